This design comes from an exercise in tuning for small area, a short achievable clock period and few clock cycles on the open sky130 flow, not from production work. At most, simulation tests tie the RTL to the original design; equivalence was not proved. Order is by start time. A run may have started before the one above it ended, and the first run may already hold edits. Not every run is shown, and edits may drop behaviour that the tests do not exercise. Function not checked in runs 1 to 4 and 6: the RTL went through the layout flow alone. No driver is modelled on the clock port, so clocking that relies on it looks cheaper here than on a real chip.

`design/flow/flow/run.sh`:
```
#!/bin/bash
# The standard layout, with post-cts and post-route timing repair aiming
# for setup slack well above what the 13.5 ns clock needs, so that the
# resizer also shortens paths the clock alone would leave slow.
set -euo pipefail
bash standard.sh SETUP_SLACK_MARGIN=9 finish > standard_make.log 2>&1
```
`design/flow/standard.sh`:
```
#!/bin/bash
# synth_recipe.tcl (not shown) runs the flow's synth.tcl, then flattens the netlist and writes it again
# the make line also repeats each setting of config.mk as NAME=value (left out here)
make -C /OpenROAD-flow-scripts/flow DESIGN_CONFIG=/design/flow/config.mk WORK_HOME=/design/flow/orfs CLKGATE_MAP_FILE= SYNTH_SCRIPT=/design/flow/synth_recipe.tcl "${@:-finish}"
```
`design/flow/config.mk`:
```
export PLATFORM = sky130hd
export DESIGN_NAME = conv_top
export DESIGN_NICKNAME = conv_top
export VERILOG_FILES = /design/flow/design.v
export SDC_FILE = /design/flow/constraint.sdc
export NUM_CORES = 4
export LEC_CHECK = 0
export CAP_MARGIN = 20
export CORE_MARGIN = 2
export CORE_UTILIZATION = 40
export SLEW_MARGIN = 20
export SYNTH_HIERARCHICAL = 1
export SYNTH_MINIMUM_KEEP_SIZE = 0
```
`design/flow/constraint.sdc`:
```
create_clock -name core_clock -period 13.5 [get_ports {clk}]
set_input_delay 2.7000 -clock core_clock [delete_from_list [all_inputs] [get_ports {clk}]]
set_output_delay 2.7000 -clock core_clock [all_outputs]
set_load 0.01 [all_outputs]
```
`design/flow/design.v`:
```
`timescale 1ns/1ps
module conv_mac (
  input  logic        clk,
  input  logic [459:0] srv,   
  output logic [19:0] res
);
  wire [19:0] sr0 = srv[19:0];
  wire [19:0] sr1 = srv[39:20];
  wire [19:0] sr2 = srv[59:40];
  wire [19:0] sr3 = srv[79:60];
  wire [19:0] sr4 = srv[99:80];
  wire [19:0] sr5 = srv[119:100];
  wire [19:0] sr6 = srv[139:120];
  wire [19:0] sr7 = srv[159:140];
  wire [19:0] sr8 = srv[179:160];
  wire [19:0] sr9 = srv[199:180];
  wire [19:0] sr10 = srv[219:200];
  wire [19:0] sr11 = srv[239:220];
  wire [19:0] sr12 = srv[259:240];
  wire [19:0] sr13 = srv[279:260];
  wire [19:0] sr14 = srv[299:280];
  wire [19:0] sr15 = srv[319:300];
  wire [19:0] sr16 = srv[339:320];
  wire [19:0] sr17 = srv[359:340];
  wire [19:0] sr18 = srv[379:360];
  wire [19:0] sr19 = srv[399:380];
  wire [19:0] sr20 = srv[419:400];
  wire [19:0] sr21 = srv[439:420];
  wire [19:0] sr22 = srv[459:440];
  logic [21:0] pa0;
  always_ff @(posedge clk) pa0 <= 22'($signed(sr10)) - (22'($signed(sr21)) <<< 1);
  logic [20:0] pa1;
  always_ff @(posedge clk) pa1 <= 21'($signed(sr1)) - 21'($signed(sr11));
  logic [21:0] pa2;
  always_ff @(posedge clk) pa2 <= 22'($signed(sr20)) - (22'($signed(sr19)) <<< 1);
  wire s1, c2;
  conv_fa u_s1 (.a(sr22[4]), .b(pa0[7]), .c(pa0[4]), .s(s1), .co(c2));
  wire s3, c4;
  conv_fa u_s3 (.a(sr22[5]), .b(pa0[8]), .c(pa0[5]), .s(s3), .co(c4));
  wire s5, c6;
  conv_fa u_s5 (.a(sr12[9]), .b(pa1[12]), .c(pa1[2]), .s(s5), .co(c6));
  wire s7, c8;
  conv_fa u_s7 (.a(pa1[0]), .b(sr20[12]), .c(sr20[7]), .s(s7), .co(c8));
  wire s9, c10;
  conv_fa u_s9 (.a(sr20[4]), .b(sr1[3]), .c(sr1[0]), .s(s9), .co(c10));
  wire s11, c12;
  conv_fa u_s11 (.a(sr22[6]), .b(pa0[9]), .c(pa0[6]), .s(s11), .co(c12));
  wire s13, c14;
  conv_fa u_s13 (.a(sr12[10]), .b(pa1[13]), .c(pa1[3]), .s(s13), .co(c14));
  wire s15, c16;
  conv_fa u_s15 (.a(pa1[1]), .b(sr20[13]), .c(sr20[8]), .s(s15), .co(c16));
  wire s17, c18;
  conv_fa u_s17 (.a(sr20[5]), .b(sr1[4]), .c(sr1[1]), .s(s17), .co(c18));
  wire s19, c20;
  conv_fa u_s19 (.a(sr10[9]), .b(sr0[10]), .c(sr0[3]), .s(s19), .co(c20));
  wire s21 = sr22[2] ^ pa0[13];
  wire c22 = sr22[2] & pa0[13];
  wire s23, c24;
  conv_fa u_s23 (.a(sr22[7]), .b(sr22[0]), .c(pa0[10]), .s(s23), .co(c24));
  wire s25, c26;
  conv_fa u_s25 (.a(pa0[7]), .b(sr12[11]), .c(pa1[14]), .s(s25), .co(c26));
  wire s27, c28;
  conv_fa u_s27 (.a(pa1[4]), .b(pa1[2]), .c(sr20[14]), .s(s27), .co(c28));
  wire s29, c30;
  conv_fa u_s29 (.a(sr20[9]), .b(sr20[6]), .c(sr20[0]), .s(s29), .co(c30));
  wire s31, c32;
  conv_fa u_s31 (.a(sr1[5]), .b(sr1[2]), .c(sr10[10]), .s(s31), .co(c32));
  wire s33, c34;
  conv_fa u_s33 (.a(sr10[0]), .b(sr0[11]), .c(sr0[4]), .s(s33), .co(c34));
  wire s35, c36;
  conv_fa u_s35 (.a(sr22[3]), .b(pa0[14]), .c(pa0[2]), .s(s35), .co(c36));
  wire s37, c38;
  conv_fa u_s37 (.a(sr12[9]), .b(pa1[12]), .c(pa1[8]), .s(s37), .co(c38));
  wire s39, c40;
  conv_fa u_s39 (.a(sr22[8]), .b(sr22[1]), .c(pa0[11]), .s(s39), .co(c40));
  wire s41, c42;
  conv_fa u_s41 (.a(pa0[8]), .b(pa0[0]), .c(sr12[12]), .s(s41), .co(c42));
  wire s43, c44;
  conv_fa u_s43 (.a(pa1[15]), .b(pa1[5]), .c(pa1[3]), .s(s43), .co(c44));
  wire s45, c46;
  conv_fa u_s45 (.a(sr20[15]), .b(sr20[10]), .c(sr20[7]), .s(s45), .co(c46));
  wire s47, c48;
  conv_fa u_s47 (.a(sr20[1]), .b(sr1[6]), .c(sr1[3]), .s(s47), .co(c48));
  wire s49, c50;
  conv_fa u_s49 (.a(sr1[0]), .b(sr10[11]), .c(sr10[1]), .s(s49), .co(c50));
  wire s51, c52;
  conv_fa u_s51 (.a(sr0[12]), .b(sr0[5]), .c(sr0[3]), .s(s51), .co(c52));
  wire s53, c54;
  conv_fa u_s53 (.a(sr22[4]), .b(pa0[15]), .c(pa0[3]), .s(s53), .co(c54));
  wire s55, c56;
  conv_fa u_s55 (.a(sr12[10]), .b(pa1[13]), .c(pa1[9]), .s(s55), .co(c56));
  wire s57, c58;
  conv_fa u_s57 (.a(pa1[7]), .b(pa1[0]), .c(sr20[4]), .s(s57), .co(c58));
  wire s59, c60;
  conv_fa u_s59 (.a(pa2[13]), .b(pa2[3]), .c(sr1[13]), .s(s59), .co(c60));
  wire s61, c62;
  conv_fa u_s61 (.a(sr22[9]), .b(sr22[2]), .c(pa0[12]), .s(s61), .co(c62));
  wire s63, c64;
  conv_fa u_s63 (.a(pa0[9]), .b(pa0[1]), .c(sr12[13]), .s(s63), .co(c64));
  wire s65, c66;
  conv_fa u_s65 (.a(pa1[16]), .b(pa1[6]), .c(pa1[4]), .s(s65), .co(c66));
  wire s67, c68;
  conv_fa u_s67 (.a(sr20[16]), .b(sr20[11]), .c(sr20[8]), .s(s67), .co(c68));
  wire s69, c70;
  conv_fa u_s69 (.a(sr20[2]), .b(sr1[7]), .c(sr1[4]), .s(s69), .co(c70));
  wire s71, c72;
  conv_fa u_s71 (.a(sr1[1]), .b(sr10[12]), .c(sr10[2]), .s(s71), .co(c72));
  wire s73, c74;
  conv_fa u_s73 (.a(sr0[13]), .b(sr0[6]), .c(sr0[4]), .s(s73), .co(c74));
  wire s75, c76;
  conv_fa u_s75 (.a(sr22[5]), .b(pa0[16]), .c(pa0[4]), .s(s75), .co(c76));
  wire s77, c78;
  conv_fa u_s77 (.a(sr12[11]), .b(sr12[0]), .c(pa1[14]), .s(s77), .co(c78));
  wire s79, c80;
  conv_fa u_s79 (.a(pa1[10]), .b(pa1[8]), .c(pa1[1]), .s(s79), .co(c80));
  wire s81, c82;
  conv_fa u_s81 (.a(sr20[5]), .b(pa2[14]), .c(pa2[4]), .s(s81), .co(c82));
  wire s83, c84;
  conv_fa u_s83 (.a(sr1[14]), .b(sr1[12]), .c(sr1[10]), .s(s83), .co(c84));
  wire s85 = sr10[14] ^ sr10[10];
  wire c86 = sr10[14] & sr10[10];
  wire s87, c88;
  conv_fa u_s87 (.a(sr22[10]), .b(sr22[3]), .c(pa0[13]), .s(s87), .co(c88));
  wire s89, c90;
  conv_fa u_s89 (.a(pa0[10]), .b(pa0[2]), .c(sr12[14]), .s(s89), .co(c90));
  wire s91, c92;
  conv_fa u_s91 (.a(pa1[17]), .b(pa1[7]), .c(pa1[5]), .s(s91), .co(c92));
  wire s93, c94;
  conv_fa u_s93 (.a(sr20[17]), .b(sr20[12]), .c(sr20[9]), .s(s93), .co(c94));
  wire s95, c96;
  conv_fa u_s95 (.a(sr20[3]), .b(sr1[8]), .c(sr1[5]), .s(s95), .co(c96));
  wire s97, c98;
  conv_fa u_s97 (.a(sr1[2]), .b(sr10[13]), .c(sr10[3]), .s(s97), .co(c98));
  wire s99, c100;
  conv_fa u_s99 (.a(sr0[14]), .b(sr0[7]), .c(sr0[5]), .s(s99), .co(c100));
  wire s101, c102;
  conv_fa u_s101 (.a(sr22[6]), .b(pa0[17]), .c(pa0[5]), .s(s101), .co(c102));
  wire s103, c104;
  conv_fa u_s103 (.a(sr12[12]), .b(sr12[1]), .c(pa1[15]), .s(s103), .co(c104));
  wire s105, c106;
  conv_fa u_s105 (.a(pa1[11]), .b(pa1[9]), .c(pa1[2]), .s(s105), .co(c106));
  wire s107, c108;
  conv_fa u_s107 (.a(sr20[6]), .b(pa2[15]), .c(pa2[5]), .s(s107), .co(c108));
  wire s109, c110;
  conv_fa u_s109 (.a(sr1[15]), .b(sr1[13]), .c(sr1[11]), .s(s109), .co(c110));
  wire s111, c112;
  conv_fa u_s111 (.a(sr10[15]), .b(sr10[11]), .c(sr10[6]), .s(s111), .co(c112));
  wire s113, c114;
  conv_fa u_s113 (.a(sr0[17]), .b(sr0[12]), .c(~sr0[3]), .s(s113), .co(c114));
  wire s115, c116;
  conv_fa u_s115 (.a(sr22[11]), .b(sr22[4]), .c(pa0[14]), .s(s115), .co(c116));
  wire s117, c118;
  conv_fa u_s117 (.a(pa0[11]), .b(pa0[3]), .c(sr12[15]), .s(s117), .co(c118));
  wire s119, c120;
  conv_fa u_s119 (.a(pa1[18]), .b(pa1[8]), .c(pa1[6]), .s(s119), .co(c120));
  wire s121, c122;
  conv_fa u_s121 (.a(sr20[18]), .b(sr20[13]), .c(sr20[10]), .s(s121), .co(c122));
  wire s123, c124;
  conv_fa u_s123 (.a(sr20[4]), .b(sr1[9]), .c(sr1[6]), .s(s123), .co(c124));
  wire s125, c126;
  conv_fa u_s125 (.a(sr1[3]), .b(sr10[14]), .c(sr10[4]), .s(s125), .co(c126));
  wire s127, c128;
  conv_fa u_s127 (.a(sr0[15]), .b(sr0[8]), .c(sr0[6]), .s(s127), .co(c128));
  wire s129, c130;
  conv_fa u_s129 (.a(sr22[7]), .b(pa0[18]), .c(pa0[6]), .s(s129), .co(c130));
  wire s131, c132;
  conv_fa u_s131 (.a(sr12[13]), .b(sr12[2]), .c(pa1[16]), .s(s131), .co(c132));
  wire s133, c134;
  conv_fa u_s133 (.a(pa1[12]), .b(pa1[10]), .c(pa1[3]), .s(s133), .co(c134));
  wire s135, c136;
  conv_fa u_s135 (.a(sr20[7]), .b(pa2[16]), .c(pa2[6]), .s(s135), .co(c136));
  wire s137, c138;
  conv_fa u_s137 (.a(sr1[16]), .b(sr1[14]), .c(sr1[12]), .s(s137), .co(c138));
  wire s139, c140;
  conv_fa u_s139 (.a(sr10[16]), .b(sr10[12]), .c(sr10[7]), .s(s139), .co(c140));
  wire s141, c142;
  conv_fa u_s141 (.a(sr0[18]), .b(sr0[13]), .c(~sr0[4]), .s(s141), .co(c142));
  wire s143, c144;
  conv_fa u_s143 (.a(sr22[12]), .b(sr22[5]), .c(pa0[15]), .s(s143), .co(c144));
  wire s145, c146;
  conv_fa u_s145 (.a(pa0[12]), .b(pa0[4]), .c(sr12[16]), .s(s145), .co(c146));
  wire s147, c148;
  conv_fa u_s147 (.a(pa1[19]), .b(pa1[9]), .c(pa1[7]), .s(s147), .co(c148));
  wire s149, c150;
  conv_fa u_s149 (.a(sr20[14]), .b(sr20[11]), .c(sr20[5]), .s(s149), .co(c150));
  wire s151, c152;
  conv_fa u_s151 (.a(sr1[10]), .b(sr1[7]), .c(sr1[4]), .s(s151), .co(c152));
  wire s153, c154;
  conv_fa u_s153 (.a(sr10[15]), .b(sr10[5]), .c(sr0[19]), .s(s153), .co(c154));
  wire s155, c156;
  conv_fa u_s155 (.a(sr0[16]), .b(sr0[9]), .c(sr0[7]), .s(s155), .co(c156));
  wire s157, c158;
  conv_fa u_s157 (.a(sr22[8]), .b(pa0[19]), .c(pa0[7]), .s(s157), .co(c158));
  wire s159, c160;
  conv_fa u_s159 (.a(sr12[14]), .b(sr12[3]), .c(pa1[17]), .s(s159), .co(c160));
  wire s161, c162;
  conv_fa u_s161 (.a(pa1[13]), .b(pa1[11]), .c(pa1[4]), .s(s161), .co(c162));
  wire s163, c164;
  conv_fa u_s163 (.a(sr20[19]), .b(sr20[8]), .c(pa2[17]), .s(s163), .co(c164));
  wire s165, c166;
  conv_fa u_s165 (.a(pa2[7]), .b(sr1[17]), .c(sr1[15]), .s(s165), .co(c166));
  wire s167, c168;
  conv_fa u_s167 (.a(sr1[13]), .b(sr10[17]), .c(sr10[13]), .s(s167), .co(c168));
  wire s169, c170;
  conv_fa u_s169 (.a(sr10[8]), .b(sr0[14]), .c(~sr0[5]), .s(s169), .co(c170));
  wire s171, c172;
  conv_fa u_s171 (.a(sr22[13]), .b(sr22[6]), .c(pa0[16]), .s(s171), .co(c172));
  wire s173, c174;
  conv_fa u_s173 (.a(pa0[13]), .b(pa0[5]), .c(sr12[17]), .s(s173), .co(c174));
  wire s175, c176;
  conv_fa u_s175 (.a(pa1[10]), .b(pa1[8]), .c(sr20[15]), .s(s175), .co(c176));
  wire s177, c178;
  conv_fa u_s177 (.a(sr20[12]), .b(sr20[6]), .c(sr1[11]), .s(s177), .co(c178));
  wire s179, c180;
  conv_fa u_s179 (.a(sr1[8]), .b(sr1[5]), .c(sr10[16]), .s(s179), .co(c180));
  wire s181, c182;
  conv_fa u_s181 (.a(sr10[6]), .b(sr0[17]), .c(sr0[10]), .s(s181), .co(c182));
  wire s183, c184;
  conv_fa u_s183 (.a(sr22[9]), .b(pa0[20]), .c(pa0[8]), .s(s183), .co(c184));
  wire s185, c186;
  conv_fa u_s185 (.a(sr12[15]), .b(sr12[4]), .c(pa1[20]), .s(s185), .co(c186));
  wire s187, c188;
  conv_fa u_s187 (.a(pa1[18]), .b(pa1[14]), .c(pa1[12]), .s(s187), .co(c188));
  wire s189, c190;
  conv_fa u_s189 (.a(pa1[5]), .b(sr20[9]), .c(pa2[18]), .s(s189), .co(c190));
  wire s191, c192;
  conv_fa u_s191 (.a(pa2[8]), .b(sr1[18]), .c(sr1[16]), .s(s191), .co(c192));
  wire s193, c194;
  conv_fa u_s193 (.a(sr1[14]), .b(sr10[18]), .c(sr10[14]), .s(s193), .co(c194));
  wire s195, c196;
  conv_fa u_s195 (.a(sr10[9]), .b(sr0[15]), .c(~sr0[8]), .s(s195), .co(c196));
  wire s197, c198;
  conv_fa u_s197 (.a(sr22[14]), .b(sr22[7]), .c(pa0[21]), .s(s197), .co(c198));
  wire s199, c200;
  conv_fa u_s199 (.a(pa0[17]), .b(pa0[14]), .c(pa0[6]), .s(s199), .co(c200));
  wire s201, c202;
  conv_fa u_s201 (.a(sr12[18]), .b(pa1[11]), .c(pa1[9]), .s(s201), .co(c202));
  wire s203, c204;
  conv_fa u_s203 (.a(sr20[16]), .b(sr20[13]), .c(sr20[7]), .s(s203), .co(c204));
  wire s205, c206;
  conv_fa u_s205 (.a(sr1[19]), .b(sr1[12]), .c(sr1[9]), .s(s205), .co(c206));
  wire s207, c208;
  conv_fa u_s207 (.a(sr1[6]), .b(sr10[19]), .c(sr10[17]), .s(s207), .co(c208));
  wire s209, c210;
  conv_fa u_s209 (.a(sr10[7]), .b(sr0[18]), .c(sr0[11]), .s(s209), .co(c210));
  wire s211, c212;
  conv_fa u_s211 (.a(sr22[10]), .b(pa0[9]), .c(sr12[16]), .s(s211), .co(c212));
  wire s213, c214;
  conv_fa u_s213 (.a(sr12[5]), .b(pa1[19]), .c(pa1[15]), .s(s213), .co(c214));
  wire s215, c216;
  conv_fa u_s215 (.a(pa1[13]), .b(pa1[6]), .c(sr20[10]), .s(s215), .co(c216));
  wire s217, c218;
  conv_fa u_s217 (.a(pa2[19]), .b(pa2[9]), .c(sr1[17]), .s(s217), .co(c218));
  wire s219, c220;
  conv_fa u_s219 (.a(sr1[15]), .b(sr10[15]), .c(sr10[10]), .s(s219), .co(c220));
  wire s221 = sr0[16] ^ ~sr0[9];
  wire c222 = sr0[16] & ~sr0[9];
  wire s223, c224;
  conv_fa u_s223 (.a(sr22[15]), .b(sr22[8]), .c(pa0[18]), .s(s223), .co(c224));
  wire s225, c226;
  conv_fa u_s225 (.a(pa0[15]), .b(pa0[7]), .c(pa1[20]), .s(s225), .co(c226));
  wire s227, c228;
  conv_fa u_s227 (.a(pa1[12]), .b(pa1[10]), .c(sr20[17]), .s(s227), .co(c228));
  wire s229, c230;
  conv_fa u_s229 (.a(sr20[14]), .b(sr20[8]), .c(sr1[13]), .s(s229), .co(c230));
  wire s231, c232;
  conv_fa u_s231 (.a(sr1[10]), .b(sr1[7]), .c(sr10[18]), .s(s231), .co(c232));
  wire s233, c234;
  conv_fa u_s233 (.a(sr10[8]), .b(sr0[12]), .c(sr0[10]), .s(s233), .co(c234));
  wire s235, c236;
  conv_fa u_s235 (.a(sr22[11]), .b(pa0[10]), .c(sr12[19]), .s(s235), .co(c236));
  wire s237, c238;
  conv_fa u_s237 (.a(sr12[17]), .b(sr12[6]), .c(pa1[16]), .s(s237), .co(c238));
  wire s239, c240;
  conv_fa u_s239 (.a(pa1[14]), .b(pa1[7]), .c(sr20[11]), .s(s239), .co(c240));
  wire s241, c242;
  conv_fa u_s241 (.a(pa2[20]), .b(pa2[10]), .c(sr1[18]), .s(s241), .co(c242));
  wire s243, c244;
  conv_fa u_s243 (.a(sr1[16]), .b(sr10[16]), .c(sr10[11]), .s(s243), .co(c244));
  wire s245, c246;
  conv_fa u_s245 (.a(sr22[16]), .b(sr22[9]), .c(pa0[19]), .s(s245), .co(c246));
  wire s247, c248;
  conv_fa u_s247 (.a(pa0[16]), .b(pa0[8]), .c(pa1[13]), .s(s247), .co(c248));
  wire s249, c250;
  conv_fa u_s249 (.a(pa1[11]), .b(sr20[18]), .c(sr20[15]), .s(s249), .co(c250));
  wire s251, c252;
  conv_fa u_s251 (.a(sr20[9]), .b(pa2[21]), .c(sr1[19]), .s(s251), .co(c252));
  wire s253, c254;
  conv_fa u_s253 (.a(sr1[14]), .b(sr1[11]), .c(sr1[8]), .s(s253), .co(c254));
  wire s255, c256;
  conv_fa u_s255 (.a(sr10[9]), .b(sr0[13]), .c(sr0[11]), .s(s255), .co(c256));
  wire s257, c258;
  conv_fa u_s257 (.a(sr22[12]), .b(pa0[11]), .c(sr12[18]), .s(s257), .co(c258));
  wire s259, c260;
  conv_fa u_s259 (.a(sr12[7]), .b(pa1[17]), .c(pa1[15]), .s(s259), .co(c260));
  wire s261, c262;
  conv_fa u_s261 (.a(sr22[17]), .b(sr22[10]), .c(pa0[20]), .s(s261), .co(c262));
  wire s263, c264;
  conv_fa u_s263 (.a(pa0[17]), .b(pa0[9]), .c(sr12[19]), .s(s263), .co(c264));
  wire s265, c266;
  conv_fa u_s265 (.a(pa1[14]), .b(pa1[12]), .c(sr20[16]), .s(s265), .co(c266));
  wire s267, c268;
  conv_fa u_s267 (.a(sr20[10]), .b(sr1[15]), .c(sr1[12]), .s(s267), .co(c268));
  wire s269, c270;
  conv_fa u_s269 (.a(sr1[9]), .b(sr10[10]), .c(sr0[19]), .s(s269), .co(c270));
  wire s271 = sr22[13] ^ pa0[12];
  wire c272 = sr22[13] & pa0[12];
  wire s273, c274;
  conv_fa u_s273 (.a(sr22[18]), .b(sr22[11]), .c(pa0[18]), .s(s273), .co(c274));
  wire s275, c276;
  conv_fa u_s275 (.a(pa0[10]), .b(pa1[15]), .c(pa1[13]), .s(s275), .co(c276));
  wire s277, c278;
  conv_fa u_s277 (.a(sr20[17]), .b(sr20[11]), .c(sr1[19]), .s(s277), .co(c278));
  wire s279 = pa0[6] ^ sr12[1];
  wire c280 = pa0[6] & sr12[1];
  wire s281, c282;
  conv_fa u_s281 (.a(sr22[0]), .b(pa0[3]), .c(pa0[0]), .s(s281), .co(c282));
  wire s283 = pa0[7] ^ sr12[2];
  wire c284 = pa0[7] & sr12[2];
  wire s285, c286;
  conv_fa u_s285 (.a(sr22[1]), .b(pa0[4]), .c(pa0[1]), .s(s285), .co(c286));
  wire s287, c288;
  conv_fa u_s287 (.a(sr12[5]), .b(pa1[8]), .c(sr20[8]), .s(s287), .co(c288));
  wire s289, c290;
  conv_fa u_s289 (.a(sr20[3]), .b(sr20[0]), .c(sr10[4]), .s(s289), .co(c290));
  wire s291, c292;
  conv_fa u_s291 (.a(sr22[2]), .b(pa0[5]), .c(pa0[2]), .s(s291), .co(c292));
  wire s293, c294;
  conv_fa u_s293 (.a(sr12[6]), .b(pa1[9]), .c(sr20[9]), .s(s293), .co(c294));
  wire s295, c296;
  conv_fa u_s295 (.a(sr20[4]), .b(sr20[1]), .c(sr1[0]), .s(s295), .co(c296));
  wire s297, c298;
  conv_fa u_s297 (.a(pa0[9]), .b(sr12[4]), .c(pa1[7]), .s(s297), .co(c298));
  wire s299, c300;
  conv_fa u_s299 (.a(sr22[3]), .b(pa0[6]), .c(pa0[3]), .s(s299), .co(c300));
  wire s301, c302;
  conv_fa u_s301 (.a(sr12[7]), .b(pa1[10]), .c(pa1[0]), .s(s301), .co(c302));
  wire s303, c304;
  conv_fa u_s303 (.a(sr20[10]), .b(sr20[5]), .c(sr20[2]), .s(s303), .co(c304));
  wire s305, c306;
  conv_fa u_s305 (.a(sr1[1]), .b(sr10[6]), .c(sr0[7]), .s(s305), .co(c306));
  wire s307, c308;
  conv_fa u_s307 (.a(pa0[10]), .b(sr12[5]), .c(pa1[8]), .s(s307), .co(c308));
  wire s309, c310;
  conv_fa u_s309 (.a(pa1[4]), .b(pa1[2]), .c(pa2[8]), .s(s309), .co(c310));
  wire s311, c312;
  conv_fa u_s311 (.a(s1), .b(sr12[8]), .c(pa1[11]), .s(s311), .co(c312));
  wire s313, c314;
  conv_fa u_s313 (.a(pa1[1]), .b(sr20[11]), .c(sr20[6]), .s(s313), .co(c314));
  wire s315, c316;
  conv_fa u_s315 (.a(sr20[3]), .b(sr1[2]), .c(sr10[7]), .s(s315), .co(c316));
  wire s317, c318;
  conv_fa u_s317 (.a(sr22[0]), .b(pa0[11]), .c(sr12[6]), .s(s317), .co(c318));
  wire s319, c320;
  conv_fa u_s319 (.a(pa1[9]), .b(pa1[5]), .c(pa1[3]), .s(s319), .co(c320));
  wire s321, c322;
  conv_fa u_s321 (.a(sr20[0]), .b(pa2[9]), .c(sr1[9]), .s(s321), .co(c322));
  wire s323, c324;
  conv_fa u_s323 (.a(sr1[7]), .b(sr1[5]), .c(sr10[9]), .s(s323), .co(c324));
  wire s325 = sr10[5] ^ sr10[0];
  wire c326 = sr10[5] & sr10[0];
  wire s327, c328;
  conv_fa u_s327 (.a(s3), .b(s5), .c(s7), .s(s327), .co(c328));
  wire s329, c330;
  conv_fa u_s329 (.a(s9), .b(sr10[8]), .c(sr0[9]), .s(s329), .co(c330));
  wire s331, c332;
  conv_fa u_s331 (.a(sr0[2]), .b(sr0[0]), .c(c2), .s(s331), .co(c332));
  wire s333, c334;
  conv_fa u_s333 (.a(sr22[1]), .b(pa0[12]), .c(pa0[0]), .s(s333), .co(c334));
  wire s335, c336;
  conv_fa u_s335 (.a(sr12[7]), .b(pa1[10]), .c(pa1[6]), .s(s335), .co(c336));
  wire s337, c338;
  conv_fa u_s337 (.a(pa1[4]), .b(sr20[1]), .c(pa2[10]), .s(s337), .co(c338));
  wire s339, c340;
  conv_fa u_s339 (.a(pa2[0]), .b(sr1[10]), .c(sr1[8]), .s(s339), .co(c340));
  wire s341, c342;
  conv_fa u_s341 (.a(sr1[6]), .b(sr10[10]), .c(sr10[6]), .s(s341), .co(c342));
  wire s343 = sr10[1] ^ sr0[12];
  wire c344 = sr10[1] & sr0[12];
  wire s345, c346;
  conv_fa u_s345 (.a(s11), .b(s13), .c(s15), .s(s345), .co(c346));
  wire s347, c348;
  conv_fa u_s347 (.a(s17), .b(s19), .c(sr0[1]), .s(s347), .co(c348));
  wire s349, c350;
  conv_fa u_s349 (.a(c4), .b(c6), .c(c8), .s(s349), .co(c350));
  wire s351, c352;
  conv_fa u_s351 (.a(s21), .b(pa0[1]), .c(sr12[8]), .s(s351), .co(c352));
  wire s353, c354;
  conv_fa u_s353 (.a(pa1[11]), .b(pa1[7]), .c(pa1[5]), .s(s353), .co(c354));
  wire s355, c356;
  conv_fa u_s355 (.a(sr20[2]), .b(pa2[11]), .c(pa2[1]), .s(s355), .co(c356));
  wire s357, c358;
  conv_fa u_s357 (.a(sr1[11]), .b(sr1[9]), .c(sr1[7]), .s(s357), .co(c358));
  wire s359, c360;
  conv_fa u_s359 (.a(sr10[11]), .b(sr10[7]), .c(sr10[2]), .s(s359), .co(c360));
  wire s361, c362;
  conv_fa u_s361 (.a(sr0[13]), .b(sr0[8]), .c(~c10), .s(s361), .co(c362));
  wire s363, c364;
  conv_fa u_s363 (.a(s23), .b(s25), .c(s27), .s(s363), .co(c364));
  wire s365, c366;
  conv_fa u_s365 (.a(s29), .b(s31), .c(s33), .s(s365), .co(c366));
  wire s367, c368;
  conv_fa u_s367 (.a(sr0[2]), .b(sr0[0]), .c(c12), .s(s367), .co(c368));
  wire s369, c370;
  conv_fa u_s369 (.a(c14), .b(c16), .c(c18), .s(s369), .co(c370));
  wire s371, c372;
  conv_fa u_s371 (.a(s35), .b(s37), .c(pa1[6]), .s(s371), .co(c372));
  wire s373, c374;
  conv_fa u_s373 (.a(sr20[3]), .b(pa2[12]), .c(pa2[2]), .s(s373), .co(c374));
  wire s375, c376;
  conv_fa u_s375 (.a(sr1[12]), .b(sr1[10]), .c(sr1[8]), .s(s375), .co(c376));
  wire s377, c378;
  conv_fa u_s377 (.a(sr10[12]), .b(sr10[8]), .c(sr10[3]), .s(s377), .co(c378));
  wire s379, c380;
  conv_fa u_s379 (.a(sr0[14]), .b(sr0[9]), .c(c22), .s(s379), .co(c380));
  wire s381, c382;
  conv_fa u_s381 (.a(s39), .b(s41), .c(s43), .s(s381), .co(c382));
  wire s383, c384;
  conv_fa u_s383 (.a(s45), .b(s47), .c(s49), .s(s383), .co(c384));
  wire s385, c386;
  conv_fa u_s385 (.a(s51), .b(sr0[1]), .c(c24), .s(s385), .co(c386));
  wire s387, c388;
  conv_fa u_s387 (.a(c26), .b(c28), .c(c30), .s(s387), .co(c388));
  wire s389, c390;
  conv_fa u_s389 (.a(s53), .b(s55), .c(s57), .s(s389), .co(c390));
  wire s391, c392;
  conv_fa u_s391 (.a(s59), .b(sr1[11]), .c(sr1[9]), .s(s391), .co(c392));
  wire s393, c394;
  conv_fa u_s393 (.a(sr10[13]), .b(sr10[9]), .c(sr10[4]), .s(s393), .co(c394));
  wire s395, c396;
  conv_fa u_s395 (.a(sr0[15]), .b(sr0[10]), .c(c36), .s(s395), .co(c396));
  wire s397, c398;
  conv_fa u_s397 (.a(~c38), .b(c32), .c(c34), .s(s397), .co(c398));
  wire s399, c400;
  conv_fa u_s399 (.a(s61), .b(s63), .c(s65), .s(s399), .co(c400));
  wire s401, c402;
  conv_fa u_s401 (.a(s67), .b(s69), .c(s71), .s(s401), .co(c402));
  wire s403, c404;
  conv_fa u_s403 (.a(s73), .b(sr0[2]), .c(c40), .s(s403), .co(c404));
  wire s405, c406;
  conv_fa u_s405 (.a(c42), .b(c44), .c(c46), .s(s405), .co(c406));
  wire s407, c408;
  conv_fa u_s407 (.a(c48), .b(c50), .c(c52), .s(s407), .co(c408));
  wire s409, c410;
  conv_fa u_s409 (.a(s75), .b(s77), .c(s79), .s(s409), .co(c410));
  wire s411, c412;
  conv_fa u_s411 (.a(s81), .b(s83), .c(s85), .s(s411), .co(c412));
  wire s413, c414;
  conv_fa u_s413 (.a(sr10[5]), .b(sr0[16]), .c(sr0[11]), .s(s413), .co(c414));
  wire s415, c416;
  conv_fa u_s415 (.a(c54), .b(c56), .c(c58), .s(s415), .co(c416));
  wire s417, c418;
  conv_fa u_s417 (.a(s87), .b(s89), .c(s91), .s(s417), .co(c418));
  wire s419, c420;
  conv_fa u_s419 (.a(s93), .b(s95), .c(s97), .s(s419), .co(c420));
  wire s421, c422;
  conv_fa u_s421 (.a(s99), .b(c62), .c(c64), .s(s421), .co(c422));
  wire s423, c424;
  conv_fa u_s423 (.a(c66), .b(c68), .c(c70), .s(s423), .co(c424));
  wire s425, c426;
  conv_fa u_s425 (.a(s101), .b(s103), .c(s105), .s(s425), .co(c426));
  wire s427, c428;
  conv_fa u_s427 (.a(s107), .b(s109), .c(s111), .s(s427), .co(c428));
  wire s429, c430;
  conv_fa u_s429 (.a(s113), .b(c76), .c(c78), .s(s429), .co(c430));
  wire s431, c432;
  conv_fa u_s431 (.a(c80), .b(c82), .c(c84), .s(s431), .co(c432));
  wire s433, c434;
  conv_fa u_s433 (.a(~c86), .b(c72), .c(c74), .s(s433), .co(c434));
  wire s435, c436;
  conv_fa u_s435 (.a(s115), .b(s117), .c(s119), .s(s435), .co(c436));
  wire s437, c438;
  conv_fa u_s437 (.a(s121), .b(s123), .c(s125), .s(s437), .co(c438));
  wire s439, c440;
  conv_fa u_s439 (.a(s127), .b(c88), .c(c90), .s(s439), .co(c440));
  wire s441, c442;
  conv_fa u_s441 (.a(c92), .b(c94), .c(c96), .s(s441), .co(c442));
  wire s443, c444;
  conv_fa u_s443 (.a(s129), .b(s131), .c(s133), .s(s443), .co(c444));
  wire s445, c446;
  conv_fa u_s445 (.a(s135), .b(s137), .c(s139), .s(s445), .co(c446));
  wire s447, c448;
  conv_fa u_s447 (.a(s141), .b(c102), .c(c104), .s(s447), .co(c448));
  wire s449, c450;
  conv_fa u_s449 (.a(c106), .b(c108), .c(c110), .s(s449), .co(c450));
  wire s451, c452;
  conv_fa u_s451 (.a(c112), .b(c114), .c(~c98), .s(s451), .co(c452));
  wire s453, c454;
  conv_fa u_s453 (.a(s143), .b(s145), .c(s147), .s(s453), .co(c454));
  wire s455, c456;
  conv_fa u_s455 (.a(s149), .b(s151), .c(s153), .s(s455), .co(c456));
  wire s457, c458;
  conv_fa u_s457 (.a(s155), .b(c116), .c(c118), .s(s457), .co(c458));
  wire s459, c460;
  conv_fa u_s459 (.a(c120), .b(c122), .c(c124), .s(s459), .co(c460));
  wire s461, c462;
  conv_fa u_s461 (.a(s157), .b(s159), .c(s161), .s(s461), .co(c462));
  wire s463, c464;
  conv_fa u_s463 (.a(s163), .b(s165), .c(s167), .s(s463), .co(c464));
  wire s465, c466;
  conv_fa u_s465 (.a(s169), .b(c130), .c(c132), .s(s465), .co(c466));
  wire s467, c468;
  conv_fa u_s467 (.a(c134), .b(c136), .c(c138), .s(s467), .co(c468));
  wire s469, c470;
  conv_fa u_s469 (.a(c140), .b(c142), .c(~c126), .s(s469), .co(c470));
  wire s471, c472;
  conv_fa u_s471 (.a(s171), .b(s173), .c(s175), .s(s471), .co(c472));
  wire s473, c474;
  conv_fa u_s473 (.a(s177), .b(s179), .c(s181), .s(s473), .co(c474));
  wire s475, c476;
  conv_fa u_s475 (.a(c144), .b(c146), .c(c148), .s(s475), .co(c476));
  wire s477, c478;
  conv_fa u_s477 (.a(c150), .b(c152), .c(c154), .s(s477), .co(c478));
  wire s479, c480;
  conv_fa u_s479 (.a(s183), .b(s185), .c(s187), .s(s479), .co(c480));
  wire s481, c482;
  conv_fa u_s481 (.a(s189), .b(s191), .c(s193), .s(s481), .co(c482));
  wire s483, c484;
  conv_fa u_s483 (.a(s195), .b(sr0[6]), .c(c158), .s(s483), .co(c484));
  wire s485, c486;
  conv_fa u_s485 (.a(c160), .b(c162), .c(c164), .s(s485), .co(c486));
  wire s487, c488;
  conv_fa u_s487 (.a(c166), .b(c168), .c(c170), .s(s487), .co(c488));
  wire s489, c490;
  conv_fa u_s489 (.a(s197), .b(s199), .c(s201), .s(s489), .co(c490));
  wire s491, c492;
  conv_fa u_s491 (.a(s203), .b(s205), .c(s207), .s(s491), .co(c492));
  wire s493, c494;
  conv_fa u_s493 (.a(s209), .b(sr0[7]), .c(c172), .s(s493), .co(c494));
  wire s495, c496;
  conv_fa u_s495 (.a(c174), .b(c176), .c(c178), .s(s495), .co(c496));
  wire s497, c498;
  conv_fa u_s497 (.a(c180), .b(c182), .c(sr0[6]), .s(s497), .co(c498));
  wire s499, c500;
  conv_fa u_s499 (.a(s211), .b(s213), .c(s215), .s(s499), .co(c500));
  wire s501, c502;
  conv_fa u_s501 (.a(s217), .b(s219), .c(s221), .s(s501), .co(c502));
  wire s503, c504;
  conv_fa u_s503 (.a(c184), .b(c186), .c(c188), .s(s503), .co(c504));
  wire s505, c506;
  conv_fa u_s505 (.a(c190), .b(c192), .c(c194), .s(s505), .co(c506));
  wire s507, c508;
  conv_fa u_s507 (.a(s223), .b(s225), .c(s227), .s(s507), .co(c508));
  wire s509, c510;
  conv_fa u_s509 (.a(s229), .b(s231), .c(s233), .s(s509), .co(c510));
  wire s511, c512;
  conv_fa u_s511 (.a(sr0[8]), .b(c198), .c(c200), .s(s511), .co(c512));
  wire s513, c514;
  conv_fa u_s513 (.a(c202), .b(c204), .c(c206), .s(s513), .co(c514));
  wire s515, c516;
  conv_fa u_s515 (.a(s235), .b(s237), .c(s239), .s(s515), .co(c516));
  wire s517, c518;
  conv_fa u_s517 (.a(s241), .b(s243), .c(sr0[19]), .s(s517), .co(c518));
  wire s519, c520;
  conv_fa u_s519 (.a(sr0[17]), .b(c212), .c(c214), .s(s519), .co(c520));
  wire s521, c522;
  conv_fa u_s521 (.a(c216), .b(c218), .c(c220), .s(s521), .co(c522));
  wire s523, c524;
  conv_fa u_s523 (.a(~c222), .b(c208), .c(c210), .s(s523), .co(c524));
  wire s525, c526;
  conv_fa u_s525 (.a(s245), .b(s247), .c(s249), .s(s525), .co(c526));
  wire s527, c528;
  conv_fa u_s527 (.a(s251), .b(s253), .c(s255), .s(s527), .co(c528));
  wire s529, c530;
  conv_fa u_s529 (.a(sr0[9]), .b(c224), .c(c226), .s(s529), .co(c530));
  wire s531, c532;
  conv_fa u_s531 (.a(c228), .b(c230), .c(c232), .s(s531), .co(c532));
  wire s533, c534;
  conv_fa u_s533 (.a(s257), .b(s259), .c(pa1[8]), .s(s533), .co(c534));
  wire s535, c536;
  conv_fa u_s535 (.a(sr20[12]), .b(pa2[11]), .c(sr1[17]), .s(s535), .co(c536));
  wire s537, c538;
  conv_fa u_s537 (.a(sr10[19]), .b(sr10[17]), .c(sr10[12]), .s(s537), .co(c538));
  wire s539, c540;
  conv_fa u_s539 (.a(sr0[18]), .b(c236), .c(c238), .s(s539), .co(c540));
  wire s541, c542;
  conv_fa u_s541 (.a(c240), .b(c242), .c(c244), .s(s541), .co(c542));
  wire s543, c544;
  conv_fa u_s543 (.a(s261), .b(s263), .c(s265), .s(s543), .co(c544));
  wire s545, c546;
  conv_fa u_s545 (.a(s267), .b(s269), .c(sr0[14]), .s(s545), .co(c546));
  wire s547, c548;
  conv_fa u_s547 (.a(sr0[12]), .b(sr0[10]), .c(c246), .s(s547), .co(c548));
  wire s549, c550;
  conv_fa u_s549 (.a(c248), .b(c250), .c(c252), .s(s549), .co(c550));
  wire s551, c552;
  conv_fa u_s551 (.a(s271), .b(sr12[8]), .c(pa1[18]), .s(s551), .co(c552));
  wire s553, c554;
  conv_fa u_s553 (.a(pa1[16]), .b(pa1[9]), .c(sr20[19]), .s(s553), .co(c554));
  wire s555, c556;
  conv_fa u_s555 (.a(sr20[13]), .b(pa2[12]), .c(sr1[18]), .s(s555), .co(c556));
  wire s557, c558;
  conv_fa u_s557 (.a(sr10[18]), .b(sr10[13]), .c(c258), .s(s557), .co(c558));
  wire s559, c560;
  conv_fa u_s559 (.a(~c260), .b(c254), .c(c256), .s(s559), .co(c560));
  wire s561, c562;
  conv_fa u_s561 (.a(s273), .b(s275), .c(s277), .s(s561), .co(c562));
  wire s563, c564;
  conv_fa u_s563 (.a(sr1[16]), .b(sr1[13]), .c(sr1[10]), .s(s563), .co(c564));
  wire s565, c566;
  conv_fa u_s565 (.a(sr10[19]), .b(sr10[11]), .c(sr0[15]), .s(s565), .co(c566));
  wire s567, c568;
  conv_fa u_s567 (.a(sr0[13]), .b(sr0[11]), .c(c262), .s(s567), .co(c568));
  wire s569, c570;
  conv_fa u_s569 (.a(c264), .b(c266), .c(c268), .s(s569), .co(c570));
  wire s571, c572;
  conv_fa u_s571 (.a(sr22[14]), .b(pa0[21]), .c(pa0[13]), .s(s571), .co(c572));
  wire s573, c574;
  conv_fa u_s573 (.a(sr12[9]), .b(pa1[19]), .c(pa1[17]), .s(s573), .co(c574));
  wire s575, c576;
  conv_fa u_s575 (.a(pa1[10]), .b(sr20[14]), .c(pa2[13]), .s(s575), .co(c576));
  wire s577, c578;
  conv_fa u_s577 (.a(sr10[14]), .b(c272), .c(~c270), .s(s577), .co(c578));
  wire s579, c580;
  conv_fa u_s579 (.a(sr22[12]), .b(pa0[19]), .c(pa0[11]), .s(s579), .co(c580));
  wire s581, c582;
  conv_fa u_s581 (.a(pa1[20]), .b(pa1[16]), .c(pa1[14]), .s(s581), .co(c582));
  wire s583, c584;
  conv_fa u_s583 (.a(sr20[18]), .b(sr20[12]), .c(sr1[17]), .s(s583), .co(c584));
  wire s585, c586;
  conv_fa u_s585 (.a(sr1[14]), .b(sr1[11]), .c(sr10[12]), .s(s585), .co(c586));
  wire s587, c588;
  conv_fa u_s587 (.a(sr0[16]), .b(sr0[14]), .c(sr0[12]), .s(s587), .co(c588));
  wire s589, c590;
  conv_fa u_s589 (.a(c274), .b(c276), .c(c278), .s(s589), .co(c590));
  wire s591, c592;
  conv_fa u_s591 (.a(sr22[19]), .b(sr22[15]), .c(pa0[14]), .s(s591), .co(c592));
  wire s593, c594;
  conv_fa u_s593 (.a(sr12[10]), .b(pa1[18]), .c(pa1[11]), .s(s593), .co(c594));
  wire s595, c596;
  conv_fa u_s595 (.a(sr20[15]), .b(pa2[14]), .c(sr10[15]), .s(s595), .co(c596));
  wire s597, c598;
  conv_fa u_s597 (.a(sr22[13]), .b(pa0[20]), .c(pa0[12]), .s(s597), .co(c598));
  wire s599, c600;
  conv_fa u_s599 (.a(pa1[17]), .b(pa1[15]), .c(sr20[13]), .s(s599), .co(c600));
  wire s601, c602;
  conv_fa u_s601 (.a(sr1[18]), .b(sr1[15]), .c(sr1[12]), .s(s601), .co(c602));
  wire s603, c604;
  conv_fa u_s603 (.a(sr10[13]), .b(sr0[17]), .c(sr0[15]), .s(s603), .co(c604));
  wire s605, c606;
  conv_fa u_s605 (.a(sr22[16]), .b(pa0[15]), .c(sr12[11]), .s(s605), .co(c606));
  wire s607, c608;
  conv_fa u_s607 (.a(pa1[19]), .b(pa1[12]), .c(sr20[19]), .s(s607), .co(c608));
  wire s609, c610;
  conv_fa u_s609 (.a(sr22[14]), .b(pa0[13]), .c(pa1[20]), .s(s609), .co(c610));
  wire s611, c612;
  conv_fa u_s611 (.a(pa1[18]), .b(pa1[16]), .c(sr20[14]), .s(s611), .co(c612));
  wire s613, c614;
  conv_fa u_s613 (.a(sr1[16]), .b(sr1[13]), .c(sr10[14]), .s(s613), .co(c614));
  wire s615, c616;
  conv_fa u_s615 (.a(sr0[18]), .b(sr0[16]), .c(sr0[14]), .s(s615), .co(c616));
  wire s617, c618;
  conv_fa u_s617 (.a(sr22[15]), .b(pa0[14]), .c(pa1[19]), .s(s617), .co(c618));
  wire s619, c620;
  conv_fa u_s619 (.a(pa1[17]), .b(sr20[15]), .c(sr1[17]), .s(s619), .co(c620));
  wire s621 = pa0[4] ^ pa1[2];
  wire c622 = pa0[4] & pa1[2];
  wire s623, c624;
  conv_fa u_s623 (.a(pa0[1]), .b(sr12[2]), .c(pa1[5]), .s(s623), .co(c624));
  wire s625, c626;
  conv_fa u_s625 (.a(sr20[5]), .b(sr20[0]), .c(sr10[1]), .s(s625), .co(c626));
  wire s627, c628;
  conv_fa u_s627 (.a(pa0[2]), .b(sr12[3]), .c(pa1[6]), .s(s627), .co(c628));
  wire s629, c630;
  conv_fa u_s629 (.a(sr20[6]), .b(sr20[1]), .c(sr10[2]), .s(s629), .co(c630));
  wire s631, c632;
  conv_fa u_s631 (.a(s279), .b(pa1[4]), .c(pa1[0]), .s(s631), .co(c632));
  wire s633, c634;
  conv_fa u_s633 (.a(pa2[4]), .b(sr1[4]), .c(sr1[2]), .s(s633), .co(c634));
  wire s635, c636;
  conv_fa u_s635 (.a(s281), .b(sr12[4]), .c(pa1[7]), .s(s635), .co(c636));
  wire s637, c638;
  conv_fa u_s637 (.a(sr20[7]), .b(sr20[2]), .c(sr10[3]), .s(s637), .co(c638));
  wire s639, c640;
  conv_fa u_s639 (.a(s283), .b(pa1[5]), .c(pa1[1]), .s(s639), .co(c640));
  wire s641, c642;
  conv_fa u_s641 (.a(pa2[5]), .b(sr1[5]), .c(sr1[3]), .s(s641), .co(c642));
  wire s643, c644;
  conv_fa u_s643 (.a(sr1[1]), .b(sr10[5]), .c(sr10[1]), .s(s643), .co(c644));
  wire s645, c646;
  conv_fa u_s645 (.a(s285), .b(s287), .c(s289), .s(s645), .co(c646));
  wire s647, c648;
  conv_fa u_s647 (.a(pa0[8]), .b(sr12[3]), .c(pa1[6]), .s(s647), .co(c648));
  wire s649, c650;
  conv_fa u_s649 (.a(pa1[2]), .b(pa1[0]), .c(pa2[6]), .s(s649), .co(c650));
  wire s651, c652;
  conv_fa u_s651 (.a(sr1[6]), .b(sr1[4]), .c(sr1[2]), .s(s651), .co(c652));
  wire s653, c654;
  conv_fa u_s653 (.a(sr10[6]), .b(sr10[2]), .c(sr0[8]), .s(s653), .co(c654));
  wire s655 = sr0[3] ^ c284;
  wire c656 = sr0[3] & c284;
  wire s657, c658;
  conv_fa u_s657 (.a(s291), .b(s293), .c(s295), .s(s657), .co(c658));
  wire s659, c660;
  conv_fa u_s659 (.a(sr10[5]), .b(sr0[6]), .c(c286), .s(s659), .co(c660));
  wire s661, c662;
  conv_fa u_s661 (.a(s297), .b(pa1[3]), .c(pa1[1]), .s(s661), .co(c662));
  wire s663, c664;
  conv_fa u_s663 (.a(pa2[7]), .b(sr1[7]), .c(sr1[5]), .s(s663), .co(c664));
  wire s665, c666;
  conv_fa u_s665 (.a(sr1[3]), .b(sr10[7]), .c(sr10[3]), .s(s665), .co(c666));
  wire s667, c668;
  conv_fa u_s667 (.a(sr0[9]), .b(sr0[4]), .c(~c288), .s(s667), .co(c668));
  wire s669, c670;
  conv_fa u_s669 (.a(s299), .b(s301), .c(s303), .s(s669), .co(c670));
  wire s671, c672;
  conv_fa u_s671 (.a(s305), .b(sr0[0]), .c(c292), .s(s671), .co(c672));
  wire s673, c674;
  conv_fa u_s673 (.a(s307), .b(s309), .c(sr1[8]), .s(s673), .co(c674));
  wire s675, c676;
  conv_fa u_s675 (.a(sr1[6]), .b(sr1[4]), .c(sr10[8]), .s(s675), .co(c676));
  wire s677, c678;
  conv_fa u_s677 (.a(sr10[4]), .b(sr0[10]), .c(sr0[5]), .s(s677), .co(c678));
  wire s679, c680;
  conv_fa u_s679 (.a(~c298), .b(c294), .c(c296), .s(s679), .co(c680));
  wire s681, c682;
  conv_fa u_s681 (.a(s311), .b(s313), .c(s315), .s(s681), .co(c682));
  wire s683, c684;
  conv_fa u_s683 (.a(sr0[8]), .b(sr0[1]), .c(c300), .s(s683), .co(c684));
  wire s685, c686;
  conv_fa u_s685 (.a(c302), .b(c304), .c(c306), .s(s685), .co(c686));
  wire s687, c688;
  conv_fa u_s687 (.a(s317), .b(s319), .c(s321), .s(s687), .co(c688));
  wire s689, c690;
  conv_fa u_s689 (.a(s323), .b(s325), .c(sr0[11]), .s(s689), .co(c690));
  wire s691, c692;
  conv_fa u_s691 (.a(sr0[6]), .b(c308), .c(c310), .s(s691), .co(c692));
  wire s693, c694;
  conv_fa u_s693 (.a(s327), .b(s329), .c(s331), .s(s693), .co(c694));
  wire s695, c696;
  conv_fa u_s695 (.a(c312), .b(c314), .c(c316), .s(s695), .co(c696));
  wire s697, c698;
  conv_fa u_s697 (.a(s333), .b(s335), .c(s337), .s(s697), .co(c698));
  wire s699, c700;
  conv_fa u_s699 (.a(s339), .b(s341), .c(s343), .s(s699), .co(c700));
  wire s701, c702;
  conv_fa u_s701 (.a(sr0[7]), .b(c318), .c(c320), .s(s701), .co(c702));
  wire s703, c704;
  conv_fa u_s703 (.a(c322), .b(c324), .c(c326), .s(s703), .co(c704));
  wire s705, c706;
  conv_fa u_s705 (.a(s345), .b(s347), .c(s349), .s(s705), .co(c706));
  wire s707, c708;
  conv_fa u_s707 (.a(c328), .b(c330), .c(c332), .s(s707), .co(c708));
  wire s709, c710;
  conv_fa u_s709 (.a(s351), .b(s353), .c(s355), .s(s709), .co(c710));
  wire s711, c712;
  conv_fa u_s711 (.a(s357), .b(s359), .c(s361), .s(s711), .co(c712));
  wire s713, c714;
  conv_fa u_s713 (.a(c334), .b(c336), .c(c338), .s(s713), .co(c714));
  wire s715, c716;
  conv_fa u_s715 (.a(c340), .b(c342), .c(c344), .s(s715), .co(c716));
  wire s717, c718;
  conv_fa u_s717 (.a(s363), .b(s365), .c(s367), .s(s717), .co(c718));
  wire s719, c720;
  conv_fa u_s719 (.a(s369), .b(c20), .c(c346), .s(s719), .co(c720));
  wire s721, c722;
  conv_fa u_s721 (.a(s371), .b(s373), .c(s375), .s(s721), .co(c722));
  wire s723, c724;
  conv_fa u_s723 (.a(s377), .b(s379), .c(c352), .s(s723), .co(c724));
  wire s725, c726;
  conv_fa u_s725 (.a(c354), .b(c356), .c(c358), .s(s725), .co(c726));
  wire s727, c728;
  conv_fa u_s727 (.a(c360), .b(c362), .c(~c348), .s(s727), .co(c728));
  wire s729, c730;
  conv_fa u_s729 (.a(s381), .b(s383), .c(s385), .s(s729), .co(c730));
  wire s731, c732;
  conv_fa u_s731 (.a(s387), .b(s397), .c(c364), .s(s731), .co(c732));
  wire s733, c734;
  conv_fa u_s733 (.a(c366), .b(c368), .c(c370), .s(s733), .co(c734));
  wire s735, c736;
  conv_fa u_s735 (.a(s389), .b(s391), .c(s393), .s(s735), .co(c736));
  wire s737, c738;
  conv_fa u_s737 (.a(s395), .b(c372), .c(c374), .s(s737), .co(c738));
  wire s739, c740;
  conv_fa u_s739 (.a(c376), .b(c378), .c(c380), .s(s739), .co(c740));
  wire s741, c742;
  conv_fa u_s741 (.a(s399), .b(s401), .c(s403), .s(s741), .co(c742));
  wire s743, c744;
  conv_fa u_s743 (.a(s405), .b(s407), .c(c382), .s(s743), .co(c744));
  wire s745, c746;
  conv_fa u_s745 (.a(c384), .b(c386), .c(c388), .s(s745), .co(c746));
  wire s747, c748;
  conv_fa u_s747 (.a(s409), .b(s411), .c(s413), .s(s747), .co(c748));
  wire s749, c750;
  conv_fa u_s749 (.a(s415), .b(c60), .c(c390), .s(s749), .co(c750));
  wire s751, c752;
  conv_fa u_s751 (.a(c392), .b(c394), .c(c396), .s(s751), .co(c752));
  wire s753, c754;
  conv_fa u_s753 (.a(s417), .b(s419), .c(s421), .s(s753), .co(c754));
  wire s755, c756;
  conv_fa u_s755 (.a(s423), .b(s433), .c(c400), .s(s755), .co(c756));
  wire s757, c758;
  conv_fa u_s757 (.a(c402), .b(c404), .c(c406), .s(s757), .co(c758));
  wire s759, c760;
  conv_fa u_s759 (.a(s425), .b(s427), .c(s429), .s(s759), .co(c760));
  wire s761, c762;
  conv_fa u_s761 (.a(s431), .b(c410), .c(c412), .s(s761), .co(c762));
  wire s763, c764;
  conv_fa u_s763 (.a(c414), .b(c416), .c(~c408), .s(s763), .co(c764));
  wire s765, c766;
  conv_fa u_s765 (.a(s435), .b(s437), .c(s439), .s(s765), .co(c766));
  wire s767, c768;
  conv_fa u_s767 (.a(s441), .b(c100), .c(c418), .s(s767), .co(c768));
  wire s769, c770;
  conv_fa u_s769 (.a(c420), .b(c422), .c(c424), .s(s769), .co(c770));
  wire s771, c772;
  conv_fa u_s771 (.a(s443), .b(s445), .c(s447), .s(s771), .co(c772));
  wire s773, c774;
  conv_fa u_s773 (.a(s449), .b(s451), .c(c426), .s(s773), .co(c774));
  wire s775, c776;
  conv_fa u_s775 (.a(c428), .b(c430), .c(c432), .s(s775), .co(c776));
  wire s777, c778;
  conv_fa u_s777 (.a(s453), .b(s455), .c(s457), .s(s777), .co(c778));
  wire s779, c780;
  conv_fa u_s779 (.a(s459), .b(c128), .c(c436), .s(s779), .co(c780));
  wire s781, c782;
  conv_fa u_s781 (.a(c438), .b(c440), .c(c442), .s(s781), .co(c782));
  wire s783, c784;
  conv_fa u_s783 (.a(s461), .b(s463), .c(s465), .s(s783), .co(c784));
  wire s785, c786;
  conv_fa u_s785 (.a(s467), .b(s469), .c(c444), .s(s785), .co(c786));
  wire s787, c788;
  conv_fa u_s787 (.a(c446), .b(c448), .c(c450), .s(s787), .co(c788));
  wire s789, c790;
  conv_fa u_s789 (.a(s471), .b(s473), .c(s475), .s(s789), .co(c790));
  wire s791, c792;
  conv_fa u_s791 (.a(s477), .b(c156), .c(c454), .s(s791), .co(c792));
  wire s793, c794;
  conv_fa u_s793 (.a(c456), .b(c458), .c(c460), .s(s793), .co(c794));
  wire s795, c796;
  conv_fa u_s795 (.a(s479), .b(s481), .c(s483), .s(s795), .co(c796));
  wire s797, c798;
  conv_fa u_s797 (.a(s485), .b(s487), .c(c462), .s(s797), .co(c798));
  wire s799, c800;
  conv_fa u_s799 (.a(c464), .b(c466), .c(c468), .s(s799), .co(c800));
  wire s801, c802;
  conv_fa u_s801 (.a(s489), .b(s491), .c(s493), .s(s801), .co(c802));
  wire s803, c804;
  conv_fa u_s803 (.a(s495), .b(s497), .c(c472), .s(s803), .co(c804));
  wire s805, c806;
  conv_fa u_s805 (.a(c474), .b(c476), .c(c478), .s(s805), .co(c806));
  wire s807, c808;
  conv_fa u_s807 (.a(s499), .b(s501), .c(s503), .s(s807), .co(c808));
  wire s809, c810;
  conv_fa u_s809 (.a(s505), .b(c196), .c(c480), .s(s809), .co(c810));
  wire s811, c812;
  conv_fa u_s811 (.a(c482), .b(c484), .c(c486), .s(s811), .co(c812));
  wire s813, c814;
  conv_fa u_s813 (.a(s507), .b(s509), .c(s511), .s(s813), .co(c814));
  wire s815, c816;
  conv_fa u_s815 (.a(s513), .b(s523), .c(c490), .s(s815), .co(c816));
  wire s817, c818;
  conv_fa u_s817 (.a(c492), .b(c494), .c(c496), .s(s817), .co(c818));
  wire s819, c820;
  conv_fa u_s819 (.a(s515), .b(s517), .c(s519), .s(s819), .co(c820));
  wire s821, c822;
  conv_fa u_s821 (.a(s521), .b(c500), .c(c502), .s(s821), .co(c822));
  wire s823, c824;
  conv_fa u_s823 (.a(c504), .b(c506), .c(~c498), .s(s823), .co(c824));
  wire s825, c826;
  conv_fa u_s825 (.a(s525), .b(s527), .c(s529), .s(s825), .co(c826));
  wire s827, c828;
  conv_fa u_s827 (.a(s531), .b(c234), .c(c508), .s(s827), .co(c828));
  wire s829, c830;
  conv_fa u_s829 (.a(c510), .b(c512), .c(c514), .s(s829), .co(c830));
  wire s831, c832;
  conv_fa u_s831 (.a(s533), .b(s535), .c(s537), .s(s831), .co(c832));
  wire s833, c834;
  conv_fa u_s833 (.a(s539), .b(s541), .c(c516), .s(s833), .co(c834));
  wire s835, c836;
  conv_fa u_s835 (.a(c518), .b(c520), .c(c522), .s(s835), .co(c836));
  wire s837, c838;
  conv_fa u_s837 (.a(s543), .b(s545), .c(s547), .s(s837), .co(c838));
  wire s839, c840;
  conv_fa u_s839 (.a(s549), .b(s559), .c(c526), .s(s839), .co(c840));
  wire s841, c842;
  conv_fa u_s841 (.a(c528), .b(c530), .c(c532), .s(s841), .co(c842));
  wire s843, c844;
  conv_fa u_s843 (.a(s551), .b(s553), .c(s555), .s(s843), .co(c844));
  wire s845, c846;
  conv_fa u_s845 (.a(s557), .b(c534), .c(c536), .s(s845), .co(c846));
  wire s847, c848;
  conv_fa u_s847 (.a(c538), .b(c540), .c(c542), .s(s847), .co(c848));
  wire s849, c850;
  conv_fa u_s849 (.a(s561), .b(s563), .c(s565), .s(s849), .co(c850));
  wire s851, c852;
  conv_fa u_s851 (.a(s567), .b(s569), .c(c544), .s(s851), .co(c852));
  wire s853, c854;
  conv_fa u_s853 (.a(c546), .b(c548), .c(c550), .s(s853), .co(c854));
  wire s855, c856;
  conv_fa u_s855 (.a(s571), .b(s573), .c(s575), .s(s855), .co(c856));
  wire s857, c858;
  conv_fa u_s857 (.a(s577), .b(c552), .c(c554), .s(s857), .co(c858));
  wire s859, c860;
  conv_fa u_s859 (.a(c556), .b(c558), .c(~c560), .s(s859), .co(c860));
  wire s861, c862;
  conv_fa u_s861 (.a(s579), .b(s581), .c(s583), .s(s861), .co(c862));
  wire s863, c864;
  conv_fa u_s863 (.a(s585), .b(s587), .c(s589), .s(s863), .co(c864));
  wire s865, c866;
  conv_fa u_s865 (.a(c562), .b(c564), .c(c566), .s(s865), .co(c866));
  wire s867, c868;
  conv_fa u_s867 (.a(s591), .b(s593), .c(s595), .s(s867), .co(c868));
  wire s869, c870;
  conv_fa u_s869 (.a(c572), .b(c574), .c(c576), .s(s869), .co(c870));
  wire s871, c872;
  conv_fa u_s871 (.a(~c578), .b(c568), .c(c570), .s(s871), .co(c872));
  wire s873, c874;
  conv_fa u_s873 (.a(s597), .b(s599), .c(s601), .s(s873), .co(c874));
  wire s875, c876;
  conv_fa u_s875 (.a(s603), .b(sr0[13]), .c(c580), .s(s875), .co(c876));
  wire s877, c878;
  conv_fa u_s877 (.a(c582), .b(c584), .c(c586), .s(s877), .co(c878));
  wire s879, c880;
  conv_fa u_s879 (.a(s605), .b(s607), .c(sr20[16]), .s(s879), .co(c880));
  wire s881, c882;
  conv_fa u_s881 (.a(pa2[15]), .b(sr10[16]), .c(c592), .s(s881), .co(c882));
  wire s883, c884;
  conv_fa u_s883 (.a(c594), .b(c596), .c(~c588), .s(s883), .co(c884));
  wire s885, c886;
  conv_fa u_s885 (.a(s609), .b(s611), .c(s613), .s(s885), .co(c886));
  wire s887, c888;
  conv_fa u_s887 (.a(s615), .b(c598), .c(c600), .s(s887), .co(c888));
  wire s889, c890;
  conv_fa u_s889 (.a(sr22[17]), .b(pa0[21]), .c(pa0[16]), .s(s889), .co(c890));
  wire s891, c892;
  conv_fa u_s891 (.a(sr12[12]), .b(pa1[13]), .c(sr20[17]), .s(s891), .co(c892));
  wire s893, c894;
  conv_fa u_s893 (.a(pa2[16]), .b(sr1[19]), .c(sr10[17]), .s(s893), .co(c894));
  wire s895, c896;
  conv_fa u_s895 (.a(c606), .b(c608), .c(~c602), .s(s895), .co(c896));
  wire s897, c898;
  conv_fa u_s897 (.a(s617), .b(s619), .c(sr1[14]), .s(s897), .co(c898));
  wire s899, c900;
  conv_fa u_s899 (.a(sr10[15]), .b(sr0[17]), .c(sr0[15]), .s(s899), .co(c900));
  wire s901, c902;
  conv_fa u_s901 (.a(c610), .b(c612), .c(c614), .s(s901), .co(c902));
  wire s903, c904;
  conv_fa u_s903 (.a(sr22[18]), .b(pa0[17]), .c(sr12[13]), .s(s903), .co(c904));
  wire s905, c906;
  conv_fa u_s905 (.a(pa1[14]), .b(sr20[18]), .c(pa2[17]), .s(s905), .co(c906));
  wire s907, c908;
  conv_fa u_s907 (.a(sr10[18]), .b(sr0[19]), .c(~c616), .s(s907), .co(c908));
  wire s909, c910;
  conv_fa u_s909 (.a(sr22[19]), .b(sr22[16]), .c(pa0[15]), .s(s909), .co(c910));
  wire s911, c912;
  conv_fa u_s911 (.a(pa1[18]), .b(sr20[19]), .c(sr20[16]), .s(s911), .co(c912));
  wire s913, c914;
  conv_fa u_s913 (.a(sr1[18]), .b(sr1[15]), .c(sr10[19]), .s(s913), .co(c914));
  wire s915, c916;
  conv_fa u_s915 (.a(sr10[16]), .b(sr0[18]), .c(sr0[16]), .s(s915), .co(c916));
  wire s917, c918;
  conv_fa u_s917 (.a(pa0[18]), .b(sr12[14]), .c(pa1[20]), .s(s917), .co(c918));
  wire s919, c920;
  conv_fa u_s919 (.a(pa1[15]), .b(pa2[18]), .c(~c618), .s(s919), .co(c920));
  wire s921, c922;
  conv_fa u_s921 (.a(sr22[17]), .b(pa0[16]), .c(pa1[19]), .s(s921), .co(c922));
  wire s923, c924;
  conv_fa u_s923 (.a(sr20[17]), .b(sr1[16]), .c(sr10[17]), .s(s923), .co(c924));
  wire s925, c926;
  conv_fa u_s925 (.a(pa0[19]), .b(sr12[15]), .c(pa1[16]), .s(s925), .co(c926));
  wire s927 = pa2[19] ^ sr1[19];
  wire c928 = pa2[19] & sr1[19];
  wire s929, c930;
  conv_fa u_s929 (.a(sr22[18]), .b(pa0[17]), .c(sr20[18]), .s(s929), .co(c930));
  wire s931 = pa0[3] ^ pa1[1];
  wire c932 = pa0[3] & pa1[1];
  wire s933, c934;
  conv_fa u_s933 (.a(pa0[0]), .b(sr12[1]), .c(pa1[4]), .s(s933), .co(c934));
  wire s935, c936;
  conv_fa u_s935 (.a(sr20[4]), .b(sr10[0]), .c(sr0[1]), .s(s935), .co(c936));
  wire s937 = s621 ^ pa2[2];
  wire c938 = s621 & pa2[2];
  wire s939, c940;
  conv_fa u_s939 (.a(s623), .b(s625), .c(sr0[2]), .s(s939), .co(c940));
  wire s941, c942;
  conv_fa u_s941 (.a(pa0[5]), .b(sr12[0]), .c(pa1[3]), .s(s941), .co(c942));
  wire s943, c944;
  conv_fa u_s943 (.a(pa2[3]), .b(sr1[3]), .c(sr1[1]), .s(s943), .co(c944));
  wire s945 = sr10[3] ^ sr0[5];
  wire c946 = sr10[3] & sr0[5];
  wire s947, c948;
  conv_fa u_s947 (.a(s627), .b(s629), .c(sr0[3]), .s(s947), .co(c948));
  wire s949, c950;
  conv_fa u_s949 (.a(s631), .b(s633), .c(sr1[0]), .s(s949), .co(c950));
  wire s951, c952;
  conv_fa u_s951 (.a(sr10[4]), .b(sr10[0]), .c(sr0[6]), .s(s951), .co(c952));
  wire s953, c954;
  conv_fa u_s953 (.a(~sr0[1]), .b(c624), .c(c626), .s(s953), .co(c954));
  wire s955, c956;
  conv_fa u_s955 (.a(s635), .b(s637), .c(sr0[4]), .s(s955), .co(c956));
  wire s957, c958;
  conv_fa u_s957 (.a(s639), .b(s641), .c(s643), .s(s957), .co(c958));
  wire s959, c960;
  conv_fa u_s959 (.a(sr0[7]), .b(sr0[2]), .c(c280), .s(s959), .co(c960));
  wire s961, c962;
  conv_fa u_s961 (.a(c632), .b(c634), .c(~c628), .s(s961), .co(c962));
  wire s963, c964;
  conv_fa u_s963 (.a(s645), .b(sr0[5]), .c(c282), .s(s963), .co(c964));
  wire s965, c966;
  conv_fa u_s965 (.a(s647), .b(s649), .c(s651), .s(s965), .co(c966));
  wire s967, c968;
  conv_fa u_s967 (.a(s653), .b(s655), .c(c640), .s(s967), .co(c968));
  wire s969, c970;
  conv_fa u_s969 (.a(c642), .b(c644), .c(~c636), .s(s969), .co(c970));
  wire s971, c972;
  conv_fa u_s971 (.a(s657), .b(s659), .c(c290), .s(s971), .co(c972));
  wire s973, c974;
  conv_fa u_s973 (.a(s661), .b(s663), .c(s665), .s(s973), .co(c974));
  wire s975, c976;
  conv_fa u_s975 (.a(s667), .b(c648), .c(c650), .s(s975), .co(c976));
  wire s977, c978;
  conv_fa u_s977 (.a(c652), .b(c654), .c(c656), .s(s977), .co(c978));
  wire s979, c980;
  conv_fa u_s979 (.a(s669), .b(s671), .c(s679), .s(s979), .co(c980));
  wire s981, c982;
  conv_fa u_s981 (.a(s673), .b(s675), .c(s677), .s(s981), .co(c982));
  wire s983, c984;
  conv_fa u_s983 (.a(c662), .b(c664), .c(c666), .s(s983), .co(c984));
  wire s985, c986;
  conv_fa u_s985 (.a(~c668), .b(c658), .c(c660), .s(s985), .co(c986));
  wire s987, c988;
  conv_fa u_s987 (.a(s681), .b(s683), .c(s685), .s(s987), .co(c988));
  wire s989, c990;
  conv_fa u_s989 (.a(c670), .b(c672), .c(c680), .s(s989), .co(c990));
  wire s991, c992;
  conv_fa u_s991 (.a(s687), .b(s689), .c(s691), .s(s991), .co(c992));
  wire s993, c994;
  conv_fa u_s993 (.a(c674), .b(c676), .c(c678), .s(s993), .co(c994));
  wire s995, c996;
  conv_fa u_s995 (.a(s693), .b(s695), .c(c682), .s(s995), .co(c996));
  wire s997, c998;
  conv_fa u_s997 (.a(s697), .b(s699), .c(s701), .s(s997), .co(c998));
  wire s999, c1000;
  conv_fa u_s999 (.a(s703), .b(c688), .c(c690), .s(s999), .co(c1000));
  wire s1001, c1002;
  conv_fa u_s1001 (.a(~c692), .b(c684), .c(c686), .s(s1001), .co(c1002));
  wire s1003, c1004;
  conv_fa u_s1003 (.a(s705), .b(s707), .c(c694), .s(s1003), .co(c1004));
  wire s1005, c1006;
  conv_fa u_s1005 (.a(s709), .b(s711), .c(s713), .s(s1005), .co(c1006));
  wire s1007, c1008;
  conv_fa u_s1007 (.a(s715), .b(c698), .c(c700), .s(s1007), .co(c1008));
  wire s1009, c1010;
  conv_fa u_s1009 (.a(c702), .b(c704), .c(~c696), .s(s1009), .co(c1010));
  wire s1011, c1012;
  conv_fa u_s1011 (.a(s717), .b(s719), .c(c350), .s(s1011), .co(c1012));
  wire s1013, c1014;
  conv_fa u_s1013 (.a(s721), .b(s723), .c(s725), .s(s1013), .co(c1014));
  wire s1015, c1016;
  conv_fa u_s1015 (.a(s727), .b(c710), .c(c712), .s(s1015), .co(c1016));
  wire s1017, c1018;
  conv_fa u_s1017 (.a(c714), .b(c716), .c(~c706), .s(s1017), .co(c1018));
  wire s1019, c1020;
  conv_fa u_s1019 (.a(s729), .b(s731), .c(s733), .s(s1019), .co(c1020));
  wire s1021, c1022;
  conv_fa u_s1021 (.a(s735), .b(s737), .c(s739), .s(s1021), .co(c1022));
  wire s1023, c1024;
  conv_fa u_s1023 (.a(c722), .b(c724), .c(c726), .s(s1023), .co(c1024));
  wire s1025, c1026;
  conv_fa u_s1025 (.a(~c728), .b(c718), .c(c720), .s(s1025), .co(c1026));
  wire s1027, c1028;
  conv_fa u_s1027 (.a(s741), .b(s743), .c(s745), .s(s1027), .co(c1028));
  wire s1029, c1030;
  conv_fa u_s1029 (.a(c398), .b(c730), .c(c732), .s(s1029), .co(c1030));
  wire s1031, c1032;
  conv_fa u_s1031 (.a(s747), .b(s749), .c(s751), .s(s1031), .co(c1032));
  wire s1033, c1034;
  conv_fa u_s1033 (.a(c736), .b(c738), .c(c740), .s(s1033), .co(c1034));
  wire s1035, c1036;
  conv_fa u_s1035 (.a(s753), .b(s755), .c(s757), .s(s1035), .co(c1036));
  wire s1037, c1038;
  conv_fa u_s1037 (.a(c742), .b(c744), .c(c746), .s(s1037), .co(c1038));
  wire s1039, c1040;
  conv_fa u_s1039 (.a(s759), .b(s761), .c(s763), .s(s1039), .co(c1040));
  wire s1041, c1042;
  conv_fa u_s1041 (.a(c748), .b(c750), .c(c752), .s(s1041), .co(c1042));
  wire s1043, c1044;
  conv_fa u_s1043 (.a(s765), .b(s767), .c(s769), .s(s1043), .co(c1044));
  wire s1045, c1046;
  conv_fa u_s1045 (.a(c434), .b(c754), .c(c756), .s(s1045), .co(c1046));
  wire s1047, c1048;
  conv_fa u_s1047 (.a(s771), .b(s773), .c(s775), .s(s1047), .co(c1048));
  wire s1049, c1050;
  conv_fa u_s1049 (.a(c760), .b(c762), .c(c764), .s(s1049), .co(c1050));
  wire s1051, c1052;
  conv_fa u_s1051 (.a(s777), .b(s779), .c(s781), .s(s1051), .co(c1052));
  wire s1053, c1054;
  conv_fa u_s1053 (.a(c766), .b(c768), .c(c770), .s(s1053), .co(c1054));
  wire s1055, c1056;
  conv_fa u_s1055 (.a(s783), .b(s785), .c(s787), .s(s1055), .co(c1056));
  wire s1057, c1058;
  conv_fa u_s1057 (.a(c452), .b(c772), .c(c774), .s(s1057), .co(c1058));
  wire s1059, c1060;
  conv_fa u_s1059 (.a(s789), .b(s791), .c(s793), .s(s1059), .co(c1060));
  wire s1061, c1062;
  conv_fa u_s1061 (.a(c778), .b(c780), .c(c782), .s(s1061), .co(c1062));
  wire s1063, c1064;
  conv_fa u_s1063 (.a(s795), .b(s797), .c(s799), .s(s1063), .co(c1064));
  wire s1065, c1066;
  conv_fa u_s1065 (.a(c470), .b(c784), .c(c786), .s(s1065), .co(c1066));
  wire s1067, c1068;
  conv_fa u_s1067 (.a(s801), .b(s803), .c(s805), .s(s1067), .co(c1068));
  wire s1069, c1070;
  conv_fa u_s1069 (.a(c790), .b(c792), .c(c794), .s(s1069), .co(c1070));
  wire s1071, c1072;
  conv_fa u_s1071 (.a(s807), .b(s809), .c(s811), .s(s1071), .co(c1072));
  wire s1073, c1074;
  conv_fa u_s1073 (.a(c488), .b(c796), .c(c798), .s(s1073), .co(c1074));
  wire s1075, c1076;
  conv_fa u_s1075 (.a(s813), .b(s815), .c(s817), .s(s1075), .co(c1076));
  wire s1077, c1078;
  conv_fa u_s1077 (.a(c802), .b(c804), .c(c806), .s(s1077), .co(c1078));
  wire s1079, c1080;
  conv_fa u_s1079 (.a(s819), .b(s821), .c(s823), .s(s1079), .co(c1080));
  wire s1081, c1082;
  conv_fa u_s1081 (.a(c808), .b(c810), .c(c812), .s(s1081), .co(c1082));
  wire s1083, c1084;
  conv_fa u_s1083 (.a(s825), .b(s827), .c(s829), .s(s1083), .co(c1084));
  wire s1085, c1086;
  conv_fa u_s1085 (.a(c524), .b(c814), .c(c816), .s(s1085), .co(c1086));
  wire s1087, c1088;
  conv_fa u_s1087 (.a(s831), .b(s833), .c(s835), .s(s1087), .co(c1088));
  wire s1089, c1090;
  conv_fa u_s1089 (.a(c820), .b(c822), .c(c824), .s(s1089), .co(c1090));
  wire s1091, c1092;
  conv_fa u_s1091 (.a(s837), .b(s839), .c(s841), .s(s1091), .co(c1092));
  wire s1093, c1094;
  conv_fa u_s1093 (.a(c826), .b(c828), .c(c830), .s(s1093), .co(c1094));
  wire s1095, c1096;
  conv_fa u_s1095 (.a(s843), .b(s845), .c(s847), .s(s1095), .co(c1096));
  wire s1097, c1098;
  conv_fa u_s1097 (.a(c832), .b(c834), .c(c836), .s(s1097), .co(c1098));
  wire s1099, c1100;
  conv_fa u_s1099 (.a(s849), .b(s851), .c(s853), .s(s1099), .co(c1100));
  wire s1101, c1102;
  conv_fa u_s1101 (.a(c838), .b(c840), .c(c842), .s(s1101), .co(c1102));
  wire s1103, c1104;
  conv_fa u_s1103 (.a(s855), .b(s857), .c(s859), .s(s1103), .co(c1104));
  wire s1105, c1106;
  conv_fa u_s1105 (.a(c844), .b(c846), .c(c848), .s(s1105), .co(c1106));
  wire s1107, c1108;
  conv_fa u_s1107 (.a(s861), .b(s863), .c(s865), .s(s1107), .co(c1108));
  wire s1109, c1110;
  conv_fa u_s1109 (.a(s871), .b(c850), .c(c852), .s(s1109), .co(c1110));
  wire s1111, c1112;
  conv_fa u_s1111 (.a(s867), .b(s869), .c(c856), .s(s1111), .co(c1112));
  wire s1113, c1114;
  conv_fa u_s1113 (.a(c858), .b(c860), .c(~c854), .s(s1113), .co(c1114));
  wire s1115, c1116;
  conv_fa u_s1115 (.a(s873), .b(s875), .c(s877), .s(s1115), .co(c1116));
  wire s1117, c1118;
  conv_fa u_s1117 (.a(c590), .b(c862), .c(c864), .s(s1117), .co(c1118));
  wire s1119, c1120;
  conv_fa u_s1119 (.a(s879), .b(s881), .c(s883), .s(s1119), .co(c1120));
  wire s1121, c1122;
  conv_fa u_s1121 (.a(c868), .b(c870), .c(~c866), .s(s1121), .co(c1122));
  wire s1123, c1124;
  conv_fa u_s1123 (.a(s885), .b(s887), .c(c604), .s(s1123), .co(c1124));
  wire s1125, c1126;
  conv_fa u_s1125 (.a(c874), .b(c876), .c(c878), .s(s1125), .co(c1126));
  wire s1127, c1128;
  conv_fa u_s1127 (.a(s889), .b(s891), .c(s893), .s(s1127), .co(c1128));
  wire s1129, c1130;
  conv_fa u_s1129 (.a(s895), .b(c880), .c(c882), .s(s1129), .co(c1130));
  wire s1131, c1132;
  conv_fa u_s1131 (.a(s897), .b(s899), .c(s901), .s(s1131), .co(c1132));
  wire s1133, c1134;
  conv_fa u_s1133 (.a(s903), .b(s905), .c(s907), .s(s1133), .co(c1134));
  wire s1135, c1136;
  conv_fa u_s1135 (.a(c890), .b(c892), .c(c894), .s(s1135), .co(c1136));
  wire s1137, c1138;
  conv_fa u_s1137 (.a(~c896), .b(c886), .c(c888), .s(s1137), .co(c1138));
  wire s1139, c1140;
  conv_fa u_s1139 (.a(s909), .b(s911), .c(s913), .s(s1139), .co(c1140));
  wire s1141, c1142;
  conv_fa u_s1141 (.a(s915), .b(c620), .c(c898), .s(s1141), .co(c1142));
  wire s1143, c1144;
  conv_fa u_s1143 (.a(s917), .b(s919), .c(c904), .s(s1143), .co(c1144));
  wire s1145, c1146;
  conv_fa u_s1145 (.a(c906), .b(c908), .c(~c900), .s(s1145), .co(c1146));
  wire s1147, c1148;
  conv_fa u_s1147 (.a(s921), .b(s923), .c(sr0[17]), .s(s1147), .co(c1148));
  wire s1149, c1150;
  conv_fa u_s1149 (.a(c910), .b(c912), .c(c914), .s(s1149), .co(c1150));
  wire s1151, c1152;
  conv_fa u_s1151 (.a(s925), .b(s927), .c(sr0[19]), .s(s1151), .co(c1152));
  wire s1153, c1154;
  conv_fa u_s1153 (.a(c918), .b(c920), .c(~c916), .s(s1153), .co(c1154));
  wire s1155, c1156;
  conv_fa u_s1155 (.a(s929), .b(sr1[17]), .c(sr10[18]), .s(s1155), .co(c1156));
  wire s1157, c1158;
  conv_fa u_s1157 (.a(sr0[18]), .b(c922), .c(c924), .s(s1157), .co(c1158));
  wire s1159, c1160;
  conv_fa u_s1159 (.a(pa0[20]), .b(sr12[16]), .c(pa1[20]), .s(s1159), .co(c1160));
  wire s1161, c1162;
  conv_fa u_s1161 (.a(pa1[17]), .b(pa2[20]), .c(c926), .s(s1161), .co(c1162));
  wire s1163, c1164;
  conv_fa u_s1163 (.a(pa0[21]), .b(pa0[18]), .c(pa2[21]), .s(s1163), .co(c1164));
  wire s1165, c1166;
  conv_fa u_s1165 (.a(sr22[19]), .b(sr12[17]), .c(pa1[18]), .s(s1165), .co(c1166));
  wire s1167, c1168;
  conv_fa u_s1167 (.a(sr20[19]), .b(sr10[19]), .c(sr0[19]), .s(s1167), .co(c1168));
  wire s1169, c1170;
  conv_fa u_s1169 (.a(pa0[2]), .b(pa1[0]), .c(pa2[0]), .s(s1169), .co(c1170));
  wire s1171, c1172;
  conv_fa u_s1171 (.a(sr12[0]), .b(pa1[3]), .c(sr20[3]), .s(s1171), .co(c1172));
  wire s1173, c1174;
  conv_fa u_s1173 (.a(s931), .b(pa2[1]), .c(sr1[1]), .s(s1173), .co(c1174));
  wire s1175, c1176;
  conv_fa u_s1175 (.a(s937), .b(sr1[2]), .c(sr1[0]), .s(s1175), .co(c1176));
  wire s1177, c1178;
  conv_fa u_s1177 (.a(sr10[2]), .b(sr0[4]), .c(c932), .s(s1177), .co(c1178));
  wire s1179 = s933 ^ s935;
  wire c1180 = s933 | s935;
  wire s1181, c1182;
  conv_fa u_s1181 (.a(s939), .b(c934), .c(c936), .s(s1181), .co(c1182));
  wire s1183, c1184;
  conv_fa u_s1183 (.a(s941), .b(s943), .c(s945), .s(s1183), .co(c1184));
  wire s1185, c1186;
  conv_fa u_s1185 (.a(sr0[0]), .b(c622), .c(c938), .s(s1185), .co(c1186));
  wire s1187, c1188;
  conv_fa u_s1187 (.a(s947), .b(s953), .c(c940), .s(s1187), .co(c1188));
  wire s1189, c1190;
  conv_fa u_s1189 (.a(s949), .b(s951), .c(c942), .s(s1189), .co(c1190));
  wire s1191 = c944 ^ c946;
  wire c1192 = c944 | c946;
  wire s1193, c1194;
  conv_fa u_s1193 (.a(s955), .b(c630), .c(c948), .s(s1193), .co(c1194));
  wire s1195, c1196;
  conv_fa u_s1195 (.a(s957), .b(s959), .c(s961), .s(s1195), .co(c1196));
  wire s1197, c1198;
  conv_fa u_s1197 (.a(c950), .b(c952), .c(~c954), .s(s1197), .co(c1198));
  wire s1199, c1200;
  conv_fa u_s1199 (.a(s963), .b(c638), .c(c956), .s(s1199), .co(c1200));
  wire s1201, c1202;
  conv_fa u_s1201 (.a(s965), .b(s967), .c(s969), .s(s1201), .co(c1202));
  wire s1203, c1204;
  conv_fa u_s1203 (.a(c958), .b(c960), .c(c962), .s(s1203), .co(c1204));
  wire s1205, c1206;
  conv_fa u_s1205 (.a(s971), .b(c646), .c(c964), .s(s1205), .co(c1206));
  wire s1207, c1208;
  conv_fa u_s1207 (.a(s973), .b(s975), .c(s977), .s(s1207), .co(c1208));
  wire s1209, c1210;
  conv_fa u_s1209 (.a(c966), .b(c968), .c(c970), .s(s1209), .co(c1210));
  wire s1211, c1212;
  conv_fa u_s1211 (.a(s979), .b(s985), .c(c972), .s(s1211), .co(c1212));
  wire s1213, c1214;
  conv_fa u_s1213 (.a(s981), .b(s983), .c(c974), .s(s1213), .co(c1214));
  wire s1215 = c976 ^ c978;
  wire c1216 = c976 | c978;
  wire s1217, c1218;
  conv_fa u_s1217 (.a(s987), .b(s989), .c(c980), .s(s1217), .co(c1218));
  wire s1219, c1220;
  conv_fa u_s1219 (.a(s991), .b(s993), .c(c982), .s(s1219), .co(c1220));
  wire s1221 = c984 ^ ~c986;
  wire c1222 = c984 | ~c986;
  wire s1223, c1224;
  conv_fa u_s1223 (.a(s995), .b(s1001), .c(c988), .s(s1223), .co(c1224));
  wire s1225, c1226;
  conv_fa u_s1225 (.a(s997), .b(s999), .c(c992), .s(s1225), .co(c1226));
  wire s1227 = c994 ^ ~c990;
  wire c1228 = c994 | ~c990;
  wire s1229, c1230;
  conv_fa u_s1229 (.a(s1003), .b(c996), .c(c1002), .s(s1229), .co(c1230));
  wire s1231, c1232;
  conv_fa u_s1231 (.a(s1005), .b(s1007), .c(s1009), .s(s1231), .co(c1232));
  wire s1233 = c998 ^ c1000;
  wire c1234 = c998 | c1000;
  wire s1235, c1236;
  conv_fa u_s1235 (.a(s1011), .b(c708), .c(c1004), .s(s1235), .co(c1236));
  wire s1237, c1238;
  conv_fa u_s1237 (.a(s1013), .b(s1015), .c(s1017), .s(s1237), .co(c1238));
  wire s1239, c1240;
  conv_fa u_s1239 (.a(c1006), .b(c1008), .c(c1010), .s(s1239), .co(c1240));
  wire s1241, c1242;
  conv_fa u_s1241 (.a(s1019), .b(s1025), .c(c1012), .s(s1241), .co(c1242));
  wire s1243, c1244;
  conv_fa u_s1243 (.a(s1021), .b(s1023), .c(c1014), .s(s1243), .co(c1244));
  wire s1245 = c1016 ^ c1018;
  wire c1246 = c1016 | c1018;
  wire s1247, c1248;
  conv_fa u_s1247 (.a(s1027), .b(s1029), .c(c734), .s(s1247), .co(c1248));
  wire s1249, c1250;
  conv_fa u_s1249 (.a(s1031), .b(s1033), .c(c1022), .s(s1249), .co(c1250));
  wire s1251, c1252;
  conv_fa u_s1251 (.a(~c1024), .b(c1020), .c(c1026), .s(s1251), .co(c1252));
  wire s1253, c1254;
  conv_fa u_s1253 (.a(s1035), .b(s1037), .c(c1028), .s(s1253), .co(c1254));
  wire s1255, c1256;
  conv_fa u_s1255 (.a(s1039), .b(s1041), .c(c1032), .s(s1255), .co(c1256));
  wire s1257 = c1034 ^ ~c1030;
  wire c1258 = c1034 | ~c1030;
  wire s1259, c1260;
  conv_fa u_s1259 (.a(s1043), .b(s1045), .c(c758), .s(s1259), .co(c1260));
  wire s1261, c1262;
  conv_fa u_s1261 (.a(s1047), .b(s1049), .c(c1040), .s(s1261), .co(c1262));
  wire s1263, c1264;
  conv_fa u_s1263 (.a(~c1042), .b(c1036), .c(c1038), .s(s1263), .co(c1264));
  wire s1265, c1266;
  conv_fa u_s1265 (.a(s1051), .b(s1053), .c(c1044), .s(s1265), .co(c1266));
  wire s1267, c1268;
  conv_fa u_s1267 (.a(s1055), .b(s1057), .c(c776), .s(s1267), .co(c1268));
  wire s1269, c1270;
  conv_fa u_s1269 (.a(c1048), .b(c1050), .c(~c1046), .s(s1269), .co(c1270));
  wire s1271, c1272;
  conv_fa u_s1271 (.a(s1059), .b(s1061), .c(c1052), .s(s1271), .co(c1272));
  wire s1273, c1274;
  conv_fa u_s1273 (.a(s1063), .b(s1065), .c(c788), .s(s1273), .co(c1274));
  wire s1275, c1276;
  conv_fa u_s1275 (.a(c1056), .b(c1058), .c(~c1054), .s(s1275), .co(c1276));
  wire s1277, c1278;
  conv_fa u_s1277 (.a(s1067), .b(s1069), .c(c1060), .s(s1277), .co(c1278));
  wire s1279, c1280;
  conv_fa u_s1279 (.a(s1071), .b(s1073), .c(c800), .s(s1279), .co(c1280));
  wire s1281, c1282;
  conv_fa u_s1281 (.a(c1064), .b(c1066), .c(~c1062), .s(s1281), .co(c1282));
  wire s1283, c1284;
  conv_fa u_s1283 (.a(s1075), .b(s1077), .c(c1068), .s(s1283), .co(c1284));
  wire s1285, c1286;
  conv_fa u_s1285 (.a(s1079), .b(s1081), .c(c1072), .s(s1285), .co(c1286));
  wire s1287 = c1074 ^ ~c1070;
  wire c1288 = c1074 | ~c1070;
  wire s1289, c1290;
  conv_fa u_s1289 (.a(s1083), .b(s1085), .c(c818), .s(s1289), .co(c1290));
  wire s1291, c1292;
  conv_fa u_s1291 (.a(s1087), .b(s1089), .c(c1080), .s(s1291), .co(c1292));
  wire s1293, c1294;
  conv_fa u_s1293 (.a(~c1082), .b(c1076), .c(c1078), .s(s1293), .co(c1294));
  wire s1295, c1296;
  conv_fa u_s1295 (.a(s1091), .b(s1093), .c(c1084), .s(s1295), .co(c1296));
  wire s1297, c1298;
  conv_fa u_s1297 (.a(s1095), .b(s1097), .c(c1088), .s(s1297), .co(c1298));
  wire s1299 = c1090 ^ ~c1086;
  wire c1300 = c1090 | ~c1086;
  wire s1301, c1302;
  conv_fa u_s1301 (.a(s1099), .b(s1101), .c(c1092), .s(s1301), .co(c1302));
  wire s1303, c1304;
  conv_fa u_s1303 (.a(s1103), .b(s1105), .c(c1096), .s(s1303), .co(c1304));
  wire s1305 = c1098 ^ ~c1094;
  wire c1306 = c1098 | ~c1094;
  wire s1307, c1308;
  conv_fa u_s1307 (.a(s1107), .b(s1109), .c(c1100), .s(s1307), .co(c1308));
  wire s1309, c1310;
  conv_fa u_s1309 (.a(s1111), .b(s1113), .c(c1104), .s(s1309), .co(c1310));
  wire s1311 = c1106 ^ ~c1102;
  wire c1312 = c1106 | ~c1102;
  wire s1313, c1314;
  conv_fa u_s1313 (.a(s1115), .b(s1117), .c(c872), .s(s1313), .co(c1314));
  wire s1315, c1316;
  conv_fa u_s1315 (.a(s1119), .b(s1121), .c(c1112), .s(s1315), .co(c1316));
  wire s1317, c1318;
  conv_fa u_s1317 (.a(~c1114), .b(c1108), .c(c1110), .s(s1317), .co(c1318));
  wire s1319, c1320;
  conv_fa u_s1319 (.a(s1123), .b(s1125), .c(c1116), .s(s1319), .co(c1320));
  wire s1321, c1322;
  conv_fa u_s1321 (.a(s1127), .b(s1129), .c(c884), .s(s1321), .co(c1322));
  wire s1323, c1324;
  conv_fa u_s1323 (.a(c1120), .b(c1122), .c(~c1118), .s(s1323), .co(c1324));
  wire s1325, c1326;
  conv_fa u_s1325 (.a(s1131), .b(s1137), .c(c1124), .s(s1325), .co(c1326));
  wire s1327, c1328;
  conv_fa u_s1327 (.a(s1133), .b(s1135), .c(c1128), .s(s1327), .co(c1328));
  wire s1329 = c1130 ^ ~c1126;
  wire c1330 = c1130 | ~c1126;
  wire s1331, c1332;
  conv_fa u_s1331 (.a(s1139), .b(s1141), .c(c902), .s(s1331), .co(c1332));
  wire s1333, c1334;
  conv_fa u_s1333 (.a(s1143), .b(s1145), .c(c1134), .s(s1333), .co(c1334));
  wire s1335, c1336;
  conv_fa u_s1335 (.a(~c1136), .b(c1132), .c(c1138), .s(s1335), .co(c1336));
  wire s1337, c1338;
  conv_fa u_s1337 (.a(s1147), .b(s1149), .c(c1140), .s(s1337), .co(c1338));
  wire s1339, c1340;
  conv_fa u_s1339 (.a(s1151), .b(s1153), .c(c1144), .s(s1339), .co(c1340));
  wire s1341 = c1146 ^ ~c1142;
  wire c1342 = c1146 | ~c1142;
  wire s1343, c1344;
  conv_fa u_s1343 (.a(s1155), .b(s1157), .c(c1148), .s(s1343), .co(c1344));
  wire s1345, c1346;
  conv_fa u_s1345 (.a(s1159), .b(s1161), .c(c928), .s(s1345), .co(c1346));
  wire s1347, c1348;
  conv_fa u_s1347 (.a(c1152), .b(c1154), .c(~c1150), .s(s1347), .co(c1348));
  wire s1349, c1350;
  conv_fa u_s1349 (.a(s1163), .b(sr1[18]), .c(c930), .s(s1349), .co(c1350));
  wire s1351, c1352;
  conv_fa u_s1351 (.a(s1165), .b(s1167), .c(c1160), .s(s1351), .co(c1352));
  wire s1353, c1354;
  conv_fa u_s1353 (.a(~c1162), .b(c1156), .c(c1158), .s(s1353), .co(c1354));
  wire s1355, c1356;
  conv_fa u_s1355 (.a(sr12[18]), .b(pa1[19]), .c(sr1[19]), .s(s1355), .co(c1356));
  wire s1357, c1358;
  conv_fa u_s1357 (.a(c1166), .b(c1168), .c(~pa0[19]), .s(s1357), .co(c1358));
  wire s1359 = pa0[20] ^ sr12[19];
  wire c1360 = pa0[20] | sr12[19];
  wire s1361 = pa0[1] ^ sr0[1];
  wire c1362 = pa0[1] & sr0[1];
  wire s1363, c1364;
  conv_fa u_s1363 (.a(s1169), .b(sr1[0]), .c(sr10[0]), .s(s1363), .co(c1364));
  wire s1365 = sr0[2] ^ ~pa1[2];
  wire c1366 = sr0[2] & ~pa1[2];
  wire s1367, c1368;
  conv_fa u_s1367 (.a(s1173), .b(sr10[1]), .c(sr0[3]), .s(s1367), .co(c1368));
  wire s1369, c1370;
  conv_fa u_s1369 (.a(~c1170), .b(s1171), .c(sr0[0]), .s(s1369), .co(c1370));
  wire s1371, c1372;
  conv_fa u_s1371 (.a(s1175), .b(s1177), .c(s1179), .s(s1371), .co(c1372));
  wire s1373 = c1174 ^ ~c1172;
  wire c1374 = c1174 | ~c1172;
  wire s1375, c1376;
  conv_fa u_s1375 (.a(s1183), .b(s1185), .c(c1176), .s(s1375), .co(c1376));
  wire s1377, c1378;
  conv_fa u_s1377 (.a(~c1178), .b(s1181), .c(c1180), .s(s1377), .co(c1378));
  wire s1379, c1380;
  conv_fa u_s1379 (.a(s1187), .b(s1191), .c(c1182), .s(s1379), .co(c1380));
  wire s1381, c1382;
  conv_fa u_s1381 (.a(s1189), .b(c1184), .c(c1186), .s(s1381), .co(c1382));
  wire s1383, c1384;
  conv_fa u_s1383 (.a(s1195), .b(s1197), .c(c1190), .s(s1383), .co(c1384));
  wire s1385, c1386;
  conv_fa u_s1385 (.a(~c1192), .b(s1193), .c(c1188), .s(s1385), .co(c1386));
  wire s1387, c1388;
  conv_fa u_s1387 (.a(s1201), .b(s1203), .c(c1196), .s(s1387), .co(c1388));
  wire s1389, c1390;
  conv_fa u_s1389 (.a(~c1198), .b(s1199), .c(c1194), .s(s1389), .co(c1390));
  wire s1391, c1392;
  conv_fa u_s1391 (.a(s1207), .b(s1209), .c(c1202), .s(s1391), .co(c1392));
  wire s1393, c1394;
  conv_fa u_s1393 (.a(~c1204), .b(s1205), .c(c1200), .s(s1393), .co(c1394));
  wire s1395, c1396;
  conv_fa u_s1395 (.a(s1211), .b(s1215), .c(c1206), .s(s1395), .co(c1396));
  wire s1397, c1398;
  conv_fa u_s1397 (.a(s1213), .b(c1208), .c(c1210), .s(s1397), .co(c1398));
  wire s1399, c1400;
  conv_fa u_s1399 (.a(s1217), .b(s1221), .c(c1212), .s(s1399), .co(c1400));
  wire s1401, c1402;
  conv_fa u_s1401 (.a(s1219), .b(c1214), .c(c1216), .s(s1401), .co(c1402));
  wire s1403, c1404;
  conv_fa u_s1403 (.a(s1223), .b(s1227), .c(c1218), .s(s1403), .co(c1404));
  wire s1405, c1406;
  conv_fa u_s1405 (.a(s1225), .b(c1220), .c(c1222), .s(s1405), .co(c1406));
  wire s1407, c1408;
  conv_fa u_s1407 (.a(s1229), .b(s1233), .c(c1224), .s(s1407), .co(c1408));
  wire s1409, c1410;
  conv_fa u_s1409 (.a(s1231), .b(c1226), .c(c1228), .s(s1409), .co(c1410));
  wire s1411, c1412;
  conv_fa u_s1411 (.a(s1237), .b(s1239), .c(c1232), .s(s1411), .co(c1412));
  wire s1413, c1414;
  conv_fa u_s1413 (.a(~c1234), .b(s1235), .c(c1230), .s(s1413), .co(c1414));
  wire s1415, c1416;
  conv_fa u_s1415 (.a(s1241), .b(s1245), .c(c1236), .s(s1415), .co(c1416));
  wire s1417, c1418;
  conv_fa u_s1417 (.a(s1243), .b(c1238), .c(c1240), .s(s1417), .co(c1418));
  wire s1419, c1420;
  conv_fa u_s1419 (.a(s1247), .b(s1251), .c(c1242), .s(s1419), .co(c1420));
  wire s1421, c1422;
  conv_fa u_s1421 (.a(s1249), .b(c1244), .c(c1246), .s(s1421), .co(c1422));
  wire s1423, c1424;
  conv_fa u_s1423 (.a(s1253), .b(s1257), .c(c1248), .s(s1423), .co(c1424));
  wire s1425, c1426;
  conv_fa u_s1425 (.a(s1255), .b(c1250), .c(~c1252), .s(s1425), .co(c1426));
  wire s1427, c1428;
  conv_fa u_s1427 (.a(s1259), .b(s1263), .c(c1254), .s(s1427), .co(c1428));
  wire s1429, c1430;
  conv_fa u_s1429 (.a(s1261), .b(c1256), .c(c1258), .s(s1429), .co(c1430));
  wire s1431, c1432;
  conv_fa u_s1431 (.a(s1265), .b(c1260), .c(c1264), .s(s1431), .co(c1432));
  wire s1433, c1434;
  conv_fa u_s1433 (.a(s1267), .b(s1269), .c(c1262), .s(s1433), .co(c1434));
  wire s1435, c1436;
  conv_fa u_s1435 (.a(s1273), .b(s1275), .c(c1268), .s(s1435), .co(c1436));
  wire s1437, c1438;
  conv_fa u_s1437 (.a(~c1270), .b(s1271), .c(c1266), .s(s1437), .co(c1438));
  wire s1439, c1440;
  conv_fa u_s1439 (.a(s1279), .b(s1281), .c(c1274), .s(s1439), .co(c1440));
  wire s1441, c1442;
  conv_fa u_s1441 (.a(~c1276), .b(s1277), .c(c1272), .s(s1441), .co(c1442));
  wire s1443, c1444;
  conv_fa u_s1443 (.a(s1283), .b(s1287), .c(c1278), .s(s1443), .co(c1444));
  wire s1445, c1446;
  conv_fa u_s1445 (.a(s1285), .b(c1280), .c(c1282), .s(s1445), .co(c1446));
  wire s1447, c1448;
  conv_fa u_s1447 (.a(s1289), .b(s1293), .c(c1284), .s(s1447), .co(c1448));
  wire s1449, c1450;
  conv_fa u_s1449 (.a(s1291), .b(c1286), .c(c1288), .s(s1449), .co(c1450));
  wire s1451, c1452;
  conv_fa u_s1451 (.a(s1295), .b(s1299), .c(c1290), .s(s1451), .co(c1452));
  wire s1453, c1454;
  conv_fa u_s1453 (.a(s1297), .b(c1292), .c(~c1294), .s(s1453), .co(c1454));
  wire s1455, c1456;
  conv_fa u_s1455 (.a(s1301), .b(s1305), .c(c1296), .s(s1455), .co(c1456));
  wire s1457, c1458;
  conv_fa u_s1457 (.a(s1303), .b(c1298), .c(c1300), .s(s1457), .co(c1458));
  wire s1459, c1460;
  conv_fa u_s1459 (.a(s1307), .b(s1311), .c(c1302), .s(s1459), .co(c1460));
  wire s1461, c1462;
  conv_fa u_s1461 (.a(s1309), .b(c1304), .c(c1306), .s(s1461), .co(c1462));
  wire s1463, c1464;
  conv_fa u_s1463 (.a(s1313), .b(s1317), .c(c1308), .s(s1463), .co(c1464));
  wire s1465, c1466;
  conv_fa u_s1465 (.a(s1315), .b(c1310), .c(c1312), .s(s1465), .co(c1466));
  wire s1467, c1468;
  conv_fa u_s1467 (.a(s1319), .b(c1314), .c(c1318), .s(s1467), .co(c1468));
  wire s1469, c1470;
  conv_fa u_s1469 (.a(s1321), .b(s1323), .c(c1316), .s(s1469), .co(c1470));
  wire s1471, c1472;
  conv_fa u_s1471 (.a(s1325), .b(s1329), .c(c1320), .s(s1471), .co(c1472));
  wire s1473, c1474;
  conv_fa u_s1473 (.a(s1327), .b(c1322), .c(c1324), .s(s1473), .co(c1474));
  wire s1475, c1476;
  conv_fa u_s1475 (.a(s1331), .b(s1335), .c(c1326), .s(s1475), .co(c1476));
  wire s1477, c1478;
  conv_fa u_s1477 (.a(s1333), .b(c1328), .c(c1330), .s(s1477), .co(c1478));
  wire s1479, c1480;
  conv_fa u_s1479 (.a(s1337), .b(s1341), .c(c1332), .s(s1479), .co(c1480));
  wire s1481, c1482;
  conv_fa u_s1481 (.a(s1339), .b(c1334), .c(~c1336), .s(s1481), .co(c1482));
  wire s1483, c1484;
  conv_fa u_s1483 (.a(s1345), .b(s1347), .c(c1340), .s(s1483), .co(c1484));
  wire s1485, c1486;
  conv_fa u_s1485 (.a(~c1342), .b(s1343), .c(c1338), .s(s1485), .co(c1486));
  wire s1487, c1488;
  conv_fa u_s1487 (.a(s1349), .b(s1353), .c(c1344), .s(s1487), .co(c1488));
  wire s1489, c1490;
  conv_fa u_s1489 (.a(s1351), .b(c1346), .c(c1348), .s(s1489), .co(c1490));
  wire s1491, c1492;
  conv_fa u_s1491 (.a(s1355), .b(s1357), .c(c1164), .s(s1491), .co(c1492));
  wire s1493, c1494;
  conv_fa u_s1493 (.a(~c1352), .b(c1350), .c(c1354), .s(s1493), .co(c1494));
  wire s1495, c1496;
  conv_fa u_s1495 (.a(s1359), .b(c1356), .c(c1358), .s(s1495), .co(c1496));
  wire s1497 = ~pa1[20] ^ ~c1164;
  wire c1498 = ~pa1[20] | ~c1164;
  logic q0_0;
  logic q0_1;
  logic q0_2;
  logic q0_3;
  logic q1_0;
  logic q1_1;
  logic q1_2;
  logic q2_0;
  logic q2_1;
  logic q2_2;
  logic q2_3;
  logic q3_0;
  logic q3_1;
  logic q3_2;
  logic q3_3;
  logic q4_0;
  logic q4_1;
  logic q4_2;
  logic q4_3;
  logic q5_0;
  logic q5_1;
  logic q5_2;
  logic q5_3;
  logic q6_0;
  logic q6_1;
  logic q6_2;
  logic q6_3;
  logic q7_0;
  logic q7_1;
  logic q7_2;
  logic q7_3;
  logic q8_0;
  logic q8_1;
  logic q8_2;
  logic q8_3;
  logic q9_0;
  logic q9_1;
  logic q9_2;
  logic q9_3;
  logic q10_0;
  logic q10_1;
  logic q10_2;
  logic q10_3;
  logic q11_0;
  logic q11_1;
  logic q11_2;
  logic q11_3;
  logic q12_0;
  logic q12_1;
  logic q12_2;
  logic q12_3;
  logic q13_0;
  logic q13_1;
  logic q13_2;
  logic q13_3;
  logic q14_0;
  logic q14_1;
  logic q14_2;
  logic q14_3;
  logic q15_0;
  logic q15_1;
  logic q15_2;
  logic q15_3;
  logic q16_0;
  logic q16_1;
  logic q16_2;
  logic q16_3;
  logic q17_0;
  logic q17_1;
  logic q17_2;
  logic q17_3;
  logic q18_0;
  logic q18_1;
  logic q18_2;
  logic q18_3;
  logic q19_0;
  logic q19_1;
  logic q19_2;
  logic q19_3;
  logic q20_0;
  logic q20_1;
  logic q20_2;
  logic q20_3;
  logic q21_0;
  logic q21_1;
  logic q21_2;
  logic q21_3;
  logic q22_0;
  logic q22_1;
  logic q22_2;
  logic q22_3;
  logic q23_0;
  logic q23_1;
  logic q23_2;
  logic q23_3;
  logic q24_0;
  logic q24_1;
  logic q24_2;
  logic q24_3;
  logic q25_0;
  logic q25_1;
  logic q25_2;
  logic q25_3;
  logic q26_0;
  logic q26_1;
  logic q26_2;
  logic q26_3;
  logic q27_0;
  logic q27_1;
  logic q27_2;
  logic q27_3;
  logic q28_0;
  logic q28_1;
  logic q28_2;
  logic q28_3;
  logic q29_0;
  logic q29_1;
  logic q29_2;
  logic q29_3;
  logic q30_0;
  logic q30_1;
  logic q30_2;
  logic q30_3;
  logic q31_0;
  logic q31_1;
  logic q31_2;
  logic q31_3;
  logic q32_0;
  logic q32_1;
  logic q32_2;
  logic q32_3;
  logic q33_0;
  logic q33_1;
  logic q33_2;
  logic q33_3;
  logic q34_0;
  logic q34_1;
  logic q34_2;
  logic q34_3;
  logic q35_0;
  logic q35_1;
  logic q35_2;
  logic q35_3;
  always_ff @(posedge clk) begin
    q0_0 <= pa0[0];
    q0_1 <= sr0[0];
    q0_2 <= pa1[0];
    q0_3 <= sr20[0];
    q1_0 <= s1361;
    q1_1 <= pa1[1];
    q1_2 <= sr20[1];
    q2_0 <= s1363;
    q2_1 <= s1365;
    q2_2 <= sr20[2];
    q2_3 <= c1362;
    q3_0 <= s1367;
    q3_1 <= s1369;
    q3_2 <= c1364;
    q3_3 <= c1366;
    q4_0 <= s1371;
    q4_1 <= s1373;
    q4_2 <= c1368;
    q4_3 <= c1370;
    q5_0 <= s1375;
    q5_1 <= s1377;
    q5_2 <= c1372;
    q5_3 <= c1374;
    q6_0 <= s1379;
    q6_1 <= s1381;
    q6_2 <= c1376;
    q6_3 <= c1378;
    q7_0 <= s1383;
    q7_1 <= s1385;
    q7_2 <= c1380;
    q7_3 <= c1382;
    q8_0 <= s1387;
    q8_1 <= s1389;
    q8_2 <= c1384;
    q8_3 <= c1386;
    q9_0 <= s1391;
    q9_1 <= s1393;
    q9_2 <= c1388;
    q9_3 <= c1390;
    q10_0 <= s1395;
    q10_1 <= s1397;
    q10_2 <= c1392;
    q10_3 <= c1394;
    q11_0 <= s1399;
    q11_1 <= s1401;
    q11_2 <= c1396;
    q11_3 <= c1398;
    q12_0 <= s1403;
    q12_1 <= s1405;
    q12_2 <= c1400;
    q12_3 <= c1402;
    q13_0 <= s1407;
    q13_1 <= s1409;
    q13_2 <= c1404;
    q13_3 <= c1406;
    q14_0 <= s1411;
    q14_1 <= s1413;
    q14_2 <= c1408;
    q14_3 <= c1410;
    q15_0 <= s1415;
    q15_1 <= s1417;
    q15_2 <= c1412;
    q15_3 <= c1414;
    q16_0 <= s1419;
    q16_1 <= s1421;
    q16_2 <= c1416;
    q16_3 <= c1418;
    q17_0 <= s1423;
    q17_1 <= s1425;
    q17_2 <= c1420;
    q17_3 <= c1422;
    q18_0 <= s1427;
    q18_1 <= s1429;
    q18_2 <= c1424;
    q18_3 <= c1426;
    q19_0 <= s1431;
    q19_1 <= s1433;
    q19_2 <= c1428;
    q19_3 <= c1430;
    q20_0 <= s1435;
    q20_1 <= s1437;
    q20_2 <= c1432;
    q20_3 <= c1434;
    q21_0 <= s1439;
    q21_1 <= s1441;
    q21_2 <= c1436;
    q21_3 <= c1438;
    q22_0 <= s1443;
    q22_1 <= s1445;
    q22_2 <= c1440;
    q22_3 <= c1442;
    q23_0 <= s1447;
    q23_1 <= s1449;
    q23_2 <= c1444;
    q23_3 <= c1446;
    q24_0 <= s1451;
    q24_1 <= s1453;
    q24_2 <= c1448;
    q24_3 <= c1450;
    q25_0 <= s1455;
    q25_1 <= s1457;
    q25_2 <= c1452;
    q25_3 <= c1454;
    q26_0 <= s1459;
    q26_1 <= s1461;
    q26_2 <= c1456;
    q26_3 <= c1458;
    q27_0 <= s1463;
    q27_1 <= s1465;
    q27_2 <= c1460;
    q27_3 <= c1462;
    q28_0 <= s1467;
    q28_1 <= s1469;
    q28_2 <= c1464;
    q28_3 <= c1466;
    q29_0 <= s1471;
    q29_1 <= s1473;
    q29_2 <= c1468;
    q29_3 <= c1470;
    q30_0 <= s1475;
    q30_1 <= s1477;
    q30_2 <= c1472;
    q30_3 <= c1474;
    q31_0 <= s1479;
    q31_1 <= s1481;
    q31_2 <= c1476;
    q31_3 <= c1478;
    q32_0 <= s1483;
    q32_1 <= s1485;
    q32_2 <= c1480;
    q32_3 <= c1482;
    q33_0 <= s1487;
    q33_1 <= s1489;
    q33_2 <= c1484;
    q33_3 <= c1486;
    q34_0 <= s1491;
    q34_1 <= s1493;
    q34_2 <= c1488;
    q34_3 <= c1490;
    q35_0 <= s1495;
    q35_1 <= s1497;
    q35_2 <= c1492;
    q35_3 <= c1494;
  end
  wire s1499 = q0_0 ^ q0_1;
  wire c1500 = q0_0 & q0_1;
  wire s1501, c1502;
  conv_fa u_s1501 (.a(~q1_0), .b(q1_1), .c(q1_2), .s(s1501), .co(c1502));
  wire s1503, c1504;
  conv_fa u_s1503 (.a(q2_0), .b(q2_1), .c(q2_3), .s(s1503), .co(c1504));
  wire s1505, c1506;
  conv_fa u_s1505 (.a(q3_0), .b(q3_2), .c(q3_3), .s(s1505), .co(c1506));
  wire s1507, c1508;
  conv_fa u_s1507 (.a(q4_0), .b(q4_2), .c(~q4_1), .s(s1507), .co(c1508));
  wire s1509, c1510;
  conv_fa u_s1509 (.a(q5_0), .b(q5_2), .c(q5_3), .s(s1509), .co(c1510));
  wire s1511, c1512;
  conv_fa u_s1511 (.a(q6_1), .b(q6_2), .c(~q6_0), .s(s1511), .co(c1512));
  wire s1513, c1514;
  conv_fa u_s1513 (.a(q7_0), .b(q7_3), .c(~q7_1), .s(s1513), .co(c1514));
  wire s1515, c1516;
  conv_fa u_s1515 (.a(q8_0), .b(q8_2), .c(~q8_1), .s(s1515), .co(c1516));
  wire s1517, c1518;
  conv_fa u_s1517 (.a(q9_0), .b(q9_2), .c(~q9_1), .s(s1517), .co(c1518));
  wire s1519, c1520;
  conv_fa u_s1519 (.a(q10_1), .b(q10_2), .c(~q10_0), .s(s1519), .co(c1520));
  wire s1521, c1522;
  conv_fa u_s1521 (.a(q11_1), .b(q11_3), .c(~q11_0), .s(s1521), .co(c1522));
  wire s1523, c1524;
  conv_fa u_s1523 (.a(q12_1), .b(q12_3), .c(~q12_0), .s(s1523), .co(c1524));
  wire s1525, c1526;
  conv_fa u_s1525 (.a(q13_1), .b(q13_3), .c(~q13_0), .s(s1525), .co(c1526));
  wire s1527, c1528;
  conv_fa u_s1527 (.a(q14_0), .b(q14_3), .c(~q14_1), .s(s1527), .co(c1528));
  wire s1529, c1530;
  conv_fa u_s1529 (.a(q15_1), .b(q15_2), .c(~q15_0), .s(s1529), .co(c1530));
  wire s1531, c1532;
  conv_fa u_s1531 (.a(q16_1), .b(q16_3), .c(~q16_0), .s(s1531), .co(c1532));
  wire s1533, c1534;
  conv_fa u_s1533 (.a(q17_1), .b(q17_3), .c(~q17_0), .s(s1533), .co(c1534));
  wire s1535, c1536;
  conv_fa u_s1535 (.a(q18_1), .b(q18_3), .c(~q18_0), .s(s1535), .co(c1536));
  wire s1537, c1538;
  conv_fa u_s1537 (.a(q19_1), .b(q19_3), .c(~q19_0), .s(s1537), .co(c1538));
  wire s1539, c1540;
  conv_fa u_s1539 (.a(q20_0), .b(q20_3), .c(~q20_1), .s(s1539), .co(c1540));
  wire s1541, c1542;
  conv_fa u_s1541 (.a(q21_0), .b(q21_2), .c(~q21_1), .s(s1541), .co(c1542));
  wire s1543, c1544;
  conv_fa u_s1543 (.a(q22_1), .b(q22_2), .c(~q22_0), .s(s1543), .co(c1544));
  wire s1545, c1546;
  conv_fa u_s1545 (.a(q23_1), .b(q23_3), .c(~q23_0), .s(s1545), .co(c1546));
  wire s1547, c1548;
  conv_fa u_s1547 (.a(q24_1), .b(q24_3), .c(~q24_0), .s(s1547), .co(c1548));
  wire s1549, c1550;
  conv_fa u_s1549 (.a(q25_1), .b(q25_3), .c(~q25_0), .s(s1549), .co(c1550));
  wire s1551, c1552;
  conv_fa u_s1551 (.a(q26_1), .b(q26_3), .c(~q26_0), .s(s1551), .co(c1552));
  wire s1553, c1554;
  conv_fa u_s1553 (.a(q27_1), .b(q27_3), .c(~q27_0), .s(s1553), .co(c1554));
  wire s1555, c1556;
  conv_fa u_s1555 (.a(q28_1), .b(q28_3), .c(~q28_0), .s(s1555), .co(c1556));
  wire s1557, c1558;
  conv_fa u_s1557 (.a(q29_1), .b(q29_3), .c(~q29_0), .s(s1557), .co(c1558));
  wire s1559, c1560;
  conv_fa u_s1559 (.a(q30_1), .b(q30_3), .c(~q30_0), .s(s1559), .co(c1560));
  wire s1561, c1562;
  conv_fa u_s1561 (.a(q31_1), .b(q31_3), .c(~q31_0), .s(s1561), .co(c1562));
  wire s1563, c1564;
  conv_fa u_s1563 (.a(q32_0), .b(q32_3), .c(~q32_1), .s(s1563), .co(c1564));
  wire s1565, c1566;
  conv_fa u_s1565 (.a(q33_1), .b(q33_2), .c(~q33_0), .s(s1565), .co(c1566));
  wire s1567, c1568;
  conv_fa u_s1567 (.a(q34_0), .b(q34_3), .c(~q34_1), .s(s1567), .co(c1568));
  wire s1569, c1570;
  conv_fa u_s1569 (.a(q35_0), .b(q35_2), .c(~q35_1), .s(s1569), .co(c1570));
  wire s1571 = s1499 ^ ~q0_2;
  wire c1572 = s1499 & ~q0_2;
  wire s1573 = c1500 ^ ~s1501;
  wire c1574 = c1500 | ~s1501;
  wire s1575, c1576;
  conv_fa u_s1575 (.a(~s1503), .b(q2_2), .c(c1502), .s(s1575), .co(c1576));
  wire s1577, c1578;
  conv_fa u_s1577 (.a(s1505), .b(c1504), .c(~q3_1), .s(s1577), .co(c1578));
  wire s1579, c1580;
  conv_fa u_s1579 (.a(s1507), .b(c1506), .c(~q4_3), .s(s1579), .co(c1580));
  wire s1581, c1582;
  conv_fa u_s1581 (.a(s1509), .b(c1508), .c(~q5_1), .s(s1581), .co(c1582));
  wire s1583, c1584;
  conv_fa u_s1583 (.a(s1511), .b(c1510), .c(~q6_3), .s(s1583), .co(c1584));
  wire s1585, c1586;
  conv_fa u_s1585 (.a(s1513), .b(c1512), .c(~q7_2), .s(s1585), .co(c1586));
  wire s1587, c1588;
  conv_fa u_s1587 (.a(s1515), .b(c1514), .c(~q8_3), .s(s1587), .co(c1588));
  wire s1589, c1590;
  conv_fa u_s1589 (.a(s1517), .b(c1516), .c(~q9_3), .s(s1589), .co(c1590));
  wire s1591, c1592;
  conv_fa u_s1591 (.a(s1519), .b(c1518), .c(~q10_3), .s(s1591), .co(c1592));
  wire s1593, c1594;
  conv_fa u_s1593 (.a(s1521), .b(c1520), .c(~q11_2), .s(s1593), .co(c1594));
  wire s1595, c1596;
  conv_fa u_s1595 (.a(s1523), .b(c1522), .c(~q12_2), .s(s1595), .co(c1596));
  wire s1597, c1598;
  conv_fa u_s1597 (.a(s1525), .b(c1524), .c(~q13_2), .s(s1597), .co(c1598));
  wire s1599, c1600;
  conv_fa u_s1599 (.a(s1527), .b(c1526), .c(~q14_2), .s(s1599), .co(c1600));
  wire s1601, c1602;
  conv_fa u_s1601 (.a(s1529), .b(c1528), .c(~q15_3), .s(s1601), .co(c1602));
  wire s1603, c1604;
  conv_fa u_s1603 (.a(s1531), .b(c1530), .c(~q16_2), .s(s1603), .co(c1604));
  wire s1605, c1606;
  conv_fa u_s1605 (.a(s1533), .b(c1532), .c(~q17_2), .s(s1605), .co(c1606));
  wire s1607, c1608;
  conv_fa u_s1607 (.a(s1535), .b(c1534), .c(~q18_2), .s(s1607), .co(c1608));
  wire s1609, c1610;
  conv_fa u_s1609 (.a(s1537), .b(c1536), .c(~q19_2), .s(s1609), .co(c1610));
  wire s1611, c1612;
  conv_fa u_s1611 (.a(s1539), .b(c1538), .c(~q20_2), .s(s1611), .co(c1612));
  wire s1613, c1614;
  conv_fa u_s1613 (.a(s1541), .b(c1540), .c(~q21_3), .s(s1613), .co(c1614));
  wire s1615, c1616;
  conv_fa u_s1615 (.a(s1543), .b(c1542), .c(~q22_3), .s(s1615), .co(c1616));
  wire s1617, c1618;
  conv_fa u_s1617 (.a(s1545), .b(c1544), .c(~q23_2), .s(s1617), .co(c1618));
  wire s1619, c1620;
  conv_fa u_s1619 (.a(s1547), .b(c1546), .c(~q24_2), .s(s1619), .co(c1620));
  wire s1621, c1622;
  conv_fa u_s1621 (.a(s1549), .b(c1548), .c(~q25_2), .s(s1621), .co(c1622));
  wire s1623, c1624;
  conv_fa u_s1623 (.a(s1551), .b(c1550), .c(~q26_2), .s(s1623), .co(c1624));
  wire s1625, c1626;
  conv_fa u_s1625 (.a(s1553), .b(c1552), .c(~q27_2), .s(s1625), .co(c1626));
  wire s1627, c1628;
  conv_fa u_s1627 (.a(s1555), .b(c1554), .c(~q28_2), .s(s1627), .co(c1628));
  wire s1629, c1630;
  conv_fa u_s1629 (.a(s1557), .b(c1556), .c(~q29_2), .s(s1629), .co(c1630));
  wire s1631, c1632;
  conv_fa u_s1631 (.a(s1559), .b(c1558), .c(~q30_2), .s(s1631), .co(c1632));
  wire s1633, c1634;
  conv_fa u_s1633 (.a(s1561), .b(c1560), .c(~q31_2), .s(s1633), .co(c1634));
  wire s1635, c1636;
  conv_fa u_s1635 (.a(s1563), .b(c1562), .c(~q32_2), .s(s1635), .co(c1636));
  wire s1637, c1638;
  conv_fa u_s1637 (.a(s1565), .b(c1564), .c(~q33_3), .s(s1637), .co(c1638));
  wire s1639, c1640;
  conv_fa u_s1639 (.a(s1567), .b(c1566), .c(~q34_2), .s(s1639), .co(c1640));
  wire s1641, c1642;
  conv_fa u_s1641 (.a(s1569), .b(c1568), .c(~q35_3), .s(s1641), .co(c1642));
  wire [35:0] ra = {s1641, s1639, s1637, s1635, s1633, s1631, s1629, s1627, s1625, s1623, s1621, s1619, s1617, s1615, s1613, s1611, s1609, s1607, s1605, s1603, s1601, s1599, s1597, s1595, s1593, s1591, s1589, s1587, s1585, s1583, s1581, s1579, s1577, ~s1575, ~s1573, s1571};
  wire [35:0] rb = {c1640, c1638, c1636, c1634, c1632, c1630, c1628, c1626, c1624, c1622, c1620, c1618, c1616, c1614, c1612, c1610, c1608, c1606, c1604, c1602, c1600, c1598, c1596, c1594, c1592, c1590, c1588, c1586, c1584, c1582, c1580, c1578, ~c1576, c1574, c1572, ~q0_3};
  wire [35:0] s = ra + rb;
  always_ff @(posedge clk) begin
    res <= s[35] ? 20'd0 : s[35:16];
  end
endmodule
module conv_fa (
  input  logic a, b, c,
  output logic s, co
);
  assign s  = a ^ b ^ c;
  assign co = (a & b) | (a & c) | (b & c);
endmodule
`timescale 1ns/1ps
module conv_top #(
  parameter int IMG_BITS = 6
) (
  input  logic                  clk,
  input  logic                  reset,
  input  logic                  ready,
  input  logic signed [19:0]    idata,
  output logic                  busy,
  output logic [2*IMG_BITS-1:0] iaddr,
  output logic                  cwr,
  output logic [2*IMG_BITS-1:0] caddr_wr,
  output logic signed [19:0]    cdata_wr
);
typedef logic signed [19:0] pixel_t;
localparam int STRIP_ROWS = 8;
  localparam int L  = STRIP_ROWS + 2;   
  localparam int SR = 2 * L + 3;
  logic       rd_act;    
  logic       rd_first;  
  logic [3:0] ri;        
  logic [6:0] rx;        
  logic [5:0] arow;      
  logic       start;
  logic       col_end;
  logic       pad;
  assign start   = ready && !busy;
  assign col_end = (ri == 4'(L - 1));
  assign pad     = rx[6] || (ri == 4'd0 && arow == 6'd63) || (col_end && arow == 6'd0);
  assign iaddr   = {arow, rx[5:0]};
  always_ff @(posedge clk or posedge reset) begin
    if (reset) begin
      rd_act   <= 1'b0;
      rd_first <= 1'b0;
      ri       <= '0;
      rx       <= '0;
      arow     <= '0;
    end else if (start) begin
      rd_act   <= 1'b1;
      rd_first <= 1'b1;
      ri       <= '0;
      rx       <= 7'd64;
      arow     <= 6'd63 - 6'(STRIP_ROWS);
    end else if (rd_act) begin
      if (!col_end) begin
        ri   <= ri + 1'b1;
        arow <= arow + 1'b1;
      end else begin
        ri <= '0;
        if (!rx[6]) begin
          rx   <= rx + 1'b1;
          arow <= arow - 6'(L - 1);
        end else begin
          rx       <= '0;
          arow     <= arow - 6'(L - 1) + 6'(STRIP_ROWS);
          rd_first <= 1'b0;
          if (!rd_first && arow == 6'd0) rd_act <= 1'b0;
        end
      end
    end
  end
  logic rd_valid;
  assign rd_valid = rd_act && !rd_first && (ri >= 4'd2) && (rx != 7'd0);
  pixel_t sr [SR];
  always_ff @(posedge clk) begin
    sr[0] <= pad ? '0 : idata;
    for (int i = 1; i < SR; i++) sr[i] <= sr[i-1];
  end
  logic [20*SR-1:0] srv;
  always_comb for (int i = 0; i < SR; i++) srv[20*i +: 20] = sr[i];
  conv_mac u_mac (
    .clk(clk),
    .srv(srv),
    .res(cdata_wr)
  );
  logic v1, v2;
  logic last_wr;
  assign last_wr = cwr && (caddr_wr == '1);
  always_ff @(posedge clk or posedge reset) begin
    if (reset) begin
      v1       <= 1'b0;
      v2       <= 1'b0;
      cwr      <= 1'b0;
      caddr_wr <= '0;
      busy     <= 1'b0;
    end else begin
      v1  <= rd_valid;
      v2  <= v1;
      cwr <= v2;
      if (start) begin
        busy     <= 1'b1;
        caddr_wr <= '0;
      end else if (last_wr) begin
        busy <= 1'b0;
      end
      if (cwr) begin
        if (caddr_wr[8:6] != 3'd7) begin
          caddr_wr[11:6] <= caddr_wr[11:6] + 1'b1;
        end else if (caddr_wr[5:0] != 6'd63) begin
          caddr_wr[11:6] <= caddr_wr[11:6] - 6'd7;
          caddr_wr[5:0]  <= caddr_wr[5:0] + 1'b1;
        end else begin
          caddr_wr[11:6] <= caddr_wr[11:6] + 1'b1;
          caddr_wr[5:0]  <= '0;
        end
      end
    end
  end
endmodule
typedef logic signed [19:0] pixel_t;
localparam int STRIP_ROWS = 8;
```
==> impl_metrics.env, run 1 <==
export IMPL_hold_class="flip-flop to flip-flop"
export IMPL_placed_cell_area_um2=39400
export IMPL_cap_violations=0
export IMPL_track_usage_pct=24.7
export IMPL_drive_gt1_share_pct=8.31
export IMPL_postCtsHoldBufs=0
export IMPL_min_period_over_period_pct=32.8
export IMPL_synth_flop_cell="dfxtp_1"
export IMPL_die_w_um=308
export IMPL_overflow=0
export IMPL_clockRootBuffer="clkbuf_16"
export IMPL_critPathArrivalTime_ns=4.98
export IMPL_cp_cell_sequence="fa_1, fa_1, fa_1, fa_1, fa_1, fa_1"
export IMPL_cp_max_fo=7
export IMPL_cp_data_required_time_ns=14.05
export IMPL_synthArstFlopShare_pct=4.85
export IMPL_wl_per_cell_um=28.6
export IMPL_drt_total_wl_mm=113
export IMPL_r2r_cells=6
export IMPL_max_freq_ghz=0.226
export IMPL_cp_top_family="adder cells"
export IMPL_synth_seq_cells=721
export IMPL_clkLatencyLatePin_ns=0.65
export IMPL_yosys_top_cells_area="fa_1 (43%), dfxtp_1 (37%), ha_1 (4.6%), inv_1 (2.6%), dfrtp_1 (2.4%)"
export IMPL_fin_ws_ns=9.07
export IMPL_startpoint_type="flip-flop"
export IMPL_drc=0
export IMPL_synth_cell_type_count=72
export IMPL_synth_common_cells="fa_1 (788), dfxtp_1 (686), inv_1 (260)"
export IMPL_area_growth_pct=14.3
export IMPL_min_period_ns=4.43
export IMPL_clock_sinks=721
export IMPL_cpPeakStageDelay_ns=1.03
export IMPL_synth_edf_count=0
export IMPL_hpwl_mm=88.3
export IMPL_fin_nets=3666
export IMPL_grt_pass1_vias=22700
export IMPL_criticalPathCategory="flip-flop to flip-flop"
export IMPL_drt_initial_drc_count=1489
export IMPL_synth_warnings=9
export IMPL_synth_seq_area_share_pct=39.5
export IMPL_via_per_inst=5.10
export IMPL_die_h_um=308
export IMPL_clock_path_buffers=3
export IMPL_cts_htree_levels=3
export IMPL_grt_pass1_wl_mm=162
export IMPL_yosysMostFrequentCell="fa_1"
export IMPL_endpoint_kind="flip-flop"
export IMPL_syn_area_per_cell_um2=14.6
export IMPL_clkSlewWorstSetupHoldPaths_ns=0.07
export IMPL_io_buffers=67
export IMPL_fin_setup_tns_ns=0
export IMPL_worst_pin_slew_ns=1.15
export IMPL_rsz0062_at_grt="false"
export IMPL_status="complete, no violations"
export IMPL_io_pins=69
export IMPL_crit_cells=6
export IMPL_grt_max_degree=40
export IMPL_cp_common_cell="fa_1"
export IMPL_rows=111
export IMPL_post_place_ws_ns=8.44
export IMPL_postRouteAntennaNets=0
export IMPL_setup_violations_final=0
export IMPL_dr_total_vias=20200
export IMPL_synth_nets=3485
export IMPL_hold_worst_slack_ns=0.318
export IMPL_die_area_um2=94900
export IMPL_coreArea_um2=91700
export IMPL_cts_buffers=76
export IMPL_first_pass_iters=7
export IMPL_synthesis_area_um2=37000
export IMPL_skew_ns=0.0317
export IMPL_synth_top_area_cell="fa_1"
export IMPL_path_buf_inv=0
export IMPL_cts_tree="built"
export IMPL_cp_slowest_cell="dfxtp_1"
export IMPL_start_util_pct=40.3
export IMPL_postLayoutCellArea_um2=42300
export IMPL_finalMaxSlewViolations=0
export IMPL_hold_viol_final=0
export IMPL_slew_headroom_pct=23.1
export IMPL_syn_inst=2537
export IMPL_hold_depth=0
export IMPL_netlist_area_leader_share_pct=42.7
export IMPL_fillers=8053
export IMPL_antenna_found_initial=6
export IMPL_routabilityCongestion=0.975
## layout by cell type, fill, tap and decap left out, types with 8 or more instances in the layout
cell	n
clkbuf_8	11
a31oi_1	10
inv_1	260
buf_4	63
and2_1	8
xnor2_1	50
nand4_1	13
o21ai_0	45
clkinv_2	15
nor2_1	71
nand2_1	61
ha_1	137
clkdlybuf4s50_1	67
clkbuf_16	77
nand3_1	27
xor2_1	22
a21oi_1	58
bufinv_16	10
and3_1	10
nor3_1	22
o21a_1	13
dfxtp_1	685
dfrtp_1	25
a211oi_1	9
a21o_1	25
nor3b_1	24
nor2b_1	19
clkbuf_1	11
fa_1	788
dfrtp_2	10
## logic make-up after synthesis
logic type      synth area share [%]
other cells                   0.0101
flops                           39.5
compound gates                  3.96
xor+xnor                        1.75
mux                            0.230
simple gates                    4.16
buf+inv                         3.08
fa+ha+maj                       47.3
## per-layer routing
metal | up-vias | GRT usage [%] | wire (um) | part of all wire, %
li1 | 8421 | - | - | -
met3 | 186 | 3.76 | 6160 | 5.4
met5 | - | 0 | 0 | 0
met2 | 685 | 40.3 | 54100 | 48
met4 | 0 | 8.45 | 4140 | 3.6
met1 | 10900 | 33.7 | 49100 | 43
## per-module statistics from Yosys, one instance, submodules excluded
module | cells | times used
conv_mac | 1018 | 1
conv_fa | 1 | 785
conv_top | 734 | 1
## final timing paths
| kind | from | endpoint | slack, ns |
|---|---|---|---|
| worst max-delay path | u_mac.pa1[13] | u_mac.q15_1 | 9.07 |
| worst max register to register | u_mac.pa1[13] | u_mac.q15_1 | 9.07 |
| worst min-delay path | sr[15][13] | sr[16][13] | 0.32 |
| min in group asynchronous | reset | caddr_wr[0] | 2.48 |
| max in group asynchronous | reset | arow[0] | 10.64 |
| worst min register to register | sr[15][13] | sr[16][13] | 0.32 |
## final cells by class
class,instances,area [um^2],area share (%)
clock buffer,99,2120,5.01
sequential,721,14600,34.6
inverter,260,976,2.31
timing repair buffer,131,1150,2.73
tap,1186,1480,3.51
clock inverter,40,596,1.41
multi-input combinational,1528,21300,50.4
antenna,1,2.50,0.00592
## per-stage QoR
| stage | util (%) | cells |
|---|---|---|
| 5_1_grt | 46.1 | 3965 |
| 2_1_floorplan | - | 2537 |
| 3_3_place_gp | 43.0 | 3824 |
| 4_1_cts | 46.0 | 3963 |
| 6_report | 46.1 | 3966 |
| 3_5_place_dp | 43.0 | 3824 |
## sequential cells by signal (all words and copies together) (netlist names), 4 cells and up
name,cells
ri,4
sr,460
rx,7
u_mac.pa0,22
u_mac.res,19
caddr_wr,12
u_mac.pa2,22
u_mac.pa1,21
arow,6
## what timing repair did
action	4_1_cts	5_1_grt
gates resized for setup	12	14
endpoints found under the setup margin	24	24
pin swaps	2	4
setup buffers	0	2
Power of run 1 is not shown: default switching activity piles up to over one toggle a cycle in this logic, so the estimate is an artifact.
==> run 2, diff against run 1 <==
==> design/flow/run.sh (new file) <==
#!/bin/bash
# synth_recipe.tcl (not shown) runs the flow's synth.tcl, then flattens the netlist and writes it again
# the make line also repeats each setting of config.mk as NAME=value (left out here)
make -C /OpenROAD-flow-scripts/flow DESIGN_CONFIG=/design/flow/config.mk WORK_HOME=/design/flow/orfs CLKGATE_MAP_FILE= SYNTH_SCRIPT=/design/flow/synth_recipe.tcl finish
removed: design/flow/flow/run.sh
removed: design/flow/standard.sh
==> impl_metrics.env, run 2 <==
export IMPL_die_area_um2=94900
export IMPL_grt_pass1_vias=22700
export IMPL_io_pins=69
export IMPL_largest_register="sr"
export IMPL_yosysMostFrequentCell="fa_1"
export IMPL_drt_total_wl_mm=113
export IMPL_clkSlewWorstSetupHoldPaths_ns=0.07
export IMPL_cts_resized=0
export IMPL_slew_headroom_pct=23.4
export IMPL_rsz0062_at_grt="false"
export IMPL_endpoint_kind="flip-flop"
export IMPL_hold_class="flip-flop to flip-flop"
export IMPL_critPathArrivalTime_ns=5.22
export IMPL_fin_setup_tns_ns=0
export IMPL_routabilityCongestion=0.975
export IMPL_finalMaxSlewViolations=0
export IMPL_fin_util_pct=46.0
export IMPL_synth_cell_type_count=72
export IMPL_diodes=0
export IMPL_hold_depth=0
export IMPL_io_buffers=67
export IMPL_cp_slowest_cell="or4b_4"
export IMPL_min_period_over_period_pct=34.8
export IMPL_synth_top_area_cell="fa_1"
export IMPL_synth_seq_area_share_pct=39.5
export IMPL_postRouteAntennaNets=0
export IMPL_largestRegisters="sr (460), u_mac.pa0 (22), u_mac.pa2 (22)"
export IMPL_cpPeakStageDelay_ns=0.56
export IMPL_skew_ns=0.0304
export IMPL_hold_viol_final=0
export IMPL_clkLatencyLatePin_ns=0.65
export IMPL_max_freq_ghz=0.213
export IMPL_final_cell_mix="fa_1 (788), dfxtp_1 (686), inv_1 (260)"
export IMPL_fin_nets=3664
export IMPL_postCtsHoldBufs=0
export IMPL_synthesis_area_um2=37000
export IMPL_first_pass_iters=5
export IMPL_cp_top_family="compound AO/OA/AOI/OAI gates"
export IMPL_clock_sinks=721
export IMPL_synth_edf_count=0
export IMPL_hpwl_mm=88.3
export IMPL_grt_pass1_wl_mm=162
export IMPL_largest_reg_flops=460
export IMPL_layout_commonest_cell="fa_1"
export IMPL_min_period_ns=4.70
export IMPL_setup_violations_final=0
export IMPL_overflow=0
export IMPL_cts_tree="built"
export IMPL_synth_flop_cell="dfxtp_1"
export IMPL_synth_seq_cells=721
export IMPL_clock_path_buffers=3
export IMPL_die_w_um=308
export IMPL_dr_total_vias=20200
export IMPL_antenna_found_initial=6
export IMPL_fillers=8067
export IMPL_path_buf_inv=3
export IMPL_wl_per_cell_um=28.6
export IMPL_clockRootBuffer="clkbuf_16"
export IMPL_hp_start="sr[15][13]"
export IMPL_drive_gt1_share_pct=7.49
export IMPL_grt_max_degree=40
export IMPL_hold_worst_slack_ns=0.319
export IMPL_r2r_end="u_mac.res[10]"
export IMPL_worst_pin_slew_ns=1.15
export IMPL_cp_cell_sequence="inv_1, fa_1, fa_1, ha_1, a211oi_1, o21ai_1, a41oi_1, a2111oi_0, buf_4, or4b_4, a41o_1, a21oi_2, xnor2_2, buf_4, nor4_1"
export IMPL_rr_startpoint="u_mac.q8_1"
export IMPL_coreArea_um2=91700
export IMPL_cts_buffers=76
export IMPL_area_growth_pct=14.0
export IMPL_rows=111
export IMPL_cts_setup_buffers=0
export IMPL_drt_initial_drc_count=1540
export IMPL_start_util_pct=40.3
export IMPL_syn_inst=2537
export IMPL_cp_data_required_time_ns=14.03
export IMPL_synthArstFlopShare_pct=4.85
export IMPL_final_seq_area_um2=14600
export IMPL_cap_violations=0
export IMPL_criticalPathCategory="flip-flop to flip-flop"
export IMPL_status="complete, no violations"
export IMPL_r2r_cells=15
export IMPL_track_usage_pct=24.7
export IMPL_startpoint_type="flip-flop"
export IMPL_syn_area_per_cell_um2=14.6
export IMPL_holdPathEnd="sr[16][13]"
export IMPL_yosys_top_cells_area="fa_1 (43%), dfxtp_1 (37%), ha_1 (4.6%), inv_1 (2.6%), dfrtp_1 (2.4%)"
export IMPL_synth_warnings=9
export IMPL_multi_input_area_um2=21200
export IMPL_synth_common_cells="fa_1 (788), dfxtp_1 (686), inv_1 (260)"
export IMPL_synth_nets=3485
export IMPL_r2r_slack_ns=8.80
export IMPL_cts_htree_levels=3
export IMPL_netlist_area_leader_share_pct=42.7
export IMPL_die_h_um=308
export IMPL_cp_max_fo=18
export IMPL_drc=0
export IMPL_via_per_inst=5.11
[run 2: cell counts after synthesis]
No cell type changed its count.
[run 2: Yosys stat by module (local to each module, per instance)]
module	cell area, um^2	cells	flip-flops and latches
conv_top	11600	734	495
conv_mac	9680	1018	226
conv_fa	20.0	1	0
[run 2: logic make-up after synthesis]
family,after synthesis,synth area share [%]
AO/OA/AOI/OAI,225,3.96
XOR/XNOR,73,1.75
adder cells (fa/ha/maj),925,47.3
buffers and inverters,288,3.08
flip-flops,721,39.5
multiplexers,8,0.230
other,1,0.0101
AND/OR/NAND/NOR,296,4.16
[run 2: cell type report]
| type | count | share of cell area (%) |
|---|---|---|
| timing repair buffer | 129 | 2.70 |
| multi-input combinational | 1528 | 50.4 |
| tap | 1186 | 3.52 |
| clock buffer | 99 | 5.03 |
| clock inverter | 40 | 1.41 |
| sequential | 721 | 34.7 |
| inverter | 260 | 2.32 |
[run 2: layer usage]
layer | GRT usage (%) | part of all wire [%]
met1 | 33.7 | 43
met2 | 40.3 | 48
met3 | 3.76 | 6.0
met4 | 8.45 | 3.6
met5 | 0 | 0
[run 2: how the worst max path moves through the flow]
stage / slack (ns) / endpoint / depth (start not counted) / start
after floorplan: 9.63 / u_mac.res[11] / 15 / u_mac.q2_0
after global placement: 8.72 / caddr_wr[0] / 4 / ready
after detailed placement: 8.44 / caddr_wr[3] / 5 / ready
after CTS: 8.72 / u_mac.res[10] / 16 / u_mac.q2_0
after global routing: 8.52 / u_mac.res[10] / 16 / u_mac.q2_0
final: 8.80 / u_mac.res[10] / 15 / u_mac.q8_1
[run 2: through the flow]
stage	worst slack, ns	cells	instance area, um^2
after floorplan	9.63	2537	37000
after global placement	8.72	3824	39400
after detailed placement	8.44	3824	39400
after CTS	8.72	3963	42200
after global routing	8.52	3963	42200
final	8.80	3963	42200
Power of run 2 is left out for the same reason.
==> run 3, diff against run 2 <==
==> design/flow/flow/run.sh (new file) <==
#!/bin/bash
# The standard layout, with post-cts and post-route timing repair aiming
# for setup slack well above what the 13.5 ns clock needs, so that the
# resizer also shortens paths the clock alone would leave slow.
set -euo pipefail
bash standard.sh SETUP_SLACK_MARGIN=9.6 finish > standard_make.log 2>&1
==> design/flow/standard.sh (new file) <==
#!/bin/bash
# synth_recipe.tcl (not shown) runs the flow's synth.tcl, then flattens the netlist and writes it again
# the make line also repeats each setting of config.mk as NAME=value (left out here)
make -C /OpenROAD-flow-scripts/flow DESIGN_CONFIG=/design/flow/config.mk WORK_HOME=/design/flow/orfs CLKGATE_MAP_FILE= SYNTH_SCRIPT=/design/flow/synth_recipe.tcl "${@:-finish}"
removed: design/flow/run.sh
==> impl_metrics.env, run 3 <==
export IMPL_endpoint_kind="flip-flop"
export IMPL_slew_headroom_pct=53.3
export IMPL_yosysMostFrequentCell="fa_1"
export IMPL_synth_top_area_cell="fa_1"
export IMPL_rr_startpoint="u_mac.q20_1"
export IMPL_hp_start="sr[15][13]"
export IMPL_synthesis_area_um2=37000
export IMPL_postLayoutCellArea_um2=43400
export IMPL_io_pins=69
export IMPL_grt_pass1_vias=23100
export IMPL_synth_seq_cells=721
export IMPL_clock_path_buffers=3
export IMPL_wl_per_cell_um=28.7
export IMPL_fin_ws_ns=9.31
export IMPL_fin_nets=3715
export IMPL_synth_edf_count=0
export IMPL_clockRootBuffer="clkbuf_16"
export IMPL_criticalPathCategory="flip-flop to flip-flop"
export IMPL_synth_xor_area_share_pct=1.75
export IMPL_rows=111
export IMPL_diodes=0
export IMPL_cp_data_required_time_ns=14.02
export IMPL_coreArea_um2=91700
export IMPL_synth_common_cells="fa_1 (788), dfxtp_1 (686), inv_1 (260)"
export IMPL_synth_compound_area_share_pct=3.96
export IMPL_rsz0062_at_grt="true"
export IMPL_drt_total_wl_mm=115
export IMPL_synthAdderAreaFrac_pct=47.3
export IMPL_min_period_ns=4.19
export IMPL_status="complete, no violations"
export IMPL_hold_class="flip-flop to flip-flop"
export IMPL_cts_htree_levels=3
export IMPL_layout_commonest_cell="fa_1"
export IMPL_antenna_found_initial=5
export IMPL_largestRegisters="sr (460), u_mac.pa0 (22), u_mac.pa2 (22)"
export IMPL_yosys_area_share_simple_pct=4.16
export IMPL_first_pass_iters=6
export IMPL_track_usage_pct=25.1
export IMPL_grt_max_degree=40
export IMPL_die_area_um2=94900
export IMPL_skew_ns=0.0320
export IMPL_drive_gt1_share_pct=17.3
export IMPL_synth_flop_cell="dfxtp_1"
export IMPL_post_place_ws_ns=8.44
export IMPL_fin_util_pct=47.3
export IMPL_die_h_um=308
export IMPL_largest_register="sr"
export IMPL_area_growth_pct=17.3
export IMPL_syn_inst=2537
export IMPL_placed_cell_area_um2=39400
export IMPL_postRouteAntennaNets=0
export IMPL_grt_pass1_wl_mm=165
export IMPL_synth_warnings=9
export IMPL_clkLatencyLatePin_ns=0.65
export IMPL_dr_total_vias=20600
export IMPL_routabilityCongestion=0.975
export IMPL_io_buffers=67
export IMPL_cap_violations=0
export IMPL_finalMaxSlewViolations=0
export IMPL_hold_viol_final=0
export IMPL_drc=0
export IMPL_start_util_pct=40.3
export IMPL_syn_area_per_cell_um2=14.6
export IMPL_overflow=0
export IMPL_setup_violations_final=0
export IMPL_synthArstFlopShare_pct=4.85
export IMPL_cts_buffers=76
export IMPL_synth_seq_area_share_pct=39.5
export IMPL_postCtsHoldBufs=0
export IMPL_cts_tree="built"
export IMPL_netlist_area_leader_share_pct=42.7
export IMPL_clkSlewWorstSetupHoldPaths_ns=0.07
export IMPL_min_period_over_period_pct=31.0
export IMPL_die_w_um=308
export IMPL_yosys_top_cells_area="fa_1 (43%), dfxtp_1 (37%), ha_1 (4.6%), inv_1 (2.6%), dfrtp_1 (2.4%)"
export IMPL_largest_reg_flops=460
export IMPL_max_freq_ghz=0.239
export IMPL_crit_start="u_mac.q20_1"
export IMPL_synth_nets=3485
export IMPL_fin_setup_tns_ns=0
export IMPL_via_per_inst=5.12
export IMPL_cp_max_fo=5
export IMPL_critPathArrivalTime_ns=4.70
export IMPL_synth_comb_area_leader="adder cells"
export IMPL_synth_mux_area_share_pct=0.230
export IMPL_hpwl_mm=88.3
export IMPL_startpoint_type="flip-flop"
export IMPL_clock_sinks=721
export IMPL_drt_initial_drc_count=1607
export IMPL_final_cell_mix="fa_1 (783), dfxtp_1 (567), inv_1 (258)"
export IMPL_synth_cell_type_count=72
export IMPL_worst_pin_slew_ns=0.698
==> run 3: cell counts after synthesis <==
No cell type changed its count.
==> run 3: area by class of cell <==
cell class                      count  area [um^2]
Clock buffer                       99         2120
Clock inverter                     40          596
Fill cell                        7967        48300
Inverter                          260          976
Multi-Input combinational cell   1528        21600
Sequential cell                   721        14900
Tap cell                         1186         1480
Timing Repair Buffer              180         1690
==> run 3: worst paths after layout <==
path	end	slack, ns	cells after the start
max	u_mac.res[12]	9.31	16
min	sr[16][13]	0.32	0
max reg2reg	u_mac.res[12]	9.31	16
min reg2reg	sr[16][13]	0.32	0
max in group asynchronous	arow[0]	10.64	3
min in group asynchronous	caddr_wr[1]	2.48	3
==> run 3: metal layers <==
metal | up-vias | track usage [%] | part of all wire, %
met5 | - | 0 | 0
met4 | 0 | 8.80 | 3.8
met3 | 187 | 3.87 | 5.5
met2 | 715 | 40.8 | 47
met1 | 11200 | 34.3 | 43
li1 | 8517 | - | -
==> run 3: worst max-delay path: stages (launching register included) <==
cell and delay, ns:
dfxtp_2 0.33, inv_2 0.04, fa_1 0.53, fa_1 0.46, ha_4 0.28, a21o_1 0.16, a21o_1 0.17, a221oi_4 0.26
buf_6 0.16, o22ai_4 0.09, or4b_4 0.60, a41o_1 0.24, a21oi_4 0.21, xnor2_4 0.22, buf_6 0.16, buf_8 0.12
nor2_1 0.05
==> run 3: cell families (layout without fill, tap and decap cells) <==
logic type / Yosys count / after routing
muxes: 8 / 8
xor gates and xnor gates: 73 / 73
AOI/OAI and AO/OA: 225 / 225
buffers and inverters: 288 / 579
other: 1 / 1
and+or+nand+nor: 296 / 296
adders and majority gates: 925 / 925
DFF: 721 / 721
==> run 3: stage by stage <==
step | hold WS (ns) | std cells
after floorplan | 0.310 | 2537
after global placement | 0.310 | 3824
after detailed placement | 0.312 | 3824
after CTS | 0.317 | 4002
after global routing | 0.321 | 4014
final | 0.315 | 4014
==> run 3: per-module statistics from Yosys, one instance, submodules excluded <==
module    cells inside  area, um^2  flops+latches  copies in the design
conv_fa              1        20.0              0                   785
conv_mac          1018        9680            226                     1
conv_top           734       11600            495                     1
==> run 3: repair_timing <==
item,in CTS,in global routing
endpoints found under the setup margin,142,79
gates resized for setup,391,108
setup buffers,36,12
gates cloned,3,0
pin swaps,32,25
Power of run 3 is left out for the same reason.
==> run 4, diff against run 3 <==
--- a/design/flow/flow/run.sh
+++ b/design/flow/flow/run.sh
@@ -5,2 +5,2 @@
 set -euo pipefail
-bash standard.sh SETUP_SLACK_MARGIN=9.6 finish > standard_make.log 2>&1
+bash standard.sh SETUP_SLACK_MARGIN=10.2 finish > standard_make.log 2>&1
==> impl_metrics.env, run 4 <==
export IMPL_fin_nets=3852
export IMPL_instances_no_fill=4157
export IMPL_antenna_found_initial=2
export IMPL_netlist_area_leader_share_pct=42.7
export IMPL_synth_seq_cells=721
export IMPL_clock_path_buffers=3
export IMPL_synth_nets=3485
export IMPL_synth_cell_type_count=72
export IMPL_dr_total_vias=21300
export IMPL_worst_pin_slew_ns=0.815
export IMPL_synthArstFlopShare_pct=4.85
export IMPL_critPathArrivalTime_ns=4.60
export IMPL_die_area_um2=94900
export IMPL_hold_class="flip-flop to flip-flop"
export IMPL_yosysMostFrequentCell="fa_1"
export IMPL_drt_initial_drc_count=1507
export IMPL_io_pins=69
export IMPL_holdPathEnd="sr[19][7]"
export IMPL_syn_area_per_cell_um2=14.6
export IMPL_synth_seq_area_share_pct=39.5
export IMPL_startpoint_type="flip-flop"
export IMPL_routabilityCongestion=0.994
export IMPL_drc=0
export IMPL_clkLatencyLatePin_ns=0.65
export IMPL_largestRegisters="sr (460), u_mac.pa0 (22), u_mac.pa2 (22)"
export IMPL_wl_per_cell_um=29.4
export IMPL_syn_inst=2537
export IMPL_final_seq_area_um2=15200
export IMPL_skew_ns=0.0389
export IMPL_hp_start="sr[18][7]"
export IMPL_crit_start="u_mac.q21_0"
export IMPL_cap_violations=0
export IMPL_clkSlewWorstSetupHoldPaths_ns=0.06
export IMPL_largest_reg_flops=460
export IMPL_yosys_top_cells_area="fa_1 (43%), dfxtp_1 (37%), ha_1 (4.6%), inv_1 (2.6%), dfrtp_1 (2.4%)"
export IMPL_cp_max_fo=8
export IMPL_synth_top_area_cell="fa_1"
export IMPL_grt_pass1_wl_mm=173
export IMPL_synthesis_area_um2=37000
export IMPL_slew_headroom_pct=45.5
export IMPL_hold_depth=0
export IMPL_drt_total_wl_mm=122
export IMPL_synth_flop_cell="dfxtp_1"
export IMPL_die_w_um=308
export IMPL_r2r_end="u_mac.res[6]"
export IMPL_multi_input_area_um2=22000
export IMPL_setup_violations_final=0
export IMPL_io_buffers=67
export IMPL_cp_cell_sequence="fa_2, fa_1, ha_4, and3_4, and2_4, a221oi_4, buf_6, o22ai_4, or4b_4, a41o_1, a21oi_4, xnor2_4, clkbuf_16, nor2_1"
export IMPL_die_h_um=308
export IMPL_cts_htree_levels=3
export IMPL_cpPeakStageDelay_ns=0.61
export IMPL_dpl_cell_count=3768
export IMPL_drive_gt1_share_pct=29.1
export IMPL_r2r_cells=14
export IMPL_rsz0062_at_grt="true"
export IMPL_track_usage_pct=26.6
export IMPL_clock_sinks=721
export IMPL_r2r_slack_ns=9.42
export IMPL_start_util_pct=40.3
export IMPL_synth_common_cells="fa_1 (788), dfxtp_1 (686), inv_1 (260)"
export IMPL_cts_buffers=77
export IMPL_area_growth_pct=23.0
export IMPL_rr_startpoint="u_mac.q21_0"
export IMPL_clockRootBuffer="clkbuf_16"
export IMPL_fin_setup_tns_ns=0
export IMPL_first_pass_iters=5
export IMPL_postRouteAntennaNets=0
export IMPL_via_per_inst=5.12
export IMPL_max_freq_ghz=0.245
export IMPL_postCtsHoldBufs=0
export IMPL_layout_commonest_cell="fa_1"
export IMPL_criticalPathCategory="flip-flop to flip-flop"
export IMPL_coreArea_um2=91700
export IMPL_status="complete, no violations"
export IMPL_min_period_ns=4.08
export IMPL_overflow=0
export IMPL_min_period_over_period_pct=30.2
export IMPL_hpwl_mm=88.7
export IMPL_grt_max_degree=36
export IMPL_cp_slowest_cell="fa_1"
export IMPL_final_cell_mix="fa_1 (618), dfxtp_1 (503), inv_1 (247)"
export IMPL_finalMaxSlewViolations=0
export IMPL_synth_warnings=9
export IMPL_cts_tree="built"
export IMPL_hold_viol_final=0
export IMPL_synth_edf_count=0
export IMPL_fillers=7820
export IMPL_largest_register="sr"
export IMPL_cp_data_required_time_ns=14.02
export IMPL_rows=111
export IMPL_grt_pass1_vias=23700
export IMPL_endpoint_kind="flip-flop"
-- run 4: cell counts after synthesis --
Identical to the previous run, type by type.
-- run 4: stage by stage --
stage / utilization, % / hold slack, ns / setup WS (ns) / area (um^2)
after CTS: 49.1 / 0.309 / 9.36 / 45000
final: 49.6 / 0.299 / 9.42 / 45500
after floorplan: - / 0.309 / 9.76 / 37600
after global placement: 43.3 / 0.310 / 8.45 / 39700
after global routing: 49.6 / 0.320 / 9.28 / 45500
after detailed placement: 43.3 / 0.312 / 8.36 / 39700
-- run 4: per-module statistics from Yosys, one instance, submodules excluded --
module / copies in the design / cell area (um^2) / flip-flops and latches / cells inside
conv_fa: 785 / 20.0 / 0 / 1
conv_mac: 1 / 9680 / 226 / 1018
conv_top: 1 / 11600 / 495 / 734
-- run 4: cell type report --
cell class                      count  area share (%)
Multi-Input combinational cell   1528            48.5
Sequential cell                   721            33.5
Timing Repair Buffer              316            6.64
Clock buffer                      122            5.41
Tap cell                         1186            3.26
Inverter                          260            2.15
Clock inverter                     21           0.567
Antenna cell                        3          0.0165
-- run 4: worst max-delay path, delay by kind of cell (launching register included) --
| family | cells | cell delay (ns) |
|---|---|---|
| flops | 1 | 0.32 |
| xor+xnor | 1 | 0.20 |
| simple gates | 4 | 0.95 |
| compound gates | 4 | 0.77 |
| buf+inv | 2 | 0.39 |
| fa+ha+maj | 3 | 1.32 |
-- run 4: worst max-delay path by stage --
stage | end | cells after the start
2_1_floorplan | u_mac.res[7] | 15
3_3_place_gp | u_mac.res[0] | 13
3_5_place_dp | u_mac.res[4] | 12
4_1_cts | u_mac.res[15] | 17
5_1_grt | u_mac.res[12] | 15
6_report | u_mac.res[6] | 14
-- run 4: routing by layer --
| metal | vias up | global-route usage, % | wire length, um |
|---|---|---|---|
| met1 | 11400 | 34.2 | 48800 |
| met4 | 0 | 12.6 | 6990 |
| met2 | 777 | 42.8 | 57700 |
| met5 | - | 0 | 0 |
| met3 | 258 | 5.90 | 8940 |
| li1 | 8829 | - | - |
-- run 4: kinds of logic after synthesis --
kind of cell,share of synthesized area (%)
buffers and inverters,3.08
AOI/OAI and AO/OA,3.96
adders and majority gates,47.3
DFF,39.5
xor gates and xnor gates,1.75
and+or+nand+nor,4.16
muxes,0.230
other,0.0101
-- run 4: repair_timing --
| action | in CTS | in global routing |
|---|---|---|
| endpoints found under the setup margin | 165 | 155 |
| resized for setup | 459 | 78 |
| gates cloned | 1 | 0 |
| pin swaps | 146 | 98 |
| setup buffers | 213 | 29 |
Power of run 4 is left out for the same reason.
==> run 5, diff against run 4 <==
--- a/design/flow/design.v
+++ b/design/flow/design.v
@@ -2012,8 +2012,2 @@
       rd_act   <= 1'b0;
-      rd_first <= 1'b0;
-      ri       <= '0;
-      rx       <= '0;
-      arow     <= '0;
-    end else if (start) begin
-      rd_act   <= 1'b1;
       rd_first <= 1'b1;
@@ -2022,16 +2016,22 @@
       arow     <= 6'd63 - 6'(STRIP_ROWS);
-    end else if (rd_act) begin
-      if (!col_end) begin
-        ri   <= ri + 1'b1;
-        arow <= arow + 1'b1;
-      end else begin
-        ri <= '0;
-        if (!rx[6]) begin
-          rx   <= rx + 1'b1;
-          arow <= arow - 6'(L - 1);
+    end else begin
+      if (start) rd_act <= 1'b1;
+      if (rd_act) begin
+        if (!col_end) begin
+          ri   <= ri + 1'b1;
+          arow <= arow + 1'b1;
         end else begin
-          rx       <= '0;
-          arow     <= arow - 6'(L - 1) + 6'(STRIP_ROWS);
-          rd_first <= 1'b0;
-          if (!rd_first && arow == 6'd0) rd_act <= 1'b0;
+          ri <= '0;
+          if (!rx[6]) begin
+            rx   <= rx + 1'b1;
+            arow <= arow - 6'(L - 1);
+          end else if (!rd_first && arow == 6'd0) begin
+            rd_act   <= 1'b0;
+            rd_first <= 1'b1;
+            arow     <= arow - 6'(L - 1);
+          end else begin
+            rx       <= '0;
+            arow     <= arow - 6'(L - 1) + 6'(STRIP_ROWS);
+            rd_first <= 1'b0;
+          end
         end
@@ -2069,4 +2069,3 @@
       if (start) begin
-        busy     <= 1'b1;
-        caddr_wr <= '0;
+        busy <= 1'b1;
       end else if (last_wr) begin
--- a/design/flow/flow/run.sh
+++ b/design/flow/flow/run.sh
@@ -5,2 +5,2 @@
 set -euo pipefail
-bash standard.sh SETUP_SLACK_MARGIN=10.2 finish > standard_make.log 2>&1
+bash standard.sh SETUP_SLACK_MARGIN=9.6 finish > standard_make.log 2>&1
==> impl_metrics.env, run 5 <==
export IMPL_cp_top_family="flip-flops"
export IMPL_clock_path_buffers=3
export IMPL_synth_seq_area_share_pct=39.5
export IMPL_hp_start="sr[8][2]"
export IMPL_synth_flop_cell="dfxtp_1"
export IMPL_wl_per_cell_um=28.9
export IMPL_worst_pin_slew_ns=1.03
export IMPL_hold_viol_final=0
export IMPL_routabilityCongestion=0.994
export IMPL_r2r_slack_ns=9.62
export IMPL_cp_max_fo=2
export IMPL_largest_register="sr"
export IMPL_final_cell_mix="fa_1 (788), dfxtp_1 (559), inv_1 (261)"
export IMPL_cap_violations=0
export IMPL_netlist_area_leader_share_pct=42.6
export IMPL_status="complete, no violations"
export IMPL_io_buffers=67
export IMPL_min_period_over_period_pct=29.6
export IMPL_cp_data_required_time_ns=10.80
export IMPL_overflow=0
export IMPL_postCtsHoldBufs=0
export IMPL_coreArea_um2=91700
export IMPL_dr_total_vias=20500
export IMPL_cts_tree="built"
export IMPL_hold_worst_slack_ns=0.306
export IMPL_synth_top_area_cell="fa_1"
export IMPL_clockRootBuffer="clkbuf_16"
export IMPL_largest_reg_flops=460
export IMPL_drc=0
export IMPL_cp_cell_sequence="buf_6"
export IMPL_drt_total_wl_mm=115
export IMPL_area_growth_pct=15.5
export IMPL_setup_violations_final=0
export IMPL_synth_nets=3487
export IMPL_max_freq_ghz=0.250
export IMPL_fin_util_pct=46.7
export IMPL_cts_htree_levels=3
export IMPL_syn_area_per_cell_um2=14.6
export IMPL_die_area_um2=95100
export IMPL_synth_edf_count=0
export IMPL_holdPathEnd="sr[9][2]"
export IMPL_rsz0062_at_grt="true"
export IMPL_synth_cell_type_count=81
export IMPL_grt_pass1_wl_mm=163
export IMPL_r2r_cells=6
export IMPL_diodes=0
export IMPL_first_pass_iters=5
export IMPL_min_period_ns=3.99
export IMPL_start_util_pct=40.4
export IMPL_grt_pass1_vias=22400
export IMPL_fin_setup_tns_ns=0
export IMPL_synth_warnings=9
export IMPL_cp_slowest_cell="dfstp_2"
export IMPL_postRouteAntennaNets=0
export IMPL_antenna_found_initial=4
export IMPL_critPathArrivalTime_ns=1.29
export IMPL_yosysMostFrequentCell="fa_1"
export IMPL_synthesis_area_um2=37000
export IMPL_hold_depth=0
export IMPL_instances_no_fill=3992
export IMPL_grt_max_degree=28
export IMPL_path_buf_inv=1
export IMPL_drive_gt1_share_pct=15.4
export IMPL_cts_buffers=77
export IMPL_hold_class="flip-flop to flip-flop"
export IMPL_dpl_cell_count=3815
export IMPL_via_per_inst=5.13
export IMPL_clkLatencyLatePin_ns=0.65
export IMPL_synth_seq_cells=721
export IMPL_track_usage_pct=25.0
export IMPL_synth_common_cells="fa_1 (788), dfxtp_1 (686), inv_1 (261)"
export IMPL_clock_sinks=721
export IMPL_criticalPathCategory="flip-flop to output port"
export IMPL_finalMaxSlewViolations=0
export IMPL_fin_nets=3689
export IMPL_cpPeakStageDelay_ns=0.56
export IMPL_hpwl_mm=90.0
export IMPL_endpoint_kind="output port"
export IMPL_slew_headroom_pct=31.1
export IMPL_synthArstFlopShare_pct=4.85
export IMPL_drt_initial_drc_count=1452
export IMPL_r2r_end="u_mac.q11_0"
export IMPL_die_h_um=308
export IMPL_layout_commonest_cell="fa_1"
export IMPL_rr_startpoint="u_mac.pa0[4]"
export IMPL_largestRegisters="sr (460), u_mac.pa0 (22), u_mac.pa2 (22)"
export IMPL_io_pins=69
export IMPL_yosys_top_cells_area="fa_1 (43%), dfxtp_1 (37%), ha_1 (4.6%), inv_1 (2.6%), dfrtp_1 (1.9%)"
export IMPL_skew_ns=0.0366
export IMPL_startpoint_type="flip-flop"
export IMPL_clkSlewWorstSetupHoldPaths_ns=0.06
export IMPL_syn_inst=2540
export IMPL_rows=111
export IMPL_die_w_um=308
run 5: cell count changes after synthesis, moves of 6 or more:
cell	change
and2_1	+14
a21boi_0	-6
xnor2_1	+7
nor3b_1	-22
o21ai_0	+8
clkbuf_1	-6
dfrtp_1	-7
dfstp_2	+7
run 5: worst max-delay path by stage:
stage | cells past startpoint | start | slack, ns | end
2_1_floorplan | 6 | sr[1][1] | 9.82 | u_mac.q13_0
3_3_place_gp | 11 | u_mac.q20_0 | 9.05 | u_mac.res[2]
3_5_place_dp | 11 | u_mac.q20_0 | 9.02 | u_mac.res[1]
4_1_cts | 1 | arow[1] | 9.49 | iaddr[7]
5_1_grt | 1 | arow[1] | 9.47 | iaddr[7]
6_report | 1 | arow[5] | 9.51 | iaddr[11]
run 5: repair_timing:
| item | CTS | global route |
|---|---|---|
| endpoints found under the hold margin | 0 | 0 |
| pin swaps | 1 | 3 |
| endpoints found under the setup margin | 132 | 78 |
| gates resized for setup | 322 | 92 |
| gates cloned | 0 | 0 |
| setup buffers | 26 | 8 |
run 5: through the flow:
stage	instance area [um^2]	worst slack, ns
floorplan	37000	9.82
global placement	39400	9.05
detailed placement	39400	9.02
CTS	42500	9.49
global route	42800	9.47
finish	42800	9.51
run 5: layout make-up:
class / count / area (um^2)
timing repair buffer: 139 / 1170
clock inverter: 45 / 579
sequential: 721 / 14900
multi-input combinational: 1542 / 21400
fill: 7945 / 48900
clock buffer: 98 / 2180
inverter: 261 / 980
tap: 1186 / 1480
run 5: layer usage:
metal | global-route usage, % | vias up | share of wire, %
met5 | 0 | - | 0
met4 | 8.69 | 0 | 3.6
met3 | 4.70 | 175 | 6.6
met2 | 39.8 | 759 | 47
met1 | 34.3 | 11100 | 43
li1 | - | 8478 | -
run 5: per-module statistics from Yosys (local to each module, per instance):
module    flip-flops and latches  area [um^2]  times used  cells inside
conv_fa                        0         20.0         785             1
conv_mac                     226        10100           1          1073
conv_top                     495        11300           1           682
run 5: cells by family after synthesis:
group                    Yosys count  synth area share (%)
XOR/XNOR                          81                  1.97
adder cells (fa/ha/maj)          924                  47.2
multiplexers                       8                 0.236
other                              1                0.0101
AND/OR/NAND/NOR                  291                  4.02
buffers and inverters            277                  2.91
AO/OA/AOI/OAI                    237                  4.23
flip-flops                       721                  39.5
Testbench counts for the RTL of run 5, summed over its fixed seeds: cycles 41,712.
Power of run 5 is left out for the same reason.
==> run 6, diff against run 5 <==
--- a/design/flow/design.v
+++ b/design/flow/design.v
@@ -1968,5 +1968,7 @@
   wire [35:0] s = ra + rb;
+  logic [19:0] sum_q;
   always_ff @(posedge clk) begin
-    res <= s[35] ? 20'd0 : s[35:16];
+    sum_q <= s[35:16];
   end
+  assign res = sum_q[19] ? 20'd0 : sum_q;
 endmodule
==> impl_metrics.env, run 6 <==
export IMPL_rows=111
export IMPL_wl_per_cell_um=28.7
export IMPL_io_pins=69
export IMPL_holdPathEnd="sr[16][13]"
export IMPL_criticalPathCategory="flip-flop to output port"
export IMPL_hold_class="flip-flop to flip-flop"
export IMPL_netlist_area_leader_share_pct=42.6
export IMPL_largest_register="sr"
export IMPL_startpoint_type="flip-flop"
export IMPL_cpPeakStageDelay_ns=0.36
export IMPL_overflow=0
export IMPL_synth_warnings=9
export IMPL_synthArstFlopShare_pct=4.85
export IMPL_critPathArrivalTime_ns=1.41
export IMPL_cts_htree_levels=3
export IMPL_setup_violations_final=0
export IMPL_worst_pin_slew_ns=1.07
export IMPL_rr_startpoint="sr[1][7]"
export IMPL_largest_reg_flops=460
export IMPL_yosysMostFrequentCell="fa_1"
export IMPL_yosys_top_cells_area="fa_1 (43%), dfxtp_1 (37%), ha_1 (4.6%), inv_1 (2.7%), dfrtp_1 (1.9%)"
export IMPL_path_buf_inv=2
export IMPL_syn_area_per_cell_um2=14.5
export IMPL_fin_ws_ns=9.39
export IMPL_hold_viol_final=0
export IMPL_grt_max_degree=36
export IMPL_status="complete, no violations"
export IMPL_synth_seq_area_share_pct=39.5
export IMPL_die_h_um=308
export IMPL_diodes=0
export IMPL_r2r_cells=7
export IMPL_cap_violations=0
export IMPL_skew_ns=0.0373
export IMPL_drc=0
export IMPL_syn_inst=2558
export IMPL_fillers=8024
export IMPL_synth_cell_type_count=68
export IMPL_grt_pass1_vias=22400
export IMPL_die_w_um=308
export IMPL_max_freq_ghz=0.243
export IMPL_cts_buffers=75
export IMPL_endpoint_kind="output port"
export IMPL_first_pass_iters=5
export IMPL_dr_total_vias=20600
export IMPL_cp_top_family="flip-flops"
export IMPL_drt_total_wl_mm=117
export IMPL_final_seq_area_um2=15000
export IMPL_grt_pass1_wl_mm=165
export IMPL_cp_data_required_time_ns=10.80
export IMPL_postRouteAntennaNets=0
export IMPL_io_buffers=67
export IMPL_routabilityCongestion=0.993
export IMPL_synth_flop_cell="dfxtp_1"
export IMPL_layout_commonest_cell="fa_1"
export IMPL_cp_slowest_cell="dfxtp_4"
export IMPL_via_per_inst=5.04
export IMPL_crit_cells=3
export IMPL_clockRootBuffer="clkbuf_16"
export IMPL_fin_setup_tns_ns=0
export IMPL_r2r_slack_ns=9.64
export IMPL_coreArea_um2=91800
export IMPL_drt_initial_drc_count=1491
export IMPL_min_period_over_period_pct=30.4
export IMPL_die_area_um2=95100
export IMPL_cp_max_fo=9
export IMPL_fin_nets=3727
export IMPL_hp_start="sr[15][13]"
export IMPL_final_cell_mix="fa_1 (784), dfxtp_1 (560), inv_1 (266)"
export IMPL_antenna_found_initial=4
export IMPL_min_period_ns=4.11
export IMPL_synthesis_area_um2=37100
export IMPL_slew_headroom_pct=28.3
export IMPL_r2r_end="u_mac.q19_0"
export IMPL_hold_depth=0
export IMPL_multi_input_area_um2=21400
export IMPL_post_place_ws_ns=9.06
export IMPL_clock_path_buffers=3
export IMPL_synth_nets=3505
export IMPL_largestRegisters="sr (460), u_mac.pa0 (22), u_mac.pa2 (22)"
export IMPL_synth_common_cells="fa_1 (788), dfxtp_1 (687), inv_1 (266)"
export IMPL_synth_seq_cells=722
export IMPL_clkLatencyLatePin_ns=0.65
export IMPL_track_usage_pct=25.4
export IMPL_synth_top_area_cell="fa_1"
export IMPL_hpwl_mm=92.2
export IMPL_cp_cell_sequence="buf_12, nor2b_1, buf_2"
export IMPL_synth_edf_count=0
export IMPL_drive_gt1_share_pct=15.7
export IMPL_clock_sinks=722
export IMPL_area_growth_pct=16.4
export IMPL_clkSlewWorstSetupHoldPaths_ns=0.06
export IMPL_rsz0062_at_grt="true"
export IMPL_finalMaxSlewViolations=0
export IMPL_start_util_pct=40.4
export IMPL_cts_tree="built"
[run 6: cell types whose count changed after synthesis, sizes merged, moves of 5 or more]
cell / change
a211oi: +6
a21oi: +16
inv: +5
nand4: +7
nor2: -18
nor2b: +15
o21bai: -6
or3: -6
[run 6: cell families after synthesis]
group                      Yosys count  share of synthesized area (%)
DFF                                722                           39.5
and+or+nand+nor                    285                           4.01
muxes                                8                          0.240
buffers and inverters              284                           2.97
other                                1                         0.0101
xor gates and xnor gates            80                           1.89
adders and majority gates          924                           47.1
AOI/OAI and AO/OA                  254                           4.26
[run 6: final cells by class]
| type | count | area share (%) |
|---|---|---|
| Sequential cell | 722 | 34.8 |
| Timing Repair Buffer | 163 | 3.44 |
| Clock buffer | 92 | 4.71 |
| Clock inverter | 46 | 1.51 |
| Multi-Input combinational cell | 1552 | 49.6 |
| Inverter | 266 | 2.31 |
| Tap cell | 1243 | 3.60 |
[run 6: worst max path at each step]
| stage | start | to | slack (ns) |
|---|---|---|---|
| 2_1_floorplan | sr[1][1] | u_mac.q13_0 | 9.82 |
| 3_3_place_gp | sr[1][10] | u_mac.q19_0 | 9.10 |
| 3_5_place_dp | sr[1][10] | u_mac.q19_0 | 9.06 |
| 4_1_cts | u_mac.sum_q[19] | cdata_wr[16] | 9.34 |
| 5_1_grt | u_mac.sum_q[19] | cdata_wr[3] | 9.35 |
| 6_report | u_mac.sum_q[19] | cdata_wr[16] | 9.39 |
[run 6: worst reg2reg max path, stage by stage (launching register included)]
cell and delay (ns):
dfxtp_1 0.34, buf_8 0.23, fa_1 0.49, fa_1 0.62, fa_1 0.48, fa_1 0.57, fa_1 0.54, fa_1 0.47
[run 6: per-module statistics from Yosys (local to each module, per instance)]
module / times used / flip-flops and latches / cells inside
conv_top: 1 / 495 / 682
conv_mac: 1 / 227 / 1091
conv_fa: 785 / 0 / 1
[run 6: layer usage]
metal,track usage [%],vias up,wire length [um]
met5,0,-,0
li1,-,8579,-
met3,4.57,176,7490
met2,40.3,732,54400
met1,36.1,11100,52100
met4,6.45,0,3050
[run 6: metrics by stage]
stage                     util [%]  instances  hold slack [ns]  area, um^2
after global routing          47.0       4084            0.328       43100
final                         47.0       4084            0.316       43100
after detailed placement      43.1       3893            0.312       39500
after CTS                     46.5       4059            0.313       42700
after global placement        43.1       3893            0.310       39500
after floorplan                  -       2558            0.310       37100
[run 6: repair_timing]
item                                    CTS  global route
hold buffers                              0             0
resized for setup                       377            87
pin swaps                                 1             4
setup buffers                            28            25
endpoints found under the setup margin  123            93
Power of run 6 is left out for the same reason.
==> run 7, diff against run 6 <==
--- a/design/flow/design.v
+++ b/design/flow/design.v
@@ -1968,7 +1968,5 @@
   wire [35:0] s = ra + rb;
-  logic [19:0] sum_q;
   always_ff @(posedge clk) begin
-    sum_q <= s[35:16];
+    res <= s[35] ? 20'd0 : s[35:16];
   end
-  assign res = sum_q[19] ? 20'd0 : sum_q;
 endmodule
--- a/design/flow/config.mk
+++ b/design/flow/config.mk
@@ -10,2 +10,4 @@
 export CORE_UTILIZATION = 40
+export CTS_BUF_LIST = sky130_fd_sc_hd__clkbuf_8
+export CTS_CLUSTER_SIZE = 30
 export SLEW_MARGIN = 20
==> impl_metrics.env, run 7 <==
export IMPL_hold_viol_final=0
export IMPL_final_cell_mix="fa_1 (788), dfxtp_1 (552), inv_1 (285)"
export IMPL_yosysMostFrequentCell="fa_1"
export IMPL_io_pins=69
export IMPL_clkLatencyLatePin_ns=0.79
export IMPL_clkSlewWorstSetupHoldPaths_ns=0.06
export IMPL_area_growth_pct=15.7
export IMPL_clock_sinks=721
export IMPL_synth_seq_cells=721
export IMPL_cp_cell_sequence="buf_6"
export IMPL_synth_warnings=9
export IMPL_grt_pass1_wl_mm=163
export IMPL_status="complete, no violations"
export IMPL_track_usage_pct=25.1
export IMPL_cp_top_family="flip-flops"
export IMPL_cp_slowest_cell="dfstp_2"
export IMPL_synth_top_area_cell="fa_1"
export IMPL_yosys_top_cells_area="fa_1 (43%), dfxtp_1 (37%), ha_1 (4.6%), inv_1 (2.6%), dfrtp_1 (1.9%)"
export IMPL_synth_common_cells="fa_1 (788), dfxtp_1 (686), inv_1 (261)"
export IMPL_drive_gt1_share_pct=17.4
export IMPL_coreArea_um2=91700
export IMPL_cp_data_required_time_ns=10.80
export IMPL_hpwl_mm=90.0
export IMPL_largest_reg_flops=460
export IMPL_finalMaxSlewViolations=0
export IMPL_r2r_slack_ns=9.65
export IMPL_setup_violations_final=0
export IMPL_hold_worst_slack_ns=0.294
export IMPL_postRouteAntennaNets=0
export IMPL_start_util_pct=40.4
export IMPL_endpoint_kind="output port"
export IMPL_min_period_over_period_pct=30.6
export IMPL_cts_htree_levels=3
export IMPL_antenna_found_initial=6
export IMPL_largestRegisters="sr (460), u_mac.pa0 (22), u_mac.pa2 (22)"
export IMPL_cpPeakStageDelay_ns=0.56
export IMPL_synth_cell_type_count=81
export IMPL_criticalPathCategory="flip-flop to output port"
export IMPL_drc=0
export IMPL_layout_commonest_cell="fa_1"
export IMPL_skew_ns=0.0472
export IMPL_synth_flop_cell="dfxtp_1"
export IMPL_drt_total_wl_mm=116
export IMPL_netlist_area_leader_share_pct=42.6
export IMPL_cap_violations=0
export IMPL_first_pass_iters=5
export IMPL_postCtsHoldBufs=0
export IMPL_slew_headroom_pct=38.6
export IMPL_fin_setup_tns_ns=0
export IMPL_die_h_um=308
export IMPL_drt_initial_drc_count=1474
export IMPL_die_area_um2=95100
export IMPL_overflow=0
export IMPL_worst_pin_slew_ns=0.915
export IMPL_cts_buffers=118
export IMPL_dr_total_vias=20600
export IMPL_grt_pass1_vias=22700
export IMPL_cts_tree="built"
export IMPL_synth_edf_count=0
export IMPL_fin_nets=3732
export IMPL_syn_inst=2540
export IMPL_path_buf_inv=1
export IMPL_cp_max_fo=2
export IMPL_synthesis_area_um2=37000
export IMPL_synthArstFlopShare_pct=4.85
export IMPL_io_buffers=67
export IMPL_synth_nets=3487
export IMPL_syn_area_per_cell_um2=14.6
export IMPL_rsz0062_at_grt="true"
export IMPL_rows=111
export IMPL_min_period_ns=4.13
export IMPL_wl_per_cell_um=28.4
export IMPL_largest_register="sr"
export IMPL_routabilityCongestion=0.994
export IMPL_clockRootBuffer="clkbuf_8"
export IMPL_max_freq_ghz=0.242
export IMPL_startpoint_type="flip-flop"
export IMPL_hold_class="flip-flop to flip-flop"
export IMPL_grt_max_degree=28
export IMPL_critPathArrivalTime_ns=1.43
export IMPL_via_per_inst=5.07
export IMPL_clock_path_buffers=3
export IMPL_synth_seq_area_share_pct=39.5
export IMPL_die_w_um=308
## run 7: worst reg2reg max path: stages (launching register included)
cell	delay, ns
dfxtp_2	0.59
fa_1	0.51
fa_1	0.48
fa_1	0.48
fa_1	0.69
fa_1	0.50
fa_1	0.48
## run 7: per-stage QoR
step	cells	cell area [um^2]	util [%]	setup WS (ns)
3_3_place_gp	3815	39400	43.0	9.05
6_report	4072	42900	46.8	9.37
2_1_floorplan	2540	37000	-	9.82
5_1_grt	4072	42900	46.8	9.29
4_1_cts	4061	42600	46.4	9.28
3_5_place_dp	3815	39400	43.0	9.02
## run 7: final timing paths
kind / startpoint / endpoint / cells past startpoint
min in group asynchronous: reset / caddr_wr[6] / 2
setup / recovery: arow[1] / iaddr[7] / 1
max in group asynchronous: reset / arow[5] / 3
hold / removal: sr[6][4] / sr[7][4] / 0
hold reg to reg: sr[6][4] / sr[7][4] / 0
setup reg to reg: u_mac.pa1[0] / u_mac.q16_1 / 6
## run 7: Yosys stat by module (local to each module, per instance)
module,times used,cell area (um^2),flops+latches,cells inside
conv_mac,1,10100,226,1073
conv_top,1,11300,495,682
conv_fa,785,20.0,0,1
## run 7: area by class of cell
| cell class | count | area [um^2] |
|---|---|---|
| inverter | 261 | 980 |
| timing repair buffer | 141 | 1220 |
| clock inverter | 76 | 817 |
| sequential | 721 | 15000 |
| tap | 1186 | 1480 |
| clock buffer | 144 | 1980 |
| multi-input combinational | 1542 | 21400 |
| antenna | 1 | 2.50 |
| fill | 8021 | 48800 |
## run 7: cells by family after synthesis
kind of cell | synth area share, %
xor gates and xnor gates | 1.97
buffers and inverters | 2.91
and+or+nand+nor | 4.02
other | 0.0101
adders and majority gates | 47.2
muxes | 0.236
DFF | 39.5
AOI/OAI and AO/OA | 4.23
## run 7: what timing repair did
item                                    in CTS  in global routing
resized for setup                          357                 84
endpoints found under the setup margin     132                 89
pin swaps                                    2                  4
setup buffers                               26                 10
## run 7: layer usage
layer  up-vias  GRT usage (%)  share of wire [%]
li1       8585              -                  -
met1     11100           34.1                 43
met2       799           39.7                 46
met3       172           4.88                6.4
met4         0           9.76                4.0
met5         -              0                  0
Testbench counts for the RTL of run 7, summed over its fixed seeds: cycles 41,712.
Power of run 7 is left out for the same reason.
==> run 8, diff against run 7 <==
==> design/flow/flow/run.sh (replaced) <==
#!/bin/bash
# The standard layout, with post-cts and post-route timing repair aiming
# for setup slack well above what the 13.5 ns clock needs, so that the
# resizer also shortens paths the clock alone would leave slow; and a clock
# tree of smaller buffers without dummy balancing loads.
set -euo pipefail
bash standard.sh SETUP_SLACK_MARGIN=9.6 \
  'CTS_ARGS=-sink_clustering_enable -repair_clock_nets -dont_use_dummy_load -buf_list {sky130_fd_sc_hd__clkbuf_4 sky130_fd_sc_hd__clkbuf_8}' \
  finish > standard_make.log 2>&1
--- a/design/flow/config.mk
+++ b/design/flow/config.mk
@@ -10,4 +10,2 @@
 export CORE_UTILIZATION = 40
-export CTS_BUF_LIST = sky130_fd_sc_hd__clkbuf_8
-export CTS_CLUSTER_SIZE = 30
 export SLEW_MARGIN = 20
==> impl_metrics.env, run 8 <==
export IMPL_fin_setup_tns_ns=0
export IMPL_first_pass_iters=5
export IMPL_r2r_cells=6
export IMPL_min_period_over_period_pct=30.2
export IMPL_largest_register="sr"
export IMPL_hold_viol_final=0
export IMPL_slew_headroom_pct=35.8
export IMPL_critPathArrivalTime_ns=1.37
export IMPL_die_h_um=308
export IMPL_crit_cells=1
export IMPL_synth_top_area_cell="fa_1"
export IMPL_via_per_inst=5.15
export IMPL_synth_common_cells="fa_1 (788), dfxtp_1 (686), inv_1 (261)"
export IMPL_layout_commonest_cell="fa_1"
export IMPL_clkSlewWorstSetupHoldPaths_ns=0.07
export IMPL_die_w_um=308
export IMPL_r2r_slack_ns=9.64
export IMPL_endpoint_kind="output port"
export IMPL_io_pins=69
export IMPL_synth_nets=3487
export IMPL_status="complete, no violations"
export IMPL_netlist_area_leader_share_pct=42.6
export IMPL_clkLatencyLatePin_ns=0.78
export IMPL_placed_cell_area_um2=39400
export IMPL_cp_top_family="flip-flops"
export IMPL_finalMaxSlewViolations=0
export IMPL_grt_pass1_wl_mm=162
export IMPL_cp_cell_sequence="buf_6"
export IMPL_cts_tree="built"
export IMPL_largestRegisters="sr (460), u_mac.pa0 (22), u_mac.pa2 (22)"
export IMPL_path_buf_inv=1
export IMPL_startpoint_type="flip-flop"
export IMPL_io_buffers=67
export IMPL_coreArea_um2=91700
export IMPL_hold_class="flip-flop to flip-flop"
export IMPL_drive_gt1_share_pct=15.9
export IMPL_track_usage_pct=24.9
export IMPL_overflow=0
export IMPL_synthesis_area_um2=37000
export IMPL_cp_data_required_time_ns=10.80
export IMPL_fin_nets=3742
export IMPL_synth_seq_area_share_pct=39.5
export IMPL_synth_flop_cell="dfxtp_1"
export IMPL_start_util_pct=40.4
export IMPL_wl_per_cell_um=28.8
export IMPL_cts_buffers=118
export IMPL_hpwl_mm=90.0
export IMPL_synthArstFlopShare_pct=4.85
export IMPL_worst_pin_slew_ns=0.961
export IMPL_clock_path_buffers=3
export IMPL_synth_edf_count=0
export IMPL_r2r_end="u_mac.q12_0"
export IMPL_grt_pass1_vias=22500
export IMPL_hold_worst_slack_ns=0.254
export IMPL_synth_seq_cells=721
export IMPL_syn_area_per_cell_um2=14.6
export IMPL_post_place_ws_ns=9.02
export IMPL_final_cell_mix="fa_1 (782), dfxtp_1 (549), inv_1 (261)"
export IMPL_fillers=8095
export IMPL_yosysMostFrequentCell="fa_1"
export IMPL_cp_max_fo=2
export IMPL_die_area_um2=95100
export IMPL_rsz0062_at_grt="true"
export IMPL_cap_violations=0
export IMPL_skew_ns=0.114
export IMPL_routabilityCongestion=0.994
export IMPL_dr_total_vias=20500
export IMPL_min_period_ns=4.07
export IMPL_postLayoutCellArea_um2=41800
export IMPL_drt_initial_drc_count=1466
export IMPL_largest_reg_flops=460
export IMPL_area_growth_pct=12.9
export IMPL_syn_inst=2540
export IMPL_criticalPathCategory="flip-flop to output port"
export IMPL_setup_violations_final=0
export IMPL_fin_ws_ns=9.43
export IMPL_crit_end="iaddr[7]"
export IMPL_clockRootBuffer="clkbuf_8"
export IMPL_synth_cell_type_count=81
export IMPL_clock_sinks=721
export IMPL_postRouteAntennaNets=0
export IMPL_drc=0
export IMPL_cts_htree_levels=3
export IMPL_crit_start="arow[1]"
export IMPL_grt_max_degree=28
export IMPL_cp_slowest_cell="dfstp_2"
export IMPL_drt_total_wl_mm=115
export IMPL_synth_warnings=9
export IMPL_antenna_found_initial=7
export IMPL_rows=111
export IMPL_max_freq_ghz=0.245
export IMPL_yosys_top_cells_area="fa_1 (43%), dfxtp_1 (37%), ha_1 (4.6%), inv_1 (2.6%), dfrtp_1 (1.9%)"
export IMPL_cpPeakStageDelay_ns=0.56
export IMPL_rr_startpoint="u_mac.pa1[2]"
## run 8: cell count changes in the layout (fill, tap and decap cells not counted), moves of 4 or more
cell,before,now
clkinvlp_4,4,0
bufinv_16,15,0
buf_4,60,67
inv_1,285,261
fa_2,0,6
clkbuf_8,144,118
clkinv_2,23,0
fa_1,788,782
## run 8: per-layer routing
layer / GRT usage (%) / wire length (um)
met4: 9.18 / 4490
met1: 33.9 / 48800
met2: 39.6 / 53400
met5: 0 / 0
met3: 4.94 / 8140
## run 8: how the worst min path moves through the flow
stage | from | end | cells after the start
finish | sr[18][14] | sr[19][14] | 0
CTS | sr[18][14] | sr[19][14] | 0
global placement | sr[9][1] | sr[10][1] | 0
floorplan | sr[9][0] | sr[10][0] | 0
detailed placement | sr[15][0] | sr[16][0] | 0
global route | sr[18][14] | sr[19][14] | 0
## run 8: logic make-up after synthesis
logic type      synth area share, %
compound gates                 4.23
simple gates                   4.02
buf+inv                        2.91
fa+ha+maj                      47.2
other cells                  0.0101
xor+xnor                       1.97
mux                           0.236
flops                          39.5
## run 8: final cells by class
| type | instances | area [um^2] | area share [%] |
|---|---|---|---|
| multi-input combinational | 1542 | 21400 | 51.3 |
| tap | 1186 | 1480 | 3.55 |
| antenna | 1 | 2.50 | 0.00598 |
| clock buffer | 118 | 1620 | 3.88 |
| inverter | 261 | 980 | 2.34 |
| sequential | 721 | 15000 | 35.8 |
| timing repair buffer | 151 | 1330 | 3.18 |
## run 8: what timing repair did
item,CTS,global route
hold buffers,0,0
gates cloned,0,0
gates resized for setup,381,81
pin swaps,1,14
setup buffers,26,20
endpoints found under the setup margin,133,85
## run 8: through the flow
step	cells	util, %
final	3980	45.6
after global routing	3980	45.6
after CTS	3959	45.2
after detailed placement	3815	43.0
after global placement	3815	43.0
after floorplan	2540	-
## run 8: per-module statistics from Yosys, one instance, submodules excluded
module    times used  cell area, um^2  cells
conv_fa          785             20.0      1
conv_mac           1            10100   1073
conv_top           1            11300    682
## run 8: worst register-to-register path: stages (launching register included)
cell and delay (ns):
dfxtp_4 0.52, fa_1 0.52, fa_1 0.52, fa_1 0.53, fa_1 0.52, fa_1 0.53
fa_1 0.54
Power of run 8 is left out for the same reason.
==> run 9, diff against run 8 <==
--- a/design/flow/design.v
+++ b/design/flow/design.v
@@ -2015,3 +2015,3 @@
       rx       <= 7'd64;
-      arow     <= 6'd63 - 6'(STRIP_ROWS);
+      arow     <= '0;
     end else begin
@@ -2030,6 +2030,5 @@
             rd_first <= 1'b1;
-            arow     <= arow - 6'(L - 1);
           end else begin
             rx       <= '0;
-            arow     <= arow - 6'(L - 1) + 6'(STRIP_ROWS);
+            arow     <= rd_first ? 6'd63 : arow - 6'(L - 1) + 6'(STRIP_ROWS);
             rd_first <= 1'b0;
==> impl_metrics.env, run 9 <==
export IMPL_status="complete, no violations"
export IMPL_clockRootBuffer="clkbuf_8"
export IMPL_syn_inst=2557
export IMPL_track_usage_pct=26.1
export IMPL_postCtsHoldBufs=0
export IMPL_cp_slowest_cell="dfrtp_2"
export IMPL_hpwl_mm=95.6
export IMPL_cap_violations=0
export IMPL_fin_setup_tns_ns=0
export IMPL_synth_seq_cells=721
export IMPL_setup_violations_final=0
export IMPL_clkLatencyLatePin_ns=0.77
export IMPL_synth_edf_count=0
export IMPL_slew_headroom_pct=30.5
export IMPL_io_buffers=67
export IMPL_area_growth_pct=13.7
export IMPL_drt_total_wl_mm=121
export IMPL_grt_max_degree=36
export IMPL_largest_reg_flops=460
export IMPL_cts_tree="built"
export IMPL_hold_class="flip-flop to flip-flop"
export IMPL_synth_compound_area_share_pct=4.41
export IMPL_routabilityCongestion=1.00
export IMPL_overflow=0
export IMPL_die_h_um=309
export IMPL_endpoint_kind="output port"
export IMPL_min_period_over_period_pct=29.9
export IMPL_yosysMostFrequentCell="fa_1"
export IMPL_skew_ns=0.101
export IMPL_fin_nets=3774
export IMPL_cpPeakStageDelay_ns=0.43
export IMPL_antenna_found_initial=6
export IMPL_synth_warnings=9
export IMPL_drive_gt1_share_pct=16.6
export IMPL_synthAdderAreaFrac_pct=47.0
export IMPL_coreArea_um2=91900
export IMPL_largestRegisters="sr (460), u_mac.pa0 (22), u_mac.pa2 (22)"
export IMPL_cp_data_required_time_ns=10.80
export IMPL_wl_met1_mm=52.7
export IMPL_critPathArrivalTime_ns=1.33
export IMPL_synth_cell_type_count=91
export IMPL_synthesis_area_um2=37200
export IMPL_layout_commonest_cell="fa_1"
export IMPL_postRouteAntennaNets=0
export IMPL_synth_comb_area_leader="adder cells"
export IMPL_clkSlewWorstSetupHoldPaths_ns=0.05
export IMPL_start_util_pct=40.4
export IMPL_yosys_area_share_simple_pct=4.24
export IMPL_rsz0062_at_grt="true"
export IMPL_clock_path_buffers=3
export IMPL_clock_sinks=721
export IMPL_met2_length_mm=57.0
export IMPL_routed_top_layer="met5"
export IMPL_synth_flop_cell="dfxtp_1"
export IMPL_grt_pass1_vias=23200
export IMPL_cts_htree_levels=3
export IMPL_wl_per_cell_um=29.8
export IMPL_min_period_ns=4.03
export IMPL_max_freq_ghz=0.248
export IMPL_cp_top_family="flip-flops"
export IMPL_die_w_um=309
export IMPL_criticalPathCategory="flip-flop to output port"
export IMPL_startpoint_type="flip-flop"
export IMPL_drc=0
export IMPL_cts_buffers=116
export IMPL_synth_seq_area_share_pct=39.3
export IMPL_finalMaxSlewViolations=0
export IMPL_first_pass_iters=4
export IMPL_netlist_area_leader_share_pct=42.4
export IMPL_final_cell_mix="fa_1 (786), dfxtp_1 (542), inv_1 (257)"
export IMPL_fin_util_pct=46.0
export IMPL_yosys_top_cells_area="fa_1 (42%), dfxtp_1 (37%), ha_1 (4.6%), inv_1 (2.6%), dfrtp_1 (2.2%)"
export IMPL_synth_mux_area_share_pct=0.232
export IMPL_synth_top_area_cell="fa_1"
export IMPL_syn_area_per_cell_um2=14.5
export IMPL_die_area_um2=95400
export IMPL_hold_worst_slack_ns=0.259
export IMPL_synth_common_cells="fa_1 (788), dfxtp_1 (686), inv_1 (257)"
export IMPL_rows=111
export IMPL_r2r_slack_ns=9.62
export IMPL_drt_initial_drc_count=1461
export IMPL_path_buf_inv=1
export IMPL_cp_max_fo=4
export IMPL_worst_pin_slew_ns=1.04
export IMPL_via_per_inst=5.10
export IMPL_synth_xor_area_share_pct=1.84
export IMPL_dr_total_vias=20800
export IMPL_cp_cell_sequence="buf_6"
export IMPL_wl_met3_mm=7.05
export IMPL_fillers=8208
export IMPL_synthArstFlopShare_pct=4.85
export IMPL_grt_pass1_wl_mm=170
export IMPL_io_pins=69
export IMPL_largest_register="sr"
export IMPL_hold_viol_final=0
export IMPL_synth_nets=3504
[run 9: kinds of logic after synthesis]
family	after synthesis
compound gates	242
xor+xnor	76
fa+ha+maj	925
buf+inv	278
flops	721
mux	8
other cells	1
simple gates	306
[run 9: final timing paths]
check	from	to	cells after the start
max in group asynchronous	reset	rx[3]	3
worst max-delay path	caddr_wr[0]	caddr_wr[0]	1
min in group asynchronous	reset	busy	3
worst max register to register	u_mac.pa1[10]	u_mac.q20_1	7
worst min-delay path	sr[16][15]	sr[17][15]	0
worst min register to register	sr[16][15]	sr[17][15]	0
[run 9: final cells by class]
class | count | area [um^2] | share of cell area, %
flip-flops and latches | 721 | 15000 | 35.5
clock buffers | 116 | 1600 | 3.78
multi-input cells | 1558 | 21600 | 51.0
repair buffers | 173 | 1590 | 3.75
well taps | 1243 | 1560 | 3.68
diodes | 4 | 10.0 | 0.0237
inverters | 257 | 965 | 2.28
[run 9: what timing repair did]
action	in CTS	in global routing
gates resized for setup	394	82
setup buffers	39	33
pin swaps	3	8
endpoints found under the setup margin	134	68
[run 9: per-module statistics from Yosys, one instance, submodules excluded]
module    cells  flip-flops and latches
conv_top    699                     495
conv_mac   1073                     226
conv_fa       1                       0
[run 9: routing by layer]
| layer | track usage, % | vias up |
|---|---|---|
| li1 | - | 8609 |
| met1 | 35.4 | 11200 |
| met2 | 42.4 | 732 |
| met3 | 4.90 | 187 |
| met4 | 8.94 | 4 |
| met5 | 0 | - |
[run 9: metrics by stage]
| step | instances | instance area [um^2] | worst slack [ns] |
|---|---|---|---|
| global route | 4069 | 42300 | 9.41 |
| finish | 4072 | 42300 | 9.47 |
| CTS | 4035 | 41700 | 9.38 |
| floorplan | 2557 | 37200 | 9.82 |
| global placement | 3880 | 39500 | 8.97 |
| detailed placement | 3880 | 39600 | 9.00 |
Testbench counts for the RTL of run 9, summed over its fixed seeds: cycles 41,712.
Power of run 9 is left out for the same reason.
==> run 10, diff against run 9 <==
--- a/design/flow/flow/run.sh
+++ b/design/flow/flow/run.sh
@@ -7,3 +7,3 @@
 bash standard.sh SETUP_SLACK_MARGIN=9.6 \
-  'CTS_ARGS=-sink_clustering_enable -repair_clock_nets -dont_use_dummy_load -buf_list {sky130_fd_sc_hd__clkbuf_4 sky130_fd_sc_hd__clkbuf_8}' \
+  'CTS_ARGS=-sink_clustering_enable -repair_clock_nets -dont_use_dummy_load -buf_list {sky130_fd_sc_hd__clkbuf_16}' \
   finish > standard_make.log 2>&1
==> impl_metrics.env, run 10 <==
export IMPL_status="complete, no violations"
export IMPL_syn_area_per_cell_um2=14.5
export IMPL_synth_common_cells="fa_1 (788), dfxtp_1 (686), inv_1 (257)"
export IMPL_startpoint_type="flip-flop"
export IMPL_synth_seq_cells=721
export IMPL_coreArea_um2=91900
export IMPL_min_period_over_period_pct=28.8
export IMPL_synth_top_area_cell="fa_1"
export IMPL_r2r_slack_ns=9.63
export IMPL_antenna_found_initial=3
export IMPL_hpwl_mm=95.6
export IMPL_largest_register="sr"
export IMPL_cts_buffers=76
export IMPL_track_usage_pct=25.9
export IMPL_area_growth_pct=14.0
export IMPL_slew_headroom_pct=33.4
export IMPL_min_period_ns=3.89
export IMPL_synth_compound_area_share_pct=4.41
export IMPL_max_freq_ghz=0.257
export IMPL_synthAdderAreaFrac_pct=47.0
export IMPL_fin_setup_tns_ns=0
export IMPL_cp_max_fo=4
export IMPL_largest_reg_flops=460
export IMPL_rsz0062_at_grt="true"
export IMPL_worst_pin_slew_ns=0.997
export IMPL_dr_total_vias=20600
export IMPL_diodes=0
export IMPL_synth_cell_type_count=91
export IMPL_skew_ns=0.0522
export IMPL_synth_nets=3504
export IMPL_rows=111
export IMPL_yosys_area_share_simple_pct=4.24
export IMPL_clkLatencyLatePin_ns=0.63
export IMPL_syn_inst=2557
export IMPL_synth_flop_cell="dfxtp_1"
export IMPL_cts_tree="built"
export IMPL_yosys_top_cells_area="fa_1 (42%), dfxtp_1 (37%), ha_1 (4.6%), inv_1 (2.6%), dfrtp_1 (2.2%)"
export IMPL_routabilityCongestion=1.00
export IMPL_final_cell_mix="fa_1 (787), dfxtp_1 (552), inv_1 (257)"
export IMPL_drt_initial_drc_count=1455
export IMPL_drive_gt1_share_pct=14.1
export IMPL_cp_top_family="flip-flops"
export IMPL_drc=0
export IMPL_cp_data_required_time_ns=10.80
export IMPL_finalMaxSlewViolations=0
export IMPL_cp_cell_sequence="buf_6"
export IMPL_first_pass_iters=6
export IMPL_cp_slowest_cell="dfrtp_2"
export IMPL_cpPeakStageDelay_ns=0.43
export IMPL_die_area_um2=95400
export IMPL_die_w_um=309
export IMPL_synth_xor_area_share_pct=1.84
export IMPL_drt_total_wl_mm=120
export IMPL_synth_warnings=9
export IMPL_cap_violations=0
export IMPL_clockRootBuffer="clkbuf_16"
export IMPL_cts_htree_levels=3
export IMPL_synthesis_area_um2=37200
export IMPL_fin_nets=3725
export IMPL_grt_pass1_wl_mm=169
export IMPL_netlist_area_leader_share_pct=42.4
export IMPL_die_h_um=309
export IMPL_hold_viol_final=0
export IMPL_endpoint_kind="output port"
export IMPL_clkSlewWorstSetupHoldPaths_ns=0.06
export IMPL_postRouteAntennaNets=0
export IMPL_fillers=8185
export IMPL_synth_seq_area_share_pct=39.3
export IMPL_synth_mux_area_share_pct=0.232
export IMPL_grt_pass1_vias=22800
export IMPL_yosysMostFrequentCell="fa_1"
export IMPL_wl_per_cell_um=29.9
export IMPL_setup_violations_final=0
export IMPL_overflow=0
export IMPL_hold_class="flip-flop to flip-flop"
export IMPL_largestRegisters="sr (460), u_mac.pa0 (22), u_mac.pa2 (22)"
export IMPL_synth_comb_area_leader="adder cells"
export IMPL_io_pins=69
export IMPL_clock_sinks=721
export IMPL_synth_edf_count=0
export IMPL_critPathArrivalTime_ns=1.19
export IMPL_path_buf_inv=1
export IMPL_criticalPathCategory="flip-flop to output port"
export IMPL_start_util_pct=40.4
export IMPL_grt_max_degree=36
export IMPL_clock_path_buffers=3
export IMPL_layout_commonest_cell="fa_1"
export IMPL_synthArstFlopShare_pct=4.85
export IMPL_via_per_inst=5.12
export IMPL_io_buffers=67
==> run 10: cell counts after synthesis <==
No cell type changed its count.
==> run 10: kinds of logic after synthesis <==
logic type      count (synthesis)
compound gates                242
flops                         721
xor+xnor                       76
other cells                     1
buf+inv                       278
fa+ha+maj                     925
mux                             8
simple gates                  306
==> run 10: modules after synthesis, one instance, submodules excluded <==
module,copies in the design,flip-flops and latches,cells inside,area [um^2]
conv_top,1,495,699,11400
conv_mac,1,226,1073,10100
conv_fa,785,0,1,20.0
==> run 10: layout make-up <==
cell class | count | area, um^2 | share of cell area [%]
multi-input cells | 1558 | 21500 | 50.8
flip-flops and latches | 721 | 15000 | 35.3
clock buffers | 76 | 1900 | 4.49
well taps | 1243 | 1560 | 3.67
repair buffers | 164 | 1440 | 3.39
inverters | 257 | 965 | 2.28
==> run 10: layer usage <==
metal	track usage [%]	part of all wire, %	wire length [um]	vias up
met3	4.32	5.5	6600	152
met2	42.7	48	57700	697
li1	-	-	-	8530
met4	7.54	3.0	3650	2
met1	35.4	44	52400	11200
met5	0	0.011	13	-
==> run 10: worst paths after layout <==
kind	depth (start not counted)	to	from
min	0	sr[18][19]	sr[17][19]
min in group asynchronous	3	caddr_wr[4]	reset
max	1	caddr_wr[0]	caddr_wr[0]
max in group asynchronous	3	rx[4]	reset
max reg2reg	6	u_mac.q19_1	u_mac.pa2[7]
min reg2reg	0	sr[18][19]	sr[17][19]
==> run 10: through the flow <==
step | instances | worst slack (ns) | util (%) | hold slack, ns | area [um^2]
5_1_grt | 4019 | 9.57 | 46.1 | 0.304 | 42400
3_3_place_gp | 3880 | 8.97 | 43.0 | 0.310 | 39500
4_1_cts | 3982 | 9.35 | 45.5 | 0.303 | 41900
2_1_floorplan | 2557 | 9.82 | - | 0.310 | 37200
6_report | 4019 | 9.61 | 46.1 | 0.299 | 42400
3_5_place_dp | 3880 | 9.00 | 43.0 | 0.312 | 39600
==> run 10: repair_timing <==
item	4_1_cts	5_1_grt
setup endpoints to repair	134	56
resized for setup	317	83
hold buffers	0	0
setup buffers	26	37
pin swaps	3	5
gates cloned	0	0
Power of run 10 is left out for the same reason.
==> run 11: too many edits to list; what changed since run 10 <==
design/flow/design.v: 2088 -> 2072 lines; modules unchanged: 2
  conv_mac: edited, 1971 -> 1955 lines, shown in part
==> module conv_mac, changes in run 11, first 35 of 2867 lines <==
@@ -35,1518 +35,1541 @@
   wire s1, c2;
-  conv_fa u_s1 (.a(sr22[4]), .b(pa0[7]), .c(pa0[4]), .s(s1), .co(c2));
+  conv_fa u_s1 (.a(pa0[0]), .b(sr0[0]), .c(~pa1[0]), .s(s1), .co(c2));
   wire s3, c4;
-  conv_fa u_s3 (.a(sr22[5]), .b(pa0[8]), .c(pa0[5]), .s(s3), .co(c4));
+  conv_fa u_s3 (.a(pa0[1]), .b(sr0[1]), .c(~pa1[1]), .s(s3), .co(c4));
   wire s5, c6;
-  conv_fa u_s5 (.a(sr12[9]), .b(pa1[12]), .c(pa1[2]), .s(s5), .co(c6));
+  conv_fa u_s5 (.a(pa0[2]), .b(pa1[0]), .c(pa2[0]), .s(s5), .co(c6));
   wire s7, c8;
-  conv_fa u_s7 (.a(pa1[0]), .b(sr20[12]), .c(sr20[7]), .s(s7), .co(c8));
-  wire s9, c10;
-  conv_fa u_s9 (.a(sr20[4]), .b(sr1[3]), .c(sr1[0]), .s(s9), .co(c10));
+  conv_fa u_s7 (.a(sr1[0]), .b(sr10[0]), .c(sr0[2]), .s(s7), .co(c8));
+  wire s9 = pa1[2] ^ sr20[2];
+  wire c10 = pa1[2] | sr20[2];
   wire s11, c12;
-  conv_fa u_s11 (.a(sr22[6]), .b(pa0[9]), .c(pa0[6]), .s(s11), .co(c12));
+  conv_fa u_s11 (.a(sr12[0]), .b(pa1[3]), .c(sr20[3]), .s(s11), .co(c12));
   wire s13, c14;
-  conv_fa u_s13 (.a(sr12[10]), .b(pa1[13]), .c(pa1[3]), .s(s13), .co(c14));
+  conv_fa u_s13 (.a(pa0[3]), .b(pa1[1]), .c(pa2[1]), .s(s13), .co(c14));
   wire s15, c16;
-  conv_fa u_s15 (.a(pa1[1]), .b(sr20[13]), .c(sr20[8]), .s(s15), .co(c16));
+  conv_fa u_s15 (.a(sr1[1]), .b(sr10[1]), .c(sr0[3]), .s(s15), .co(c16));
   wire s17, c18;
-  conv_fa u_s17 (.a(sr20[5]), .b(sr1[4]), .c(sr1[1]), .s(s17), .co(c18));
+  conv_fa u_s17 (.a(pa0[0]), .b(sr12[1]), .c(pa1[4]), .s(s17), .co(c18));
   wire s19, c20;
-  conv_fa u_s19 (.a(sr10[9]), .b(sr0[10]), .c(sr0[3]), .s(s19), .co(c20));
-  wire s21 = sr22[2] ^ pa0[13];
-  wire c22 = sr22[2] & pa0[13];
+  conv_fa u_s19 (.a(sr20[4]), .b(sr10[0]), .c(sr0[1]), .s(s19), .co(c20));
+  wire s21, c22;
==> impl_metrics.env, run 11 <==
export IMPL_cp_cell_sequence="clkdlybuf4s15_1"
export IMPL_largest_reg_flops=460
export IMPL_first_pass_iters=7
export IMPL_fin_ws_ns=9.53
export IMPL_finalMaxSlewViolations=0
export IMPL_fin_setup_tns_ns=0
export IMPL_drc=0
export IMPL_die_w_um=307
export IMPL_clockRootBuffer="clkbuf_16"
export IMPL_synth_seq_cells=703
export IMPL_io_pins=69
export IMPL_largestRegisters="sr (460), u_mac.pa0 (22), u_mac.pa2 (22)"
export IMPL_synth_compound_area_share_pct=4.26
export IMPL_clkSlewWorstSetupHoldPaths_ns=0.06
export IMPL_grt_pass1_vias=22300
export IMPL_synth_top_area_cell="fa_1"
export IMPL_overflow=0
export IMPL_rows=111
export IMPL_cts_htree_levels=3
export IMPL_track_usage_pct=24.5
export IMPL_status="complete, no violations"
export IMPL_fillers=7954
export IMPL_synthesis_area_um2=36700
export IMPL_synth_xor_area_share_pct=1.72
export IMPL_cp_data_required_time_ns=10.80
export IMPL_die_h_um=307
export IMPL_syn_inst=2512
export IMPL_worst_pin_slew_ns=0.831
export IMPL_coreArea_um2=91200
export IMPL_yosysMostFrequentCell="fa_1"
export IMPL_dr_total_vias=20000
export IMPL_startpoint_type="flip-flop"
export IMPL_clkLatencyLatePin_ns=0.65
export IMPL_critPathArrivalTime_ns=1.27
export IMPL_final_cell_mix="fa_1 (792), dfxtp_1 (532), inv_1 (252)"
export IMPL_hold_viol_final=0
export IMPL_cp_top_family="flip-flops"
export IMPL_instances_no_fill=3893
export IMPL_layout_commonest_cell="fa_1"
export IMPL_start_util_pct=40.2
export IMPL_grt_pass1_wl_mm=158
export IMPL_min_period_ns=3.97
export IMPL_synth_common_cells="fa_1 (795), dfxtp_1 (668), inv_1 (252)"
export IMPL_grt_max_degree=36
export IMPL_fin_util_pct=45.7
export IMPL_io_buffers=67
export IMPL_synth_nets=3460
export IMPL_yosys_area_share_simple_pct=4.23
export IMPL_via_per_inst=5.14
export IMPL_cts_buffers=77
export IMPL_cp_max_fo=2
export IMPL_synth_warnings=9
export IMPL_post_place_ws_ns=9.02
export IMPL_cts_tree="built"
export IMPL_area_growth_pct=13.6
export IMPL_cpPeakStageDelay_ns=0.42
export IMPL_clock_path_buffers=3
export IMPL_postRouteAntennaNets=0
export IMPL_wl_per_cell_um=29.0
export IMPL_synth_flop_cell="dfxtp_1"
export IMPL_synth_edf_count=0
export IMPL_path_buf_inv=1
export IMPL_drt_initial_drc_count=1436
export IMPL_synth_comb_area_leader="adder cells"
export IMPL_synth_mux_area_share_pct=0.208
export IMPL_endpoint_kind="output port"
export IMPL_slew_headroom_pct=44.5
export IMPL_drive_gt1_share_pct=14.0
export IMPL_synth_cell_type_count=88
export IMPL_synthArstFlopShare_pct=4.98
export IMPL_largest_register="sr"
export IMPL_hold_class="flip-flop to flip-flop"
export IMPL_clock_sinks=703
export IMPL_routabilityCongestion=1.05
export IMPL_cap_violations=0
export IMPL_yosys_top_cells_area="fa_1 (43%), dfxtp_1 (36%), ha_1 (4.4%), inv_1 (2.6%), dfrtp_1 (2.2%)"
export IMPL_synth_seq_area_share_pct=38.8
export IMPL_netlist_area_leader_share_pct=43.3
export IMPL_drt_total_wl_mm=113
export IMPL_min_period_over_period_pct=29.4
export IMPL_skew_ns=0.0730
export IMPL_criticalPathCategory="flip-flop to output port"
export IMPL_fin_nets=3656
export IMPL_hpwl_mm=88.8
export IMPL_setup_violations_final=0
export IMPL_cp_slowest_cell="dfrtp_2"
export IMPL_die_area_um2=94200
export IMPL_rsz0062_at_grt="true"
export IMPL_dpl_cell_count=3769
export IMPL_synthAdderAreaFrac_pct=47.8
export IMPL_antenna_found_initial=2
export IMPL_syn_area_per_cell_um2=14.6
export IMPL_max_freq_ghz=0.252
[run 11: logic make-up after synthesis]
logic type	Yosys count
multiplexers	7
AO/OA/AOI/OAI	229
AND/OR/NAND/NOR	296
buffers and inverters	278
flip-flops	703
other	1
adder cells (fa/ha/maj)	926
XOR/XNOR	72
[run 11: per-module statistics from Yosys (local to each module, per instance)]
module	flip-flops and latches	area [um^2]
conv_top	495	11400
conv_mac	208	9460
conv_fa	0	20.0
[run 11: cell type report]
| cell class | instances | area, um^2 | share of cell area (%) |
|---|---|---|---|
| antenna | 1 | 2.50 | 0.00600 |
| multi-input combinational | 1531 | 21500 | 51.5 |
| inverter | 252 | 946 | 2.27 |
| clock buffer | 77 | 1930 | 4.62 |
| timing repair buffer | 143 | 1230 | 2.95 |
| tap | 1186 | 1480 | 3.56 |
| sequential | 703 | 14600 | 35.1 |
[run 11: path summary, 6_finish.rpt]
| check | startpoint | to | slack (ns) | cells past startpoint |
|---|---|---|---|---|
| setup / recovery | cwr | cwr | 9.53 | 1 |
| hold / removal | sr[15][3] | sr[16][3] | 0.28 | 0 |
| setup reg to reg | u_mac.pa2[21] | u_mac.q23_0 | 9.60 | 6 |
| hold reg to reg | sr[15][3] | sr[16][3] | 0.28 | 0 |
| max in group asynchronous | reset | arow[4] | 10.64 | 3 |
| min in group asynchronous | reset | busy | 2.50 | 3 |
[run 11: metal layers]
layer	vias up	wire, um	global-route usage [%]
li1	8326	-	-
met1	10700	46100	31.7
met2	795	52200	38.8
met3	219	8880	6.62
met4	2	5580	10.9
met5	-	10	0
[run 11: through the flow]
stage          instance area [um^2]  hold slack [ns]
2_1_floorplan                 36700            0.310
3_3_place_gp                  39000            0.310
3_5_place_dp                  39000            0.312
4_1_cts                       41300            0.275
5_1_grt                       41700            0.286
6_report                      41700            0.276
[run 11: timing repair]
action,4_1_cts,5_1_grt
gates resized for setup,314,84
pin swaps,2,8
hold buffers,0,0
setup buffers,28,18
endpoints found under the setup margin,138,53
Testbench counts for the RTL of run 11, summed over its fixed seeds: cycles 41,712.
Power of run 11 is left out for the same reason.
==> run 12, diff against run 11 <==
--- a/design/flow/flow/run.sh
+++ b/design/flow/flow/run.sh
@@ -7,3 +7,3 @@
 bash standard.sh SETUP_SLACK_MARGIN=9.6 \
-  'CTS_ARGS=-sink_clustering_enable -repair_clock_nets -dont_use_dummy_load -buf_list {sky130_fd_sc_hd__clkbuf_16}' \
+  'CTS_ARGS=-sink_clustering_enable -repair_clock_nets -dont_use_dummy_load -buf_list {sky130_fd_sc_hd__clkbuf_8 sky130_fd_sc_hd__clkbuf_16} -sink_clustering_size 20 -sink_clustering_max_diameter 100' \
   finish > standard_make.log 2>&1
==> impl_metrics.env, run 12 <==
export IMPL_hp_start="sr[13][2]"
export IMPL_synth_nets=3460
export IMPL_synth_common_cells="fa_1 (795), dfxtp_1 (668), inv_1 (252)"
export IMPL_hold_class="flip-flop to flip-flop"
export IMPL_rsz0062_at_grt="true"
export IMPL_fin_nets=3655
export IMPL_cts_htree_levels=2
export IMPL_worst_pin_slew_ns=0.816
export IMPL_rr_startpoint="sr[12][16]"
export IMPL_drive_gt1_share_pct=14.5
export IMPL_slew_headroom_pct=45.5
export IMPL_dr_total_vias=20100
export IMPL_path_buf_inv=1
export IMPL_synth_top_area_cell="fa_1"
export IMPL_rows=111
export IMPL_synthArstFlopShare_pct=4.98
export IMPL_netlist_area_leader_share_pct=43.3
export IMPL_layout_commonest_cell="fa_1"
export IMPL_placed_cell_area_um2=39000
export IMPL_clock_sinks=703
export IMPL_via_per_inst=5.16
export IMPL_drc=0
export IMPL_area_growth_pct=12.6
export IMPL_crit_start="caddr_wr[9]"
export IMPL_coreArea_um2=91200
export IMPL_largest_register="sr"
export IMPL_cpPeakStageDelay_ns=0.44
export IMPL_instances_no_fill=3894
export IMPL_io_buffers=67
export IMPL_finalMaxSlewViolations=0
export IMPL_final_seq_area_um2=14700
export IMPL_largestRegisters="sr (460), u_mac.pa0 (22), u_mac.pa2 (22)"
export IMPL_min_period_ns=3.89
export IMPL_synth_flop_cell="dfxtp_1"
export IMPL_endpoint_kind="output port"
export IMPL_clock_path_buffers=3
export IMPL_syn_inst=2512
export IMPL_overflow=0
export IMPL_clockRootBuffer="clkbuf_16"
export IMPL_cp_max_fo=3
export IMPL_synth_warnings=9
export IMPL_start_util_pct=40.2
export IMPL_cp_data_required_time_ns=10.80
export IMPL_grt_pass1_wl_mm=158
export IMPL_synthesis_area_um2=36700
export IMPL_synth_edf_count=0
export IMPL_cp_cell_sequence="buf_6"
export IMPL_cp_top_family="flip-flops"
export IMPL_drt_initial_drc_count=1515
export IMPL_drt_total_wl_mm=112
export IMPL_track_usage_pct=24.3
export IMPL_synth_seq_cells=703
export IMPL_fin_setup_tns_ns=0
export IMPL_fillers=7997
export IMPL_io_pins=69
export IMPL_first_pass_iters=5
export IMPL_synth_seq_area_share_pct=38.8
export IMPL_die_h_um=307
export IMPL_setup_violations_final=0
export IMPL_yosys_top_cells_area="fa_1 (43%), dfxtp_1 (36%), ha_1 (4.4%), inv_1 (2.6%), dfrtp_1 (2.2%)"
export IMPL_critPathArrivalTime_ns=1.19
export IMPL_die_w_um=307
export IMPL_grt_pass1_vias=22000
export IMPL_hpwl_mm=88.8
export IMPL_cap_violations=0
export IMPL_postCtsHoldBufs=0
export IMPL_status="complete, no violations"
export IMPL_syn_area_per_cell_um2=14.6
export IMPL_synth_cell_type_count=88
export IMPL_cts_buffers=45
export IMPL_grt_max_degree=36
export IMPL_postLayoutCellArea_um2=41400
export IMPL_startpoint_type="flip-flop"
export IMPL_postRouteAntennaNets=0
export IMPL_cp_slowest_cell="dfrtp_2"
export IMPL_multi_input_area_um2=21500
export IMPL_clkSlewWorstSetupHoldPaths_ns=0.08
export IMPL_fin_util_pct=45.3
export IMPL_cts_tree="built"
export IMPL_clkLatencyLatePin_ns=0.62
export IMPL_skew_ns=0.0685
export IMPL_min_period_over_period_pct=28.8
export IMPL_final_cell_mix="fa_1 (786), dfxtp_1 (525), inv_1 (252)"
export IMPL_largest_reg_flops=460
export IMPL_antenna_found_initial=4
export IMPL_dpl_cell_count=3769
export IMPL_criticalPathCategory="flip-flop to output port"
export IMPL_hold_viol_final=0
export IMPL_die_area_um2=94200
export IMPL_routabilityCongestion=1.05
export IMPL_yosysMostFrequentCell="fa_1"
export IMPL_wl_per_cell_um=28.8
export IMPL_max_freq_ghz=0.257
run 12: cell counts after synthesis:
No cell type changed its count.
run 12: final timing paths:
| check | endpoint | slack, ns | cells after the start |
|---|---|---|---|
| setup / recovery | caddr_wr[9] | 9.61 | 1 |
| hold / removal | sr[14][2] | 0.30 | 0 |
| setup reg to reg | u_mac.q21_0 | 9.66 | 6 |
| hold reg to reg | sr[14][2] | 0.30 | 0 |
| max in group asynchronous | rx[0] | 10.65 | 3 |
| min in group asynchronous | caddr_wr[4] | 2.49 | 3 |
run 12: cells by family after synthesis:
group	synth area share, %
muxes	0.208
xor gates and xnor gates	1.72
AOI/OAI and AO/OA	4.26
buffers and inverters	2.95
other	0.0102
and+or+nand+nor	4.23
DFF	38.8
adders and majority gates	47.8
run 12: metal layers:
| metal | global-route usage, % | part of all wire [%] | up-vias | wire [um] |
|---|---|---|---|---|
| met4 | 8.90 | 4.2 | 0 | 4720 |
| li1 | - | - | 8306 | - |
| met1 | 33.1 | 42 | 10900 | 47300 |
| met2 | 39.6 | 47 | 726 | 53200 |
| met3 | 3.79 | 6.3 | 183 | 7100 |
| met5 | 0 | 0 | - | 0 |
run 12: through the flow:
stage,hold WS [ns],setup WS (ns)
global placement,0.310,9.02
CTS,0.292,9.41
detailed placement,0.312,9.02
global route,0.308,9.56
finish,0.303,9.61
floorplan,0.310,9.80
run 12: final cells by class:
| type | instances | share of cell area (%) |
|---|---|---|
| antenna | 3 | 0.0182 |
| multi-input combinational | 1531 | 51.9 |
| timing repair buffer | 174 | 3.97 |
| clock buffer | 45 | 2.72 |
| sequential | 703 | 35.5 |
| tap | 1186 | 3.59 |
| inverter | 252 | 2.29 |
run 12: repair_timing:
action                                  CTS  global route
setup buffers                            33            44
endpoints found under the setup margin  137            76
gates resized for setup                 346            85
pin swaps                                 2            12
run 12: per-module statistics from Yosys, one instance, submodules excluded:
module	times used	area (um^2)
conv_fa	792	20.0
conv_top	1	11400
conv_mac	1	9460
Power of run 12 is left out for the same reason.
==> run 13, diff against run 12 <==
--- a/design/flow/flow/run.sh
+++ b/design/flow/flow/run.sh
@@ -7,3 +7,3 @@
 bash standard.sh SETUP_SLACK_MARGIN=9.6 \
-  'CTS_ARGS=-sink_clustering_enable -repair_clock_nets -dont_use_dummy_load -buf_list {sky130_fd_sc_hd__clkbuf_8 sky130_fd_sc_hd__clkbuf_16} -sink_clustering_size 20 -sink_clustering_max_diameter 100' \
+  'CTS_ARGS=-sink_clustering_enable -repair_clock_nets -dont_use_dummy_load -buf_list {sky130_fd_sc_hd__clkbuf_8 sky130_fd_sc_hd__clkbuf_16} -sink_clustering_size 30 -sink_clustering_max_diameter 150' \
   finish > standard_make.log 2>&1
==> impl_metrics.env, run 13 <==
export IMPL_cts_tree="built"
export IMPL_synth_edf_count=0
export IMPL_criticalPathCategory="flip-flop to output port"
export IMPL_largest_reg_flops=460
export IMPL_via_per_inst=5.08
export IMPL_io_buffers=67
export IMPL_fin_setup_tns_ns=0
export IMPL_worst_pin_slew_ns=0.834
export IMPL_grt_max_degree=36
export IMPL_cp_slowest_cell="dfrtp_2"
export IMPL_cp_data_required_time_ns=10.80
export IMPL_drc=0
export IMPL_clock_path_buffers=3
export IMPL_area_growth_pct=11.4
export IMPL_rsz0062_at_grt="true"
export IMPL_coreArea_um2=91200
export IMPL_clkLatencyLatePin_ns=0.65
export IMPL_min_period_ns=3.93
export IMPL_setup_violations_final=0
export IMPL_clkSlewWorstSetupHoldPaths_ns=0.11
export IMPL_clockRootBuffer="clkbuf_16"
export IMPL_fin_ws_ns=9.57
export IMPL_synth_flop_cell="dfxtp_1"
export IMPL_wl_per_cell_um=28.8
export IMPL_die_w_um=307
export IMPL_cap_violations=0
export IMPL_rows=111
export IMPL_r2r_end="u_mac.q23_1"
export IMPL_path_buf_inv=1
export IMPL_layout_commonest_cell="fa_1"
export IMPL_track_usage_pct=24.1
export IMPL_startpoint_type="flip-flop"
export IMPL_postLayoutCellArea_um2=40900
export IMPL_grt_pass1_vias=21900
export IMPL_r2r_slack_ns=9.65
export IMPL_syn_inst=2512
export IMPL_crit_cells=1
export IMPL_r2r_cells=6
export IMPL_drive_gt1_share_pct=14.6
export IMPL_endpoint_kind="output port"
export IMPL_cts_htree_levels=1
export IMPL_synthArstFlopShare_pct=4.98
export IMPL_largestRegisters="sr (460), u_mac.pa0 (22), u_mac.pa2 (22)"
export IMPL_cp_max_fo=2
export IMPL_cp_top_family="flip-flops"
export IMPL_routabilityCongestion=1.05
export IMPL_dr_total_vias=19700
export IMPL_drt_total_wl_mm=112
export IMPL_synthesis_area_um2=36700
export IMPL_largest_register="sr"
export IMPL_cts_buffers=28
export IMPL_status="complete, no violations"
export IMPL_antenna_found_initial=3
export IMPL_postRouteAntennaNets=0
export IMPL_overflow=0
export IMPL_finalMaxSlewViolations=0
export IMPL_fin_nets=3643
export IMPL_cp_cell_sequence="clkbuf_2"
export IMPL_synth_top_area_cell="fa_1"
export IMPL_yosys_top_cells_area="fa_1 (43%), dfxtp_1 (36%), ha_1 (4.4%), inv_1 (2.6%), dfrtp_1 (2.2%)"
export IMPL_synth_warnings=9
export IMPL_holdPathEnd="sr[18][15]"
export IMPL_min_period_over_period_pct=29.1
export IMPL_final_cell_mix="fa_1 (791), dfxtp_1 (523), inv_1 (252)"
export IMPL_hold_class="flip-flop to flip-flop"
export IMPL_rr_startpoint="sr[12][7]"
export IMPL_placed_cell_area_um2=39000
export IMPL_synth_common_cells="fa_1 (795), dfxtp_1 (668), inv_1 (252)"
export IMPL_hold_worst_slack_ns=0.298
export IMPL_max_freq_ghz=0.255
export IMPL_slew_headroom_pct=44.3
export IMPL_io_pins=69
export IMPL_netlist_area_leader_share_pct=43.3
export IMPL_synth_cell_type_count=88
export IMPL_clock_sinks=703
export IMPL_die_h_um=307
export IMPL_post_place_ws_ns=9.02
export IMPL_cpPeakStageDelay_ns=0.45
export IMPL_first_pass_iters=5
export IMPL_hold_depth=0
export IMPL_yosysMostFrequentCell="fa_1"
export IMPL_hold_viol_final=0
export IMPL_hp_start="sr[17][15]"
export IMPL_die_area_um2=94200
export IMPL_syn_area_per_cell_um2=14.6
export IMPL_hpwl_mm=88.8
export IMPL_synth_nets=3460
export IMPL_critPathArrivalTime_ns=1.23
export IMPL_synth_seq_area_share_pct=38.8
export IMPL_drt_initial_drc_count=1659
export IMPL_grt_pass1_wl_mm=157
export IMPL_synth_seq_cells=703
export IMPL_start_util_pct=40.2
export IMPL_skew_ns=0.0834
[run 13: repair_timing]
item,CTS,global route
resized for setup,395,77
pin swaps,3,12
setup buffers,30,52
endpoints found under the hold margin,0,0
gates cloned,0,0
setup endpoints to repair,137,73
hold buffers,0,0
[run 13: worst max path at each step]
stage / startpoint / endpoint / slack, ns
after detailed placement: sr[1][11] / u_mac.q23_0 / 9.02
final: cwr / cwr / 9.57
after global placement: sr[1][11] / u_mac.q23_0 / 9.02
after global routing: caddr_wr[9] / caddr_wr[9] / 9.52
after floorplan: sr[1][1] / u_mac.q13_0 / 9.80
after CTS: cwr / cwr / 9.37
[run 13: cell families after synthesis]
| group | after synthesis | synth area share (%) |
|---|---|---|
| xor gates and xnor gates | 72 | 1.72 |
| other | 1 | 0.0102 |
| adders and majority gates | 926 | 47.8 |
| muxes | 7 | 0.208 |
| AOI/OAI and AO/OA | 229 | 4.26 |
| and+or+nand+nor | 296 | 4.23 |
| DFF | 703 | 38.8 |
| buffers and inverters | 278 | 2.95 |
[run 13: layout make-up]
| cell class | count | area (um^2) |
|---|---|---|
| antenna | 2 | 5.00 |
| clock buffer | 28 | 701 |
| inverter | 252 | 946 |
| tap | 1186 | 1480 |
| multi-input combinational | 1531 | 21500 |
| fill | 8047 | 50300 |
| sequential | 703 | 14700 |
| timing repair buffer | 179 | 1590 |
[run 13: through the flow]
stage / cells / util, %
after floorplan: 2512 / -
final: 3881 / 44.8
after global routing: 3879 / 44.8
after CTS: 3827 / 44.2
after global placement: 3769 / 42.7
after detailed placement: 3769 / 42.7
[run 13: worst reg2reg max path, stage by stage (launching register included)]
cell and delay (ns):
dfxtp_2 0.55, fa_1 0.52, fa_1 0.52, fa_1 0.55, fa_1 0.54, fa_1 0.54, fa_1 0.55
[run 13: Yosys stat by module, one instance, submodules excluded]
module / copies in the design / area, um^2
conv_top: 1 / 11400
conv_mac: 1 / 9460
conv_fa: 792 / 20.0
[run 13: per-layer routing]
layer | global-route usage, % | share of wire [%] | vias up
li1 | - | - | 8287
met1 | 32.9 | 43 | 10600
met2 | 39.5 | 47 | 661
met3 | 3.66 | 6.0 | 172
met4 | 7.91 | 3.9 | 0
met5 | 0 | 0 | -
Power of run 13 is left out for the same reason.
==> run 14, diff against run 13 <==
--- a/design/flow/flow/run.sh
+++ b/design/flow/flow/run.sh
@@ -7,3 +7,3 @@
 bash standard.sh SETUP_SLACK_MARGIN=9.6 \
-  'CTS_ARGS=-sink_clustering_enable -repair_clock_nets -dont_use_dummy_load -buf_list {sky130_fd_sc_hd__clkbuf_8 sky130_fd_sc_hd__clkbuf_16} -sink_clustering_size 30 -sink_clustering_max_diameter 150' \
+  'CTS_ARGS=-sink_clustering_enable -repair_clock_nets -dont_use_dummy_load -buf_list {sky130_fd_sc_hd__clkbuf_8 sky130_fd_sc_hd__clkbuf_16} -sink_clustering_size 20 -sink_clustering_max_diameter 100' \
   finish > standard_make.log 2>&1
--- a/design/flow/config.mk
+++ b/design/flow/config.mk
@@ -9,3 +9,3 @@
 export CORE_MARGIN = 2
-export CORE_UTILIZATION = 40
+export CORE_UTILIZATION = 50
 export SLEW_MARGIN = 20
==> impl_metrics.env, run 14 <==
export IMPL_rows=99
export IMPL_drc=0
export IMPL_fillers=5930
export IMPL_drive_gt1_share_pct=14.2
export IMPL_path_buf_inv=1
export IMPL_fin_util_pct=56.2
export IMPL_synth_cell_type_count=88
export IMPL_clkLatencyLatePin_ns=0.62
export IMPL_hold_viol_final=0
export IMPL_synth_warnings=9
export IMPL_worst_pin_slew_ns=0.983
export IMPL_cts_buffers=44
export IMPL_via_per_inst=5.47
export IMPL_synth_top_area_cell="fa_1"
export IMPL_clock_sinks=703
export IMPL_synth_nets=3460
export IMPL_clock_path_buffers=3
export IMPL_cts_htree_levels=2
export IMPL_largest_register="sr"
export IMPL_synth_seq_cells=703
export IMPL_cap_violations=0
export IMPL_min_period_ns=3.98
export IMPL_critPathArrivalTime_ns=1.28
export IMPL_cp_data_required_time_ns=10.80
export IMPL_grt_max_degree=36
export IMPL_final_seq_area_um2=14700
export IMPL_synthesis_area_um2=36700
export IMPL_endpoint_kind="output port"
export IMPL_post_place_ws_ns=9.03
export IMPL_fin_setup_tns_ns=0
export IMPL_area_growth_pct=11.4
export IMPL_multi_input_area_um2=21500
export IMPL_criticalPathCategory="flip-flop to output port"
export IMPL_grt_pass1_vias=21800
export IMPL_synth_seq_area_share_pct=38.8
export IMPL_drt_total_wl_mm=114
export IMPL_rsz0062_at_grt="true"
export IMPL_grt_pass1_wl_mm=159
export IMPL_synth_edf_count=0
export IMPL_setup_violations_final=0
export IMPL_fin_ws_ns=9.52
export IMPL_postRouteAntennaNets=0
export IMPL_cp_top_family="flip-flops"
export IMPL_max_freq_ghz=0.251
export IMPL_skew_ns=0.0728
export IMPL_hpwl_mm=89.0
export IMPL_yosysMostFrequentCell="fa_1"
export IMPL_clkSlewWorstSetupHoldPaths_ns=0.09
export IMPL_final_cell_mix="fa_1 (789), dfxtp_1 (524), inv_1 (252)"
export IMPL_start_util_pct=50.4
export IMPL_wl_per_cell_um=31.1
export IMPL_min_period_over_period_pct=29.5
export IMPL_cpPeakStageDelay_ns=0.42
export IMPL_die_w_um=275
export IMPL_finalMaxSlewViolations=0
export IMPL_io_pins=69
export IMPL_clockRootBuffer="clkbuf_16"
export IMPL_coreArea_um2=72800
export IMPL_routabilityCongestion=1.04
export IMPL_synth_flop_cell="dfxtp_1"
export IMPL_antenna_found_initial=10
export IMPL_layout_commonest_cell="fa_1"
export IMPL_cp_max_fo=2
export IMPL_cp_slowest_cell="dfrtp_2"
export IMPL_first_pass_iters=5
export IMPL_io_buffers=67
export IMPL_syn_inst=2512
export IMPL_synth_common_cells="fa_1 (795), dfxtp_1 (668), inv_1 (252)"
export IMPL_overflow=0
export IMPL_cp_cell_sequence="clkdlybuf4s15_1"
export IMPL_synthArstFlopShare_pct=4.98
export IMPL_die_area_um2=75600
export IMPL_dr_total_vias=20000
export IMPL_syn_area_per_cell_um2=14.6
export IMPL_hold_worst_slack_ns=0.301
export IMPL_cts_tree="built"
export IMPL_die_h_um=275
export IMPL_status="complete, no violations"
export IMPL_postCtsHoldBufs=0
export IMPL_yosys_top_cells_area="fa_1 (43%), dfxtp_1 (36%), ha_1 (4.4%), inv_1 (2.6%), dfrtp_1 (2.2%)"
export IMPL_largestRegisters="sr (460), u_mac.pa0 (22), u_mac.pa2 (22)"
export IMPL_netlist_area_leader_share_pct=43.3
export IMPL_drt_initial_drc_count=1742
export IMPL_largest_reg_flops=460
export IMPL_startpoint_type="flip-flop"
export IMPL_slew_headroom_pct=34.2
export IMPL_track_usage_pct=31.1
export IMPL_hold_class="flip-flop to flip-flop"
export IMPL_fin_nets=3649
==> run 14: final timing paths <==
| path | from | endpoint | slack [ns] | cells after the start |
|---|---|---|---|---|
| max | cwr | cwr | 9.52 | 1 |
| min | sr[14][15] | sr[15][15] | 0.30 | 0 |
| max reg2reg | sr[1][8] | u_mac.q23_0 | 9.63 | 7 |
| min reg2reg | sr[14][15] | sr[15][15] | 0.30 | 0 |
| max in group asynchronous | reset | arow[1] | 10.66 | 3 |
| min in group asynchronous | reset | rx[4] | 2.48 | 3 |
==> run 14: modules after synthesis (local to each module, per instance) <==
| module | cells | copies in the design | area, um^2 | flip-flops and latches |
|---|---|---|---|---|
| conv_fa | 1 | 792 | 20.0 | 0 |
| conv_mac | 1021 | 1 | 9460 | 208 |
| conv_top | 699 | 1 | 11400 | 495 |
==> run 14: cells by family after synthesis <==
logic type | share of synthesized area [%]
xor+xnor | 1.72
buf+inv | 2.95
mux | 0.208
fa+ha+maj | 47.8
flops | 38.8
other cells | 0.0102
simple gates | 4.23
compound gates | 4.26
==> run 14: area by class of cell <==
type                            count  share of cell area [%]
Timing Repair Buffer              167                    3.71
Clock buffer                       44                    2.69
Antenna cell                        4                  0.0245
Inverter                          252                    2.31
Sequential cell                   703                    35.9
Tap cell                          959                    2.93
Multi-Input combinational cell   1533                    52.5
==> run 14: timing repair <==
action | in CTS | in global routing
setup buffers | 35 | 38
setup endpoints to repair | 120 | 68
gates cloned | 0 | 2
gates resized for setup | 358 | 89
pin swaps | 5 | 15
==> run 14: per-stage QoR <==
step           instances  area, um^2
3_3_place_gp        3539       38700
2_1_floorplan       2512       36700
6_report            3662       40900
3_5_place_dp        3539       38700
5_1_grt             3658       40900
4_1_cts             3618       40300
==> run 14: per-layer routing <==
metal	share of wire (%)	up-vias	wire, um	GRT usage [%]
met4	3.9	4	4420	10.3
met2	44	783	50300	46.6
li1	-	8312	-	-
met5	0.020	-	23	0
met3	8.9	180	10100	8.80
met1	43	10800	49200	44.0
==> run 14: worst reg2reg max path, delay by kind of cell (launching register included) <==
family	cells	cell delay (ns)
adder cells (fa/ha/maj)	6	3.08
buffers and inverters	1	0.23
flip-flops	1	0.45
Power of run 14 is left out for the same reason.

-- re-timing with driven ports --
Ports are ideal in the flow. The routed layouts listed here were re-timed in OpenROAD. Step 1 (the two cells are an assumption about what drives the block):
set clk [get_ports {clk}]
set_driving_cell -lib_cell sky130_fd_sc_hd__clkbuf_16 $clk
set_driving_cell -lib_cell sky130_fd_sc_hd__buf_2 [delete_from_list [all_inputs] $clk]
Step 2, shift: input delay + t, output delay - t, t = (earliest + latest rising clock arrival at the registers) / 2. This alone moves slack from input paths to output paths. Slacks: ideal ports / drivers / drivers and shift; pairs: ideal ports / drivers.
run | shift t [ns] | slack for setup (ns) | worst data-port slew with drivers (ns)
run 1 | 0.698 | 9.067 / 9.029 / 8.819 | 0.05
run 2 | 0.700 | 8.802 / 8.802 / 8.802 | 0.05
run 3 | 0.699 | 9.314 / 9.314 / 9.307 | 0.04
run 4 | 0.699 | 9.422 / 9.422 / 9.422 | 0.04
run 5 | 0.695 | 9.506 / 9.441 / 9.625 | 0.05
run 6 | 0.704 | 9.390 / 9.318 / 9.641 | 0.06
run 7 | 0.831 | 9.374 / 9.310 / 9.646 | 0.05
run 8 | 0.789 | 9.426 / 9.361 / 9.642 | 0.05
run 9 | 0.784 | 9.467 / 9.401 / 9.621 | 0.07
run 10 | 0.666 | 9.608 / 9.544 / 9.632 | 0.08
run 11 | 0.678 | 9.533 / 9.461 / 9.603 | 0.03
run 12 | 0.653 | 9.612 / 9.547 / 9.657 | 0.03
run 13 | 0.672 | 9.575 / 9.508 / 9.653 | 0.03
run 14 | 0.653 | 9.521 / 9.454 / 9.631 | 0.04
After both steps every run listed still meets setup and hold. For run 1, which loses most, drivers alone change the setup slack by -0.038 ns; drivers and shift together by -0.248 ns.
